From an optimization exercise on the open Yosys and OpenROAD flow, aimed at small area; shortcuts taken in it are not production practice.
At most, simulation tests tie the RTL to the original design; equivalence was not proved.
Runs are listed by start time; runs that overlapped did not see each other's results, and the first one shown may already differ from the original design.
Not every run is shown, and edits may drop behaviour that the tests do not exercise.
No functional check of the RTL was part of runs 5, 6, 10 to 14 and 16.
Power and IR drop assume default switching activity.

==> flow/design.v <==
`default_nettype none
package game_pkg;
    localparam logic [11:0] FLOOR_COLOR  = 12'h642;
    localparam logic [11:0] OBJECT_COLOR = 12'h81d;
endpackage
`default_nettype wire
`default_nettype none
module floors_fall (
    input  logic        pclk,
    input  logic        rst,
    input  logic        space_button,
    input  logic [37:0] video_in,
    input  logic [11:0] x_obj,
    input  logic [11:0] y_obj,
    input  logic [11:0] y_pos,
    output logic [37:0] video_out,
    output logic        floor_hit,
    output logic        start,
    output logic        ending,
    output logic [11:0] y_obj_out
);
    logic [10:0] h, v;
    assign h = video_in[37:27];
    assign v = video_in[26:16];
    function automatic logic ge_c12(input logic [11:0] x, input logic [11:0] c);
        logic r;
        r = 1'b1;
        for (int i = 0; i < 12; i++) r = c[i] ? (x[i] & r) : (x[i] | r);
        ge_c12 = r;
    endfunction
    function automatic logic le_c12(input logic [11:0] x, input logic [11:0] c);
        logic r;
        r = 1'b1;
        for (int i = 0; i < 12; i++) r = c[i] ? (!x[i] | r) : (!x[i] & r);
        le_c12 = r;
    endfunction
    function automatic logic [11:0] sub12(input logic [11:0] a, input logic [11:0] b);
        logic c;
        c = 1'b1;
        for (int i = 0; i < 12; i++) begin
            sub12[i] = a[i] ^ !b[i] ^ c;
            c = (a[i] & !b[i]) | (c & (a[i] | !b[i]));
        end
    endfunction
    function automatic logic [11:0] add12(input logic [11:0] a, input logic [11:0] b);
        logic c;
        c = 1'b0;
        for (int i = 0; i < 12; i++) begin
            add12[i] = a[i] ^ b[i] ^ c;
            c = (a[i] & b[i]) | (c & (a[i] | b[i]));
        end
    endfunction
    function automatic logic [12:0] sub13(input logic [11:0] a, input logic [11:0] b);
        logic c;
        c = 1'b1;
        for (int i = 0; i < 12; i++) begin
            sub13[i] = a[i] ^ !b[i] ^ c;
            c = (a[i] & !b[i]) | (c & (a[i] | !b[i]));
        end
        sub13[12] = c;
    endfunction
    logic [8:0] q0, q1, q4, q5;
    logic [7:0] q2, q3, q6;
    logic [8:0] n0, n1, n4, n5;
    logic [7:0] n2, n3, n6;
    logic       w_q, g_q;
    function automatic logic [8:0] addc9(input logic [8:0] x, input logic [8:0] c);
        logic r;
        r = 1'b0;
        for (int i = 0; i < 9; i++) begin
            addc9[i] = x[i] ^ c[i] ^ r;
            r = c[i] ? (x[i] | r) : (x[i] & r);
        end
    endfunction
    function automatic logic [8:0] ge_c9(input logic [8:0] x, input logic [8:0] c);
        logic r;
        r = 1'b1;
        for (int i = 0; i < 9; i++) r = c[i] ? (x[i] & r) : (x[i] | r);
        ge_c9 = r;
    endfunction
    function automatic logic [8:0] step370(input logic [8:0] x, input logic [8:0] s);
        step370 = ge_c9(x, 9'(370 - s)) ? addc9(x, 9'(512 + s - 370)) : addc9(x, s);
    endfunction
    function automatic logic [7:0] step185(input logic [7:0] x, input logic [7:0] s);
        step185 = ge_c9({1'b0, x}, 9'(185 - s)) ? 8'(addc9({1'b0, x}, 9'(256 + s - 185))) :
                                                  8'(addc9({1'b0, x}, 9'(s)));
    endfunction
    always_comb begin
        if (rst) begin
            n0 = 9'd285; n1 = 9'd150; n2 = 8'd125; n3 = 8'd57;
            n4 = 9'd225; n5 = 9'd62;  n6 = 8'd150;
        end else if (w_q) begin
            n0 = step370(q0, 9'd25);
            n1 = step370(q1, 9'd125);
            n2 = step185(q2, 8'd160);
            n3 = step185(q3, 8'd165);
            n4 = step370(q4, 9'd25);
            n5 = step370(q5, 9'd125);
            n6 = step185(q6, 8'd160);
        end else begin
            n0 = q0; n1 = q1; n2 = q2; n3 = q3; n4 = q4; n5 = q5; n6 = q6;
        end
    end
    logic [69:0] hole;
    assign hole[10*0 +: 10] = {n0, 1'b0};
    assign hole[10*1 +: 10] = {n1, 1'b0};
    assign hole[10*2 +: 10] = {n2, 2'b00};
    assign hole[10*3 +: 10] = {n3, 2'b10};
    assign hole[10*4 +: 10] = {n4, 1'b0};
    assign hole[10*5 +: 10] = {n5, 1'b1};
    assign hole[10*6 +: 10] = {n6, 2'b00};
    always_ff @(posedge pclk) begin
        q0 <= n0; q1 <= n1; q2 <= n2; q3 <= n3; q4 <= n4; q5 <= n5; q6 <= n6;
        g_q <= !rst && (y_pos > 12'd1);
        w_q <= !rst && (y_pos <= 12'd1) && g_q;
    end
    localparam logic [83:0] C = {12'd450, 12'd300, 12'd150, 12'd0,
                                      12'd3946, 12'd3796, 12'd3646};
    logic [11:0] dv, dy;
    logic [6:0]  hi, pk, lk;
    logic        foot_hi;
    assign dv      = sub12({1'b0, v}, y_pos);
    assign dy      = sub12(y_obj, y_pos);
    assign foot_hi = ge_c12(y_obj, 12'd4048);
    always_comb begin
        for (int k = 0; k < 7; k++) begin
            hi[k] = ge_c12(y_pos, 12'(12'd4076 - C[12*k +: 12])) &&
                    le_c12(y_pos, 12'(12'd4095 - C[12*k +: 12]));
            pk[k] = ge_c12(dv, C[12*k +: 12]) && le_c12(dv, 12'(C[12*k +: 12] + 12'd20)) && !hi[k];
            lk[k] = ge_c12(dy, 12'(C[12*k +: 12] - 12'd48)) &&
                    le_c12(dy, 12'(C[12*k +: 12] - 12'd28)) && (!foot_hi || hi[k]);
        end
    end
    logic [9:0]  hp, hl;
    logic [11:0] yoff;
    localparam logic [83:0] YOFF = {12'd401, 12'd251, 12'd101, 12'd4047,
                                         12'd3897, 12'd3747, 12'd3597};
    always_comb begin
        hp   = '0;
        hl   = '0;
        yoff = '0;
        for (int k = 0; k < 7; k++) begin
            hp   = hp   | (hole[10*k +: 10] & {10{pk[k]}});
            hl   = hl   | (hole[10*k +: 10] & {10{lk[k]}});
            yoff = yoff | (YOFF[12*k +: 12] & {12{lk[k]}});
        end
    end
    logic on_floor, land, in_sprite, hit_now;
    logic [11:0] y_now;
    logic [12:0] eh, ex, es, et;
    assign eh = sub13({1'b0, h}, {2'b00, hp});
    assign ex = sub13(x_obj, {2'b00, hl});
    assign es = sub13({1'b0, h}, x_obj);
    assign et = sub13(y_obj, {1'b0, v});
    assign on_floor = |pk && (h != 11'd0) && !ge_c12({1'b0, h}, 12'd799) &&
                      !(eh[12] && le_c12(eh[11:0], 12'd60));
    assign land     = |lk &&
                      !(ex[12] && le_c12(ex[11:0], 12'd23));
    assign in_sprite = es[12] && le_c12(es[11:0], 12'd35) &&
                       !et[12] && ge_c12(et[11:0], 12'd4048);
    always_comb begin
        hit_now = 1'b1;
        y_now   = add12(y_pos, yoff);
        if (!land) begin
            y_now = 12'd552;
            if (y_obj != 12'd552) hit_now = 1'b0;
        end
    end
    logic pl, go, space_q, y1_q, play_now, go_now;
    assign play_now = !rst && (space_q || (pl && !y1_q));
    assign go_now   = !rst && !space_q && (y1_q || go);
    always_ff @(posedge pclk) begin
        pl      <= play_now;
        go      <= go_now;
        space_q <= !rst && space_button;
        y1_q    <= (y_obj == 12'd1);
        start   <= rst || (!pl && !go);
        ending  <= !rst && go;
    end
    logic [37:0] vid1;
    logic        hit1;
    logic [11:0] y1;
    logic [11:0] rgb;
    always_comb begin
        rgb = video_in[11:0];
        if (play_now) begin
            if (in_sprite)     rgb = game_pkg::OBJECT_COLOR;
            else if (on_floor) rgb = game_pkg::FLOOR_COLOR;
        end
    end
    always_ff @(posedge pclk) begin
        vid1 <= {video_in[37:12], rgb};
        hit1 <= hit_now;
        y1   <= y_now;
        if (rst) begin
            video_out <= '0;
            floor_hit <= 1'b0;
            y_obj_out <= '0;
        end else begin
            video_out <= vid1;
            floor_hit <= hit1;
            if (hit1) y_obj_out <= y1;
        end
    end
endmodule
`default_nettype wire
==> flow/run.sh <==
#!/bin/bash
# synth_recipe.tcl (not shown) runs the flow's synth.tcl, then flattens the netlist and writes it again
# the make line also repeats each setting of config.mk as NAME=value (left out here)
make -C /OpenROAD-flow-scripts/flow DESIGN_CONFIG=/design/flow/config.mk WORK_HOME=/design/flow/orfs CLKGATE_MAP_FILE= SYNTH_SCRIPT=/design/flow/synth_recipe.tcl finish
==> flow/config.mk <==
export PLATFORM = sky130hd
export DESIGN_NAME = floors_fall
export DESIGN_NICKNAME = floors_fall
export VERILOG_FILES = /design/flow/design.v
export SDC_FILE = /design/flow/constraint.sdc
export NUM_CORES = 4
export LEC_CHECK = 0
export CAP_MARGIN = 20
export CORE_MARGIN = 2
export CORE_UTILIZATION = 40
export SLEW_MARGIN = 20
==> flow/constraint.sdc <==
create_clock -name core_clock -period 6.0 [get_ports {pclk}]
set_input_delay 1.2000 -clock core_clock [delete_from_list [all_inputs] [get_ports {pclk}]]
set_output_delay 1.2000 -clock core_clock [all_outputs]
set_load 0.01 [all_outputs]
==> key figures, run 1 <==
Timing
  – Setup ws final: -3.69 ns
  – Max-slew violation count: 0
  – Max-slew headroom: 39.9%
  – Final setup TNS: -88.17 ns
  – Setup Viol. Count Final: 25
  – Worst slew pin tran: 0.889 ns
  – Final Hold Fails: 0
  – Tmin final: 9.69 ns
  – Unrepaired setup endpoints after global routing: true
  – Clk_skew: 0.0166 ns
  – Fmax: 0.103 GHz
  – Period utilization: 162%

Power
  – Psw: 942 uW
  – VDD IR max: 171 uV
  – Register share of total power: 38.7%
  – Pint: 2.11 mW
  – Clock share of power: 38.7%
  – Leak: 6.13 nW
  – Sw frac: 30.9%
  – Combinational share of power: 22.6%
  – PwrDens: 212 nW/um^2

Run status
  – SO Faults: setup timing
  – Status: complete, but fails checks

Synthesis
  – Simple-gate share of the synthesized area: 19.2%
  – Yosys cell types: 75
  – Post-synth EDFFs: 0
  – Asr flop ratio synth: 0%
  – Synth Flop Type: dfxtp_1
  – Yosys top cell by area: dfxtp_1
  – Syn_area_per_cell: 9.22 um^2
  – Syn_nets: 1294
  – Largest family of logic cells by synthesized area: adder cells
  – Compound-gate portion of the synthesized area: 14.5%
  – Yosys reg bits: 170
  – Yosys Warn Count: 1
  – Synthesized netlist cell count: 1090
  – Post-Syn Area: 10000 um^2
  – XOR/XNOR share of the synthesized area: 2.17%
  – Mux cell area share after synthesis: 2.60%
  – Yosys top cell area share: 33.9%
  – Synth area leaders: dfxtp_1 (34%), fa_1 (12%), ha_1 (8.1%), inv_1 (4.8%), nor2_1 (3.5%)
  – Post-synthesis sequential area ratio: 33.9%
  – Adder-cell share of the synthesized area: 20.7%

Floorplan
  – Core ar.: 24900 um^2
  – Die H: 162 um
  – Num ports: 130
  – Row cnt: 58
  – Initial Util: 40.4%
  – Die area: 26400 um^2
  – Die W: 162 um

Layout
  – Commonest non-fill, non-tap cell in the layout: buf_4
  – Share of cells above drive strength 1: 27.7%
  – Most frequent cells in the layout: buf_4 (218), dfxtp_1 (169), clkdlybuf4s50_1 (121), inv_1 (112), nor2_1 (93)
  – Fin util: 57.8%
  – Area Growth Syn to Fin: 43.2%
  – Final non-filler cell total: 1761
  – Final nets: 1621
  – Post-route cell area: 14400 um^2

Detailed routing
  – DR vias/cell: 5.09
  – Final wirelength: 30300 um
  – DRT iter0 DRCs: 573
  – Via count: 8958
  – TritonRoute pass-1 iters: 5
  – Post-DRT Antenna Nets: 0
  – Routed length per instance: 17.2 um
  – Remaining DRCs: 0

Placement
  – PortBufs: 129
  – DP Cell Count: 1713
  – GP Congestion: 0.945
  – Post-detail-place hpwl: 24800 um
  – Post-Place Worst Slack: -4.69 ns
  – Placed Area: 13400 um^2

Clock tree
  – Worst-Skew Late Latency: 0.45 ns
  – CTS tree: done
  – Clk slew on worst S/H paths: 0.07 ns
  – Cts bufs inserted: 17
  – CTS H-tree lvls: 4
  – Clock sink count: 170
  – Clock tree buffer depth: 2
  – CTS Hold Buffers Added: 0
  – Clock root buffer: clkbuf_16

Global route
  – Initial antenna violation count: 1
  – First-pass GRT wire length: 47700 um
  – Largest net degree at the start of global routing: 26
  – Grt total ovfl: 0
  – GRT Util Overall: 23.6%
  – Vias in the first global route: 8957

Setup path
  – Setup Crit Path Kind: input port to register
  – Most used cell, CP: fa_2
  – CP Launch Type: input port
  – Slowest library cell on the worst path: or4b_4
  – CP Launch Point: video_in[16]
  – Worst Path Arrival: 10.08 ns
  – Crit path max fanout: 6
  – Req. time, crit path: 6.39 ns
  – Worst r2r src: q5[0]$_DFF_P_
  – CP endpoint kind: register
  – Crit-path max cell delay: 0.44 ns

Run
  – Number of max-cap violations: 0

Hold path
  – Hold path start: vid1[33]$_DFF_P_
  – Worst hold path type: register to register
[routing by layer]
layer	up-vias	share of wire, %	track usage [%]
met5	-	0	0
met4	0	2.1	7.84
met3	35	7.1	5.09
met2	295	46	38.6
met1	4225	44	31.2
li1	4403	-	-
[logic make-up after synthesis]
kind of cell    after synthesis
flops                       170
mux                          26
fa+ha+maj                   130
compound gates              199
simple gates                366
xor+xnor                     22
buf+inv                     177
[through the flow]
stage / hold WS (ns) / power (mW)
CTS: 0.428 / 3.06
global placement: 0.415 / 1.85
detailed placement: 0.417 / 1.85
finish: 0.437 / 3.05
global route: 0.442 / 3.19
floorplan: 0.398 / 1.53
[path summary, 6_finish.rpt]
| check | end | slack [ns] | cells past startpoint |
|---|---|---|---|
| worst min-delay path | video_out[33]$_SDFF_PP0_ | 0.44 | 1 |
| worst min register to register | video_out[33]$_SDFF_PP0_ | 0.44 | 1 |
| worst max register to register | vid1[5]$_DFF_P_ | -0.58 | 31 |
| worst max-delay path | vid1[5]$_DFF_P_ | -3.69 | 41 |
[power by group through the flow]
stage / Sequential, mW / Clock (mW) / Combinational (mW)
global route: 1.18 / 1.25 / 0.751
detailed placement: 1.21 / 0 / 0.643
CTS: 1.18 / 1.20 / 0.673
floorplan: 1.21 / 0 / 0.319
global placement: 1.21 / 0 / 0.640
finish: 1.18 / 1.18 / 0.690
[repair_timing]
item / in CTS / in global routing
pin swaps: 22 / 15
cloned: 2 / 0
resized for setup: 62 / 22
endpoints found under the setup margin: 25 / 25
setup buffers: 11 / 2
[cell usage after synthesis (3+ instances only)]
cell and count:
dfxtp_1 170, nor2b_1 49, a31oi_1 10, buf_6 4
nor2_1 95, nand4_1 7, nand2_1 76, xor2_1 8
fa_1 62, nand3_1 17, nand2b_1 16, nor4b_1 4
a21oi_1 46, or4_1 3, o21bai_1 3, a21boi_2 4
buf_2 4, o21ai_0 19, ha_1 65, a21o_1 3
and3_2 3, a211o_1 3, and2_1 5, a22o_1 10
maj3_1 3, nand4b_1 3, mux2i_1 25, nor3_1 24
xnor2_1 12, a22oi_1 20, clkbuf_1 33, nand3b_1 4
or2_2 11, inv_1 128, buf_1 8, nor4_1 15
o211ai_1 29, a211oi_1 15, o2111ai_1 3, and3_1 15
a222oi_1 10
[flip-flops by register name, indices dropped and copies added, names as in the netlist, 8 cells and up]
register / cells
q2: 8
q6: 8
q0: 9
y_obj_out: 12
y1: 12
q5: 9
vid1: 38
q3: 8
q1: 9
video_out: 38
q4: 9
[critical path, delay by kind of cell]
| kind | cells | cell delay, ns |
|---|---|---|
| adder cells (fa/ha/maj) | 21 | 6.33 |
| AND/OR/NAND/NOR | 8 | 1.51 |
| buffers and inverters | 9 | 0.59 |
| AO/OA/AOI/OAI | 3 | 0.44 |
[layout make-up]
| class | instances | area (um^2) |
|---|---|---|
| Fill cell | 2188 | 10500 |
| Multi-Input combinational cell | 743 | 6300 |
| Sequential cell | 170 | 3400 |
| Timing Repair Buffer | 357 | 3120 |
| Inverter | 128 | 505 |
| Clock buffer | 17 | 425 |
| Tap cell | 330 | 413 |
| Clock inverter | 15 | 220 |
| Antenna cell | 1 | 2.50 |
==> inputs of run 2 (changes only) <==
==> flow/design.v (replaced) <==
`default_nettype none
package game_pkg;
    localparam logic [11:0] FLOOR_COLOR  = 12'h642;
    localparam logic [11:0] OBJECT_COLOR = 12'h81d;
endpackage
`default_nettype wire
`default_nettype none
module floors_fall (
    input  logic        pclk,
    input  logic        rst,
    input  logic        space_button,
    input  logic [37:0] video_in,
    input  logic [11:0] x_obj,
    input  logic [11:0] y_obj,
    input  logic [11:0] y_pos,
    output logic [37:0] video_out,
    output logic        floor_hit,
    output logic        start,
    output logic        ending,
    output logic [11:0] y_obj_out
);
    function automatic logic ge_c(input logic [12:0] x, input logic [12:0] c);
        logic r;
        r = 1'b1;
        for (int i = 0; i < 13; i++) r = c[i] ? (x[i] & r) : (x[i] | r);
        ge_c = r;
    endfunction
    function automatic logic le_c(input logic [12:0] x, input logic [12:0] c);
        logic r;
        r = 1'b1;
        for (int i = 0; i < 13; i++) r = c[i] ? (!x[i] | r) : (!x[i] & r);
        le_c = r;
    endfunction
    function automatic logic in_win(input logic [12:0] x, input logic [12:0] c,
                                    input logic [12:0] w);
        in_win = ge_c(x, c) && le_c(x, 13'(c + w));
    endfunction
    function automatic logic ge(input logic [12:0] a, input logic [12:0] b);
        logic c;
        c = 1'b1;
        for (int i = 0; i < 13; i++) c = (a[i] & !b[i]) | (c & (a[i] | !b[i]));
        ge = c;
    endfunction
    function automatic logic [12:0] sub_rip(input logic [12:0] a, input logic [12:0] b);
        logic c;
        c = 1'b1;
        for (int i = 0; i < 13; i++) begin
            sub_rip[i] = a[i] ^ !b[i] ^ c;
            c = (a[i] & !b[i]) | (c & (a[i] | !b[i]));
        end
    endfunction
    function automatic logic [11:0] add_rip(input logic [11:0] a, input logic [11:0] b);
        logic c;
        c = 1'b0;
        for (int i = 0; i < 12; i++) begin
            add_rip[i] = a[i] ^ b[i] ^ c;
            c = (a[i] & b[i]) | (c & (a[i] | b[i]));
        end
    endfunction
    function automatic logic [12:0] add_c(input logic [12:0] x, input logic [12:0] c);
        logic r;
        r = 1'b0;
        for (int i = 0; i < 13; i++) begin
            add_c[i] = x[i] ^ c[i] ^ r;
            r = c[i] ? (x[i] | r) : (x[i] & r);
        end
    endfunction
    function automatic logic ge_c9(input logic [8:0] x, input logic [8:0] c);
        ge_c9 = ge_c({4'b0, x}, {4'b0, c});
    endfunction
    function automatic logic [8:0] add9(input logic [8:0] x, input logic [8:0] c);
        logic r;
        r = 1'b0;
        for (int i = 0; i < 9; i++) begin
            add9[i] = x[i] ^ c[i] ^ r;
            r = (x[i] & c[i]) | (r & (x[i] | c[i]));
        end
    endfunction
    function automatic logic [8:0] step(input logic [8:0] x, input logic [8:0] s,
                                        input logic [8:0] m);
        logic       wr;
        logic [8:0] k;
        wr = ge_c9(x, 9'(m - s));
        for (int i = 0; i < 9; i++) k[i] = wr ? 9'(s - m) >> i & 1'b1 : s[i];
        step = add9(x, k);
    endfunction
    logic [10:0] h, v;
    assign h = video_in[37:27];
    assign v = video_in[26:16];
    logic [8:0] q0, q1, n0, n1;
    logic [7:0] q2, q3, n2, n3;
    logic       g_q, wrap_next;
    always_comb begin
        if (rst) begin
            n0 = 9'd285; n1 = 9'd150; n2 = 8'd125; n3 = 8'd57;
        end else begin
            n0 = q0; n1 = q1; n2 = q2; n3 = q3;
        end
    end
    assign wrap_next = !rst && (y_pos[11:1] == 11'd0) && g_q;
    always_ff @(posedge pclk) begin
        g_q <= !rst && (y_pos[11:1] != 11'd0);
        if (wrap_next) begin
            q0 <= step(n0, 9'd25, 9'd370);
            q1 <= step(n1, 9'd125, 9'd370);
            q2 <= 8'(step({1'b0, n2}, 9'd160, 9'd185));
            q3 <= 8'(step({1'b0, n3}, 9'd165, 9'd185));
        end else begin
            q0 <= n0; q1 <= n1; q2 <= n2; q3 <= n3;
        end
    end
    logic a4, a5, a6;
    assign a4 = ge_c9(n0, 9'd60);             
    assign a5 = ge_c9(n1, 9'd88);             
    assign a6 = ge_c9({1'b0, n2}, 9'd160);    
    function automatic logic [8:0] base_of(input logic [6:0] sel);
        base_of = (n0 & {9{sel[0] | sel[4]}}) | (n1 & {9{sel[1] | sel[5]}}) |
                  ({n2, 1'b0} & {9{sel[2] | sel[6]}}) | ({n3, 1'b1} & {9{sel[3]}});
    endfunction
    function automatic logic off_win(input logic [12:0] d, input logic [2:0] cls,
                                     input logic fl, input logic [12:0] w);
        case (cls)
            3'd0, 3'd1, 3'd2, 3'd3: off_win = in_win(d, 13'd0, w);
            3'd4:    off_win = fl ? in_win(d, 13'(-120), w) : in_win(d, 13'd620, w);
            3'd5:    off_win = fl ? in_win(d, 13'(-175), w) : in_win(d, 13'd565, w);
            3'd6:    off_win = fl ? in_win(d, 13'(-640), w) : in_win(d, 13'd100, w);
            default: off_win = 1'b0;
        endcase
    endfunction
    function automatic logic [2:0] enc(input logic [6:0] sel);
        enc = {sel[4] | sel[5] | sel[6], sel[2] | sel[3] | sel[6], sel[1] | sel[3] | sel[5]} |
              {3{~|sel}};
    endfunction
    localparam logic [83:0] C = {12'd450, 12'd300, 12'd150, 12'd0,
                                 12'd3946, 12'd3796, 12'd3646};
    logic [11:0] dv, dy;
    logic [12:0] foot;
    logic [6:0]  hi, pk, lk;
    assign dv   = {1'b0, v} - y_pos;
    assign dy   = y_obj - y_pos;
    assign foot = add_c({1'b0, y_obj}, 13'd48);
    always_comb begin
        for (int k = 0; k < 7; k++) begin
            hi[k] = in_win({1'b0, y_pos}, {1'b0, 12'(12'd4076 - C[12*k +: 12])}, 13'd19);
            pk[k] = in_win({1'b0, dv}, {1'b0, C[12*k +: 12]}, 13'd20) && !hi[k];
            lk[k] = in_win({1'b0, dy}, {1'b0, 12'(C[12*k +: 12] - 12'd48)}, 13'd20) &&
                    (!foot[12] || hi[k]);
        end
    end
    logic       sprite, f552;
    logic [8:0] bp, bl;
    logic [2:0] cp, cl;
    logic       fp, flg;
    assign bp  = base_of(pk);
    assign cp  = enc(pk);
    assign fp  = (pk[4] & a4) | (pk[5] & a5) | (pk[6] & a6);
    assign bl  = base_of(lk);
    assign cl  = enc(lk);
    assign flg = (lk[4] & a4) | (lk[5] & a5) | (lk[6] & a6);
    assign sprite = ge({2'b00, h}, {1'b0, x_obj}) &&
                    !ge({2'b00, h}, add_c({1'b0, x_obj}, 13'd36)) &&
                    !ge({1'b0, y_obj}, {2'b00, v}) && ge(foot, {2'b00, v});
    assign f552 = (y_obj == 12'd552);
    logic pl, go, space_q, y1_q, play_now, go_now;
    assign play_now = !rst && (space_q || (pl && !y1_q));
    assign go_now   = !rst && !space_q && (y1_q || go);
    always_ff @(posedge pclk) begin
        pl      <= play_now;
        go      <= go_now;
        space_q <= !rst && space_button;
        y1_q    <= (y_obj == 12'd1);
        start   <= rst || (!pl && !go);
        ending  <= !rst && go;
    end
    logic [37:0] vid1;
    logic [8:0]  bp1;
    logic [2:0]  cp1, cl1;
    logic        fp1, sprite1, flg1, f552_1;
    logic [11:0] yp1, x1;
    logic [8:0]  bl1;
    always_ff @(posedge pclk) begin
        vid1    <= video_in;
        bp1     <= bp;
        cp1     <= cp;
        fp1     <= fp;
        sprite1 <= sprite;
        flg1    <= flg;
        bl1     <= bl;
        x1      <= x_obj;
        cl1     <= cl;
        f552_1  <= f552;
        yp1     <= y_pos;
    end
    logic [10:0] h1;
    logic [12:0] eh;
    logic        on_floor, hit_now, land1;
    logic [12:0] ex;
    logic [11:0] rgb, yoff, y_now;
    localparam logic [83:0] YOFF = {12'd401, 12'd251, 12'd101, 12'd4047,
                                    12'd3897, 12'd3747, 12'd3597};
    assign h1 = vid1[37:27];
    assign eh = sub_rip({2'b00, h1}, {3'b000, bp1, 1'b0});
    assign on_floor = (cp1 != 3'd7) && (h1 != 11'd0) && !ge_c({2'b00, h1}, 13'd799) &&
                      !off_win(eh, cp1, fp1, 13'd60);
    always_comb begin
        rgb = vid1[11:0];
        if (pl) begin
            if (sprite1)       rgb = game_pkg::OBJECT_COLOR;
            else if (on_floor) rgb = game_pkg::FLOOR_COLOR;
        end
    end
    assign ex    = sub_rip({1'b0, x1}, {3'b000, bl1, 1'b0});
    assign land1 = !off_win(ex, cl1, flg1, 13'd23) && (cl1 != 3'd7);
    always_comb begin
        yoff = YOFF[12*cl1 +: 12];
        y_now = land1 ? add_rip(yp1, yoff) : 12'd552;
    end
    assign hit_now = land1 || f552_1;
    always_ff @(posedge pclk) begin
        if (rst) begin
            video_out <= '0;
            floor_hit <= 1'b0;
            y_obj_out <= '0;
        end else begin
            video_out <= {vid1[37:12], rgb};
            floor_hit <= hit_now;
            if (hit_now) y_obj_out <= y_now;
        end
    end
endmodule
`default_nettype wire
==> run 2 against run 1 <==
Against the previous run: now clean on timing, DRC and antenna; flip-flop and latch count is 12 higher; largest power group unchanged; highest routed layer unchanged; clock power is 4% lower; critical endpoint is now y_obj_out[8]$_SDFFE_PP0P_; first-iteration DRC count is 23% higher; design area is 11% lower; clock skew is 0.0047 ns higher; synthesized area is 4.9% higher; non-clock buffer count is 219 lower; largest cell class unchanged.
==> key figures, run 2 <==
Run status
  – Status: complete, no violations

Power
  – PwrDens: 249 nW/um^2
  – Leak: 5.19 nW
  – VDD IR max: 159 uV
  – Overall power: 3.17 mW

Placement
  – GP Congestion: 0.875
  – DP Cell Count: 1642
  – Placed Area: 12200 um^2
  – PortBufs: 129
  – Post-detail-place hpwl: 22600 um

Layout
  – Final nets: 1508
  – Share of cells above drive strength 1: 6.05%
  – Post-route cell area: 12700 um^2
  – Final non-filler cell total: 1673
  – Diodes inserted: 0
  – Largest registers: vid1 x38, video_out x38
  – Commonest non-fill, non-tap cell in the layout: dfxtp_1
  – Area Growth Syn to Fin: 21.0%
  – Most frequent cells in the layout: dfxtp_1 (182), clkdlybuf4s50_1 (128), nand2_1 (123), inv_1 (113), nor2_1 (85)

Synthesis
  – Yosys reg bits: 182
  – Yosys top cell area share: 34.6%
  – Commonest cells in the netlist: dfxtp_1 (182), nand2_1 (123), inv_1 (113)
  – Yosys cell types: 85
  – Post-synth EDFFs: 0
  – Syn_area_per_cell: 8.67 um^2
  – Asr flop ratio synth: 0%
  – Yosys Warn Count: 1
  – Post-Syn Area: 10500 um^2
  – Top-count cell post-synth: dfxtp_1
  – Syn_nets: 1397
  – Post-synthesis sequential area ratio: 34.6%
  – Synthesized netlist cell count: 1215
  – Synth area leaders: dfxtp_1 (35%), fa_1 (7.8%), ha_1 (7.6%), nand2_1 (4.4%), inv_1 (4.0%)
  – Synth Flop Type: dfxtp_1
  – Yosys top cell by area: dfxtp_1

Timing
  – Final Hold Fails: 0
  – Max-slew headroom: 27.5%
  – Worst slew pin tran: 1.09 ns
  – Max-slew violation count: 0
  – Tmin final: 5.66 ns
  – Period utilization: 94.4%
  – Unrepaired setup endpoints after global routing: false
  – Setup Viol. Count Final: 0
  – Clk_skew: 0.0212 ns
  – Final setup TNS: 0 ns
  – Fmax: 0.177 GHz
  – WHS: 0.435 ns

Floorplan
  – Num ports: 130
  – Core ar.: 26000 um^2
  – Initial Util: 40.6%
  – Row cnt: 59
  – Die W: 166 um
  – Die area: 27700 um^2
  – Die H: 166 um

Clock tree
  – Clock root buffer: clkbuf_16
  – Post-CTS setup buffer count: 0
  – CTS tree: done
  – Clock sink count: 182
  – CTS Hold Buffers Added: 0
  – Cts bufs inserted: 17
  – CTS H-tree lvls: 4
  – Worst-Skew Late Latency: 0.45 ns
  – Post-CTS Resized: 0
  – Clk slew on worst S/H paths: 0.07 ns
  – Clock tree buffer depth: 2

Setup path
  – Worst Path Arrival: 6.04 ns
  – Most used cell, CP: fa_1
  – Worst r2r src: x1[1]$_DFF_P_
  – Reg2reg setup slack: 0.34 ns
  – Setup Crit Path Kind: register to register
  – Crit path max fanout: 17
  – Crit-path max cell delay: 0.41 ns
  – Slowest library cell on the worst path: mux2_2
  – Req. time, crit path: 6.37 ns
  – FF-to-FF End: y_obj_out[8]$_SDFFE_PP0P_
  – FF-to-FF path depth: 22
  – CP Launch Type: register
  – CP endpoint kind: register
  – Cell Chain, Critical Path: inv_1 > ha_1 > inv_1 > fa_1 > fa_1 > fa_1 > fa_1 > fa_1 > fa_1 > fa_1 > inv_1 > fa_1 > nor2b_1 > ha_1 > nand4b_1 > nor4_2 > a21oi_1 > nor3b_1 > o31ai_1 > o311ai_4 > mux2_2 > nor2_1

Detailed routing
  – Routed length per instance: 17.4 um
  – Post-DRT Antenna Nets: 0
  – TritonRoute pass-1 iters: 8
  – Remaining DRCs: 0
  – DRT iter0 DRCs: 706
  – DR vias/cell: 5.48
  – Final wirelength: 29100 um
  – Via count: 9170

Run
  – Number of max-cap violations: 0

Global route
  – First-pass GRT wire length: 47200 um
  – Initial antenna violation count: 0
  – GRT Util Overall: 21.2%
  – Grt total ovfl: 0
  – Vias in the first global route: 8818
  – Largest net degree at the start of global routing: 46

Hold path
  – Hold path endpoint: video_out[24]$_SDFF_PP0_
  – Worst hold path type: register to register
  – Hold path start: vid1[24]$_DFF_P_
  – Worst Hold Path Cells: 1
[run 2: cell count changes after synthesis, moves of 14 or more]
cell      delta
a21oi_1     +15
fa_1        -21
inv_1       -15
mux2i_1     -18
nand2_1     +47
nand3_1     +19
o211ai_1    -14
o21ai_0     +35
[run 2: metrics by stage]
step	setup slack, ns	utilization (%)
6_report	0.338	49.1
5_1_grt	0.0151	49.1
4_1_cts	0.351	49.0
3_5_place_dp	0.364	46.8
3_3_place_gp	0.472	46.7
2_1_floorplan	0.540	-
[run 2: critical path, delay by kind of cell (launching register included)]
family                     cells  cell delay, ns
buffers and inverters          3            0.16
adders and majority gates     10            3.24
DFF                            1            0.30
and+or+nand+nor                5            1.00
muxes                          1            0.41
AOI/OAI and AO/OA              3            0.46
[run 2: cell type report]
class	instances	area, um^2
Fill cell	2527	13200
Multi-Input combinational cell	874	6320
Sequential cell	182	3640
Timing Repair Buffer	138	1360
Clock buffer	18	429
Inverter	113	424
Tap cell	335	419
Clock inverter	13	154
[run 2: how the worst max path moves through the flow]
stage / from / to / slack [ns]
4_1_cts: x1[1]$_DFF_P_ / y_obj_out[9]$_SDFFE_PP0P_ / 0.35
2_1_floorplan: x1[1]$_DFF_P_ / y_obj_out[0]$_SDFFE_PP0P_ / 0.54
3_3_place_gp: x1[1]$_DFF_P_ / y_obj_out[9]$_SDFFE_PP0P_ / 0.47
5_1_grt: x1[1]$_DFF_P_ / y_obj_out[4]$_SDFFE_PP0P_ / 0.02
6_report: x1[1]$_DFF_P_ / y_obj_out[8]$_SDFFE_PP0P_ / 0.34
3_5_place_dp: x1[1]$_DFF_P_ / y_obj_out[8]$_SDFFE_PP0P_ / 0.36
[run 2: kinds of logic (layout without fill, tap and decap cells)]
family | after synthesis | count (layout) | synth area share, %
simple gates | 431 | 431 | 20.5
compound gates | 278 | 278 | 18.3
flops | 182 | 182 | 34.6
buf+inv | 159 | 282 | 5.73
fa+ha+maj | 122 | 122 | 17.1
xor+xnor | 30 | 30 | 2.49
mux | 13 | 13 | 1.31
[run 2: layer usage]
metal  vias to the layer above  GRT usage, %  wire length [um]
met5                         -             0                 0
met4                         0          7.27               789
met3                        41          3.84              1410
met2                       288          33.4             13100
met1                      4341          29.2             13800
li1                       4500             -                 -
[run 2: power breakdown]
part	total [mW]	leakage (nW)	switching [mW]	internal, mW
Clock	1.13	0.284	0.533	0.592
Combinational	0.743	3.40	0.415	0.328
Sequential	1.30	1.50	0.0347	1.27
Total	3.17	5.19	0.983	2.19
==> inputs of run 3 (changes only) <==
--- a/flow/config.mk
+++ b/flow/config.mk
@@ -9,3 +9,4 @@
 export CORE_MARGIN = 2
-export CORE_UTILIZATION = 40
+export CORE_UTILIZATION = 70
+export CTS_BUF_LIST = sky130_fd_sc_hd__clkbuf_8
 export SLEW_MARGIN = 20
==> run 3 against run 2 <==
Against the previous run: the layout now fails its checks (setup timing); non-clock buffer count is 4 higher; combinational power is 6.7% higher; worst hold slack better by 0.0098 ns; register-to-register slack worse by 0.35 ns; via count is 8.0% higher; clock-buffer cell count is 1 lower.
==> key figures, run 3 <==
Synthesis
  – Yosys top cell area share: 34.6%
  – Yosys cell types: 85
  – Yosys Warn Count: 1
  – Synth area leaders: dfxtp_1 (35%), fa_1 (7.8%), ha_1 (7.6%), nand2_1 (4.4%), inv_1 (4.0%)
  – Syn_nets: 1397
  – Yosys top cell by area: dfxtp_1
  – Top-count cell post-synth: dfxtp_1
  – Synthesized netlist cell count: 1215
  – Synth Flop Type: dfxtp_1
  – Asr flop ratio synth: 0%
  – Commonest cells in the netlist: dfxtp_1 (182), nand2_1 (123), inv_1 (113)
  – Syn_area_per_cell: 8.67 um^2
  – Post-synth EDFFs: 0
  – Post-synthesis sequential area ratio: 34.6%
  – Yosys reg bits: 182
  – Post-Syn Area: 10500 um^2

Clock tree
  – Clock tree buffer depth: 2
  – CTS tree: done
  – Clock root buffer: clkbuf_8
  – CTS Hold Buffers Added: 0
  – CTS H-tree lvls: 4
  – Worst-Skew Late Latency: 0.49 ns
  – Clk slew on worst S/H paths: 0.10 ns
  – Clock sink count: 182
  – Cts bufs inserted: 17

Floorplan
  – Die H: 127 um
  – Core ar.: 14600 um^2
  – Die area: 16100 um^2
  – Num ports: 130
  – Die W: 127 um
  – Row cnt: 44
  – Initial Util: 72.0%

Placement
  – PortBufs: 129
  – Placed Area: 12000 um^2
  – Post-detail-place hpwl: 21200 um
  – DP Cell Count: 1488
  – GP Congestion: 0.978

Setup path
  – CP endpoint kind: register
  – Slowest library cell on the worst path: fa_1
  – Crit-path max cell delay: 0.41 ns
  – Most used cell, CP: fa_1
  – Req. time, crit path: 6.37 ns
  – Worst Path Buf+Inv: 5
  – Setup Crit Path Kind: register to register
  – Crit path max fanout: 5
  – CP Launch Type: register
  – Worst Path Arrival: 6.39 ns
  – Cell Chain, Critical Path: inv_1 > ha_1 > inv_1 > fa_1 > fa_1 > fa_1 > fa_1 > fa_1 > fa_2 > fa_1 > inv_1 > fa_1 > nor2b_1 > ha_1 > nand4b_1 > nor2_2 > a32oi_1 > a311oi_2 > o31ai_2 > buf_4 > o311ai_4 > buf_4 > mux2i_1 > nor2_1
  – CP delay by family, top: adder cells

Layout
  – Post-route cell area: 12500 um^2
  – Fill count: 873
  – Area Growth Syn to Fin: 18.5%
  – Final nets: 1514
  – Fin util: 85.3%
  – Diodes inserted: 0
  – Most frequent cells in the layout: dfxtp_1 (182), clkdlybuf4s50_1 (128), nand2_1 (123), inv_1 (113), nor2_1 (84)
  – Final non-filler cell total: 1528
  – Commonest non-fill, non-tap cell in the layout: dfxtp_1
  – Largest registers: vid1 x38, video_out x38
  – Share of cells above drive strength 1: 7.07%

Timing
  – Worst slew pin tran: 1.14 ns
  – Setup Viol. Count Final: 1
  – Fmax: 0.166 GHz
  – Max-slew violation count: 0
  – Setup ws final: -0.0170 ns
  – Period utilization: 100%
  – Tmin final: 6.02 ns
  – Final setup TNS: -0.0170 ns
  – Clk_skew: 0.0160 ns
  – Max-slew headroom: 23.1%
  – Final Hold Fails: 0

Detailed routing
  – Remaining DRCs: 0
  – DR vias/cell: 6.48
  – Routed length per instance: 19.6 um
  – Post-DRT Antenna Nets: 0
  – Final wirelength: 29900 um
  – Via count: 9904
  – TritonRoute pass-1 iters: 8
  – DRT iter0 DRCs: 1234

Global route
  – Initial antenna violation count: 0
  – Vias in the first global route: 9072
  – GRT Util Overall: 36.0%
  – First-pass GRT wire length: 45900 um
  – Largest net degree at the start of global routing: 84
  – Grt total ovfl: 0

Run
  – Number of max-cap violations: 0

Power
  – VDD IR max: 179 uV
  – Overall power: 2.90 mW
  – PwrDens: 232 nW/um^2
  – Leak: 5.12 nW

Run status
  – Status: complete, but fails checks
  – SO Faults: setup timing

Hold path
  – Worst hold path type: register to register
## run 3: cell counts after synthesis
Identical to the previous run, type by type.
## run 3: through the flow
step / hold slack (ns) / setup WS [ns]
floorplan: 0.398 / 0.540
global placement: 0.415 / 0.492
detailed placement: 0.422 / 0.250
CTS: 0.444 / 0.113
global route: 0.458 / -0.214
finish: 0.444 / -0.0170
## run 3: path summary, 6_finish.rpt
kind              slack [ns]       startpoint                        end  cells past startpoint
setup reg to reg       -0.02    x1[1]$_DFF_P_  y_obj_out[7]$_SDFFE_PP0P_                     24
hold reg to reg         0.44  vid1[3]$_DFF_P_    video_out[3]$_SDFF_PP0_                      2
setup / recovery       -0.02    x1[1]$_DFF_P_  y_obj_out[7]$_SDFFE_PP0P_                     24
hold / removal          0.44  vid1[3]$_DFF_P_    video_out[3]$_SDFF_PP0_                      2
## run 3: metal layers
metal / part of all wire [%] / track usage, % / wire length, um
met4: 3.2 / 9.63 / 950
met3: 11 / 8.56 / 3280
met1: 40 / 49.0 / 12000
met5: 0 / 0 / 0
met2: 46 / 58.3 / 13800
## run 3: logic make-up after synthesis
logic type               Yosys count  share of synthesized area, %
AND/OR/NAND/NOR                  431                          20.5
AO/OA/AOI/OAI                    278                          18.3
flip-flops                       182                          34.6
buffers and inverters            159                          5.73
adder cells (fa/ha/maj)          122                          17.1
XOR/XNOR                          30                          2.49
multiplexers                      13                          1.31
## run 3: power by group
group	internal, mW	switching, mW	total, mW
clock network	0.305	0.490	0.795
registers	1.27	0.0388	1.31
logic	0.345	0.448	0.793
## run 3: area by class of cell
cell class	instances	area (um^2)	share of cell area [%]
flip-flops and latches	182	3640	29.2
multi-input cells	876	6410	51.4
clock buffers	17	234	1.87
well taps	184	230	1.84
inverters	113	424	3.40
repair buffers	142	1400	11.2
clock inverters	14	143	1.14
## run 3: tightest hold or removal path: cells and delay by family, from the launching register on
| family | cells | cell delay (ns) |
|---|---|---|
| compound gates | 1 | 0.05 |
| simple gates | 1 | 0.05 |
| flops | 1 | 0.31 |
## run 3: repair_timing
item,in CTS,in global routing
setup buffers,0,7
setup endpoints to repair,0,20
gates resized for setup,0,15
==> inputs of run 4 (changes only) <==
==> flow/flow/run.sh (new file) <==
#!/bin/bash
# Standard layout, with the smallest buffer on the ports.
set -e
export BUFFER_PORTS_ARGS="-buffer_cell sky130_fd_sc_hd__buf_1"
bash standard.sh > standard.log 2>&1
==> flow/standard.sh (new file) <==
#!/bin/bash
# synth_recipe.tcl (not shown) runs the flow's synth.tcl, then flattens the netlist and writes it again
# the make line also repeats each setting of config.mk as NAME=value (left out here)
make -C /OpenROAD-flow-scripts/flow DESIGN_CONFIG=/design/flow/config.mk WORK_HOME=/design/flow/orfs CLKGATE_MAP_FILE= SYNTH_SCRIPT=/design/flow/synth_recipe.tcl "${@:-finish}"
--- a/flow/config.mk
+++ b/flow/config.mk
@@ -9,4 +9,3 @@
 export CORE_MARGIN = 2
-export CORE_UTILIZATION = 70
-export CTS_BUF_LIST = sky130_fd_sc_hd__clkbuf_8
+export CORE_UTILIZATION = 40
 export SLEW_MARGIN = 20
removed: flow/run.sh
==> run 4 against run 3 <==
Against the previous run: largest power group unchanged; non-clock buffer count decreased by 6; wire length decreased by 5.6%; combinational power decreased by 15%; synthesized cell count unchanged; the run now finishes clean.
==> key figures, run 4 <==
Setup path
  – Req. time, crit path: 6.37 ns
  – CP endpoint kind: register
  – Cell Chain, Critical Path: inv_1 > ha_1 > inv_1 > fa_1 > fa_1 > fa_1 > fa_1 > fa_1 > fa_1 > fa_1 > inv_1 > fa_1 > nor2b_1 > ha_1 > nand3_1 > nor3_1 > a32oi_1 > a311oi_1 > o31ai_1 > o311ai_4 > or2_2 > a21oi_1
  – Slowest library cell on the worst path: fa_1
  – Setup Crit Path Kind: register to register
  – Crit-path max cell delay: 0.39 ns
  – Most used cell, CP: fa_1
  – CP Launch Type: register
  – Worst Path Arrival: 5.96 ns
  – Crit path max fanout: 17

Floorplan
  – Num ports: 130
  – Row cnt: 59
  – Initial Util: 40.6%
  – Die W: 166 um
  – Core ar.: 26000 um^2
  – Die area: 27700 um^2
  – Die H: 166 um

Layout
  – Share of cells above drive strength 1: 5.98%
  – Commonest non-fill, non-tap cell in the layout: dfxtp_1
  – Fill count: 2555
  – Most frequent cells in the layout: dfxtp_1 (182), buf_1 (128), nand2_1 (123), inv_1 (113), nor2_1 (85)
  – Final nets: 1506
  – Diodes inserted: 0
  – Largest registers: vid1 x38, video_out x38
  – Sequential Area: 3640 um^2
  – Area Growth Syn to Fin: 13.5%
  – Multi-input logic area: 6310 um^2
  – Fin util: 46.0%
  – Final non-filler cell total: 1672
  – Post-route cell area: 12000 um^2

Clock tree
  – Clock tree buffer depth: 2
  – CTS tree: done
  – Cts bufs inserted: 17
  – Clock sink count: 182
  – Post-CTS setup buffer count: 0
  – Clk slew on worst S/H paths: 0.08 ns
  – CTS H-tree lvls: 4
  – Worst-Skew Late Latency: 0.45 ns
  – Clock root buffer: clkbuf_16

Timing
  – Clk_skew: 0.0137 ns
  – Final setup TNS: 0 ns
  – Fmax: 0.179 GHz
  – Max-slew headroom: 29.7%
  – Period utilization: 93.2%
  – Worst slew pin tran: 1.05 ns
  – Unrepaired setup endpoints after global routing: false
  – Setup Viol. Count Final: 0
  – Setup ws final: 0.408 ns
  – Max-slew violation count: 0
  – Tmin final: 5.59 ns
  – Final Hold Fails: 0
  – WHS: 0.436 ns

Synthesis
  – Yosys top cell by area: dfxtp_1
  – Asr flop ratio synth: 0%
  – Syn_nets: 1397
  – Post-Syn Area: 10500 um^2
  – Commonest cells in the netlist: dfxtp_1 (182), nand2_1 (123), inv_1 (113)
  – Synth area leaders: dfxtp_1 (35%), fa_1 (7.8%), ha_1 (7.6%), nand2_1 (4.4%), inv_1 (4.0%)
  – Post-synth EDFFs: 0
  – Yosys Warn Count: 1
  – Top-count cell post-synth: dfxtp_1
  – Synthesized netlist cell count: 1215
  – Synth Flop Type: dfxtp_1
  – Post-synthesis sequential area ratio: 34.6%
  – Syn_area_per_cell: 8.67 um^2
  – Yosys cell types: 85
  – Yosys reg bits: 182
  – Yosys top cell area share: 34.6%

Global route
  – Initial antenna violation count: 1
  – Largest net degree at the start of global routing: 40
  – GRT Util Overall: 20.5%
  – Vias in the first global route: 8535
  – Grt total ovfl: 0
  – First-pass GRT wire length: 46000 um

Detailed routing
  – DR vias/cell: 5.42
  – TritonRoute pass-1 iters: 6
  – Remaining DRCs: 0
  – Routed length per instance: 16.9 um
  – DRT iter0 DRCs: 687
  – Post-DRT Antenna Nets: 0
  – Final wirelength: 28300 um
  – Via count: 9064

Placement
  – PortBufs: 129
  – Placed Area: 11300 um^2
  – Post-Place Worst Slack: 0.393 ns
  – DP Cell Count: 1640
  – Post-detail-place hpwl: 21900 um
  – GP Congestion: 0.884

Power
  – PwrDens: 262 nW/um^2
  – Overall power: 3.13 mW
  – Leak: 4.87 nW
  – VDD IR max: 166 uV

Hold path
  – Worst hold path type: register to register

Run
  – Number of max-cap violations: 0

Run status
  – Status: complete, no violations
-- run 4: timing repair --
item / in CTS / in global routing
setup endpoints to repair: 0 / 2
gates resized for setup: 0 / 1
hold buffers: 0 / 0
hold endpoints to repair: 0 / 0
-- run 4: cells by family (layout without fill, tap and decap cells) --
family | count (synthesis) | count (layout) | share of synthesized area, %
flops | 182 | 182 | 34.6
simple gates | 431 | 431 | 20.5
fa+ha+maj | 122 | 122 | 17.1
mux | 13 | 13 | 1.31
buf+inv | 159 | 281 | 5.73
xor+xnor | 30 | 30 | 2.49
compound gates | 278 | 278 | 18.3
-- run 4: cell type report --
class / count / share of cell area [%]
multi-input combinational: 874 / 52.8
sequential: 182 / 30.5
timing repair buffer: 136 / 4.52
clock buffer: 17 / 3.56
inverter: 113 / 3.54
tap: 335 / 3.50
clock inverter: 15 / 1.65
-- run 4: layer usage --
layer | up-vias | wire length (um) | track usage (%)
li1 | 4504 | - | -
met5 | - | 13 | 0
met3 | 35 | 1440 | 3.05
met1 | 4237 | 12900 | 28.1
met2 | 286 | 13300 | 33.6
met4 | 2 | 525 | 5.96
-- run 4: worst paths after layout --
path,slack [ns],end,from,cells past startpoint
setup / recovery,0.41,y_obj_out[9]$_SDFFE_PP0P_,x1[1]$_DFF_P_,22
hold / removal,0.44,go$_DFF_P_,space_q$_DFF_P_,1
setup reg to reg,0.41,y_obj_out[9]$_SDFFE_PP0P_,x1[1]$_DFF_P_,22
hold reg to reg,0.44,go$_DFF_P_,space_q$_DFF_P_,1
-- run 4: power breakdown --
part,switching [mW],internal (mW),total [mW],leakage [nW]
sequential,0.0336,1.27,1.30,1.50
clock,0.583,0.574,1.16,0.297
combinational,0.410,0.263,0.673,3.07
-- run 4: critical path: cells and delay by family (launching register included) --
family | cells | cell delay [ns]
AND/OR/NAND/NOR | 4 | 0.77
buffers and inverters | 3 | 0.17
AO/OA/AOI/OAI | 5 | 1.06
adder cells (fa/ha/maj) | 10 | 3.21
flip-flops | 1 | 0.31
==> inputs of run 5 (changes only) <==
--- a/flow/design.v
+++ b/flow/design.v
@@ -214,4 +214,4 @@
     always_comb begin
-        yoff = YOFF[12*cl1 +: 12];
-        y_now = land1 ? add_rip(yp1, yoff) : 12'd552;
+        yoff  = YOFF[12*cl1 +: 12];
+        y_now = add_rip(yp1, yoff);
     end
@@ -226,3 +226,4 @@
             floor_hit <= hit_now;
-            if (hit_now) y_obj_out <= y_now;
+            if (land1)       y_obj_out <= y_now;
+            else if (f552_1) y_obj_out <= 12'd552;
         end
--- a/flow/config.mk
+++ b/flow/config.mk
@@ -9,3 +9,4 @@
 export CORE_MARGIN = 2
-export CORE_UTILIZATION = 40
+export CORE_UTILIZATION = 70
+export CTS_BUF_LIST = sky130_fd_sc_hd__clkbuf_8
 export SLEW_MARGIN = 20
==> run 5 against run 4 <==
Against the previous run: worst hold slack improved by 0.0036 ns; clock-buffer cell count unchanged; highest routed layer is now met4; flip-flop and latch count unchanged; sequential power about the same; still clean on timing, DRC and antenna; via count increased by 9.6%; synthesized area increased by 4.7%.
==> key figures, run 5 <==
Run status
  – Status: complete, no violations

Synthesis
  – Yosys Warn Count: 1
  – Synth area leaders: dfxtp_1 (33%), fa_1 (7.4%), ha_1 (7.3%), inv_1 (3.8%), o21ai_0 (3.7%)
  – Synth Flop Type: dfxtp_1
  – Mux cell area share after synthesis: 0.590%
  – Top-count cell post-synth: dfxtp_1
  – Yosys cell types: 89
  – Syn_nets: 1458
  – Yosys top cell by area: dfxtp_1
  – Yosys reg bits: 182
  – Largest family of logic cells by synthesized area: simple AND/OR/NAND/NOR gates
  – Post-synthesis sequential area ratio: 33.0%
  – Synthesized netlist cell count: 1276
  – Yosys top cell area share: 33.0%
  – Syn_area_per_cell: 8.65 um^2
  – XOR/XNOR share of the synthesized area: 2.69%
  – Adder-cell share of the synthesized area: 15.5%
  – Commonest cells in the netlist: dfxtp_1 (182), inv_1 (112), nand2_1 (99)
  – Post-Syn Area: 11000 um^2
  – Simple-gate share of the synthesized area: 23.4%
  – Asr flop ratio synth: 0%
  – Post-synth EDFFs: 0
  – Compound-gate portion of the synthesized area: 18.9%

Setup path
  – Req. time, crit path: 6.41 ns
  – Most used cell, CP: fa_1
  – Crit path max fanout: 25
  – Slowest library cell on the worst path: or3b_2
  – CP Launch Type: register
  – Reg2reg setup slack: 0.31 ns
  – Cell Chain, Critical Path: inv_1 > ha_1 > inv_1 > fa_1 > fa_1 > fa_1 > fa_1 > fa_1 > fa_1 > fa_1 > inv_1 > fa_1 > nor2b_1 > ha_1 > nor2b_1 > nand4_1 > o41ai_2 > a221o_1 > a22oi_1 > buf_6 > or3b_2 > a21oi_1
  – Crit-path max cell delay: 0.45 ns
  – Setup Crit Path Kind: register to register
  – CP endpoint kind: register
  – Worst Path Arrival: 6.11 ns

Global route
  – Largest net degree at the start of global routing: 45
  – Vias in the first global route: 9171
  – GRT Util Overall: 34.1%
  – First-pass GRT wire length: 45200 um
  – Grt total ovfl: 0
  – Initial antenna violation count: 1

Timing
  – Setup Viol. Count Final: 0
  – Tmin final: 5.69 ns
  – Worst slew pin tran: 1.02 ns
  – Max-slew violation count: 0
  – Clk_skew: 0.0229 ns
  – Max-slew headroom: 31.6%
  – Final setup TNS: 0 ns
  – Period utilization: 94.9%
  – Unrepaired setup endpoints after global routing: false
  – Fmax: 0.176 GHz
  – Final Hold Fails: 0

Clock tree
  – Clock sink count: 182
  – CTS tree: done
  – Clock tree buffer depth: 2
  – Clock root buffer: clkbuf_8
  – Worst-Skew Late Latency: 0.48 ns
  – Clk slew on worst S/H paths: 0.11 ns
  – CTS H-tree lvls: 4
  – CTS Hold Buffers Added: 0
  – Cts bufs inserted: 17

Run
  – Number of max-cap violations: 0

Layout
  – Fill count: 1093
  – Largest registers: vid1 x38, video_out x38
  – Commonest non-fill, non-tap cell in the layout: dfxtp_1
  – Area Growth Syn to Fin: 9.47%
  – Diodes inserted: 0
  – Most frequent cells in the layout: dfxtp_1 (182), buf_1 (128), inv_1 (113), nand2_1 (99), o21ai_0 (81)
  – Final nets: 1565
  – Share of cells above drive strength 1: 7.23%
  – Fin util: 78.9%

Detailed routing
  – Final wirelength: 28300 um
  – Routed length per instance: 17.6 um
  – DRT iter0 DRCs: 1104
  – TritonRoute pass-1 iters: 6
  – Post-DRT Antenna Nets: 0
  – Remaining DRCs: 0
  – DR vias/cell: 6.18
  – Via count: 9931

Power
  – Leak: 4.80 nW
  – PwrDens: 241 nW/um^2
  – VDD IR max: 155 uV

Floorplan
  – Die H: 130 um
  – Die area: 16800 um^2
  – Core ar.: 15300 um^2
  – Num ports: 130
  – Die W: 130 um
  – Row cnt: 45
  – Initial Util: 72.0%

Placement
  – PortBufs: 129
  – Post-detail-place hpwl: 21300 um
  – GP Congestion: 0.967

Hold path
  – Worst hold path type: register to register
==> run 5: logic make-up after synthesis <==
logic type               count (synthesis)
XOR/XNOR                                33
AO/OA/AOI/OAI                          305
buffers and inverters                  168
adder cells (fa/ha/maj)                114
AND/OR/NAND/NOR                        468
multiplexers                             6
flip-flops                             182
==> run 5: through the flow <==
| step | worst slack [ns] | hold slack, ns | power [mW] | instances | instance area (um^2) |
|---|---|---|---|---|---|
| floorplan | 0.549 | 0.398 | 1.89 | 1276 | 11000 |
| global placement | 0.339 | 0.415 | 2.06 | 1574 | 11700 |
| detailed placement | 0.195 | 0.429 | 2.09 | 1574 | 11700 |
| CTS | 0.154 | 0.441 | 2.89 | 1606 | 12100 |
| global route | 0.0173 | 0.463 | 3.05 | 1607 | 12100 |
| finish | 0.306 | 0.440 | 2.91 | 1607 | 12100 |
==> run 5: worst paths after layout <==
path         depth (start not counted)                         to             from
max                                 22  y_obj_out[1]$_SDFFE_PP0P_    x1[1]$_DFF_P_
min reg2reg                          1                 go$_DFF_P_  space_q$_DFF_P_
min                                  1                 go$_DFF_P_  space_q$_DFF_P_
max reg2reg                         22  y_obj_out[1]$_SDFFE_PP0P_    x1[1]$_DFF_P_
==> run 5: report_power, final <==
part           internal, mW  switching, mW
registers              1.27         0.0329
clock network         0.313          0.508
logic                 0.299          0.479
total                  1.89           1.02
==> run 5: layout make-up <==
class	count	area, um^2	area share [%]
Tap cell	211	264	2.19
Multi-Input combinational cell	926	6760	56.0
Inverter	113	424	3.51
Clock inverter	15	158	1.31
Timing Repair Buffer	143	597	4.94
Sequential cell	182	3640	30.2
Clock buffer	17	234	1.94
==> run 5: metal layers <==
layer	GRT usage, %	share of wire (%)	wire (um)
met1	46.0	43	12300
met2	55.1	46	12900
met3	6.32	8.2	2310
met4	12.9	2.7	767
met5	0	0	0
==> run 5: critical path, delay by kind of cell, from the launching register on <==
family	cells	cell delay [ns]
adders and majority gates	10	3.31
buffers and inverters	4	0.37
AOI/OAI and AO/OA	4	0.76
DFF	1	0.32
and+or+nand+nor	4	0.86
==> run 5: timing repair <==
| item | in CTS | in global routing |
|---|---|---|
| resized for setup | 0 | 3 |
| setup endpoints to repair | 0 | 9 |
| setup buffers | 0 | 1 |
==> inputs of run 6 (changes only) <==
--- a/flow/design.v
+++ b/flow/design.v
@@ -79,3 +79,3 @@
     function automatic logic [8:0] step(input logic [8:0] x, input logic [8:0] s,
-                                        input logic [8:0] m);
+                                        input logic [8:0] m, input logic en);
         logic       wr;
@@ -83,3 +83,3 @@
         wr = ge_c9(x, 9'(m - s));
-        for (int i = 0; i < 9; i++) k[i] = wr ? 9'(s - m) >> i & 1'b1 : s[i];
+        for (int i = 0; i < 9; i++) k[i] = en & (wr ? 9'(s - m) >> i & 1'b1 : s[i]);
         step = add9(x, k);
@@ -91,3 +91,3 @@
     logic [7:0] q2, q3, n2, n3;
-    logic       g_q, wrap_next;
+    logic       g_q, w_q;
     always_comb begin
@@ -96,16 +96,12 @@
         end else begin
-            n0 = q0; n1 = q1; n2 = q2; n3 = q3;
-        end
-    end
-    assign wrap_next = !rst && (y_pos[11:1] == 11'd0) && g_q;
+            n0 = step(q0, 9'd25, 9'd370, w_q);
+            n1 = step(q1, 9'd125, 9'd370, w_q);
+            n2 = 8'(step({1'b0, q2}, 9'd160, 9'd185, w_q));
+            n3 = 8'(step({1'b0, q3}, 9'd165, 9'd185, w_q));
+        end
+    end
     always_ff @(posedge pclk) begin
         g_q <= !rst && (y_pos[11:1] != 11'd0);
-        if (wrap_next) begin
-            q0 <= step(n0, 9'd25, 9'd370);
-            q1 <= step(n1, 9'd125, 9'd370);
-            q2 <= 8'(step({1'b0, n2}, 9'd160, 9'd185));
-            q3 <= 8'(step({1'b0, n3}, 9'd165, 9'd185));
-        end else begin
-            q0 <= n0; q1 <= n1; q2 <= n2; q3 <= n3;
-        end
+        w_q <= !rst && (y_pos[11:1] == 11'd0) && g_q;
+        q0 <= n0; q1 <= n1; q2 <= n2; q3 <= n3;
     end
==> run 6 against run 5 <==
Against the previous run: utilization decreased by 0.71 points; non-clock buffer count decreased by 6; worst hold slack got worse by 0.012 ns; die area decreased by 2.7%; largest cell class unchanged; largest power group unchanged.
==> key figures, run 6 <==
Synthesis
  – Yosys top cell by area: dfxtp_1
  – Synth area leaders: dfxtp_1 (34%), fa_1 (9.0%), ha_1 (6.9%), inv_1 (4.9%), nor2_1 (3.1%)
  – Top-count cell post-synth: dfxtp_1
  – Yosys top cell area share: 34.1%
  – Yosys reg bits: 183
  – Commonest cells in the netlist: dfxtp_1 (183), inv_1 (140), nor2_1 (89)
  – Post-Syn Area: 10700 um^2
  – Syn_area_per_cell: 9.00 um^2
  – Synthesized netlist cell count: 1192
  – Yosys Warn Count: 1
  – Post-synth EDFFs: 0
  – Post-synthesis sequential area ratio: 34.1%
  – Asr flop ratio synth: 0%
  – Synth Flop Type: dfxtp_1
  – Syn_nets: 1376
  – Yosys cell types: 86

Timing
  – Clk_skew: 0.0153 ns
  – Tmin final: 5.80 ns
  – Setup Viol. Count Final: 0
  – Max-slew violation count: 0
  – Max-slew headroom: 41.1%
  – WHS: 0.428 ns
  – Final Hold Fails: 0
  – Worst slew pin tran: 0.876 ns
  – Setup ws final: 0.199 ns
  – Final setup TNS: 0 ns
  – Fmax: 0.172 GHz
  – Period utilization: 96.7%

Power
  – VDD IR max: 154 uV
  – Leak: 4.75 nW
  – PwrDens: 244 nW/um^2
  – Overall power: 2.88 mW

Detailed routing
  – Final wirelength: 29000 um
  – Post-DRT Antenna Nets: 0
  – Routed length per instance: 19.1 um
  – TritonRoute pass-1 iters: 6
  – Via count: 9746
  – DRT iter0 DRCs: 1245
  – Remaining DRCs: 0
  – DR vias/cell: 6.43

Placement
  – DP Cell Count: 1479
  – Post-detail-place hpwl: 22200 um
  – PortBufs: 129
  – Post-Place Worst Slack: 0.234 ns
  – GP Congestion: 0.983
  – Placed Area: 11300 um^2

Floorplan
  – Die W: 128 um
  – Die area: 16300 um^2
  – Core ar.: 15100 um^2
  – Num ports: 130
  – Initial Util: 71.1%
  – Row cnt: 45
  – Die H: 128 um

Setup path
  – Worst Path Arrival: 6.21 ns
  – CP endpoint kind: register
  – Req. time, crit path: 6.41 ns
  – CP Launch Type: register
  – Crit path max fanout: 7
  – Setup Crit Path Kind: register to register

Run status
  – Status: complete, no violations

Hold path
  – Worst hold path type: register to register

Global route
  – First-pass GRT wire length: 46400 um
  – GRT Util Overall: 35.8%
  – Met2 Use GR: 58.5%
  – Met3 usage: 5.72%
  – Vias in the first global route: 9066
  – Largest net degree at the start of global routing: 51
  – Most used routing layer in global routing: met2
  – Initial antenna violation count: 0
  – Met1 Resource Use GR: 49.7%
  – Grt total ovfl: 0

Clock tree
  – Clk slew on worst S/H paths: 0.11 ns
  – Clock sink count: 183
  – Cts bufs inserted: 17
  – CTS tree: done
  – CTS H-tree lvls: 4
  – Clock tree buffer depth: 2
  – Worst-Skew Late Latency: 0.48 ns
  – Clock root buffer: clkbuf_8

Run
  – Number of max-cap violations: 0

Layout
  – Final nets: 1498
  – Area Growth Syn to Fin: 9.91%
  – Post-route cell area: 11800 um^2
  – Share of cells above drive strength 1: 7.16%
  – Fin util: 78.2%
  – Commonest non-fill, non-tap cell in the layout: dfxtp_1
  – Most frequent cells in the layout: dfxtp_1 (183), inv_1 (140), buf_1 (128), nor2_1 (89), nand2_1 (88)
  – Final non-filler cell total: 1515
  – Diodes inserted: 0
  – Largest registers: vid1 x38, video_out x38
-- run 6: worst paths after layout --
kind,cells after the start,end,start,slack [ns]
worst min-delay path,1,go$_DFF_P_,space_q$_DFF_P_,0.43
worst max-delay path,22,y_obj_out[2]$_SDFFE_PP0P_,x1[1]$_DFF_P_,0.20
worst min register to register,1,go$_DFF_P_,space_q$_DFF_P_,0.43
worst max register to register,22,y_obj_out[2]$_SDFFE_PP0P_,x1[1]$_DFF_P_,0.20
-- run 6: critical path, cell delays in order (launching register included) --
cell	delay [ns]
dfxtp_1	0.31
inv_1	0.05
ha_1	0.13
inv_1	0.04
fa_1	0.38
fa_1	0.39
fa_1	0.40
fa_1	0.40
fa_1	0.39
fa_1	0.39
fa_1	0.36
inv_1	0.08
fa_1	0.23
nor2b_2	0.16
ha_1	0.24
nand4b_1	0.21
or3_1	0.36
o32ai_1	0.27
a221oi_1	0.17
o22ai_2	0.18
buf_6	0.17
mux2_2	0.33
nor2_1	0.10
-- run 6: what timing repair did --
action	4_1_cts	5_1_grt
hold buffers	0	0
setup buffers	0	3
resized for setup	0	4
setup endpoints to repair	0	6
-- run 6: logic make-up after synthesis --
group / after synthesis / synth area share (%)
multiplexers: 13 / 1.28
AND/OR/NAND/NOR: 391 / 19.1
flip-flops: 183 / 34.1
buffers and inverters: 174 / 6.20
XOR/XNOR: 25 / 2.11
adder cells (fa/ha/maj): 127 / 17.7
AO/OA/AOI/OAI: 279 / 19.5
-- run 6: final cells by class --
class                   instances  area, um^2
inverters                     140         526
clock buffers                  17         234
multi-input cells             835        6410
flip-flops and latches        183        3660
fillers                      1058        3300
repair buffers                137         547
clock inverters                15         174
well taps                     188         235
-- run 6: metal layers --
layer,share of wire [%],vias up
li1,-,4487
met5,0,-
met1,41,4606
met3,9.2,90
met2,47,563
met4,2.6,0
-- run 6: power breakdown --
group | leakage, nW | total (mW) | internal [mW] | switching, mW
Combinational | 3.04 | 0.748 | 0.279 | 0.469
Sequential | 1.51 | 1.30 | 1.27 | 0.0308
Clock | 0.197 | 0.829 | 0.318 | 0.511
Total | 4.75 | 2.88 | 1.87 | 1.01
==> inputs of run 7 (changes only) <==
--- a/flow/design.v
+++ b/flow/design.v
@@ -79,3 +79,3 @@
     function automatic logic [8:0] step(input logic [8:0] x, input logic [8:0] s,
-                                        input logic [8:0] m, input logic en);
+                                        input logic [8:0] m);
         logic       wr;
@@ -83,3 +83,3 @@
         wr = ge_c9(x, 9'(m - s));
-        for (int i = 0; i < 9; i++) k[i] = en & (wr ? 9'(s - m) >> i & 1'b1 : s[i]);
+        for (int i = 0; i < 9; i++) k[i] = wr ? 9'(s - m) >> i & 1'b1 : s[i];
         step = add9(x, k);
@@ -91,3 +91,3 @@
     logic [7:0] q2, q3, n2, n3;
-    logic       g_q, w_q;
+    logic       g_q, wrap_next;
     always_comb begin
@@ -96,12 +96,16 @@
         end else begin
-            n0 = step(q0, 9'd25, 9'd370, w_q);
-            n1 = step(q1, 9'd125, 9'd370, w_q);
-            n2 = 8'(step({1'b0, q2}, 9'd160, 9'd185, w_q));
-            n3 = 8'(step({1'b0, q3}, 9'd165, 9'd185, w_q));
-        end
-    end
+            n0 = q0; n1 = q1; n2 = q2; n3 = q3;
+        end
+    end
+    assign wrap_next = !rst && (y_pos[11:1] == 11'd0) && g_q;
     always_ff @(posedge pclk) begin
         g_q <= !rst && (y_pos[11:1] != 11'd0);
-        w_q <= !rst && (y_pos[11:1] == 11'd0) && g_q;
-        q0 <= n0; q1 <= n1; q2 <= n2; q3 <= n3;
+        if (wrap_next) begin
+            q0 <= step(n0, 9'd25, 9'd370);
+            q1 <= step(n1, 9'd125, 9'd370);
+            q2 <= 8'(step({1'b0, n2}, 9'd160, 9'd185));
+            q3 <= 8'(step({1'b0, n3}, 9'd165, 9'd185));
+        end else begin
+            q0 <= n0; q1 <= n1; q2 <= n2; q3 <= n3;
+        end
     end
@@ -210,4 +214,4 @@
     always_comb begin
-        yoff  = YOFF[12*cl1 +: 12];
-        y_now = add_rip(yp1, yoff);
+        yoff = YOFF[12*cl1 +: 12];
+        y_now = land1 ? add_rip(yp1, yoff) : 12'd552;
     end
@@ -222,4 +226,3 @@
             floor_hit <= hit_now;
-            if (land1)       y_obj_out <= y_now;
-            else if (f552_1) y_obj_out <= 12'd552;
+            if (hit_now) y_obj_out <= y_now;
         end
==> run 7 against run 6 <==
Against the previous run: sequential power is essentially flat; die area fell by 1.7%; register-to-register slack better by 0.19 ns; critical endpoint is now y_obj_out[9]$_SDFFE_PP0P_; largest power group unchanged; critical path type unchanged; non-clock buffer count is 2 higher; wire length shrank 7.0%; via count is 2.7% lower; highest routed layer unchanged.
==> key figures, run 7 <==
Run status
  – Status: complete, no violations

Floorplan
  – Die H: 127 um
  – Die W: 127 um
  – Initial Util: 72.0%
  – Num ports: 130
  – Core ar.: 14600 um^2
  – Die area: 16100 um^2
  – Row cnt: 44

Global route
  – First-pass GRT wire length: 43400 um
  – Vias in the first global route: 8604
  – Initial antenna violation count: 0
  – Grt total ovfl: 0
  – Largest net degree at the start of global routing: 39
  – GRT Util Overall: 34.3%

Clock tree
  – Worst-Skew Late Latency: 0.48 ns
  – Clock sink count: 182
  – Clock tree buffer depth: 2
  – CTS H-tree lvls: 4
  – Clk slew on worst S/H paths: 0.11 ns
  – Cts bufs inserted: 17
  – Clock root buffer: clkbuf_8
  – Post-CTS Resized: 0
  – CTS Hold Buffers Added: 0
  – Post-CTS setup buffer count: 0
  – CTS tree: done

Synthesis
  – Post-synthesis sequential area ratio: 34.6%
  – Post-Syn Area: 10500 um^2
  – Syn_area_per_cell: 8.67 um^2
  – Commonest cells in the netlist: dfxtp_1 (182), nand2_1 (123), inv_1 (113)
  – Synthesized netlist cell count: 1215
  – Synth Flop Type: dfxtp_1
  – Yosys cell types: 85
  – Synth area leaders: dfxtp_1 (35%), fa_1 (7.8%), ha_1 (7.6%), nand2_1 (4.4%), inv_1 (4.0%)
  – Top-count cell post-synth: dfxtp_1
  – Yosys Warn Count: 1
  – Yosys reg bits: 182
  – Syn_nets: 1397
  – Asr flop ratio synth: 0%
  – Yosys top cell area share: 34.6%
  – Post-synth EDFFs: 0
  – Yosys top cell by area: dfxtp_1

Power
  – Sw frac: 33.1%
  – Psw: 942 uW
  – Combinational share of power: 24.0%
  – Leak: 4.79 nW
  – VDD IR max: 280 uV
  – Register share of total power: 45.8%
  – Pint: 1.90 mW
  – PwrDens: 245 nW/um^2
  – Overall power: 2.85 mW
  – Clock share of power: 30.2%

Setup path
  – Reg2reg setup slack: 0.39 ns
  – CP endpoint kind: register
  – Setup Crit Path Kind: register to register
  – FF-to-FF End: y_obj_out[9]$_SDFFE_PP0P_
  – Crit-path max cell delay: 0.40 ns
  – Req. time, crit path: 6.41 ns
  – Cell Chain, Critical Path: inv_1 > ha_1 > inv_1 > fa_1 > fa_1 > fa_1 > fa_1 > fa_1 > fa_1 > fa_1 > inv_1 > fa_1 > nor2b_1 > ha_1 > nand3_1 > nor3_1 > a32oi_1 > a311oi_1 > o31ai_1 > o311ai_4 > or2_2 > a21oi_1
  – CP delay by family, top: adder cells
  – Worst Path Buf+Inv: 3
  – Worst r2r src: x1[1]$_DFF_P_
  – Crit path max fanout: 13
  – Slowest library cell on the worst path: o31ai_1
  – FF-to-FF path depth: 22
  – Worst Path Arrival: 6.02 ns
  – Most used cell, CP: fa_1
  – CP Launch Type: register

Placement
  – Post-detail-place hpwl: 20700 um
  – GP Congestion: 1.04
  – Post-Place Worst Slack: 0.345 ns
  – PortBufs: 129

Detailed routing
  – Routed length per instance: 17.7 um
  – DR vias/cell: 6.23
  – DRT iter0 DRCs: 883
  – Via count: 9487
  – Final wirelength: 27000 um
  – TritonRoute pass-1 iters: 6
  – Post-DRT Antenna Nets: 0
  – Remaining DRCs: 0

Timing
  – Setup Viol. Count Final: 0
  – Max-slew headroom: 41.8%
  – Period utilization: 93.5%
  – Fmax: 0.178 GHz
  – WHS: 0.443 ns
  – Final setup TNS: 0 ns
  – Tmin final: 5.61 ns
  – Final Hold Fails: 0
  – Worst slew pin tran: 0.868 ns
  – Setup ws final: 0.388 ns
  – Clk_skew: 0.0194 ns
  – Max-slew violation count: 0

Hold path
  – Hold path start: vid1[0]$_DFF_P_
  – Worst Hold Path Cells: 2
  – Hold path endpoint: video_out[0]$_SDFF_PP0_
  – Worst hold path type: register to register

Layout
  – Fill count: 1019
  – Share of cells above drive strength 1: 6.19%
  – Final nets: 1509
  – Area Growth Syn to Fin: 10.1%
  – Sequential Area: 3640 um^2
  – Diodes inserted: 0
  – Most frequent cells in the layout: dfxtp_1 (182), buf_1 (128), nand2_1 (123), inv_1 (113), nor2_1 (85)
  – Largest registers: vid1 x38, video_out x38
  – Multi-input logic area: 6310 um^2
  – Commonest non-fill, non-tap cell in the layout: dfxtp_1

Run
  – Number of max-cap violations: 0
## run 7: changes by cell type after synthesis, sizes merged, moves of 7 or more
cell	delta
nand4	+8
clkbuf	+17
a21oi	+14
o2111ai	-21
nand3	+10
nand2b	-7
inv	-27
nand2	+35
nor4	-9
a211o	-7
fa	-7
## run 7: worst max path at each step
| stage | start | end | slack [ns] | cells after the start |
|---|---|---|---|---|
| 6_report | x1[1]$_DFF_P_ | y_obj_out[9]$_SDFFE_PP0P_ | 0.39 | 22 |
| 5_1_grt | x1[1]$_DFF_P_ | y_obj_out[7]$_SDFFE_PP0P_ | -0.005 | 23 |
| 4_1_cts | x1[1]$_DFF_P_ | y_obj_out[9]$_SDFFE_PP0P_ | 0.31 | 22 |
| 3_5_place_dp | x1[1]$_DFF_P_ | y_obj_out[9]$_SDFFE_PP0P_ | 0.35 | 22 |
| 3_3_place_gp | x1[1]$_DFF_P_ | y_obj_out[9]$_SDFFE_PP0P_ | 0.46 | 22 |
| 2_1_floorplan | x1[1]$_DFF_P_ | y_obj_out[0]$_SDFFE_PP0P_ | 0.54 | 23 |
## run 7: layout make-up
cell class	instances	area share, %
clock inverters	14	1.53
repair buffers	139	4.85
flip-flops and latches	182	31.4
multi-input cells	874	54.4
clock buffers	18	2.14
inverters	113	3.66
well taps	184	1.98
## run 7: routing by layer
| metal | share of wire (%) | track usage [%] | routed length, um | vias up |
|---|---|---|---|---|
| met2 | 44 | 51.7 | 11700 | 447 |
| met1 | 45 | 48.7 | 12100 | 4478 |
| met3 | 8.6 | 7.93 | 2330 | 60 |
| met4 | 3.1 | 12.5 | 843 | 0 |
| met5 | 0 | 0 | 0 | - |
| li1 | - | - | - | 4502 |
## run 7: worst reg2reg max path, cell delays in order (launching register included)
cell      delay, ns
dfxtp_1        0.33
inv_1          0.05
ha_1           0.13
inv_1          0.05
fa_1           0.38
fa_1           0.39
fa_1           0.39
fa_1           0.39
fa_1           0.38
fa_1           0.38
fa_1           0.37
inv_1          0.08
fa_1           0.20
nor2b_1        0.14
ha_1           0.24
nand3_1        0.17
nor3_1         0.09
a32oi_1        0.16
a311oi_1       0.07
o31ai_1        0.40
o311ai_4       0.28
or2_2          0.34
a21oi_1        0.14
## run 7: kinds of logic after synthesis
logic type,after synthesis,share of synthesized area [%]
buffers and inverters,159,5.73
AND/OR/NAND/NOR,431,20.5
AO/OA/AOI/OAI,278,18.3
multiplexers,13,1.31
flip-flops,182,34.6
XOR/XNOR,30,2.49
adder cells (fa/ha/maj),122,17.1
## run 7: power groups by stage
| stage | clock [mW] | sequential [mW] | combinational, mW |
|---|---|---|---|
| 2_1_floorplan | 0 | 1.33 | 0.465 |
| 3_3_place_gp | 0 | 1.33 | 0.648 |
| 3_5_place_dp | 0 | 1.33 | 0.657 |
| 4_1_cts | 0.871 | 1.30 | 0.663 |
| 5_1_grt | 0.920 | 1.31 | 0.751 |
| 6_report | 0.861 | 1.30 | 0.682 |
## run 7: stage by stage
step                      util, %  instances  instance area, um^2
after detailed placement     76.2       1489                11200
after CTS                    79.1       1521                11600
after floorplan                 -       1215                10500
after global placement       76.1       1489                11100
final                        79.2       1524                11600
after global routing         79.2       1524                11600
==> inputs of run 8 (changes only) <==
--- a/flow/design.v
+++ b/flow/design.v
@@ -79,3 +79,3 @@
     function automatic logic [8:0] step(input logic [8:0] x, input logic [8:0] s,
-                                        input logic [8:0] m);
+                                        input logic [8:0] m, input logic en);
         logic       wr;
@@ -83,3 +83,3 @@
         wr = ge_c9(x, 9'(m - s));
-        for (int i = 0; i < 9; i++) k[i] = wr ? 9'(s - m) >> i & 1'b1 : s[i];
+        for (int i = 0; i < 9; i++) k[i] = en & (wr ? 9'(s - m) >> i & 1'b1 : s[i]);
         step = add9(x, k);
@@ -91,3 +91,3 @@
     logic [7:0] q2, q3, n2, n3;
-    logic       g_q, wrap_next;
+    logic       g_q, w_q;
     always_comb begin
@@ -96,16 +96,12 @@
         end else begin
-            n0 = q0; n1 = q1; n2 = q2; n3 = q3;
-        end
-    end
-    assign wrap_next = !rst && (y_pos[11:1] == 11'd0) && g_q;
+            n0 = step(q0, 9'd25, 9'd370, w_q);
+            n1 = step(q1, 9'd125, 9'd370, w_q);
+            n2 = 8'(step({1'b0, q2}, 9'd160, 9'd185, w_q));
+            n3 = 8'(step({1'b0, q3}, 9'd165, 9'd185, w_q));
+        end
+    end
     always_ff @(posedge pclk) begin
         g_q <= !rst && (y_pos[11:1] != 11'd0);
-        if (wrap_next) begin
-            q0 <= step(n0, 9'd25, 9'd370);
-            q1 <= step(n1, 9'd125, 9'd370);
-            q2 <= 8'(step({1'b0, n2}, 9'd160, 9'd185));
-            q3 <= 8'(step({1'b0, n3}, 9'd165, 9'd185));
-        end else begin
-            q0 <= n0; q1 <= n1; q2 <= n2; q3 <= n3;
-        end
+        w_q <= !rst && (y_pos[11:1] == 11'd0) && g_q;
+        q0 <= n0; q1 <= n1; q2 <= n2; q3 <= n3;
     end
@@ -175,3 +171,3 @@
     logic [37:0] vid1;
-    logic [8:0]  bp1;
+    logic [8:0]  bp1;    
     logic [2:0]  cp1, cl1;
@@ -179,6 +175,6 @@
     logic [11:0] yp1, x1;
-    logic [8:0]  bl1;
+    logic [8:0]  bl1;    
     always_ff @(posedge pclk) begin
         vid1    <= video_in;
-        bp1     <= bp;
+        bp1     <= ~bp;
         cp1     <= cp;
@@ -187,3 +183,3 @@
         flg1    <= flg;
-        bl1     <= bl;
+        bl1     <= ~bl;
         x1      <= x_obj;
@@ -201,3 +197,3 @@
     assign h1 = vid1[37:27];
-    assign eh = sub_rip({2'b00, h1}, {3'b000, bp1, 1'b0});
+    assign eh = sub_rip({2'b00, h1}, {3'b000, ~bp1, 1'b0});
     assign on_floor = (cp1 != 3'd7) && (h1 != 11'd0) && !ge_c({2'b00, h1}, 13'd799) &&
@@ -211,7 +207,7 @@
     end
-    assign ex    = sub_rip({1'b0, x1}, {3'b000, bl1, 1'b0});
+    assign ex    = sub_rip({1'b0, x1}, {3'b000, ~bl1, 1'b0});
     assign land1 = !off_win(ex, cl1, flg1, 13'd23) && (cl1 != 3'd7);
     always_comb begin
-        yoff = YOFF[12*cl1 +: 12];
-        y_now = land1 ? add_rip(yp1, yoff) : 12'd552;
+        yoff  = YOFF[12*cl1 +: 12];
+        y_now = add_rip(yp1, yoff);
     end
@@ -226,3 +222,4 @@
             floor_hit <= hit_now;
-            if (hit_now) y_obj_out <= y_now;
+            if (land1)       y_obj_out <= y_now;
+            else if (f552_1) y_obj_out <= 12'd552;
         end
==> flow/flow/run.sh (replaced) <==
#!/bin/bash
# Standard layout, with the smallest buffer on the ports and a clock tree
# without dummy loads.
set -e
export BUFFER_PORTS_ARGS="-buffer_cell sky130_fd_sc_hd__buf_1"
export CTS_ARGS="-sink_clustering_enable -repair_clock_nets -buf_list sky130_fd_sc_hd__clkbuf_8 -dont_use_dummy_load"
bash standard.sh > standard.log 2>&1
--- a/flow/config.mk
+++ b/flow/config.mk
@@ -10,3 +10,2 @@
 export CORE_UTILIZATION = 70
-export CTS_BUF_LIST = sky130_fd_sc_hd__clkbuf_8
 export SLEW_MARGIN = 20
==> run 8 against run 7 <==
Against the previous run: clock skew is 0.020 ns higher; synthesized cell count is 6.9% lower; register-to-register slack worse by 0.25 ns; non-clock buffer count is 2 lower; total power is 4.7% lower; largest power group unchanged.
==> key figures, run 8 <==
Synthesis
  – Syn_area_per_cell: 9.05 um^2
  – Post-synth EDFFs: 0
  – Yosys reg bits: 183
  – Yosys top cell area share: 35.8%
  – Post-Syn Area: 10200 um^2
  – Yosys cell types: 79
  – Yosys Warn Count: 1
  – Commonest cells in the netlist: dfxtp_1 (183), inv_1 (155), nor2_1 (80)
  – Syn_nets: 1315
  – Synthesized netlist cell count: 1131
  – Synth area leaders: dfxtp_1 (36%), fa_1 (9.4%), ha_1 (7.2%), inv_1 (5.7%), nor2_1 (2.9%)
  – Post-synthesis sequential area ratio: 35.8%
  – Asr flop ratio synth: 0%
  – Yosys top cell by area: dfxtp_1
  – Top-count cell post-synth: dfxtp_1
  – Synth Flop Type: dfxtp_1

Setup path
  – Req. time, crit path: 6.34 ns
  – Crit-path max cell delay: 0.44 ns
  – CP endpoint kind: register
  – Worst Path Arrival: 6.20 ns
  – Crit path max fanout: 12
  – Slowest library cell on the worst path: or3b_4
  – Setup Crit Path Kind: register to register
  – CP Launch Type: register
  – FF-to-FF path depth: 22
  – Most used cell, CP: fa_1
  – Cell Chain, Critical Path: inv_1 > ha_1 > fa_1 > fa_1 > fa_2 > fa_2 > fa_1 > fa_1 > fa_1 > inv_1 > fa_2 > nor2_1 > ha_1 > or3b_4 > a2111oi_2 > a31oi_1 > o221ai_1 > o21ai_1 > o21ai_4 > buf_12 > nor3b_1 > a41o_1

Power
  – PwrDens: 242 nW/um^2
  – VDD IR max: 146 uV
  – Leak: 4.88 nW
  – Overall power: 2.71 mW

Floorplan
  – Die H: 125 um
  – Core ar.: 14400 um^2
  – Die area: 15600 um^2
  – Num ports: 130
  – Die W: 125 um
  – Row cnt: 44
  – Initial Util: 71.0%

Clock tree
  – CTS Hold Buffers Added: 0
  – Worst-Skew Late Latency: 0.46 ns
  – Clock tree buffer depth: 2
  – Clock root buffer: clkbuf_8
  – Clk slew on worst S/H paths: 0.10 ns
  – CTS tree: done
  – Cts bufs inserted: 17
  – Clock sink count: 183
  – CTS H-tree lvls: 4

Layout
  – Post-route cell area: 11200 um^2
  – Largest registers: vid1 x38, video_out x38
  – Share of cells above drive strength 1: 5.19%
  – Area Growth Syn to Fin: 9.53%
  – Final nets: 1439
  – Fill count: 1064
  – Commonest non-fill, non-tap cell in the layout: dfxtp_1
  – Most frequent cells in the layout: dfxtp_1 (183), inv_1 (155), buf_1 (128), nor2_1 (80)
  – Diodes inserted: 0

Detailed routing
  – Remaining DRCs: 0
  – Routed length per instance: 18.2 um
  – Via count: 8848
  – Final wirelength: 26200 um
  – DRT iter0 DRCs: 783
  – Post-DRT Antenna Nets: 0
  – DR vias/cell: 6.16
  – TritonRoute pass-1 iters: 6

Timing
  – Max-slew violation count: 0
  – Final Hold Fails: 0
  – Fmax: 0.171 GHz
  – Setup ws final: 0.139 ns
  – Worst slew pin tran: 1.12 ns
  – Tmin final: 5.86 ns
  – Max-slew headroom: 23.7%
  – WHS: 0.404 ns
  – Final setup TNS: 0 ns
  – Period utilization: 97.7%
  – Clk_skew: 0.0394 ns
  – Setup Viol. Count Final: 0

Placement
  – Placed Area: 10900 um^2
  – Post-Place Worst Slack: -0.0674 ns
  – GP Congestion: 1.01
  – Post-detail-place hpwl: 20200 um
  – PortBufs: 129

Global route
  – Most used routing layer in global routing: met2
  – First-pass GRT wire length: 41000 um
  – Vias in the first global route: 8237
  – Largest net degree at the start of global routing: 51
  – Met1 Resource Use GR: 44.9%
  – GRT Util Overall: 33.0%
  – Met2 Use GR: 53.6%
  – Met3 usage: 5.99%
  – Grt total ovfl: 0
  – Initial antenna violation count: 0

Run
  – Number of max-cap violations: 0

Run status
  – Status: complete, no violations

Hold path
  – Worst hold path type: register to register
  – Worst Hold Path Cells: 1
-- run 8: metal layers --
layer | part of all wire [%] | up-vias
met1 | 42 | 4135
met4 | 3.0 | 0
li1 | - | 4203
met2 | 46 | 432
met3 | 8.1 | 78
met5 | 0 | -
-- run 8: metrics by stage --
stage | std cells | utilization (%)
2_1_floorplan | 1131 | -
3_3_place_gp | 1416 | 75.3
4_1_cts | 1434 | 77.3
3_5_place_dp | 1416 | 75.3
6_report | 1437 | 77.8
5_1_grt | 1437 | 77.8
-- run 8: layout make-up --
type	instances	area, um^2	share of cell area, %
clock buffer	17	234	2.09
inverter	157	589	5.25
multi-input combinational	759	5920	52.8
sequential	183	3660	32.7
tap	184	230	2.05
timing repair buffer	137	582	5.19
-- run 8: what timing repair did --
| item | in CTS | in global routing |
|---|---|---|
| gates cloned | 1 | 1 |
| setup endpoints to repair | 12 | 15 |
| pin swaps | 0 | 6 |
| setup buffers | 0 | 2 |
| gates resized for setup | 7 | 13 |
-- run 8: cell families after synthesis --
group           synth area share, %
simple gates                   16.8
compound gates                 18.9
fa+ha+maj                      18.1
xor+xnor                       2.91
mux                           0.403
buf+inv                        7.16
flops                          35.8
-- run 8: worst max-delay path, delay by kind of cell (launching register included) --
kind            cells  cell delay [ns]
compound gates      6             1.19
buf+inv             3             0.27
fa+ha+maj          10             3.41
flops               1             0.32
simple gates        3             0.55
-- run 8: where the power goes --
part,internal [mW],total (mW),switching [mW]
combinational,0.302,0.772,0.470
sequential,1.28,1.32,0.0344
clock,0.251,0.621,0.370
total,1.84,2.71,0.875
-- run 8: worst paths after layout --
path                    start                         to  slack, ns
max             x1[1]$_DFF_P_  y_obj_out[0]$_SDFFE_PP0P_       0.14
min          vid1[18]$_DFF_P_   video_out[18]$_SDFF_PP0_       0.40
max reg2reg     x1[1]$_DFF_P_  y_obj_out[0]$_SDFFE_PP0P_       0.14
min reg2reg  vid1[18]$_DFF_P_   video_out[18]$_SDFF_PP0_       0.40
==> inputs of run 9 (changes only) <==
==> flow/flow/run.sh (replaced) <==
#!/bin/bash
# Standard layout with three changes: the smallest buffer on the ports, a
# clock tree without dummy loads, and OpenROAD's restructure (area target)
# on the combinational logic between floorplan and placement.
set -euo pipefail
export BUFFER_PORTS_ARGS="-buffer_cell sky130_fd_sc_hd__buf_1"
export CTS_ARGS="-sink_clustering_enable -repair_clock_nets -buf_list sky130_fd_sc_hd__clkbuf_8 -dont_use_dummy_load"

bash standard.sh floorplan > standard_floorplan.log 2>&1

# restructure ignores set_dont_use, so hand it a library without those cells
export LIB_FULL=$FLOW_HOME/platforms/sky130hd/lib/sky130_fd_sc_hd__tt_025C_1v80.lib
export LIB_RESTRUCT=$PWD/restructure.lib
export RES_DIR=$PWD/orfs/results/sky130hd/floors_fall/base
export RS_WORK=$PWD/restructure_work
mkdir -p $RS_WORK
python3 flow/libfilter.py $LIB_FULL $LIB_RESTRUCT 'sky130_fd_sc_hd__lpflow_*' 'sky130_fd_sc_hd__probe*' > libfilter.log 2>&1
openroad -no_init -exit flow/restructure.tcl > restructure.log 2>&1

bash standard.sh > standard.log 2>&1
==> flow/flow/libfilter.py (new file) <==
#!/usr/bin/env python3
# Copy a liberty file without the named cells: libfilter.py IN OUT PATTERN...
import re, sys, fnmatch
src, dst, pats = sys.argv[1], sys.argv[2], sys.argv[3:]
text = open(src).read()
out = []
pos = 0
for m in re.finditer(r'\n(\s*)cell\s*\(\s*"?([A-Za-z0-9_]+)"?\s*\)\s*\{', text):
    if m.start() < pos:
        continue
    name = m.group(2)
    if not any(fnmatch.fnmatch(name, p) for p in pats):
        continue
    # find the matching closing brace
    depth = 0
    i = m.end() - 1
    while True:
        c = text[i]
        if c == '{':
            depth += 1
        elif c == '}':
            depth -= 1
            if depth == 0:
                break
        i += 1
    out.append(text[pos:m.start()])
    pos = i + 1
out.append(text[pos:])
open(dst, 'w').write(''.join(out))
==> flow/flow/restructure.tcl (new file) <==
# Area recovery on the synthesized logic after the standard floorplan:
# OpenROAD's restructure (ABC, area target) on the combinational logic.
# Registers, ports and the power grid are left as they are.
set res $::env(RES_DIR)
read_db $res/2_floorplan.odb
read_liberty $::env(LIB_FULL)
read_sdc $res/2_floorplan.sdc
source $::env(FLOW_HOME)/platforms/sky130hd/setRC.tcl
report_design_area
restructure -liberty_file $::env(LIB_RESTRUCT) -target area \
    -tielo_port sky130_fd_sc_hd__conb_1/LO -tiehi_port sky130_fd_sc_hd__conb_1/HI \
    -work_dir $::env(RS_WORK)
report_design_area
write_db $res/2_floorplan.odb
==> run 9 against run 8 <==
Against the previous run: sequential power is essentially flat; sequential share of layout area grew 4.0 points; still clean on timing, DRC and antenna; design area shrank 11%; register-to-register slack gained 0.45 ns; highest routed layer unchanged; clock skew shrank 0.014 ns; flip-flop and latch count is the same; cell count grew 6.8%; combinational power shrank 31%; worst setup slack gained 0.44 ns; synthesized cell count is the same; total power shrank 9.2%; wire length shrank 7.5%.
==> key figures, run 9 <==
Run status
  – Status: complete, no violations

Detailed routing
  – TritonRoute pass-1 iters: 10
  – Routed length per instance: 15.8 um
  – DRT iter0 DRCs: 1041
  – Via count: 9213
  – Final wirelength: 24200 um
  – Post-DRT Antenna Nets: 0
  – Remaining DRCs: 0
  – DR vias/cell: 6.01

Clock tree
  – CTS tree: done
  – Clock root buffer: clkbuf_8
  – Worst-Skew Late Latency: 0.46 ns
  – Clk slew on worst S/H paths: 0.08 ns
  – CTS H-tree lvls: 4
  – Cts bufs inserted: 17
  – CTS Hold Buffers Added: 0
  – Post-CTS setup buffer count: 0
  – Clock tree buffer depth: 2
  – Clock sink count: 183
  – Post-CTS Resized: 0

Timing
  – Max-slew headroom: 33.5%
  – WHS: 0.413 ns
  – Period utilization: 90.3%
  – Worst slew pin tran: 0.984 ns
  – Max-slew violation count: 0
  – Setup ws final: 0.581 ns
  – Tmin final: 5.42 ns
  – Fmax: 0.185 GHz
  – Unrepaired setup endpoints after global routing: false
  – Setup Viol. Count Final: 0
  – Clk_skew: 0.0258 ns
  – Final Hold Fails: 0

Placement
  – Post-Place Worst Slack: -0.219 ns
  – GP Congestion: 0.976
  – Post-detail-place hpwl: 19000 um
  – PortBufs: 129

Layout
  – Diodes inserted: 0
  – Most frequent cells in the layout: nor2_1 (196), dfxtp_1 (183), clkinv_1 (181), buf_1 (127), a21oi_1 (105)
  – Area Growth Syn to Fin: -2.49%
  – Final nets: 1429
  – Multi-input logic area: 4640 um^2
  – Commonest non-fill, non-tap cell in the layout: nor2_1
  – Share of cells above drive strength 1: 2.30%
  – Largest registers: vid1 x38, video_out x38
  – Sequential Area: 3660 um^2
  – Fill count: 1248

Synthesis
  – Syn_nets: 1315
  – Yosys cell types: 79
  – Yosys reg bits: 183
  – Post-synthesis sequential area ratio: 35.8%
  – Syn_area_per_cell: 9.05 um^2
  – Post-synth EDFFs: 0
  – Synth area leaders: dfxtp_1 (36%), fa_1 (9.4%), ha_1 (7.2%), inv_1 (5.7%), nor2_1 (2.9%)
  – Synth Flop Type: dfxtp_1
  – Yosys Warn Count: 1
  – Yosys top cell area share: 35.8%
  – Commonest cells in the netlist: dfxtp_1 (183), inv_1 (155), nor2_1 (80)
  – Top-count cell post-synth: dfxtp_1
  – Asr flop ratio synth: 0%
  – Synthesized netlist cell count: 1131
  – Yosys top cell by area: dfxtp_1
  – Post-Syn Area: 10200 um^2

Floorplan
  – Initial Util: 71.0%
  – Die area: 15600 um^2
  – Die W: 125 um
  – Core ar.: 14400 um^2
  – Die H: 125 um
  – Row cnt: 44
  – Num ports: 130

Hold path
  – Worst hold path type: register to register

Global route
  – Vias in the first global route: 8240
  – Most used routing layer in global routing: met2
  – First-pass GRT wire length: 39100 um
  – Met3 usage: 6.89%
  – GRT Util Overall: 30.5%
  – Met2 Use GR: 48.7%
  – Grt total ovfl: 0
  – Met1 Resource Use GR: 41.2%
  – Initial antenna violation count: 0
  – Largest net degree at the start of global routing: 34

Setup path
  – Most used cell, CP: clkinv_1
  – Setup Crit Path Kind: input port to register
  – CP endpoint kind: register
  – Req. time, crit path: 6.30 ns
  – Crit-path max cell delay: 0.30 ns
  – CP Launch Type: input port
  – Slowest library cell on the worst path: nor4_1
  – Crit path max fanout: 9
  – Worst Path Arrival: 5.72 ns

Run
  – Number of max-cap violations: 0

Power
  – VDD IR max: 137 uV
  – PwrDens: 246 nW/um^2
  – Leak: 3.48 nW
[run 9: changes by cell type in the layout (fill, tap and decap cells not counted), sizes merged, moves of 22 or more]
| cell | delta |
|---|---|
| nand2b | -22 |
| fa | -48 |
| o22ai | +33 |
| a21oi | +60 |
| o21ai | +52 |
| clkinv | +179 |
| inv | -154 |
| o21a | +22 |
| ha | -59 |
| nor2 | +117 |
[run 9: routing by layer]
layer | part of all wire, % | vias up
met5 | 0 | -
met4 | 2.5 | 0
met3 | 8.1 | 67
met2 | 45 | 412
met1 | 45 | 4114
li1 | - | 4620
[run 9: critical path, delay by kind of cell]
family                 cells  cell delay, ns
buffers and inverters      5            0.67
and+or+nand+nor            4            0.82
AOI/OAI and AO/OA         16            3.00
[run 9: cells by family (layout without fill, tap and decap cells)]
group,count (synthesis),count (layout),share of synthesized area (%)
AOI/OAI and AO/OA,271,425,18.9
xor gates and xnor gates,34,5,2.91
adders and majority gates,122,0,18.1
buffers and inverters,189,335,7.16
DFF,183,183,35.8
muxes,4,0,0.403
and+or+nand+nor,328,402,16.8
[run 9: report_power, final]
part | leakage, nW | switching, mW | internal [mW]
Sequential | 1.51 | 0.0332 | 1.28
Combinational | 1.84 | 0.348 | 0.185
Clock | 0.122 | 0.368 | 0.250
Total | 3.48 | 0.750 | 1.71
[run 9: final cells by class]
class                   instances  area share (%)
multi-input cells             832            46.4
flip-flops and latches        183            36.7
inverters                     182            6.84
repair buffers                136            5.40
clock buffers                  17            2.34
well taps                     184            2.31
[run 9: path summary, 6_finish.rpt]
check | slack (ns) | end | start | depth (start not counted)
worst max-delay path | 0.58 | bp1[8]$_DFF_P_ | y_pos[1] | 25
worst min-delay path | 0.41 | go$_DFF_P_ | space_q$_DFF_P_ | 1
worst max register to register | 0.59 | y_obj_out[8]$_SDFFE_PP0P_ | bl1[0]$_DFF_P_ | 28
worst min register to register | 0.41 | go$_DFF_P_ | space_q$_DFF_P_ | 1
[run 9: metrics by stage]
| stage | power (mW) | utilization (%) | TNS [ns] | area (um^2) | instances |
|---|---|---|---|---|---|
| after floorplan | 1.85 | - | 0 | 10200 | 1131 |
| after global placement | 1.85 | 67.4 | 0 | 9720 | 1517 |
| after detailed placement | 1.85 | 67.4 | -1.45 | 9720 | 1517 |
| after CTS | 2.46 | 69.0 | 0 | 9960 | 1534 |
| after global routing | 2.58 | 69.2 | 0 | 9990 | 1534 |
| final | 2.46 | 69.2 | 0 | 9990 | 1534 |
==> inputs of run 10 (changes only) <==
--- a/flow/design.v
+++ b/flow/design.v
@@ -51,2 +51,11 @@
     endfunction
+    function automatic logic [12:0] sub11(input logic [10:0] a, input logic [10:0] b);
+        logic c;
+        c = 1'b1;
+        for (int i = 0; i < 11; i++) begin
+            sub11[i] = a[i] ^ !b[i] ^ c;
+            c = (a[i] & !b[i]) | (c & (a[i] | !b[i]));
+        end
+        sub11[12:11] = {2{sub11[10]}};
+    endfunction
     function automatic logic [11:0] add_rip(input logic [11:0] a, input logic [11:0] b);
@@ -79,3 +88,3 @@
     function automatic logic [8:0] step(input logic [8:0] x, input logic [8:0] s,
-                                        input logic [8:0] m, input logic en);
+                                        input logic [8:0] m);
         logic       wr;
@@ -83,3 +92,3 @@
         wr = ge_c9(x, 9'(m - s));
-        for (int i = 0; i < 9; i++) k[i] = en & (wr ? 9'(s - m) >> i & 1'b1 : s[i]);
+        for (int i = 0; i < 9; i++) k[i] = wr ? 9'(s - m) >> i & 1'b1 : s[i];
         step = add9(x, k);
@@ -89,15 +98,5 @@
     assign v = video_in[26:16];
-    logic [8:0] q0, q1, n0, n1;
-    logic [7:0] q2, q3, n2, n3;
+    logic [8:0] q0, q1;
+    logic [7:0] q2, q3;
     logic       g_q, w_q;
-    always_comb begin
-        if (rst) begin
-            n0 = 9'd285; n1 = 9'd150; n2 = 8'd125; n3 = 8'd57;
-        end else begin
-            n0 = step(q0, 9'd25, 9'd370, w_q);
-            n1 = step(q1, 9'd125, 9'd370, w_q);
-            n2 = 8'(step({1'b0, q2}, 9'd160, 9'd185, w_q));
-            n3 = 8'(step({1'b0, q3}, 9'd165, 9'd185, w_q));
-        end
-    end
     always_ff @(posedge pclk) begin
@@ -105,11 +104,23 @@
         w_q <= !rst && (y_pos[11:1] == 11'd0) && g_q;
-        q0 <= n0; q1 <= n1; q2 <= n2; q3 <= n3;
+        if (rst) begin
+            q0 <= 9'd285; q1 <= 9'd150; q2 <= 8'd125; q3 <= 8'd57;
+        end else if (w_q) begin
+            q0 <= step(q0, 9'd25, 9'd370);
+            q1 <= step(q1, 9'd125, 9'd370);
+            q2 <= 8'(step({1'b0, q2}, 9'd160, 9'd185));
+            q3 <= 8'(step({1'b0, q3}, 9'd165, 9'd185));
+        end
     end
     logic a4, a5, a6;
-    assign a4 = ge_c9(n0, 9'd60);             
-    assign a5 = ge_c9(n1, 9'd88);             
-    assign a6 = ge_c9({1'b0, n2}, 9'd160);    
-    function automatic logic [8:0] base_of(input logic [6:0] sel);
-        base_of = (n0 & {9{sel[0] | sel[4]}}) | (n1 & {9{sel[1] | sel[5]}}) |
-                  ({n2, 1'b0} & {9{sel[2] | sel[6]}}) | ({n3, 1'b1} & {9{sel[3]}});
+    assign a4 = ge_c9(q0, 9'd60);             
+    assign a5 = ge_c9(q1, 9'd88);             
+    assign a6 = ge_c9({1'b0, q2}, 9'd160);    
+    function automatic logic [8:0] base_of(input logic [2:0] cls);
+        case (cls)
+            3'd0, 3'd4: base_of = q0;
+            3'd1, 3'd5: base_of = q1;
+            3'd2, 3'd6: base_of = {q2, 1'b0};
+            3'd3:       base_of = {q3, 1'b1};
+            default:    base_of = 'x;
+        endcase
     endfunction
@@ -134,4 +145,4 @@
     logic [6:0]  hi, pk, lk;
-    assign dv   = {1'b0, v} - y_pos;
-    assign dy   = y_obj - y_pos;
+    assign dv   = 12'(sub_rip({2'b00, v}, {1'b0, y_pos}));
+    assign dy   = 12'(sub_rip({1'b0, y_obj}, {1'b0, y_pos}));
     assign foot = add_c({1'b0, y_obj}, 13'd48);
@@ -146,11 +157,5 @@
     logic       sprite, f552;
-    logic [8:0] bp, bl;
     logic [2:0] cp, cl;
-    logic       fp, flg;
-    assign bp  = base_of(pk);
     assign cp  = enc(pk);
-    assign fp  = (pk[4] & a4) | (pk[5] & a5) | (pk[6] & a6);
-    assign bl  = base_of(lk);
     assign cl  = enc(lk);
-    assign flg = (lk[4] & a4) | (lk[5] & a5) | (lk[6] & a6);
     assign sprite = ge({2'b00, h}, {1'b0, x_obj}) &&
@@ -171,16 +176,13 @@
     logic [37:0] vid1;
-    logic [8:0]  bp1;    
     logic [2:0]  cp1, cl1;
-    logic        fp1, sprite1, flg1, f552_1;
-    logic [11:0] yp1, x1;
-    logic [8:0]  bl1;    
+    logic        sprite1, f552_1;
+    logic [11:0] yp1;
+    logic [9:0]  x1;
+    logic        xbig1;
     always_ff @(posedge pclk) begin
         vid1    <= video_in;
-        bp1     <= ~bp;
         cp1     <= cp;
-        fp1     <= fp;
         sprite1 <= sprite;
-        flg1    <= flg;
-        bl1     <= ~bl;
-        x1      <= x_obj;
+        x1      <= x_obj[9:0];
+        xbig1   <= |x_obj[11:10];
         cl1     <= cl;
@@ -197,5 +199,5 @@
     assign h1 = vid1[37:27];
-    assign eh = sub_rip({2'b00, h1}, {3'b000, ~bp1, 1'b0});
+    assign eh = sub11({1'b0, h1[9:0]}, {base_of(cp1), 1'b0});
     assign on_floor = (cp1 != 3'd7) && (h1 != 11'd0) && !ge_c({2'b00, h1}, 13'd799) &&
-                      !off_win(eh, cp1, fp1, 13'd60);
+                      !off_win(eh, cp1, cp1[0] ? a5 : cp1[1] ? a6 : a4, 13'd60);
     always_comb begin
@@ -207,4 +209,5 @@
     end
-    assign ex    = sub_rip({1'b0, x1}, {3'b000, ~bl1, 1'b0});
-    assign land1 = !off_win(ex, cl1, flg1, 13'd23) && (cl1 != 3'd7);
+    assign ex    = 13'($signed({2'b00, x1}) - $signed({2'b00, base_of(cl1), 1'b0}));
+    assign land1 = (xbig1 || !off_win(ex, cl1, cl1[0] ? a5 : cl1[1] ? a6 : a4, 13'd23)) &&
+                   (cl1 != 3'd7);
     always_comb begin
==> run 10 against run 9 <==
Against the previous run: largest cell class unchanged; wire length up 0.62%; utilization up 5.2 points; still clean; sequential share of layout area down 3.8 points; total power down 1.6%; first-iteration DRC count down 2.5%; cell count up 1.5%.
==> key figures, run 10 <==
Global route
  – Vias in the first global route: 8712
  – First-pass GRT wire length: 39300 um
  – Initial antenna violation count: 0
  – GRT Util Overall: 33.6%
  – Largest net degree at the start of global routing: 53
  – Grt total ovfl: 0

Run
  – Number of max-cap violations: 0

Synthesis
  – Top-count cell post-synth: dfxtp_1
  – Syn_nets: 1251
  – Syn_area_per_cell: 8.87 um^2
  – Post-Syn Area: 9490 um^2
  – Synth area leaders: dfxtp_1 (34%), fa_1 (11%), ha_1 (6.6%), inv_1 (4.6%), nand2_1 (3.8%)
  – Yosys top cell by area: dfxtp_1
  – Yosys top cell area share: 34.2%
  – Post-synth EDFFs: 0
  – Yosys reg bits: 162
  – Synth Flop Type: dfxtp_1
  – Yosys cell types: 76
  – Yosys Warn Count: 1
  – Commonest cells in the netlist: dfxtp_1 (162), inv_1 (117), nand2_1 (96)
  – Synthesized netlist cell count: 1070
  – Asr flop ratio synth: 0%
  – Post-synthesis sequential area ratio: 34.2%

Layout
  – Most frequent cells in the layout: nor2_1 (197), clkinv_1 (176), dfxtp_1 (162), buf_1 (128), o21ai_0 (112)
  – Sequential Area: 3240 um^2
  – Fill count: 1123
  – Largest registers: vid1 x38, video_out x38
  – Final nets: 1460
  – Diodes inserted: 0
  – Post-route cell area: 9860 um^2
  – Fin util: 74.4%
  – Multi-input logic area: 4720 um^2
  – Share of cells above drive strength 1: 4.71%
  – Commonest non-fill, non-tap cell in the layout: nor2_1
  – Area Growth Syn to Fin: 3.86%
  – Final non-filler cell total: 1557

Floorplan
  – Core ar.: 13200 um^2
  – Die area: 14500 um^2
  – Row cnt: 42
  – Initial Util: 71.7%
  – Die H: 120 um
  – Num ports: 130
  – Die W: 120 um

Detailed routing
  – Final wirelength: 24400 um
  – Remaining DRCs: 0
  – Routed length per instance: 15.6 um
  – DRT iter0 DRCs: 1015
  – Via count: 9463
  – Post-DRT Antenna Nets: 0
  – TritonRoute pass-1 iters: 6
  – DR vias/cell: 6.08

Timing
  – Period utilization: 92.1%
  – Fmax: 0.181 GHz
  – Clk_skew: 0.0291 ns
  – Final Hold Fails: 0
  – Worst slew pin tran: 0.978 ns
  – Tmin final: 5.52 ns
  – Max-slew violation count: 0
  – WHS: 0.411 ns
  – Final setup TNS: 0 ns
  – Max-slew headroom: 34.4%
  – Setup ws final: 0.476 ns
  – Setup Viol. Count Final: 0

Clock tree
  – CTS tree: done
  – Clk slew on worst S/H paths: 0.05 ns
  – Clock root buffer: clkbuf_8
  – Clock sink count: 162
  – CTS Hold Buffers Added: 0
  – Worst-Skew Late Latency: 0.45 ns
  – CTS H-tree lvls: 4
  – Clock tree buffer depth: 2
  – Cts bufs inserted: 17

Power
  – Overall power: 2.42 mW
  – Sw frac: 32.8%
  – Leak: 3.53 nW
  – Psw: 795 uW
  – PwrDens: 246 nW/um^2
  – Combinational share of power: 28.6%
  – Register share of total power: 47.6%
  – Pint: 1.63 mW
  – VDD IR max: 171 uV
  – Clock share of power: 23.8%

Setup path
  – Worst Path Arrival: 5.82 ns
  – CP endpoint kind: register
  – Slowest library cell on the worst path: or3_1
  – Crit path max fanout: 4
  – Crit-path max cell delay: 0.41 ns
  – Most used cell, CP: nor2_1
  – CP delay by family, top: simple AND/OR/NAND/NOR gates
  – CP Launch Type: input port
  – Setup Crit Path Kind: input port to register
  – Worst Path Buf+Inv: 2
  – Req. time, crit path: 6.30 ns

Placement
  – Post-detail-place hpwl: 18800 um
  – GP Congestion: 1.01
  – PortBufs: 129
  – DP Cell Count: 1538
  – Placed Area: 9560 um^2
  – Post-Place Worst Slack: -0.431 ns

Hold path
  – Worst hold path type: register to register

Run status
  – Status: complete, no violations
-- run 10: cell count changes after synthesis, sizes merged, moves of 11 or more --
cell,delta
o21ai,+11
nand2,+37
nor3,-11
a221oi,-12
clkbuf,+16
mux2i,+14
inv,-38
xnor2,-12
a222oi,+12
nand3,+11
dfxtp,-21
-- run 10: worst paths after layout --
kind | from | to | slack [ns] | cells past startpoint
setup / recovery | y_pos[0] | cp1[0]$_DFF_P_ | 0.48 | 33
hold / removal | g_q$_DFF_P_ | w_q$_DFF_P_ | 0.41 | 2
setup reg to reg | cl1[1]$_DFF_P_ | y_obj_out[3]$_SDFFE_PP0P_ | 0.61 | 26
hold reg to reg | g_q$_DFF_P_ | w_q$_DFF_P_ | 0.41 | 2
-- run 10: per-layer routing --
metal	wire length (um)	vias up	global-route usage, %
met2	11600	433	56.5
met1	9860	4242	39.9
met4	1220	0	19.0
met3	1680	108	6.98
li1	-	4680	-
met5	0	-	0
-- run 10: cell type report --
type	instances	share of cell area, %
tap	176	2.23
timing repair buffer	166	7.74
clock buffer	17	2.37
sequential	162	32.9
multi-input combinational	858	47.9
inverter	178	6.82
-- run 10: kinds of logic after synthesis --
logic type,Yosys count,share of synthesized area (%)
AND/OR/NAND/NOR,358,19.2
AO/OA/AOI/OAI,238,17.0
flip-flops,162,34.2
adder cells (fa/ha/maj),118,19.5
multiplexers,18,1.91
XOR/XNOR,18,1.82
buffers and inverters,158,6.34
-- run 10: tightest hold or removal path, cell delays in order, from the launching register on --
cell and delay (ns):
dfxtp_1 0.29, nand2_1 0.05, nor2_1 0.03
-- run 10: timing repair --
item	4_1_cts	5_1_grt
pin swaps	0	2
setup buffers	0	2
setup endpoints to repair	1	31
resized for setup	1	31
-- run 10: power groups by stage --
stage / Sequential [mW] / Combinational [mW] / Clock, mW
2_1_floorplan: 1.20 / 0.693 / 0
3_3_place_gp: 1.18 / 0.649 / 0
3_5_place_dp: 1.18 / 0.661 / 0
4_1_cts: 1.15 / 0.667 / 0.587
5_1_grt: 1.16 / 0.771 / 0.635
6_report: 1.15 / 0.692 / 0.576
==> inputs of run 11 (changes only) <==
--- a/flow/design.v
+++ b/flow/design.v
@@ -145,11 +145,17 @@
     logic [6:0]  hi, pk, lk;
-    assign dv   = 12'(sub_rip({2'b00, v}, {1'b0, y_pos}));
-    assign dy   = 12'(sub_rip({1'b0, y_obj}, {1'b0, y_pos}));
+    assign dv   = {1'b0, v} - y_pos;
+    assign dy   = y_obj - y_pos;
     assign foot = add_c({1'b0, y_obj}, 13'd48);
+    logic hi_any, pk_ok, lk_ok;
+    always_comb begin
+        for (int k = 0; k < 7; k++)
+            hi[k] = in_win({1'b0, y_pos}, {1'b0, 12'(12'd4076 - C[12*k +: 12])}, 13'd19);
+    end
+    assign hi_any = |hi;
+    assign pk_ok  = !(hi_any && v < 11'd20);
+    assign lk_ok  = !foot[12] || hi_any;
     always_comb begin
         for (int k = 0; k < 7; k++) begin
-            hi[k] = in_win({1'b0, y_pos}, {1'b0, 12'(12'd4076 - C[12*k +: 12])}, 13'd19);
-            pk[k] = in_win({1'b0, dv}, {1'b0, C[12*k +: 12]}, 13'd20) && !hi[k];
-            lk[k] = in_win({1'b0, dy}, {1'b0, 12'(C[12*k +: 12] - 12'd48)}, 13'd20) &&
-                    (!foot[12] || hi[k]);
+            pk[k] = in_win({1'b0, dv}, {1'b0, C[12*k +: 12]}, 13'd20) && pk_ok;
+            lk[k] = in_win({1'b0, dy}, {1'b0, 12'(C[12*k +: 12] - 12'd48)}, 13'd20) && lk_ok;
         end
==> run 11 against run 10 <==
Against the previous run: still clean; clock power increased by 3.8%; cell count down 3.1%; die area grew 8.1%; critical path depth shrank 2; register-to-register slack better by 0.08 ns; via count down 2.8%.
==> key figures, run 11 <==
Run status
  – Status: complete, no violations

Synthesis
  – Synth Flop Type: dfxtp_1
  – Yosys reg bits: 162
  – Syn_nets: 1372
  – Synthesized netlist cell count: 1191
  – Asr flop ratio synth: 0%
  – Post-synth EDFFs: 0
  – Top-count cell post-synth: dfxtp_1
  – Synth area leaders: dfxtp_1 (32%), ha_1 (8.3%), fa_1 (7.0%), inv_1 (4.3%), nand2_1 (3.4%)
  – Yosys Warn Count: 1
  – Post-Syn Area: 10300 um^2
  – Yosys cell types: 89
  – Yosys top cell area share: 31.5%
  – Commonest cells in the netlist: dfxtp_1 (162), inv_1 (117), nand2_1 (94)
  – Yosys top cell by area: dfxtp_1
  – Post-synthesis sequential area ratio: 31.5%
  – Syn_area_per_cell: 8.63 um^2

Detailed routing
  – TritonRoute pass-1 iters: 9
  – DRT iter0 DRCs: 1004
  – DR vias/cell: 6.10
  – Via count: 9197
  – Routed length per instance: 16.0 um
  – Post-DRT Antenna Nets: 0
  – Remaining DRCs: 0
  – Final wirelength: 24200 um

Clock tree
  – Clock root buffer: clkbuf_8
  – Cts bufs inserted: 17
  – CTS Hold Buffers Added: 0
  – Clk slew on worst S/H paths: 0.09 ns
  – Clock tree buffer depth: 2
  – Worst-Skew Late Latency: 0.47 ns
  – CTS tree: done
  – Post-CTS Resized: 0
  – Post-CTS setup buffer count: 0
  – CTS H-tree lvls: 4
  – Clock sink count: 162

Layout
  – Final nets: 1403
  – Final non-filler cell total: 1508
  – Diodes inserted: 0
  – Largest registers: vid1 x38, video_out x38
  – Area Growth Syn to Fin: -6.79%
  – Sequential Area: 3250 um^2
  – Multi-input logic area: 4660 um^2
  – Commonest non-fill, non-tap cell in the layout: clkinv_1
  – Most frequent cells in the layout: clkinv_1 (181), nor2_1 (172), dfxtp_1 (160), buf_1 (128), o21ai_0 (126)
  – Share of cells above drive strength 1: 2.11%
  – Fill count: 1342

Timing
  – Setup Viol. Count Final: 0
  – Max-slew headroom: 37.2%
  – Setup ws final: 0.694 ns
  – Max-slew violation count: 0
  – Clk_skew: 0.0350 ns
  – Final setup TNS: 0 ns
  – Worst slew pin tran: 0.936 ns
  – Fmax: 0.188 GHz
  – Period utilization: 88.4%
  – Tmin final: 5.31 ns
  – Unrepaired setup endpoints after global routing: false
  – Final Hold Fails: 0

Hold path
  – Worst hold path type: register to register
  – Hold path start: g_q$_DFF_P_
  – Worst Hold Path Cells: 2
  – Hold path endpoint: w_q$_DFF_P_

Placement
  – GP Congestion: 0.969
  – PortBufs: 129
  – DP Cell Count: 1491
  – Post-detail-place hpwl: 18500 um
  – Post-Place Worst Slack: 0.212 ns

Setup path
  – Crit path max fanout: 14
  – CP endpoint kind: register
  – CP Launch Type: register
  – FF-to-FF path depth: 31
  – Reg2reg setup slack: 0.69 ns
  – Worst r2r src: cp1[0]$_DFF_P_
  – Slowest library cell on the worst path: dfxtp_2
  – FF-to-FF End: video_out[2]$_SDFF_PP0_
  – Setup Crit Path Kind: register to register
  – Req. time, crit path: 6.33 ns
  – Crit-path max cell delay: 0.47 ns
  – Most used cell, CP: nor2_1
  – Worst Path Arrival: 5.63 ns

Power
  – Overall power: 2.58 mW
  – PwrDens: 269 nW/um^2
  – VDD IR max: 235 uV
  – Leak: 3.32 nW

Global route
  – Vias in the first global route: 8007
  – Largest net degree at the start of global routing: 54
  – GRT Util Overall: 30.2%
  – Initial antenna violation count: 0
  – First-pass GRT wire length: 38600 um
  – Grt total ovfl: 0

Floorplan
  – Die W: 125 um
  – Num ports: 130
  – Row cnt: 44
  – Die H: 125 um
  – Core ar.: 14400 um^2
  – Initial Util: 71.3%
  – Die area: 15700 um^2

Run
  – Number of max-cap violations: 0
==> run 11: cell families after synthesis <==
family | count (synthesis) | synth area share [%]
xor gates and xnor gates | 27 | 2.30
buffers and inverters | 159 | 5.96
AOI/OAI and AO/OA | 325 | 23.1
and+or+nand+nor | 381 | 18.6
muxes | 16 | 1.58
DFF | 162 | 31.5
adders and majority gates | 121 | 16.9
==> run 11: worst max-delay path, delay by kind of cell, from the launching register on <==
family	cells	cell delay (ns)
AO/OA/AOI/OAI	13	2.38
AND/OR/NAND/NOR	15	1.90
flip-flops	1	0.47
buffers and inverters	3	0.43
==> run 11: cell type report <==
type,instances,share of cell area [%]
clock buffer,17,2.44
inverter,182,7.13
multi-input combinational,828,48.6
sequential,162,33.9
tap,184,2.40
timing repair buffer,135,5.54
==> run 11: routing by layer <==
metal | vias to the layer above | share of wire, % | global-route usage, %
li1 | 4610 | - | -
met1 | 4089 | 42 | 37.7
met2 | 432 | 48 | 51.2
met3 | 66 | 7.5 | 6.16
met4 | 0 | 3.4 | 12.4
met5 | - | 0 | 0
==> run 11: worst max-delay path by stage <==
| stage | from | end | slack (ns) |
|---|---|---|---|
| after floorplan | cp1[0]$_DFF_P_ | video_out[0]$_SDFF_PP0_ | 0.56 |
| after global routing | cp1[0]$_DFF_P_ | video_out[4]$_SDFF_PP0_ | 0.003 |
| after detailed placement | cp1[0]$_DFF_P_ | video_out[2]$_SDFF_PP0_ | 0.21 |
| after global placement | cp1[0]$_DFF_P_ | video_out[1]$_SDFF_PP0_ | 0.52 |
| after CTS | cp1[0]$_DFF_P_ | video_out[2]$_SDFF_PP0_ | 0.21 |
| final | cp1[0]$_DFF_P_ | video_out[2]$_SDFF_PP0_ | 0.69 |
==> run 11: power breakdown <==
part	total [mW]	switching, mW	internal [mW]
sequential	1.17	0.0319	1.13
combinational	0.812	0.521	0.291
clock	0.598	0.348	0.250
total	2.58	0.902	1.67
==> run 11: per-stage QoR <==
stage | hold slack, ns | area (um^2) | utilization [%]
3_3_place_gp | 0.400 | 9350 | 64.8
3_5_place_dp | 0.411 | 9350 | 64.8
2_1_floorplan | 0.395 | 10300 | -
6_report | 0.392 | 9580 | 66.4
5_1_grt | 0.428 | 9580 | 66.4
4_1_cts | 0.398 | 9580 | 66.4
==> inputs of run 12 (changes only) <==
--- a/flow/flow/run.sh
+++ b/flow/flow/run.sh
@@ -6,3 +6,3 @@
 export BUFFER_PORTS_ARGS="-buffer_cell sky130_fd_sc_hd__buf_1"
-export CTS_ARGS="-sink_clustering_enable -repair_clock_nets -buf_list sky130_fd_sc_hd__clkbuf_8 -dont_use_dummy_load"
+export CTS_ARGS="-sink_clustering_enable -repair_clock_nets -buf_list sky130_fd_sc_hd__clkbuf_16 -dont_use_dummy_load -sink_clustering_size 40 -sink_clustering_max_diameter 150"
 
==> run 12 against run 11 <==
Against the previous run: cell count stayed put; still clean; design area is 2.1% higher; fmax is 0.42% lower; sequential power hardly changed; synthesized area stayed put; first-iteration DRC count is 8.5% lower; die area stayed put; utilization is 1.4 points higher; wire length is 1.1% higher; global-route usage is 0.36 points higher; worst hold slack better by 0.0099 ns.
==> key figures, run 12 <==
Run status
  – Status: complete, no violations

Detailed routing
  – Final wirelength: 24400 um
  – Post-DRT Antenna Nets: 0
  – Routed length per instance: 16.2 um
  – TritonRoute pass-1 iters: 6
  – Remaining DRCs: 0
  – DRT iter0 DRCs: 919
  – Via count: 9199
  – DR vias/cell: 6.10

Clock tree
  – CTS tree: done
  – Clock tree buffer depth: 2
  – Worst-Skew Late Latency: 0.43 ns
  – Cts bufs inserted: 17
  – CTS H-tree lvls: 4
  – Clock root buffer: clkbuf_16
  – Post-CTS setup buffer count: 0
  – Clk slew on worst S/H paths: 0.05 ns
  – Clock sink count: 162

Setup path
  – Worst Path Buf+Inv: 6
  – Worst r2r src: cl1[1]$_DFF_P_
  – Reg2reg setup slack: 0.67 ns
  – FF-to-FF path depth: 27
  – CP delay by family, top: compound AO/OA/AOI/OAI gates
  – Req. time, crit path: 6.28 ns
  – CP endpoint: y_obj_out[5]$_SDFFE_PP0P_
  – CP Launch Type: register
  – Crit path max fanout: 9
  – FF-to-FF End: y_obj_out[5]$_SDFFE_PP0P_
  – Most used cell, CP: o21ai_0
  – Worst Path Arrival: 5.60 ns
  – Worst path depth: 27
  – Setup Crit Path Kind: register to register
  – Crit-path max cell delay: 0.45 ns
  – CP Launch Point: cl1[1]$_DFF_P_
  – Slowest library cell on the worst path: dfxtp_1
  – CP endpoint kind: register

Global route
  – Grt total ovfl: 0
  – Initial antenna violation count: 0
  – GRT Util Overall: 30.5%
  – First-pass GRT wire length: 38900 um
  – Vias in the first global route: 8054
  – Largest net degree at the start of global routing: 54

Synthesis
  – Yosys cell types: 89
  – Simple-gate share of the synthesized area: 18.6%
  – Largest family of logic cells by synthesized area: compound AO/OA/AOI/OAI gates
  – Adder-cell share of the synthesized area: 16.9%
  – Asr flop ratio synth: 0%
  – Top-count cell post-synth: dfxtp_1
  – XOR/XNOR share of the synthesized area: 2.30%
  – Syn_area_per_cell: 8.63 um^2
  – Commonest cells in the netlist: dfxtp_1 (162), inv_1 (117), nand2_1 (94)
  – Yosys reg bits: 162
  – Mux cell area share after synthesis: 1.58%
  – Post-synthesis sequential area ratio: 31.5%
  – Compound-gate portion of the synthesized area: 23.1%
  – Syn_nets: 1372
  – Synthesized netlist cell count: 1191
  – Yosys top cell area share: 31.5%
  – Yosys Warn Count: 1
  – Yosys top cell by area: dfxtp_1
  – Synth area leaders: dfxtp_1 (32%), ha_1 (8.3%), fa_1 (7.0%), inv_1 (4.3%), nand2_1 (3.4%)
  – Post-Syn Area: 10300 um^2
  – Synth Flop Type: dfxtp_1
  – Post-synth EDFFs: 0

Layout
  – Diodes inserted: 0
  – Largest registers: vid1 x38, video_out x38
  – Area Growth Syn to Fin: -4.84%
  – Post-route cell area: 9780 um^2
  – Commonest non-fill, non-tap cell in the layout: clkinv_1
  – Most frequent cells in the layout: clkinv_1 (179), nor2_1 (171), dfxtp_1 (160), buf_1 (128), o21ai_0 (125)
  – Final nets: 1403
  – Fin util: 67.8%
  – Share of cells above drive strength 1: 2.34%
  – Final non-filler cell total: 1508

Placement
  – DP Cell Count: 1491
  – GP Congestion: 0.969
  – Post-detail-place hpwl: 18500 um
  – PortBufs: 129
  – Placed Area: 9350 um^2

Floorplan
  – Die area: 15700 um^2
  – Initial Util: 71.3%
  – Num ports: 130
  – Core ar.: 14400 um^2
  – Row cnt: 44
  – Die W: 125 um
  – Die H: 125 um

Power
  – Leak: 3.41 nW
  – PwrDens: 292 nW/um^2
  – VDD IR max: 219 uV

Timing
  – Final Hold Fails: 0
  – Period utilization: 88.8%
  – Max-slew headroom: 37.0%
  – Tmin final: 5.33 ns
  – Fmax: 0.188 GHz
  – Worst slew pin tran: 0.939 ns
  – Unrepaired setup endpoints after global routing: false
  – Setup Viol. Count Final: 0
  – Max-slew violation count: 0
  – Clk_skew: 0.0193 ns
  – Final setup TNS: 0 ns

Hold path
  – Worst hold path type: register to register

Run
  – Number of max-cap violations: 0
## run 12: cells by family (layout without fill, tap and decap cells)
logic type,Yosys count,in the layout
and+or+nand+nor,381,379
AOI/OAI and AO/OA,325,447
DFF,162,162
buffers and inverters,159,334
adders and majority gates,121,0
xor gates and xnor gates,27,2
muxes,16,0
## run 12: layout make-up
type,count,area [um^2]
Timing Repair Buffer,135,531
Fill cell,1310,4640
Inverter,182,687
Tap cell,184,230
Multi-Input combinational cell,828,4660
Clock buffer,17,425
Sequential cell,162,3250
## run 12: stage by stage
stage | hold WS (ns) | setup slack (ns) | power (mW)
final | 0.402 | 0.672 | 2.86
after global routing | 0.435 | 0.0791 | 3.01
after CTS | 0.403 | 0.171 | 2.85
after detailed placement | 0.411 | 0.212 | 1.98
after global placement | 0.400 | 0.521 | 1.97
after floorplan | 0.395 | 0.556 | 2.19
## run 12: worst min-delay path by stage
stage	cells past startpoint	startpoint	slack, ns	to
2_1_floorplan	2	vid1[5]$_DFF_P_	0.40	video_out[5]$_SDFF_PP0_
3_3_place_gp	2	g_q$_DFF_P_	0.40	w_q$_DFF_P_
3_5_place_dp	2	vid1[5]$_DFF_P_	0.41	video_out[5]$_SDFF_PP0_
4_1_cts	2	g_q$_DFF_P_	0.40	w_q$_DFF_P_
5_1_grt	2	g_q$_DFF_P_	0.44	w_q$_DFF_P_
6_report	2	g_q$_DFF_P_	0.40	w_q$_DFF_P_
## run 12: tightest hold or removal path, cell delays in order, from the launching register on
cell and delay, ns:
dfxtp_1 0.29, nand2_1 0.05, nor2_1 0.03
## run 12: what timing repair did
item,4_1_cts,5_1_grt
hold buffers,0,0
gates resized for setup,0,16
setup endpoints to repair,0,20
## run 12: report_power, final
part	internal, mW	switching (mW)
clock network	0.491	0.385
registers	1.14	0.0328
logic	0.291	0.522
## run 12: routing by layer
layer / wire length (um) / global-route usage [%] / vias to the layer above
met5: 0 / 0 / -
met4: 724 / 11.6 / 0
met3: 1750 / 6.29 / 64
met2: 11700 / 52.5 / 414
met1: 10300 / 37.8 / 4117
li1: - / - / 4604
==> inputs of run 13 (changes only) <==
--- a/flow/flow/run.sh
+++ b/flow/flow/run.sh
@@ -6,3 +6,3 @@
 export BUFFER_PORTS_ARGS="-buffer_cell sky130_fd_sc_hd__buf_1"
-export CTS_ARGS="-sink_clustering_enable -repair_clock_nets -buf_list sky130_fd_sc_hd__clkbuf_16 -dont_use_dummy_load -sink_clustering_size 40 -sink_clustering_max_diameter 150"
+export CTS_ARGS="-sink_clustering_enable -repair_clock_nets -buf_list sky130_fd_sc_hd__clkbuf_8 -dont_use_dummy_load"
 
--- a/flow/flow/restructure.tcl
+++ b/flow/flow/restructure.tcl
@@ -9,5 +9,8 @@
 report_design_area
-restructure -liberty_file $::env(LIB_RESTRUCT) -target area \
-    -tielo_port sky130_fd_sc_hd__conb_1/LO -tiehi_port sky130_fd_sc_hd__conb_1/HI \
-    -work_dir $::env(RS_WORK)
+# two passes: the second still finds a little
+foreach pass {1 2} {
+    restructure -liberty_file $::env(LIB_RESTRUCT) -target area \
+        -tielo_port sky130_fd_sc_hd__conb_1/LO -tiehi_port sky130_fd_sc_hd__conb_1/HI \
+        -work_dir $::env(RS_WORK)
+}
 report_design_area
--- a/flow/config.mk
+++ b/flow/config.mk
@@ -7,2 +7,3 @@
 export LEC_CHECK = 0
+export ABC_AREA = 1
 export CAP_MARGIN = 20
==> run 13 against run 12 <==
Against the previous run: synthesized cell count grew 20%; largest power group unchanged; synthesized area grew 0.41%; combinational power grew 7.9%; utilization shrank 1.6 points; fmax shrank 1.4%; critical path depth shrank 2; design area shrank 2.0%; worst hold slack gained 0.019 ns; non-clock buffer count grew 11; sequential share of layout area grew 0.64 points; sequential power is essentially flat; highest routed layer unchanged.
==> key figures, run 13 <==
Setup path
  – Reg2reg setup slack: 0.60 ns
  – Slowest library cell on the worst path: o21ai_0
  – Crit-path max cell delay: 0.44 ns
  – Setup Crit Path Kind: register to register
  – CP delay by family, top: compound AO/OA/AOI/OAI gates
  – Worst r2r src: cl1[1]$_DFF_P_
  – FF-to-FF End: y_obj_out[9]$_SDFFE_PP0P_
  – Worst Path Arrival: 5.72 ns
  – CP Launch Type: register
  – CP endpoint kind: register
  – Req. time, crit path: 6.32 ns
  – FF-to-FF path depth: 25
  – Crit path max fanout: 10
  – Worst Path Buf+Inv: 4
  – Worst path depth: 25

Clock tree
  – CTS H-tree lvls: 4
  – Worst-Skew Late Latency: 0.47 ns
  – Clock tree buffer depth: 2
  – CTS tree: done
  – CTS Hold Buffers Added: 0
  – Clock sink count: 162
  – Cts bufs inserted: 17
  – Clk slew on worst S/H paths: 0.08 ns
  – Clock root buffer: clkbuf_8

Floorplan
  – Row cnt: 44
  – Die H: 125 um
  – Die W: 125 um
  – Core ar.: 14500 um^2
  – Initial Util: 71.3%
  – Num ports: 130
  – Die area: 15700 um^2

Timing
  – Fmax: 0.185 GHz
  – Max-slew headroom: 51.0%
  – Clk_skew: 0.0412 ns
  – Final Hold Fails: 0
  – Period utilization: 90.1%
  – Unrepaired setup endpoints after global routing: false
  – Max-slew violation count: 0
  – Setup Viol. Count Final: 0
  – Worst slew pin tran: 0.731 ns
  – Final setup TNS: 0 ns
  – Tmin final: 5.40 ns

Layout
  – Area Growth Syn to Fin: -7.16%
  – Final nets: 1399
  – Diodes inserted: 0
  – Sequential Area: 3240 um^2
  – Fill count: 1311
  – Most frequent cells in the layout: nor2_1 (211), clkinv_1 (173), dfxtp_1 (162), buf_1 (128), o21ai_0 (94)
  – Commonest non-fill, non-tap cell in the layout: nor2_1
  – Share of cells above drive strength 1: 2.88%
  – Largest registers: vid1 x38, video_out x38
  – Multi-input logic area: 4610 um^2

Synthesis
  – Yosys Warn Count: 1
  – Post-Syn Area: 10300 um^2
  – Synth Flop Type: dfxtp_1
  – Synth area leaders: dfxtp_1 (31%), inv_1 (9.6%), nand2_1 (9.1%), ha_1 (8.2%), fa_1 (7.0%)
  – Post-synth EDFFs: 0
  – Commonest cells in the netlist: inv_1 (263), nand2_1 (250), dfxtp_1 (162)
  – Yosys top cell by area: dfxtp_1
  – Yosys top cell area share: 31.4%
  – Asr flop ratio synth: 0%
  – Top-count cell post-synth: inv_1
  – Yosys cell types: 53
  – Post-synthesis sequential area ratio: 31.4%
  – Yosys reg bits: 162
  – Syn_nets: 1609
  – Syn_area_per_cell: 7.23 um^2
  – Synthesized netlist cell count: 1428

Detailed routing
  – TritonRoute pass-1 iters: 8
  – DRT iter0 DRCs: 1087
  – Post-DRT Antenna Nets: 0
  – Via count: 8961
  – DR vias/cell: 5.96
  – Remaining DRCs: 0
  – Final wirelength: 23800 um
  – Routed length per instance: 15.8 um

Run status
  – Status: complete, no violations

Global route
  – Grt total ovfl: 0
  – GRT Util Overall: 29.7%
  – Met3 usage: 6.08%
  – Met1 Resource Use GR: 43.0%
  – Initial antenna violation count: 0
  – First-pass GRT wire length: 38000 um
  – Largest net degree at the start of global routing: 38
  – Most used routing layer in global routing: met2
  – Vias in the first global route: 7720
  – Met2 Use GR: 44.7%

Hold path
  – Worst Hold Path Cells: 1
  – Worst hold path type: register to register
  – Hold path endpoint: video_out[21]$_SDFF_PP0_
  – Hold path start: vid1[21]$_DFF_P_

Power
  – Leak: 3.35 nW
  – VDD IR max: 173 uV
  – PwrDens: 275 nW/um^2
  – Combinational share of power: 33.2%
  – Register share of total power: 44.3%
  – Sw frac: 35.5%
  – Overall power: 2.64 mW
  – Psw: 935 uW
  – Clock share of power: 22.5%
  – Pint: 1.70 mW

Placement
  – GP Congestion: 0.930
  – PortBufs: 129
  – Post-detail-place hpwl: 18700 um

Run
  – Number of max-cap violations: 0
-- run 13: final cells by class --
class,instances,share of cell area [%]
inverter,174,6.81
clock buffer,17,2.44
tap,184,2.40
sequential,162,33.8
multi-input combinational,821,48.1
timing repair buffer,146,6.40
-- run 13: worst register-to-register path, stage by stage (launching register included) --
cell and delay [ns]:
dfxtp_1 0.38, clkinv_1 0.14, nor2_1 0.07, nor2_1 0.34, nand2_1 0.19, o21ai_0 0.44, nor2_1 0.11, o21ai_0 0.30
clkinv_1 0.10, o21ai_0 0.29, o22ai_1 0.15, o21ai_0 0.28, o21ai_0 0.18, o21ai_0 0.30, a2bb2oi_1 0.43, nand3_1 0.18
o32a_1 0.21, o41ai_1 0.25, nand2b_1 0.08, nor2_1 0.10, a31oi_1 0.09, nor2_1 0.13, buf_4 0.19, clkinv_1 0.15
o22ai_1 0.17, nor2_1 0.05
-- run 13: worst max-delay path by stage --
stage | startpoint | end | slack (ns)
finish | cl1[1]$_DFF_P_ | y_obj_out[9]$_SDFFE_PP0P_ | 0.60
global route | cl1[1]$_DFF_P_ | y_obj_out[3]$_SDFFE_PP0P_ | 0.06
CTS | cp1[0]$_DFF_P_ | video_out[3]$_SDFF_PP0_ | 0.36
detailed placement | cp1[0]$_DFF_P_ | video_out[0]$_SDFF_PP0_ | 0.36
global placement | y_pos[1] | cp1[0]$_DFF_P_ | 0.59
floorplan | cp1[0]$_DFF_P_ | video_out[10]$_SDFF_PP0_ | 0.59
-- run 13: logic make-up (layout without fill, tap and decap cells) --
logic type | count (synthesis) | in the layout | synth area share (%)
buffers and inverters | 291 | 337 | 10.9
adders and majority gates | 104 | 0 | 15.2
AOI/OAI and AO/OA | 268 | 404 | 15.6
DFF | 162 | 162 | 31.4
and+or+nand+nor | 586 | 410 | 25.4
xor gates and xnor gates | 17 | 7 | 1.51
-- run 13: power by group through the flow --
stage	logic [mW]	clock network [mW]	registers, mW
global route	0.981	0.644	1.17
detailed placement	0.854	0	1.19
global placement	0.849	0	1.19
finish	0.877	0.593	1.17
CTS	0.858	0.606	1.17
floorplan	1.09	0	1.22
-- run 13: metal layers --
layer | vias to the layer above | routed length, um
li1 | 4531 | -
met1 | 4017 | 11200
met2 | 379 | 10200
met3 | 34 | 1900
met4 | 0 | 499
met5 | - | 0
-- run 13: repair_timing --
action                     in CTS  in global routing
hold endpoints to repair        0                  0
setup buffers                   0                  0
gates resized for setup         0                  7
setup endpoints to repair       0                 13
-- run 13: per-stage QoR --
step | hold WS (ns) | worst slack [ns] | instance area (um^2) | cells | utilization [%]
after floorplan | 0.388 | 0.585 | 10300 | 1428 | -
after global placement | 0.414 | 0.595 | 9340 | 1487 | 64.5
after detailed placement | 0.417 | 0.363 | 9340 | 1487 | 64.5
after CTS | 0.421 | 0.363 | 9580 | 1504 | 66.1
after global routing | 0.420 | 0.0636 | 9590 | 1504 | 66.2
final | 0.421 | 0.595 | 9590 | 1504 | 66.2
==> inputs of run 14 (changes only) <==
--- a/flow/config.mk
+++ b/flow/config.mk
@@ -11,2 +11,3 @@
 export CORE_UTILIZATION = 70
+export GPL_TIMING_DRIVEN = 0
 export SLEW_MARGIN = 20
==> run 14 against run 13 <==
Against the previous run: still clean; worst setup slack worse by 0.076 ns; register-to-register slack lost 0.08 ns; first-iteration DRC count down 30%; clock skew down 0.0049 ns; flip-flop and latch count did not move; cell count decreased by 0.53%; clock power barely moved; largest power group unchanged.
==> key figures, run 14 <==
Global route
  – Vias in the first global route: 7669
  – Initial antenna violation count: 0
  – Grt total ovfl: 0
  – GRT Util Overall: 29.6%
  – Largest net degree at the start of global routing: 39
  – First-pass GRT wire length: 37600 um

Synthesis
  – XOR/XNOR share of the synthesized area: 1.51%
  – Yosys reg bits: 162
  – Asr flop ratio synth: 0%
  – Mux cell area share after synthesis: 0%
  – Synthesized netlist cell count: 1428
  – Synth Flop Type: dfxtp_1
  – Yosys Warn Count: 1
  – Post-synth EDFFs: 0
  – Yosys top cell by area: dfxtp_1
  – Commonest cells in the netlist: inv_1 (263), nand2_1 (250), dfxtp_1 (162)
  – Simple-gate share of the synthesized area: 25.4%
  – Adder-cell share of the synthesized area: 15.2%
  – Compound-gate portion of the synthesized area: 15.6%
  – Top-count cell post-synth: inv_1
  – Yosys cell types: 53
  – Synth area leaders: dfxtp_1 (31%), inv_1 (9.6%), nand2_1 (9.1%), ha_1 (8.2%), fa_1 (7.0%)
  – Post-synthesis sequential area ratio: 31.4%
  – Syn_area_per_cell: 7.23 um^2
  – Largest family of logic cells by synthesized area: simple AND/OR/NAND/NOR gates
  – Post-Syn Area: 10300 um^2
  – Syn_nets: 1609
  – Yosys top cell area share: 31.4%

Run
  – Number of max-cap violations: 0

Power
  – VDD IR max: 160 uV
  – PwrDens: 276 nW/um^2
  – Leak: 3.32 nW

Timing
  – Clk_skew: 0.0363 ns
  – Final Hold Fails: 0
  – Max-slew violation count: 0
  – Tmin final: 5.48 ns
  – Setup Viol. Count Final: 0
  – Period utilization: 91.3%
  – Max-slew headroom: 45.8%
  – Unrepaired setup endpoints after global routing: false
  – Worst slew pin tran: 0.805 ns
  – Fmax: 0.182 GHz

Clock tree
  – Cts bufs inserted: 17
  – CTS Hold Buffers Added: 0
  – CTS H-tree lvls: 4
  – Clock tree buffer depth: 2
  – Clk slew on worst S/H paths: 0.08 ns
  – Worst-Skew Late Latency: 0.47 ns
  – Clock sink count: 162
  – Clock root buffer: clkbuf_8
  – CTS tree: done

Detailed routing
  – DRT iter0 DRCs: 766
  – Remaining DRCs: 0
  – Final wirelength: 23500 um
  – Post-DRT Antenna Nets: 0
  – Routed length per instance: 15.7 um
  – DR vias/cell: 6.01
  – Via count: 8990
  – TritonRoute pass-1 iters: 8

Layout
  – Commonest non-fill, non-tap cell in the layout: nor2_1
  – Diodes inserted: 0
  – Final nets: 1391
  – Fill count: 1333
  – Share of cells above drive strength 1: 3.43%
  – Most frequent cells in the layout: nor2_1 (205), clkinv_1 (171), dfxtp_1 (160), buf_1 (128), o21ai_0 (87)
  – Fin util: 66.5%
  – Largest registers: vid1 x38, video_out x38
  – Final non-filler cell total: 1496
  – Area Growth Syn to Fin: -6.69%

Floorplan
  – Initial Util: 71.3%
  – Die H: 125 um
  – Num ports: 130
  – Core ar.: 14500 um^2
  – Die W: 125 um
  – Die area: 15700 um^2
  – Row cnt: 44

Setup path
  – FF-to-FF End: y_obj_out[3]$_SDFFE_PP0P_
  – Crit path max fanout: 11
  – CP endpoint kind: register
  – CP endpoint: y_obj_out[3]$_SDFFE_PP0P_
  – Req. time, crit path: 6.31 ns
  – Worst Path Arrival: 5.79 ns
  – Setup Crit Path Kind: register to register
  – CP Launch Point: cl1[0]$_DFF_P_
  – FF-to-FF path depth: 24
  – CP Launch Type: register
  – Worst r2r src: cl1[0]$_DFF_P_
  – Reg2reg setup slack: 0.52 ns

Placement
  – PortBufs: 129
  – DP Cell Count: 1471
  – Post-detail-place hpwl: 18300 um
  – GP Congestion: 0.964

Run status
  – Status: complete, no violations

Hold path
  – Worst hold path type: register to register
==> run 14: cell counts after synthesis <==
Identical to the previous run, type by type.
==> run 14: worst max-delay path, cell delays in order, from the launching register on <==
cell and delay (ns):
dfxtp_2 0.39, clkinv_1 0.16, nor2_4 0.05, nor2_1 0.29, nand2_1 0.27, o21ai_1 0.34, nor2_1 0.09, o21ai_0 0.32
clkinv_1 0.11, o21ai_0 0.32, o22ai_1 0.17, o21ai_1 0.30, a2bb2oi_2 0.27, nand2_1 0.07, a2111oi_0 0.39, a31oi_1 0.08
o32a_1 0.37, o41ai_1 0.26, nand2b_1 0.08, nor2_1 0.19, a31oi_4 0.12, nor2_4 0.29, clkinv_1 0.18, o22ai_1 0.17
nor2_1 0.05
==> run 14: what timing repair did <==
item	4_1_cts	5_1_grt
gates resized for setup	12	24
setup buffers	0	8
endpoints found under the setup margin	21	25
pin swaps	0	4
==> run 14: worst min-delay path by stage <==
stage	startpoint	endpoint	slack, ns	cells past startpoint
global route	vid1[21]$_DFF_P_	video_out[21]$_SDFF_PP0_	0.42	1
CTS	vid1[21]$_DFF_P_	video_out[21]$_SDFF_PP0_	0.41	1
detailed placement	vid1[22]$_DFF_P_	video_out[22]$_SDFF_PP0_	0.42	1
finish	vid1[21]$_DFF_P_	video_out[21]$_SDFF_PP0_	0.41	1
global placement	vid1[22]$_DFF_P_	video_out[22]$_SDFF_PP0_	0.42	1
floorplan	vid1[12]$_DFF_P_	video_out[12]$_SDFF_PP0_	0.39	2
==> run 14: routing by layer <==
metal | vias to the layer above | track usage (%) | wire [um]
met5 | - | 0 | 0
met4 | 0 | 9.74 | 401
met3 | 32 | 5.56 | 1940
met2 | 389 | 46.1 | 10400
met1 | 4054 | 41.6 | 10800
li1 | 4515 | - | -
==> run 14: layout make-up <==
cell class                 count  area (um^2)  share of cell area, %
clock buffer                  17          234                   2.43
inverter                     174          662                   6.87
multi-input combinational    821         4700                   48.8
sequential                   162         3250                   33.7
tap                          184          230                   2.39
timing repair buffer         138          566                   5.87
==> run 14: report_power, final <==
part           leakage (nW)  internal, mW  switching, mW
Clock                 0.122         0.250          0.346
Sequential             1.34          1.14         0.0369
Combinational          1.86         0.320          0.566
Total                  3.32          1.71          0.949
==> run 14: through the flow <==
stage	setup slack [ns]	instance area (um^2)	total power, mW	hold slack (ns)	setup TNS (ns)
after CTS	0.0249	9510	2.62	0.409	0
after detailed placement	-0.815	9240	2.02	0.420	-10.93
after floorplan	0.585	10300	2.31	0.388	0
after global routing	0.0191	9630	2.81	0.425	0
final	0.519	9630	2.65	0.407	0
after global placement	-0.753	9210	2.01	0.415	-9.97
==> run 14: cell families (layout without fill, tap and decap cells) <==
kind of cell | Yosys count | after routing
simple gates | 586 | 410
buf+inv | 291 | 329
xor+xnor | 17 | 7
compound gates | 268 | 404
flops | 162 | 162
fa+ha+maj | 104 | 0
==> inputs of run 15 (changes only) <==
--- a/flow/design.v
+++ b/flow/design.v
@@ -215,3 +215,3 @@
     end
-    assign ex    = 13'($signed({2'b00, x1}) - $signed({2'b00, base_of(cl1), 1'b0}));
+    assign ex    = 13'({2'b00, x1} - {2'b00, base_of(cl1), 1'b0});
     assign land1 = (xbig1 || !off_win(ex, cl1, cl1[0] ? a5 : cl1[1] ? a6 : a4, 13'd23)) &&
--- a/flow/flow/restructure.tcl
+++ b/flow/flow/restructure.tcl
@@ -9,8 +9,5 @@
 report_design_area
-# two passes: the second still finds a little
-foreach pass {1 2} {
-    restructure -liberty_file $::env(LIB_RESTRUCT) -target area \
-        -tielo_port sky130_fd_sc_hd__conb_1/LO -tiehi_port sky130_fd_sc_hd__conb_1/HI \
-        -work_dir $::env(RS_WORK)
-}
+restructure -liberty_file $::env(LIB_RESTRUCT) -target area \
+    -tielo_port sky130_fd_sc_hd__conb_1/LO -tiehi_port sky130_fd_sc_hd__conb_1/HI \
+    -work_dir $::env(RS_WORK)
 report_design_area
--- a/flow/config.mk
+++ b/flow/config.mk
@@ -7,3 +7,2 @@
 export LEC_CHECK = 0
-export ABC_AREA = 1
 export CAP_MARGIN = 20
@@ -11,3 +10,2 @@
 export CORE_UTILIZATION = 70
-export GPL_TIMING_DRIVEN = 0
 export SLEW_MARGIN = 20
==> run 15 against run 14 <==
Against the previous run: via count up 2.3%; synthesized area down 0.41%; critical endpoint is now video_out[2]$_SDFF_PP0_; utilization down 0.093 points; critical path type unchanged.
==> key figures, run 15 <==
Run status
  – Status: complete, no violations

Synthesis
  – Yosys top cell area share: 31.5%
  – Yosys reg bits: 162
  – Commonest cells in the netlist: dfxtp_1 (162), inv_1 (117), nand2_1 (94)
  – Synth Flop Type: dfxtp_1
  – Synthesized netlist cell count: 1191
  – Yosys cell types: 89
  – Asr flop ratio synth: 0%
  – Syn_area_per_cell: 8.63 um^2
  – Top-count cell post-synth: dfxtp_1
  – Yosys top cell by area: dfxtp_1
  – Yosys Warn Count: 1
  – Post-synth EDFFs: 0
  – Syn_nets: 1372
  – Post-Syn Area: 10300 um^2
  – Post-synthesis sequential area ratio: 31.5%
  – Synth area leaders: dfxtp_1 (32%), ha_1 (8.3%), fa_1 (7.0%), inv_1 (4.3%), nand2_1 (3.4%)

Layout
  – Commonest non-fill, non-tap cell in the layout: clkinv_1
  – Fill count: 1342
  – Largest registers: vid1 x38, video_out x38
  – Diodes inserted: 0
  – Multi-input logic area: 4660 um^2
  – Final nets: 1403
  – Share of cells above drive strength 1: 2.11%
  – Sequential Area: 3250 um^2
  – Most frequent cells in the layout: clkinv_1 (181), nor2_1 (172), dfxtp_1 (160), buf_1 (128), o21ai_0 (126)
  – Area Growth Syn to Fin: -6.79%

Power
  – Psw: 902 uW
  – VDD IR max: 235 uV
  – Pint: 1.67 mW
  – Combinational share of power: 31.5%
  – Register share of total power: 45.2%
  – Clock share of power: 23.2%
  – PwrDens: 269 nW/um^2
  – Overall power: 2.58 mW
  – Sw frac: 35.0%
  – Leak: 3.32 nW

Detailed routing
  – Via count: 9197
  – Final wirelength: 24200 um
  – Post-DRT Antenna Nets: 0
  – DR vias/cell: 6.10
  – Routed length per instance: 16.0 um
  – DRT iter0 DRCs: 1004
  – TritonRoute pass-1 iters: 9
  – Remaining DRCs: 0

Timing
  – Period utilization: 88.4%
  – Setup Viol. Count Final: 0
  – Final Hold Fails: 0
  – Unrepaired setup endpoints after global routing: false
  – Max-slew headroom: 37.2%
  – Tmin final: 5.31 ns
  – Setup ws final: 0.694 ns
  – Fmax: 0.188 GHz
  – Final setup TNS: 0 ns
  – Max-slew violation count: 0
  – Clk_skew: 0.0350 ns
  – Worst slew pin tran: 0.936 ns

Clock tree
  – Clock sink count: 162
  – Clk slew on worst S/H paths: 0.09 ns
  – CTS H-tree lvls: 4
  – Cts bufs inserted: 17
  – CTS tree: done
  – Clock root buffer: clkbuf_8
  – CTS Hold Buffers Added: 0
  – Worst-Skew Late Latency: 0.47 ns
  – Post-CTS setup buffer count: 0
  – Clock tree buffer depth: 2

Global route
  – Vias in the first global route: 8007
  – First-pass GRT wire length: 38600 um
  – Initial antenna violation count: 0
  – Grt total ovfl: 0
  – Largest net degree at the start of global routing: 54
  – GRT Util Overall: 30.2%

Run
  – Number of max-cap violations: 0

Setup path
  – Slowest library cell on the worst path: dfxtp_2
  – CP endpoint kind: register
  – Setup Crit Path Kind: register to register
  – Req. time, crit path: 6.33 ns
  – Crit-path max cell delay: 0.47 ns
  – Crit path max fanout: 14
  – Worst Path Arrival: 5.63 ns
  – Most used cell, CP: nor2_1
  – CP Launch Type: register

Floorplan
  – Die W: 125 um
  – Die H: 125 um
  – Initial Util: 71.3%
  – Num ports: 130
  – Die area: 15700 um^2
  – Core ar.: 14400 um^2
  – Row cnt: 44

Hold path
  – Worst hold path type: register to register

Placement
  – Post-detail-place hpwl: 18500 um
  – GP Congestion: 0.969
  – Post-Place Worst Slack: 0.212 ns
  – PortBufs: 129
## run 15: cell families after synthesis
kind of cell	Yosys count	share of synthesized area (%)
AND/OR/NAND/NOR	381	18.6
AO/OA/AOI/OAI	325	23.1
buffers and inverters	159	5.96
flip-flops	162	31.5
adder cells (fa/ha/maj)	121	16.9
multiplexers	16	1.58
XOR/XNOR	27	2.30
## run 15: power groups by stage
stage	Sequential, mW	Combinational (mW)	Clock, mW
floorplan	1.22	0.970	0
detailed placement	1.19	0.790	0
global route	1.17	0.902	0.658
global placement	1.19	0.783	0
finish	1.17	0.812	0.598
CTS	1.17	0.795	0.617
## run 15: timing repair
action / 4_1_cts / 5_1_grt
hold endpoints to repair: 0 / 0
setup endpoints to repair: 0 / 20
gates resized for setup: 0 / 11
## run 15: final timing paths
path,start,endpoint,slack [ns],cells after the start
setup / recovery,cp1[0]$_DFF_P_,video_out[2]$_SDFF_PP0_,0.69,31
setup reg to reg,cp1[0]$_DFF_P_,video_out[2]$_SDFF_PP0_,0.69,31
hold / removal,g_q$_DFF_P_,w_q$_DFF_P_,0.39,2
hold reg to reg,g_q$_DFF_P_,w_q$_DFF_P_,0.39,2
## run 15: worst max-delay path, delay by kind of cell, from the launching register on
family	cells	cell delay [ns]
buffers and inverters	3	0.43
AOI/OAI and AO/OA	13	2.38
and+or+nand+nor	15	1.90
DFF	1	0.47
## run 15: per-stage QoR
stage                     instance area, um^2  std cells  util, %  hold WS [ns]
after floorplan                         10300       1191        -         0.395
after global placement                   9350       1491     64.8         0.400
after detailed placement                 9350       1491     64.8         0.411
after CTS                                9580       1508     66.4         0.398
after global routing                     9580       1508     66.4         0.428
final                                    9580       1508     66.4         0.392
## run 15: final cells by class
type | instances | area share, %
repair buffers | 135 | 5.54
inverters | 182 | 7.13
multi-input cells | 828 | 48.6
clock buffers | 17 | 2.44
flip-flops and latches | 162 | 33.9
well taps | 184 | 2.40
## run 15: metal layers
| metal | track usage, % | vias up | wire, um | share of wire, % |
|---|---|---|---|---|
| met5 | 0 | - | 0 | 0 |
| met4 | 12.4 | 0 | 824 | 3.4 |
| met3 | 6.16 | 66 | 1810 | 7.5 |
| met2 | 51.2 | 432 | 11500 | 48 |
| met1 | 37.7 | 4089 | 10000 | 42 |
| li1 | - | 4610 | - | - |
==> inputs of run 16 (changes only) <==
--- a/flow/design.v
+++ b/flow/design.v
@@ -205,3 +205,3 @@
     assign h1 = vid1[37:27];
-    assign eh = sub11({1'b0, h1[9:0]}, {base_of(cp1), 1'b0});
+    assign eh = 13'({3'b000, h1[9:0]} - {3'b000, base_of(cp1), 1'b0});
     assign on_floor = (cp1 != 3'd7) && (h1 != 11'd0) && !ge_c({2'b00, h1}, 13'd799) &&
--- a/flow/flow/restructure.tcl
+++ b/flow/flow/restructure.tcl
@@ -9,5 +9,8 @@
 report_design_area
-restructure -liberty_file $::env(LIB_RESTRUCT) -target area \
-    -tielo_port sky130_fd_sc_hd__conb_1/LO -tiehi_port sky130_fd_sc_hd__conb_1/HI \
-    -work_dir $::env(RS_WORK)
+# two passes: the second still finds a little
+foreach pass {1 2} {
+    restructure -liberty_file $::env(LIB_RESTRUCT) -target area \
+        -tielo_port sky130_fd_sc_hd__conb_1/LO -tiehi_port sky130_fd_sc_hd__conb_1/HI \
+        -work_dir $::env(RS_WORK)
+}
 report_design_area
--- a/flow/config.mk
+++ b/flow/config.mk
@@ -7,2 +7,3 @@
 export LEC_CHECK = 0
+export ABC_AREA = 1
 export CAP_MARGIN = 20
==> run 16 against run 15 <==
Against the previous run: first-iteration DRC count down 6.7%; register-to-register slack about the same; clock-buffer cell count unchanged; sequential power about the same; still clean on timing, DRC and antenna; die area up 2.7%; fmax down 3.3%; worst hold slack better by 0.016 ns; synthesized area up 2.8%; wire length down 4.0%; design area up 0.37%.
==> key figures, run 16 <==
Setup path
  – Worst r2r src: cl1[0]$_DFF_P_
  – Setup Crit Path Kind: input port to register
  – CP Launch Point: video_in[17]
  – Req. time, crit path: 6.31 ns
  – CP Launch Type: input port
  – Reg2reg setup slack: 0.70 ns
  – Crit path max fanout: 4
  – FF-to-FF path depth: 24
  – Worst Path Arrival: 5.80 ns
  – CP endpoint kind: register
  – FF-to-FF End: y_obj_out[5]$_SDFFE_PP0P_

Clock tree
  – CTS tree: done
  – Clk slew on worst S/H paths: 0.06 ns
  – Clock root buffer: clkbuf_8
  – Worst-Skew Late Latency: 0.45 ns
  – Post-CTS setup buffer count: 0
  – CTS Hold Buffers Added: 0
  – Cts bufs inserted: 17
  – CTS H-tree lvls: 4
  – Clock sink count: 162
  – Clock tree buffer depth: 2

Synthesis
  – Yosys top cell area share: 30.7%
  – Post-synthesis sequential area ratio: 30.7%
  – Post-synth EDFFs: 0
  – Yosys top cell by area: dfxtp_1
  – Synth area leaders: dfxtp_1 (31%), nand2_1 (10%), inv_1 (10%), ha_1 (9.0%), fa_1 (5.5%)
  – Top-count cell post-synth: nand2_1
  – Synthesized netlist cell count: 1510
  – Commonest cells in the netlist: nand2_1 (291), inv_1 (282), dfxtp_1 (162)
  – Syn_area_per_cell: 7.00 um^2
  – Post-Syn Area: 10600 um^2
  – Asr flop ratio synth: 0%
  – Yosys cell types: 50
  – Synth Flop Type: dfxtp_1
  – Syn_nets: 1692
  – Yosys reg bits: 162
  – Yosys Warn Count: 1

Run status
  – Status: complete, no violations

Layout
  – Area Growth Syn to Fin: -9.00%
  – Share of cells above drive strength 1: 2.87%
  – Fill count: 1344
  – Most frequent cells in the layout: nor2_1 (187), clkinv_1 (171), dfxtp_1 (162), buf_1 (128), o21ai_0 (89)
  – Commonest non-fill, non-tap cell in the layout: nor2_1
  – Multi-input logic area: 4670 um^2
  – Largest registers: vid1 x38, video_out x38
  – Sequential Area: 3240 um^2
  – Final nets: 1370
  – Diodes inserted: 0

Power
  – VDD IR max: 165 uV
  – Overall power: 2.67 mW
  – Leak: 3.35 nW
  – PwrDens: 278 nW/um^2

Timing
  – WHS: 0.408 ns
  – Setup Viol. Count Final: 0
  – Final Hold Fails: 0
  – Max-slew violation count: 0
  – Max-slew headroom: 41.3%
  – Fmax: 0.182 GHz
  – Tmin final: 5.48 ns
  – Final setup TNS: 0 ns
  – Clk_skew: 0.0329 ns
  – Unrepaired setup endpoints after global routing: false
  – Worst slew pin tran: 0.875 ns
  – Period utilization: 91.4%

Hold path
  – Hold path endpoint: w_q$_DFF_P_
  – Worst Hold Path Cells: 2
  – Worst hold path type: register to register
  – Hold path start: g_q$_DFF_P_

Floorplan
  – Die W: 127 um
  – Initial Util: 72.2%
  – Row cnt: 44
  – Die area: 16100 um^2
  – Die H: 127 um
  – Num ports: 130
  – Core ar.: 14600 um^2

Detailed routing
  – TritonRoute pass-1 iters: 9
  – Via count: 8879
  – Final wirelength: 23200 um
  – Remaining DRCs: 0
  – DR vias/cell: 6.02
  – Post-DRT Antenna Nets: 0
  – DRT iter0 DRCs: 937
  – Routed length per instance: 15.7 um

Global route
  – Largest net degree at the start of global routing: 60
  – GRT Util Overall: 28.5%
  – Grt total ovfl: 0
  – Initial antenna violation count: 0
  – First-pass GRT wire length: 37300 um
  – Vias in the first global route: 7915

Placement
  – PortBufs: 129
  – Post-detail-place hpwl: 17700 um
  – GP Congestion: 0.977

Run
  – Number of max-cap violations: 0
==> run 16: changes by cell type after synthesis, sizes merged, moves of 17 or more <==
cell    delta
inv      +168
a21oi     +42
nand3     +81
a211oi    -23
nor2b     -39
nand2    +206
nand2b    -20
nor2      +57
o21ai     +44
maj3      -17
==> run 16: layer usage <==
layer / vias up / track usage, % / routed length (um)
met2: 356 / 48.5 / 10800
met5: - / 0 / 0
met4: 0 / 9.76 / 624
met1: 3987 / 36.0 / 10200
li1: 4487 / - / -
met3: 49 / 6.07 / 1500
==> run 16: power by group <==
group          switching [mW]  internal (mW)  total, mW
Clock                   0.328          0.250      0.578
Sequential             0.0297           1.14       1.17
Combinational           0.584          0.347      0.932
==> run 16: cell families (layout without fill, tap and decap cells) <==
group           after synthesis  count (layout)  synth area share (%)
compound gates              271             409                  14.8
flops                       162             162                  30.7
xor+xnor                     27              12                  2.84
buf+inv                     312             332                  11.4
simple gates                633             376                  25.8
fa+ha+maj                   105               0                  14.5
==> run 16: layout make-up <==
cell class	count	area share (%)
Timing Repair Buffer	144	6.22
Inverter	171	6.67
Sequential cell	162	33.7
Multi-Input combinational cell	797	48.6
Tap cell	184	2.39
Clock buffer	17	2.43
==> run 16: worst max-delay path, cell delays in order <==
cell and delay [ns]:
buf_1 0.16, clkinv_1 0.11, o22ai_1 0.25, a22oi_1 0.15
o22ai_1 0.23, clkinv_1 0.10, o22ai_1 0.20, clkinv_1 0.11
o22ai_1 0.21, clkinv_1 0.10, o21ai_1 0.18, a22oi_1 0.13
o22ai_1 0.23, clkinv_1 0.10, o22ai_1 0.22, a22oi_1 0.13
xnor2_1 0.16, or4_1 0.44, or2_0 0.26, nor4_2 0.20
clkinv_1 0.14, o41ai_1 0.10, nor2_1 0.11, nor4b_1 0.17
or4_1 0.41
==> run 16: worst max-delay path by stage <==
stage	depth (start not counted)	slack [ns]	endpoint
after CTS	25	0.47	cp1[0]$_DFF_P_
final	25	0.52	cp1[0]$_DFF_P_
after global routing	26	0.008	y_obj_out[11]$_SDFFE_PP0P_
after global placement	25	0.24	cp1[0]$_DFF_P_
after detailed placement	25	0.03	cp1[0]$_DFF_P_
after floorplan	23	1.34	y_obj_out[11]$_SDFFE_PP0P_
==> run 16: through the flow <==
stage	util (%)	setup WS, ns	cell area, um^2	cells
5_1_grt	65.7	0.00773	9620	1475
2_1_floorplan	-	1.34	10600	1510
3_3_place_gp	64.0	0.244	9370	1458
4_1_cts	65.6	0.465	9600	1475
6_report	65.7	0.515	9620	1475
3_5_place_dp	64.0	0.0294	9370	1458
==> run 16: repair_timing <==
| action | in CTS | in global routing |
|---|---|---|
| gates resized for setup | 0 | 6 |
| endpoints found under the setup margin | 0 | 14 |
| hold endpoints to repair | 0 | 0 |
==> inputs of run 17 (changes only) <==
--- a/flow/design.v
+++ b/flow/design.v
@@ -205,3 +205,3 @@
     assign h1 = vid1[37:27];
-    assign eh = 13'({3'b000, h1[9:0]} - {3'b000, base_of(cp1), 1'b0});
+    assign eh = sub11({1'b0, h1[9:0]}, {base_of(cp1), 1'b0});
     assign on_floor = (cp1 != 3'd7) && (h1 != 11'd0) && !ge_c({2'b00, h1}, 13'd799) &&
--- a/flow/config.mk
+++ b/flow/config.mk
@@ -10,3 +10,3 @@
 export CORE_MARGIN = 2
-export CORE_UTILIZATION = 70
+export CORE_UTILIZATION = 80
 export SLEW_MARGIN = 20
==> run 17 against run 16 <==
Against the previous run: still clean on timing, DRC and antenna; register-to-register slack got worse by 0.09 ns; sequential share of layout area increased by 0.25 points; critical path type is now register to register; fmax increased by 1.8%; clock-buffer cell count unchanged; design area decreased by 0.74%; synthesized area decreased by 2.3%; clock power increased by 3%; critical endpoint is now video_out[11]$_SDFF_PP0_; die area decreased by 14%; non-clock buffer count decreased by 1; worst hold slack improved by 0.029 ns; first-iteration DRC count increased by 34%.
==> key figures, run 17 <==
Power
  – Register share of total power: 44.0%
  – Combinational share of power: 33.6%
  – Sw frac: 36.0%
  – PwrDens: 278 nW/um^2
  – Leak: 3.34 nW
  – Pint: 1.70 mW
  – Psw: 954 uW
  – Clock share of power: 22.4%
  – VDD IR max: 186 uV

Detailed routing
  – DR vias/cell: 6.18
  – Final wirelength: 24400 um
  – Via count: 9207
  – TritonRoute pass-1 iters: 8
  – Routed length per instance: 16.4 um
  – DRT iter0 DRCs: 1255
  – Remaining DRCs: 0
  – Post-DRT Antenna Nets: 0

Placement
  – GP Congestion: 1.00
  – Post-detail-place hpwl: 18600 um
  – PortBufs: 129

Setup path
  – CP endpoint kind: register
  – Most used cell, CP: nor2_1
  – Req. time, crit path: 6.40 ns
  – Slowest library cell on the worst path: dfxtp_1
  – Setup Crit Path Kind: register to register
  – Crit path max fanout: 8
  – Worst Path Arrival: 5.79 ns
  – CP Launch Type: register
  – Crit-path max cell delay: 0.36 ns

Clock tree
  – Worst-Skew Late Latency: 0.49 ns
  – Post-CTS Resized: 0
  – Cts bufs inserted: 17
  – CTS tree: done
  – CTS Hold Buffers Added: 0
  – Clock sink count: 162
  – Clock tree buffer depth: 2
  – Clk slew on worst S/H paths: 0.08 ns
  – Clock root buffer: clkbuf_8
  – CTS H-tree lvls: 4
  – Post-CTS setup buffer count: 0

Timing
  – Final Hold Fails: 0
  – Tmin final: 5.39 ns
  – Final setup TNS: 0 ns
  – Fmax: 0.186 GHz
  – Worst slew pin tran: 0.738 ns
  – Clk_skew: 0.0448 ns
  – Max-slew headroom: 50.8%
  – WHS: 0.437 ns
  – Max-slew violation count: 0
  – Setup Viol. Count Final: 0
  – Period utilization: 89.8%

Global route
  – Grt total ovfl: 0
  – First-pass GRT wire length: 39000 um
  – Vias in the first global route: 8205
  – Initial antenna violation count: 0
  – GRT Util Overall: 34.7%
  – Largest net degree at the start of global routing: 66

Synthesis
  – Yosys Warn Count: 1
  – Top-count cell post-synth: inv_1
  – Mux cell area share after synthesis: 0%
  – Compound-gate portion of the synthesized area: 15.6%
  – Yosys top cell by area: dfxtp_1
  – Yosys top cell area share: 31.4%
  – Asr flop ratio synth: 0%
  – Synth Flop Type: dfxtp_1
  – Adder-cell share of the synthesized area: 15.2%
  – Largest family of logic cells by synthesized area: simple AND/OR/NAND/NOR gates
  – Simple-gate share of the synthesized area: 25.4%
  – Yosys reg bits: 162
  – Synth area leaders: dfxtp_1 (31%), inv_1 (9.6%), nand2_1 (9.1%), ha_1 (8.2%), fa_1 (7.0%)
  – Syn_area_per_cell: 7.23 um^2
  – Post-synthesis sequential area ratio: 31.4%
  – Syn_nets: 1609
  – Synthesized netlist cell count: 1428
  – Commonest cells in the netlist: inv_1 (263), nand2_1 (250), dfxtp_1 (162)
  – Post-Syn Area: 10300 um^2
  – Yosys cell types: 53
  – Post-synth EDFFs: 0
  – XOR/XNOR share of the synthesized area: 1.51%

Floorplan
  – Die H: 118 um
  – Die area: 13800 um^2
  – Num ports: 130
  – Initial Util: 81.8%
  – Core ar.: 12600 um^2
  – Row cnt: 41
  – Die W: 118 um

Layout
  – Multi-input logic area: 4610 um^2
  – Sequential Area: 3240 um^2
  – Final nets: 1396
  – Share of cells above drive strength 1: 2.66%
  – Area Growth Syn to Fin: -7.53%
  – Commonest non-fill, non-tap cell in the layout: nor2_1
  – Most frequent cells in the layout: nor2_1 (211), clkinv_1 (173), dfxtp_1 (162), buf_1 (128), o21ai_0 (94)
  – Fill count: 986
  – Largest registers: vid1 x38, video_out x38
  – Diodes inserted: 0

Hold path
  – Worst hold path type: register to register

Run status
  – Status: complete, no violations

Run
  – Number of max-cap violations: 0
==> run 17: cell types whose count changed in the layout (fill, tap and decap cells not counted), sizes merged, moves of 6 or more <==
cell     previous run  this run
nor2              189       212
a2bb2oi            33        18
o22ai              31        46
nand2              45        59
o21a               26        18
o2bb2ai             0         8
o21ai              91        98
o221ai             23        17
==> run 17: cell type report <==
| cell class | count | share of cell area (%) |
|---|---|---|
| Multi-Input combinational cell | 821 | 48.3 |
| Sequential cell | 162 | 34.0 |
| Inverter | 174 | 6.84 |
| Timing Repair Buffer | 143 | 6.19 |
| Clock buffer | 17 | 2.45 |
| Tap cell | 172 | 2.25 |
==> run 17: logic make-up (layout without fill, tap and decap cells) <==
family / count (synthesis) / after routing
buf+inv: 291 / 334
flops: 162 / 162
fa+ha+maj: 104 / 0
simple gates: 586 / 410
xor+xnor: 17 / 7
compound gates: 268 / 404
==> run 17: critical path: cells and delay by family (launching register included) <==
| family | cells | cell delay [ns] |
|---|---|---|
| and+or+nand+nor | 18 | 2.17 |
| DFF | 1 | 0.36 |
| buffers and inverters | 2 | 0.23 |
| AOI/OAI and AO/OA | 14 | 2.57 |
==> run 17: layer usage <==
metal	track usage (%)	wire length, um	vias up
li1	-	-	4537
met1	46.3	10500	4077
met2	55.8	10900	535
met3	8.28	2550	58
met4	10.5	505	0
met5	0	0	-
==> run 17: per-stage QoR <==
stage | total power [mW] | cells | utilization (%) | setup WS [ns] | cell area (um^2)
6_report | 2.65 | 1489 | 75.7 | 0.614 | 9550
5_1_grt | 2.79 | 1489 | 75.7 | -0.00345 | 9550
4_1_cts | 2.63 | 1489 | 75.6 | 0.313 | 9540
3_5_place_dp | 2.05 | 1472 | 73.7 | 0.321 | 9310
3_3_place_gp | 2.03 | 1472 | 73.7 | 0.533 | 9310
2_1_floorplan | 2.31 | 1428 | - | 0.585 | 10300
==> run 17: final timing paths <==
path,start,slack [ns],endpoint,cells after the start
worst min register to register,vid1[23]$_DFF_P_,0.44,video_out[23]$_SDFF_PP0_,1
worst max register to register,cp1[0]$_DFF_P_,0.61,video_out[11]$_SDFF_PP0_,34
worst min-delay path,vid1[23]$_DFF_P_,0.44,video_out[23]$_SDFF_PP0_,1
worst max-delay path,cp1[0]$_DFF_P_,0.61,video_out[11]$_SDFF_PP0_,34
==> run 17: power by group through the flow <==
stage / sequential [mW] / combinational [mW] / clock, mW
CTS: 1.17 / 0.859 / 0.599
floorplan: 1.22 / 1.09 / 0
global placement: 1.19 / 0.838 / 0
global route: 1.17 / 0.984 / 0.637
finish: 1.17 / 0.891 / 0.593
detailed placement: 1.19 / 0.854 / 0
==> inputs of run 18 (changes only) <==
--- a/flow/design.v
+++ b/flow/design.v
@@ -43,10 +43,2 @@
     endfunction
-    function automatic logic [12:0] sub_rip(input logic [12:0] a, input logic [12:0] b);
-        logic c;
-        c = 1'b1;
-        for (int i = 0; i < 13; i++) begin
-            sub_rip[i] = a[i] ^ !b[i] ^ c;
-            c = (a[i] & !b[i]) | (c & (a[i] | !b[i]));
-        end
-    endfunction
     function automatic logic [12:0] sub11(input logic [10:0] a, input logic [10:0] b);
@@ -215,3 +207,3 @@
     end
-    assign ex    = 13'({2'b00, x1} - {2'b00, base_of(cl1), 1'b0});
+    assign ex    = {3'b000, x1} - {3'b000, base_of(cl1), 1'b0};
     assign land1 = (xbig1 || !off_win(ex, cl1, cl1[0] ? a5 : cl1[1] ? a6 : a4, 13'd23)) &&
==> run 18 against run 17 <==
Against the previous run: highest routed layer unchanged; clock-buffer cell count unchanged; clock skew decreased by 0.0095 ns; critical path type is now input port to register; register-to-register slack better by 0.06 ns; die area decreased by 0.92%; clock power down 2%; flip-flop and latch count did not move; utilization rose by 0.11 points; critical path depth shrank 11; largest power group unchanged; still clean.
==> key figures, run 18 <==
Synthesis
  – Yosys Warn Count: 1
  – Synth area leaders: dfxtp_1 (32%), nand2_1 (10%), inv_1 (9.9%), ha_1 (8.3%), fa_1 (7.0%)
  – Yosys cell types: 49
  – Syn_area_per_cell: 7.09 um^2
  – Asr flop ratio synth: 0%
  – Post-synth EDFFs: 0
  – Synth Flop Type: dfxtp_1
  – Top-count cell post-synth: nand2_1
  – Post-synthesis sequential area ratio: 31.7%
  – Post-Syn Area: 10200 um^2
  – Syn_nets: 1624
  – Synthesized netlist cell count: 1443
  – Commonest cells in the netlist: nand2_1 (275), inv_1 (271), dfxtp_1 (162)
  – Yosys top cell area share: 31.7%
  – Yosys top cell by area: dfxtp_1
  – Yosys reg bits: 162

Timing
  – Worst slew pin tran: 0.809 ns
  – Max-slew violation count: 0
  – Final setup TNS: 0 ns
  – Period utilization: 90.5%
  – Final Hold Fails: 0
  – Tmin final: 5.43 ns
  – WHS: 0.427 ns
  – Fmax: 0.184 GHz
  – Setup ws final: 0.567 ns
  – Max-slew headroom: 45.8%
  – Unrepaired setup endpoints after global routing: false
  – Clk_skew: 0.0353 ns
  – Setup Viol. Count Final: 0

Layout
  – Fin util: 75.8%
  – Fill count: 1019
  – Final non-filler cell total: 1481
  – Post-route cell area: 9520 um^2
  – Multi-input logic area: 4600 um^2
  – Share of cells above drive strength 1: 2.75%
  – Most frequent cells in the layout: nor2_1 (200), clkinv_1 (173), dfxtp_1 (160), buf_1 (128), o21ai_0 (97)
  – Area Growth Syn to Fin: -6.89%
  – Sequential Area: 3250 um^2
  – Largest registers: vid1 x38, video_out x38
  – Final nets: 1388
  – Commonest non-fill, non-tap cell in the layout: nor2_1
  – Diodes inserted: 0

Clock tree
  – CTS H-tree lvls: 4
  – Cts bufs inserted: 17
  – CTS Hold Buffers Added: 0
  – Clock sink count: 162
  – Clock root buffer: clkbuf_8
  – Clk slew on worst S/H paths: 0.10 ns
  – Clock tree buffer depth: 2
  – CTS tree: done
  – Worst-Skew Late Latency: 0.47 ns

Floorplan
  – Die area: 13700 um^2
  – Initial Util: 81.4%
  – Die H: 117 um
  – Num ports: 130
  – Row cnt: 41
  – Core ar.: 12600 um^2
  – Die W: 117 um

Run
  – Number of max-cap violations: 0

Hold path
  – Worst Hold Path Cells: 1
  – Hold path start: space_q$_DFF_P_
  – Worst hold path type: register to register
  – Hold path endpoint: go$_DFF_P_

Power
  – VDD IR max: 201 uV
  – PwrDens: 282 nW/um^2
  – Leak: 3.31 nW
  – Overall power: 2.68 mW

Global route
  – GRT Util Overall: 33.3%
  – Initial antenna violation count: 0
  – Grt total ovfl: 0
  – First-pass GRT wire length: 35700 um
  – Largest net degree at the start of global routing: 67
  – Vias in the first global route: 7770

Setup path
  – Reg2reg setup slack: 0.67 ns
  – CP Launch Type: input port
  – Req. time, crit path: 6.31 ns
  – Slowest library cell on the worst path: or4_1
  – Crit path max fanout: 5
  – Setup Crit Path Kind: input port to register
  – FF-to-FF End: video_out[11]$_SDFF_PP0_
  – Worst Path Buf+Inv: 7
  – Worst Path Arrival: 5.74 ns
  – FF-to-FF path depth: 33
  – Worst r2r src: cp1[0]$_DFF_P_
  – Most used cell, CP: o22ai_1
  – Crit-path max cell delay: 0.44 ns
  – CP endpoint kind: register
  – CP delay by family, top: compound AO/OA/AOI/OAI gates
  – Cell Chain, Critical Path: buf_1 > clkinv_1 > o22ai_1 > a22oi_1 > o22a_1 > o22a_1 > o22ai_1 > clkinv_1 > o22ai_1 > clkinv_1 > o22ai_1 > clkinv_1 > o22ai_1 > clkinv_1 > o22ai_1 > clkinv_1 > o22ai_1 > a2bb2oi_1 > nand3_1 > nor3b_1 > nor4b_1 > nor3_1 > or4_1

Placement
  – Post-Place Worst Slack: 0.196 ns
  – Post-detail-place hpwl: 17700 um
  – GP Congestion: 0.999
  – PortBufs: 129
  – DP Cell Count: 1463
  – Placed Area: 9270 um^2

Detailed routing
  – TritonRoute pass-1 iters: 8
  – Post-DRT Antenna Nets: 0
  – DR vias/cell: 6.13
  – Final wirelength: 22900 um
  – Via count: 9074
  – DRT iter0 DRCs: 1134
  – Remaining DRCs: 0
  – Routed length per instance: 15.5 um

Run status
  – Status: complete, no violations
-- run 18: cell count changes after synthesis, moves of 4 or more --
cell	delta
a22o_1	-4
nand3_1	+11
nand2_1	+25
nand3_2	-10
nand4_1	-5
nor2_1	+5
a21oi_2	-6
buf_2	+5
clkbuf_1	-7
inv_1	+8
-- run 18: timing repair --
| action | CTS | global route |
|---|---|---|
| setup buffers | 0 | 1 |
| resized for setup | 0 | 12 |
| setup endpoints to repair | 0 | 25 |
-- run 18: how the worst max path moves through the flow --
| stage | startpoint | endpoint | cells after the start |
|---|---|---|---|
| after floorplan | cp1[0]$_DFF_P_ | video_out[10]$_SDFF_PP0_ | 27 |
| after global placement | y_pos[1] | cp1[0]$_DFF_P_ | 24 |
| after detailed placement | video_in[17] | cp1[0]$_DFF_P_ | 23 |
| after CTS | cp1[0]$_DFF_P_ | video_out[11]$_SDFF_PP0_ | 33 |
| after global routing | cp1[0]$_DFF_P_ | video_out[11]$_SDFF_PP0_ | 33 |
| final | video_in[17] | cp1[0]$_DFF_P_ | 23 |
-- run 18: layer usage --
| layer | track usage [%] | wire [um] |
|---|---|---|
| met5 | 0 | 0 |
| met4 | 16.9 | 1020 |
| met2 | 53.3 | 10400 |
| met3 | 8.60 | 2050 |
| met1 | 41.6 | 9420 |
-- run 18: kinds of logic after synthesis --
group                    Yosys count  share of synthesized area (%)
AO/OA/AOI/OAI                    259                           14.8
XOR/XNOR                          18                           1.54
adder cells (fa/ha/maj)          104                           15.4
buffers and inverters            296                           11.2
flip-flops                       162                           31.7
AND/OR/NAND/NOR                  604                           25.4
-- run 18: final cells by class --
class	instances	area share, %
tap	172	2.26
timing repair buffer	141	6.04
clock buffer	17	2.46
sequential	162	34.1
multi-input combinational	815	48.3
inverter	174	6.86
-- run 18: power breakdown --
part           internal [mW]  switching [mW]
sequential              1.14          0.0333
combinational          0.328           0.603
clock                  0.250           0.331
total                   1.72           0.967
==> inputs of run 19 (changes only) <==
--- a/flow/config.mk
+++ b/flow/config.mk
@@ -10,3 +10,3 @@
 export CORE_MARGIN = 2
-export CORE_UTILIZATION = 80
+export CORE_UTILIZATION = 60
 export SLEW_MARGIN = 20
==> run 19 against run 18 <==
Against the previous run: still clean; global-route usage decreased by 6.1 points; worst hold slack got worse by 0.017 ns; worst setup slack better by 0.033 ns; flip-flop and latch count unchanged; design area up 0.99%; non-clock buffer count did not move; sequential power barely moved; largest power group unchanged.
==> key figures, run 19 <==
Timing
  – Worst slew pin tran: 0.799 ns
  – Fmax: 0.185 GHz
  – Max-slew violation count: 0
  – Max-slew headroom: 46.2%
  – Final Hold Fails: 0
  – Period utilization: 90.0%
  – Setup ws final: 0.601 ns
  – Final setup TNS: 0 ns
  – Tmin final: 5.40 ns
  – Clk_skew: 0.0389 ns
  – Unrepaired setup endpoints after global routing: false
  – Setup Viol. Count Final: 0

Placement
  – PortBufs: 129
  – Post-Place Worst Slack: 0.209 ns
  – Post-detail-place hpwl: 19200 um
  – GP Congestion: 0.984

Setup path
  – CP delay by family, top: compound AO/OA/AOI/OAI gates
  – FF-to-FF End: video_out[6]$_SDFF_PP0_
  – Slowest library cell on the worst path: dfxtp_1
  – Worst Path Buf+Inv: 2
  – Most used cell, CP: nor2_1
  – Crit path max fanout: 4
  – Reg2reg setup slack: 0.60 ns
  – FF-to-FF path depth: 32
  – Crit-path max cell delay: 0.36 ns
  – Setup Crit Path Kind: register to register
  – CP endpoint: video_out[6]$_SDFF_PP0_
  – CP Launch Type: register
  – Req. time, crit path: 6.34 ns
  – CP Launch Point: cp1[0]$_DFF_P_
  – Worst r2r src: cp1[0]$_DFF_P_
  – Worst path depth: 32
  – CP endpoint kind: register
  – Worst Path Arrival: 5.74 ns

Layout
  – Area Growth Syn to Fin: -5.97%
  – Commonest non-fill, non-tap cell in the layout: nor2_1
  – Most frequent cells in the layout: nor2_1 (200), clkinv_1 (173), dfxtp_1 (160), buf_1 (128), o21ai_0 (98)
  – Fin util: 57.8%
  – Largest registers: vid1 x38, video_out x38
  – Final nets: 1388
  – Share of cells above drive strength 1: 3.21%
  – Diodes inserted: 0

Synthesis
  – Synth area leaders: dfxtp_1 (32%), nand2_1 (10%), inv_1 (9.9%), ha_1 (8.3%), fa_1 (7.0%)
  – Post-synth EDFFs: 0
  – Top-count cell post-synth: nand2_1
  – Synth Flop Type: dfxtp_1
  – Asr flop ratio synth: 0%
  – Post-Syn Area: 10200 um^2
  – Yosys Warn Count: 1
  – Yosys cell types: 49
  – Post-synthesis sequential area ratio: 31.7%
  – Yosys reg bits: 162
  – Yosys top cell area share: 31.7%
  – Commonest cells in the netlist: nand2_1 (275), inv_1 (271), dfxtp_1 (162)
  – Syn_nets: 1624
  – Synthesized netlist cell count: 1443
  – Yosys top cell by area: dfxtp_1
  – Syn_area_per_cell: 7.09 um^2

Power
  – Combinational share of power: 34.6%
  – Sw frac: 36.4%
  – VDD IR max: 170 uV
  – Register share of total power: 43.5%
  – Leak: 3.31 nW
  – Clock share of power: 21.9%
  – Pint: 1.72 mW
  – Psw: 982 uW
  – PwrDens: 281 nW/um^2

Clock tree
  – Cts bufs inserted: 17
  – Clock root buffer: clkbuf_8
  – Clk slew on worst S/H paths: 0.10 ns
  – Clock sink count: 162
  – CTS H-tree lvls: 4
  – CTS tree: done
  – Worst-Skew Late Latency: 0.46 ns
  – Clock tree buffer depth: 2

Floorplan
  – Die W: 135 um
  – Die area: 18100 um^2
  – Core ar.: 16600 um^2
  – Die H: 135 um
  – Num ports: 130
  – Initial Util: 61.5%
  – Row cnt: 47

Global route
  – Initial antenna violation count: 0
  – Grt total ovfl: 0
  – First-pass GRT wire length: 39100 um
  – GRT Util Overall: 27.2%
  – Largest net degree at the start of global routing: 67
  – Vias in the first global route: 7919

Detailed routing
  – DRT iter0 DRCs: 771
  – TritonRoute pass-1 iters: 8
  – DR vias/cell: 5.80
  – Routed length per instance: 16.2 um
  – Via count: 8874
  – Final wirelength: 24800 um
  – Post-DRT Antenna Nets: 0
  – Remaining DRCs: 0

Hold path
  – Worst hold path type: register to register

Run
  – Number of max-cap violations: 0

Run status
  – Status: complete, no violations
-- run 19: cell counts after synthesis --
Identical to the previous run, type by type.
-- run 19: worst min path at each step --
stage	from	end	slack (ns)	cells after the start
after floorplan	vid1[12]$_DFF_P_	video_out[12]$_SDFF_PP0_	0.39	2
after global placement	space_q$_DFF_P_	go$_DFF_P_	0.41	1
after detailed placement	space_q$_DFF_P_	go$_DFF_P_	0.41	1
after CTS	space_q$_DFF_P_	go$_DFF_P_	0.40	1
after global routing	space_q$_DFF_P_	go$_DFF_P_	0.41	1
final	space_q$_DFF_P_	go$_DFF_P_	0.41	1
-- run 19: logic make-up (layout without fill, tap and decap cells) --
| family | Yosys count | count (layout) | share of synthesized area (%) |
|---|---|---|---|
| buffers and inverters | 296 | 332 | 11.2 |
| AO/OA/AOI/OAI | 259 | 402 | 14.8 |
| flip-flops | 162 | 162 | 31.7 |
| AND/OR/NAND/NOR | 604 | 402 | 25.4 |
| adder cells (fa/ha/maj) | 104 | 0 | 15.4 |
| XOR/XNOR | 18 | 11 | 1.54 |
-- run 19: repair_timing --
action / 4_1_cts / 5_1_grt
hold buffers: 0 / 0
endpoints found under the setup margin: 0 / 27
setup buffers: 0 / 1
resized for setup: 0 / 17
-- run 19: per-stage QoR --
stage	instance area (um^2)	hold WS, ns	cells	total power [mW]
detailed placement	9330	0.414	1511	2.09
global route	9620	0.405	1529	2.88
CTS	9560	0.400	1528	2.69
finish	9620	0.410	1529	2.70
global placement	9330	0.408	1511	2.09
floorplan	10200	0.388	1443	2.27
-- run 19: cell type report --
| type | instances | area [um^2] |
|---|---|---|
| fill | 1662 | 7030 |
| sequential | 162 | 3250 |
| inverter | 174 | 653 |
| clock buffer | 17 | 234 |
| tap | 220 | 275 |
| multi-input combinational | 815 | 4630 |
| timing repair buffer | 141 | 576 |
-- run 19: power by group through the flow --
stage	registers, mW	logic [mW]	clock network, mW
floorplan	1.22	1.05	0
global placement	1.19	0.898	0
detailed placement	1.19	0.898	0
CTS	1.17	0.904	0.616
global route	1.18	1.04	0.654
finish	1.17	0.934	0.591
-- run 19: layer usage --
| layer | part of all wire, % | vias to the layer above | track usage (%) | wire, um |
|---|---|---|---|---|
| met5 | 0 | - | 0 | 0 |
| met4 | 3.5 | 0 | 12.3 | 871 |
| met3 | 6.3 | 57 | 6.04 | 1550 |
| met2 | 46 | 295 | 44.9 | 11500 |
| met1 | 44 | 4016 | 34.0 | 10900 |
| li1 | - | 4506 | - | - |
-- run 19: worst register-to-register path: cells and delay by family (launching register included) --
family / cells / cell delay (ns)
compound gates: 15 / 2.79
buf+inv: 2 / 0.25
flops: 1 / 0.36
simple gates: 15 / 1.88
==> inputs of run 20 (changes only) <==
--- a/flow/config.mk
+++ b/flow/config.mk
@@ -10,3 +10,3 @@
 export CORE_MARGIN = 2
-export CORE_UTILIZATION = 60
+export CORE_UTILIZATION = 88
 export SLEW_MARGIN = 20
==> run 20 against run 19 <==
Against the previous run: still clean on timing, DRC and antenna; cell count down 5.1%; critical path depth down 5; global-route usage increased by 12 points; worst hold slack gained 0.020 ns; first-iteration DRC count rose by 92%; sequential power about the same; synthesized cell count stayed put; combinational power increased by 3.9%; design area is 1.1% lower; total power up 1.2%.
==> key figures, run 20 <==
Layout
  – Multi-input logic area: 4630 um^2
  – Most frequent cells in the layout: nor2_1 (199), clkinv_1 (172), dfxtp_1 (160), buf_1 (128), o21ai_0 (96)
  – Final nets: 1387
  – Share of cells above drive strength 1: 3.29%
  – Diodes inserted: 0
  – Largest registers: vid1 x38, video_out x38
  – Area Growth Syn to Fin: -6.97%
  – Fill count: 720
  – Fin util: 83.7%
  – Post-route cell area: 9510 um^2
  – Commonest non-fill, non-tap cell in the layout: nor2_1
  – Sequential Area: 3250 um^2
  – Final non-filler cell total: 1451

Clock tree
  – CTS H-tree lvls: 4
  – Clock tree buffer depth: 2
  – CTS tree: done
  – Clock root buffer: clkbuf_8
  – Clk slew on worst S/H paths: 0.08 ns
  – Cts bufs inserted: 17
  – Clock sink count: 162
  – Worst-Skew Late Latency: 0.49 ns

Global route
  – Grt total ovfl: 0
  – Initial antenna violation count: 0
  – GRT Util Overall: 39.2%
  – Largest net degree at the start of global routing: 67
  – Vias in the first global route: 8610
  – First-pass GRT wire length: 39800 um

Synthesis
  – Synth area leaders: dfxtp_1 (32%), nand2_1 (10%), inv_1 (9.9%), ha_1 (8.3%), fa_1 (7.0%)
  – Post-synth EDFFs: 0
  – Yosys top cell by area: dfxtp_1
  – Synth Flop Type: dfxtp_1
  – Syn_nets: 1624
  – Asr flop ratio synth: 0%
  – Yosys top cell area share: 31.7%
  – Yosys Warn Count: 1
  – Post-Syn Area: 10200 um^2
  – Commonest cells in the netlist: nand2_1 (275), inv_1 (271), dfxtp_1 (162)
  – Yosys cell types: 49
  – Post-synthesis sequential area ratio: 31.7%
  – Synthesized netlist cell count: 1443
  – Yosys reg bits: 162
  – Syn_area_per_cell: 7.09 um^2
  – Top-count cell post-synth: nand2_1

Floorplan
  – Die H: 112 um
  – Die W: 112 um
  – Core ar.: 11400 um^2
  – Initial Util: 90.0%
  – Die area: 12500 um^2
  – Row cnt: 39
  – Num ports: 130

Timing
  – Clk_skew: 0.0427 ns
  – Final Hold Fails: 0
  – Tmin final: 5.57 ns
  – Max-slew headroom: 42.7%
  – Max-slew violation count: 0
  – Worst slew pin tran: 0.850 ns
  – Fmax: 0.180 GHz
  – Period utilization: 92.8%
  – Setup Viol. Count Final: 0
  – Final setup TNS: 0 ns
  – Unrepaired setup endpoints after global routing: false

Detailed routing
  – TritonRoute pass-1 iters: 13
  – Routed length per instance: 17.4 um
  – Remaining DRCs: 0
  – Post-DRT Antenna Nets: 0
  – DRT iter0 DRCs: 1480
  – Final wirelength: 25200 um
  – DR vias/cell: 6.57
  – Via count: 9538

Hold path
  – Hold path start: vid1[6]$_DFF_P_
  – Hold path endpoint: video_out[6]$_SDFF_PP0_
  – Worst hold path type: register to register
  – Worst Hold Path Cells: 1

Placement
  – DP Cell Count: 1432
  – PortBufs: 129
  – Placed Area: 9220 um^2
  – Post-detail-place hpwl: 18700 um
  – GP Congestion: 0.983

Power
  – PwrDens: 287 nW/um^2
  – Leak: 3.31 nW
  – VDD IR max: 313 uV

Setup path
  – FF-to-FF End: y_obj_out[9]$_SDFFE_PP0P_
  – CP Launch Point: cl1[0]$_DFF_P_
  – CP endpoint kind: register
  – Worst Path Arrival: 5.90 ns
  – Setup Crit Path Kind: register to register
  – Reg2reg setup slack: 0.43 ns
  – FF-to-FF path depth: 27
  – CP Launch Type: register
  – Worst r2r src: cl1[0]$_DFF_P_
  – Crit path max fanout: 11
  – Req. time, crit path: 6.33 ns

Run
  – Number of max-cap violations: 0

Run status
  – Status: complete, no violations
==> run 20: cell counts after synthesis <==
No cell type changed its count.
==> run 20: layout make-up <==
type                            count  area share, %
Inverter                          174           6.90
Clock buffer                       17           2.46
Sequential cell                   162           34.1
Multi-Input combinational cell    815           48.7
Tap cell                          143           1.88
Timing Repair Buffer              140           5.97
==> run 20: what timing repair did <==
action | CTS | global route
setup buffers | 0 | 2
hold buffers | 0 | 0
gates resized for setup | 0 | 21
endpoints found under the setup margin | 0 | 25
hold endpoints to repair | 0 | 0
==> run 20: how the worst max path moves through the flow <==
stage                                end  slack [ns]  depth (start not counted)
3_3_place_gp     video_out[4]$_SDFF_PP0_        0.38                         32
3_5_place_dp              cp1[0]$_DFF_P_        0.20                         24
2_1_floorplan   video_out[10]$_SDFF_PP0_        0.56                         27
4_1_cts          video_out[2]$_SDFF_PP0_        0.20                         32
6_report       y_obj_out[9]$_SDFFE_PP0P_        0.43                         27
5_1_grt        y_obj_out[5]$_SDFFE_PP0P_       0.002                         28
==> run 20: layer usage <==
layer	GRT usage, %	up-vias	routed length [um]
met1	45.7	4275	9440
li1	-	4501	-
met3	8.76	141	2520
met2	65.9	621	11900
met4	23.1	0	1310
met5	0	-	0
==> run 20: metrics by stage <==
step	power, mW	hold slack (ns)	worst slack (ns)
after global placement	2.06	0.416	0.380
after floorplan	2.27	0.388	0.563
after detailed placement	2.09	0.422	0.200
after global routing	2.87	0.447	0.00243
final	2.73	0.429	0.433
after CTS	2.66	0.432	0.199
==> run 20: cell families (layout without fill, tap and decap cells) <==
kind of cell	count (synthesis)	in the layout	synth area share (%)
compound gates	259	402	14.8
fa+ha+maj	104	0	15.4
flops	162	162	31.7
buf+inv	296	331	11.2
simple gates	604	402	25.4
xor+xnor	18	11	1.54
==> run 20: critical path: stages, from the launching register on <==
cell and delay [ns]:
dfxtp_1 0.48, clkinv_1 0.22, nor2_2 0.26, nor2_1 0.14, a221oi_1 0.42, nor2_1 0.15
o22ai_1 0.26, clkinv_1 0.09, o21ai_0 0.31, o21ai_1 0.14, o21ai_0 0.28, xor2_1 0.36
or2_0 0.23, nor2_1 0.08, o21ai_0 0.07, o21ai_0 0.10, nor4b_1 0.31, a21oi_1 0.07
nor4_1 0.17, nor2_1 0.07, o21ai_0 0.13, nor2b_1 0.18, a31oi_2 0.13, nor2_1 0.16
buf_4 0.20, clkinv_1 0.13, o22ai_1 0.22, nor2_1 0.08
==> run 20: power breakdown <==
group          leakage [nW]  internal [mW]  switching (mW)  total [mW]
clock                 0.122          0.249           0.335       0.584
combinational          1.85          0.338           0.633       0.970
sequential             1.34           1.14          0.0385        1.18

-- what the ideal ports hide --
No port has a modelled driver above. Below, the same layouts with a new extraction and two added sets of constraints.
Step 1 assumes that a clkbuf_16 drives the clock port and a buf_2 every other input.
Step 2 adds t to the input delays and takes it off the output delays; t is the mean of the earliest and latest rising clock arrival at the registers after step 1. Input paths then give back, and output paths get back, about the clock's delay inside the block.
a / b / c = ideal ports / drivers / drivers and shift; a / b = the first two.
run	t (ns)	slack for setup (ns)	worst hold slack (ns)	cell pins on the clock port's net
run 1	0.491	-3.693 / -3.689 / -4.180	0.437 / 0.437 / 0.437	1
run 2	0.485	0.338 / 0.338 / 0.338	0.435 / 0.435 / 0.435	1
run 3	0.521	-0.017 / -0.017 / -0.017	0.444 / 0.444 / 0.444	1
run 4	0.485	0.408 / 0.408 / 0.408	0.436 / 0.436 / 0.436	1
run 5	0.508	0.306 / 0.306 / 0.306	0.440 / 0.440 / 0.440	1
run 6	0.512	0.199 / 0.199 / 0.199	0.428 / 0.428 / 0.428	1
run 7	0.516	0.388 / 0.388 / 0.388	0.443 / 0.443 / 0.443	1
run 8	0.483	0.139 / 0.139 / 0.139	0.404 / 0.404 / 0.404	1
run 9	0.488	0.581 / 0.586 / 0.109	0.413 / 0.413 / 0.413	1
run 10	0.479	0.476 / 0.497 / 0.018	0.411 / 0.411 / 0.411	1
run 11	0.486	0.694 / 0.694 / 0.618	0.392 / 0.392 / 0.392	1
run 12	0.463	0.672 / 0.672 / 0.603	0.402 / 0.402 / 0.402	1
run 13	0.490	0.595 / 0.595 / 0.323	0.421 / 0.421 / 0.421	1
run 14	0.489	0.519 / 0.519 / 0.138	0.407 / 0.407 / 0.407	1
run 15	0.486	0.694 / 0.694 / 0.618	0.392 / 0.392 / 0.392	1
run 16	0.477	0.515 / 0.530 / 0.054	0.408 / 0.408 / 0.408	1
run 17	0.504	0.614 / 0.614 / 0.327	0.437 / 0.437 / 0.437	1
run 18	0.493	0.567 / 0.584 / 0.091	0.427 / 0.427 / 0.427	1
run 19	0.482	0.601 / 0.601 / 0.235	0.410 / 0.410 / 0.410	1
run 20	0.508	0.433 / 0.433 / 0.050	0.429 / 0.429 / 0.429	1
The setup slack of run 1, which loses most, moves by +0.004 ns with the drivers and by -0.487 ns with both steps.
